From an optimization exercise on the open Yosys and OpenROAD flow, aimed at small area, a short achievable clock period and few clock cycles per item; shortcuts taken in it are not production practice.
Function was checked by simulation only, so behaviour that the tests miss may differ from the original.
The runs stand in the order in which they began. Some may have run side by side, so a run need not build on the results above it, and the first need not be the original design.
Not every run is shown, and edits may drop behaviour that the tests do not exercise.
Power is estimated from default activity; no workload was simulated.

===== flow/run.sh =====
#!/bin/bash
# synth_recipe.tcl (not shown) runs the flow's synth.tcl, then flattens the netlist and writes it again
# the make line also repeats each setting of config.mk as NAME=value (left out here)
make -C /OpenROAD-flow-scripts/flow DESIGN_CONFIG=/design/flow/config.mk WORK_HOME=/design/flow/orfs CLKGATE_MAP_FILE= SYNTH_SCRIPT=/design/flow/synth_recipe.tcl finish

===== flow/config.mk =====
export PLATFORM = sky130hd
export DESIGN_NAME = ising_metropolis_spin_update
export DESIGN_NICKNAME = ising_metropolis_spin_update
export VERILOG_FILES = /design/flow/design.v
export SDC_FILE = /design/flow/constraint.sdc
export NUM_CORES = 4
export LEC_CHECK = 0
export CAP_MARGIN = 20
export CORE_MARGIN = 2
export CORE_UTILIZATION = 40
export SLEW_MARGIN = 20

===== flow/constraint.sdc =====
create_clock -name core_clock -period 9.0 [get_ports {clk}]
set_input_delay 1.8000 -clock core_clock [delete_from_list [all_inputs] [get_ports {clk}]]
set_output_delay 1.8000 -clock core_clock [all_outputs]
set_load 0.01 [all_outputs]

===== flow/design.v =====
module ism_ram #(
  parameter int WIDTH    = 64,
  parameter int DEPTH    = 64,
  parameter int RD_PORTS = 1
) (
  input  logic                                  clk,
  input  logic                                  wr_en,
  input  logic [$clog2(DEPTH)-1:0]              wr_addr,
  input  logic [WIDTH-1:0]                      wr_data,
  input  logic                                  rd_en,
  input  logic [RD_PORTS*$clog2(DEPTH)-1:0]     rd_addr,
  output logic [RD_PORTS*WIDTH-1:0]             rd_data
);
  localparam int AW = $clog2(DEPTH);
  logic [WIDTH-1:0] mem [DEPTH];
  always_ff @(posedge clk) begin
    if (wr_en) begin
      mem[wr_addr] <= wr_data;
    end
  end
  always_ff @(posedge clk) begin
    if (rd_en) begin
      for (int p = 0; p < RD_PORTS; p++) begin
        rd_data[p*WIDTH +: WIDTH] <= mem[rd_addr[p*AW +: AW]];
      end
    end
  end
endmodule
module ism_site_eval #(
  parameter int SIDE      = 64,
  parameter int PROB_BITS = 16
) (
  input  logic [SIDE-1:0]          up_row,
  input  logic [SIDE-1:0]          dn_row,
  input  logic [SIDE-1:0]          ctr_row,
  input  logic [$clog2(SIDE)-1:0]  col,
  input  logic [$clog2(SIDE)-1:0]  col_lf,
  input  logic [$clog2(SIDE)-1:0]  col_rt,
  input  logic [1:0]               op,           
  input  logic                     spin_value,
  input  logic [15:0]              draw,
  input  logic [15:0]              prob_four,
  input  logic [15:0]              prob_eight,
  output logic                     accepted,
  output logic                     flip,
  output logic                     new_spin,
  output logic [3:0]               bond,
  output logic [4:0]               de,
  output logic [SIDE-1:0]          new_row
);
  localparam int PW = (PROB_BITS < 16) ? PROB_BITS : 16;
  logic              s;
  logic [2:0]        n_up;
  logic signed [4:0] nsum;
  logic signed [4:0] bond5;
  logic signed [4:0] de_s;
  logic              acc;
  always_comb begin
    s     = ctr_row[col];
    n_up  = 3'(up_row[col]) + 3'(dn_row[col]) + 3'(ctr_row[col_lf]) + 3'(ctr_row[col_rt]);
    nsum  = $signed({1'b0, n_up, 1'b0}) - 5'sd4;
    bond5 = s ? -nsum : nsum;
    de_s  = -(bond5 <<< 1);
    if (de_s <= 0) begin
      acc = 1'b1;
    end else if (de_s == 5'sd4) begin
      acc = draw[PW-1:0] < prob_four[PW-1:0];
    end else if (de_s == 5'sd8) begin
      acc = draw[PW-1:0] < prob_eight[PW-1:0];
    end else begin
      acc = 1'b0;
    end
    case (op)
      2'd0:    flip = (s != spin_value);
      2'd1:    flip = acc;
      default: flip = 1'b0;
    endcase
    accepted = (op == 2'd1) && acc;
    new_spin = s ^ flip;
    bond     = bond5[3:0];
    de       = de_s;
    new_row      = ctr_row;
    new_row[col] = s ^ flip;
  end
endmodule
module ising_metropolis_spin_update #(
  parameter int SIDE      = 32,
  parameter int PROB_BITS = 16
) (
  input  logic        clk,
  input  logic        rst_n,
  input  logic        in_tvalid,
  output logic        in_tready,
  input  logic [31:0] in_tdata,    
  input  logic [1:0]  in_tuser,    
  output logic        out_tvalid,
  input  logic        out_tready,
  output logic [39:0] out_tdata,   
  input  logic        cfg_we,
  input  logic        cfg_index,
  input  logic [15:0] cfg_wdata
);
  localparam int IW       = $clog2(SIDE);
  localparam int ENERGY_W = 15;
  localparam int MAG_W    = 14;
  localparam int E_RST    = -2 * SIDE * SIDE;
  localparam int M_RST    = SIDE * SIDE;
  localparam logic [1:0] ST_CLEAR = 2'd0;
  localparam logic [1:0] ST_RUN   = 2'd1;
  localparam logic [1:0] ST_EXEC  = 2'd2;
  logic [5:0]  in_row;
  logic [5:0]  in_col;
  logic        in_spin;
  logic [15:0] in_draw;
  logic [1:0]  in_op;
  assign in_row  = in_tdata[5:0];
  assign in_col  = in_tdata[11:6];
  assign in_spin = in_tdata[12];
  assign in_draw = in_tdata[28:13];
  assign in_op   = in_tuser;
  logic [1:0]    state_r, state_nxt;
  logic          clearing;
  logic          commit;
  logic          in_hs;
  logic [IW-1:0] clr_r, clr_nxt;
  logic [15:0] prob_four_r, prob_eight_r;
  logic [1:0]    op_r;
  logic [IW-1:0] r_r, c_r, cl_r, cr_r;
  logic          spin_r;
  logic [15:0]   draw_r;
  logic [IW-1:0] r_in, c_in, up_in, dn_in, cl_in, cr_in;
  logic                 wr_en;
  logic [IW-1:0]        wr_addr;
  logic [SIDE-1:0]      wr_data;
  logic [2*IW-1:0]      nb_addr;
  logic [2*SIDE-1:0]    nb_rows;
  logic [IW-1:0]        ctr_addr;
  logic [SIDE-1:0]      ctr_rows;
  logic            ev_accepted, ev_flip, ev_new_spin;
  logic [3:0]      ev_bond;
  logic [4:0]      ev_de;
  logic [SIDE-1:0] new_row;
  logic [ENERGY_W-1:0] energy_r, energy_nxt;
  logic [MAG_W-1:0]    magnet_r, magnet_nxt;
  logic        out_valid_r, out_valid_nxt;
  logic [39:0] out_data_r;
  always_comb begin
    r_in  = IW'(in_row % SIDE);
    c_in  = IW'(in_col % SIDE);
    up_in = (r_in == '0) ? IW'(SIDE - 1) : r_in - IW'(1);
    dn_in = (r_in == IW'(SIDE - 1)) ? '0 : r_in + IW'(1);
    cl_in = (c_in == '0) ? IW'(SIDE - 1) : c_in - IW'(1);
    cr_in = (c_in == IW'(SIDE - 1)) ? '0 : c_in + IW'(1);
  end
  always_comb begin
    state_nxt = state_r;
    case (state_r)
      ST_CLEAR: if (clr_r == IW'(SIDE - 1)) state_nxt = ST_RUN;
      ST_RUN:   if (in_tvalid) state_nxt = ST_EXEC;
      ST_EXEC:  if (!out_valid_r || out_tready) state_nxt = ST_RUN;
      default:  state_nxt = ST_CLEAR;
    endcase
  end
  always_comb begin
    clearing  = 1'b0;
    in_tready = 1'b0;
    commit    = 1'b0;
    case (state_r)
      ST_CLEAR: clearing  = 1'b1;
      ST_RUN:   in_tready = 1'b1;
      ST_EXEC:  commit    = !out_valid_r || out_tready;
      default:  clearing  = 1'b0;
    endcase
  end
  assign in_hs   = in_tvalid && in_tready;
  assign clr_nxt = clearing ? clr_r + IW'(1) : clr_r;
  assign nb_addr  = {dn_in, up_in};
  assign ctr_addr = r_in;
  assign wr_en    = clearing || (commit && ev_flip);
  assign wr_addr  = clearing ? clr_r : r_r;
  assign wr_data  = clearing ? '1 : new_row;
  ism_ram #(
    .WIDTH    (SIDE),
    .DEPTH    (SIDE),
    .RD_PORTS (2)
  ) u_nb_ram (
    .clk     (clk),
    .wr_en   (wr_en),
    .wr_addr (wr_addr),
    .wr_data (wr_data),
    .rd_en   (in_hs),
    .rd_addr (nb_addr),
    .rd_data (nb_rows)
  );
  ism_ram #(
    .WIDTH    (SIDE),
    .DEPTH    (SIDE),
    .RD_PORTS (1)
  ) u_ctr_ram (
    .clk     (clk),
    .wr_en   (wr_en),
    .wr_addr (wr_addr),
    .wr_data (wr_data),
    .rd_en   (in_hs),
    .rd_addr (ctr_addr),
    .rd_data (ctr_rows)
  );
  ism_site_eval #(
    .SIDE      (SIDE),
    .PROB_BITS (PROB_BITS)
  ) u_eval (
    .up_row     (nb_rows[SIDE-1:0]),
    .dn_row     (nb_rows[2*SIDE-1:SIDE]),
    .ctr_row    (ctr_rows),
    .col        (c_r),
    .col_lf     (cl_r),
    .col_rt     (cr_r),
    .op         (op_r),
    .spin_value (spin_r),
    .draw       (draw_r),
    .prob_four  (prob_four_r),
    .prob_eight (prob_eight_r),
    .accepted   (ev_accepted),
    .flip       (ev_flip),
    .new_spin   (ev_new_spin),
    .bond       (ev_bond),
    .de         (ev_de),
    .new_row    (new_row)
  );
  always_comb begin
    energy_nxt = energy_r;
    magnet_nxt = magnet_r;
    if (commit && ev_flip) begin
      energy_nxt = energy_r + {{(ENERGY_W - 5){ev_de[4]}}, ev_de};
      magnet_nxt = ev_new_spin ? magnet_r + MAG_W'(2) : magnet_r - MAG_W'(2);
    end
  end
  always_comb begin
    if (commit) begin
      out_valid_nxt = 1'b1;
    end else if (out_tready) begin
      out_valid_nxt = 1'b0;
    end else begin
      out_valid_nxt = out_valid_r;
    end
  end
  always_ff @(posedge clk) begin
    if (!rst_n) begin
      state_r      <= ST_CLEAR;
      clr_r        <= '0;
      out_valid_r  <= 1'b0;
      energy_r     <= E_RST[ENERGY_W-1:0];
      magnet_r     <= M_RST[MAG_W-1:0];
      prob_four_r  <= '0;
      prob_eight_r <= '0;
    end else begin
      state_r     <= state_nxt;
      clr_r       <= clr_nxt;
      out_valid_r <= out_valid_nxt;
      energy_r    <= energy_nxt;
      magnet_r    <= magnet_nxt;
      if (cfg_we) begin
        if (cfg_index) prob_eight_r <= cfg_wdata;
        else           prob_four_r  <= cfg_wdata;
      end
    end
  end
  always_ff @(posedge clk) begin
    if (in_hs) begin
      op_r   <= in_op;
      r_r    <= r_in;
      c_r    <= c_in;
      cl_r   <= cl_in;
      cr_r   <= cr_in;
      spin_r <= in_spin;
      draw_r <= in_draw;
    end
    if (commit) begin
      out_data_r <= {magnet_nxt, energy_nxt, ev_new_spin, ev_de, ev_bond, ev_accepted};
    end
  end
  assign out_tvalid = out_valid_r;
  assign out_tdata  = out_data_r;
endmodule

==> results of run 1 <==
==> where the power goes <==
part / switching, mW / internal [mW] / total (mW)
sequential: 0.00869 / 6.37 / 6.38
clock: 2.50 / 3.40 / 5.90
combinational: 1.21 / 0.642 / 1.85
total: 3.72 / 10.4 / 14.1
==> critical path, stage by stage (launching register included) <==
cell and delay (ns):
sky130_fd_sc_hd__edfxtp_1 0.37, sky130_fd_sc_hd__buf_12 0.26, sky130_fd_sc_hd__mux4_2 0.59, sky130_fd_sc_hd__mux4_2 0.53
sky130_fd_sc_hd__mux2_2 0.29, sky130_fd_sc_hd__ha_1 0.28, sky130_fd_sc_hd__inv_1 0.05, sky130_fd_sc_hd__fa_1 0.67
sky130_fd_sc_hd__inv_1 0.17, sky130_fd_sc_hd__fa_1 0.37, sky130_fd_sc_hd__mux2_2 0.28, sky130_fd_sc_hd__ha_1 0.29
sky130_fd_sc_hd__buf_4 0.20, sky130_fd_sc_hd__nor4b_1 0.28, sky130_fd_sc_hd__o21ai_0 0.14, sky130_fd_sc_hd__a21oi_1 0.13
sky130_fd_sc_hd__o22ai_1 0.18, sky130_fd_sc_hd__a2111oi_0 0.79, sky130_fd_sc_hd__a211oi_4 0.17, sky130_fd_sc_hd__ha_1 0.38
sky130_fd_sc_hd__nor2b_1 0.16, sky130_fd_sc_hd__o31ai_1 0.39, sky130_fd_sc_hd__a21oi_1 0.22, sky130_fd_sc_hd__o2111ai_1 0.28
sky130_fd_sc_hd__and3_1 0.19, sky130_fd_sc_hd__o221ai_1 0.16, sky130_fd_sc_hd__xnor2_1 0.17
==> final cells by class <==
type	instances	area [um^2]	share of cell area (%)
diodes	2	5.00	0.00647
clock buffers	171	3710	4.80
clock inverters	81	936	1.21
inverters	65	251	0.325
multi-input cells	3462	29900	38.6
flip-flops and latches	1258	37100	47.9
well taps	2233	2790	3.61
repair buffers	261	2700	3.48
==> cell usage after synthesis (51+ instances only) <==
| cell type | count |
|---|---|
| sky130_fd_sc_hd__a21oi_1 | 180 |
| sky130_fd_sc_hd__ha_1 | 71 |
| sky130_fd_sc_hd__mux4_2 | 497 |
| sky130_fd_sc_hd__o221ai_1 | 317 |
| sky130_fd_sc_hd__or3_1 | 132 |
| sky130_fd_sc_hd__edfxtp_1 | 1192 |
| sky130_fd_sc_hd__o22ai_1 | 54 |
| sky130_fd_sc_hd__inv_1 | 63 |
| sky130_fd_sc_hd__clkbuf_1 | 432 |
| sky130_fd_sc_hd__o21ai_0 | 275 |
| sky130_fd_sc_hd__dfxtp_1 | 66 |
| sky130_fd_sc_hd__a311oi_1 | 157 |
| sky130_fd_sc_hd__and3_1 | 70 |
| sky130_fd_sc_hd__mux2i_1 | 52 |
| sky130_fd_sc_hd__a211oi_1 | 80 |
| sky130_fd_sc_hd__mux2_2 | 51 |
| sky130_fd_sc_hd__nand2_1 | 882 |
| sky130_fd_sc_hd__buf_1 | 66 |
| sky130_fd_sc_hd__nand3_1 | 213 |
==> logic make-up after synthesis <==
logic type,Yosys count,synth area share [%]
fa+ha+maj,75,1.41
buf+inv,595,3.36
other cells,1,0.00546
simple gates,1465,9.64
compound gates,1289,13.4
xor+xnor,27,0.344
mux,600,17.9
flops,1258,54.0
==> worst min path at each step <==
| stage | slack, ns | depth (start not counted) | to | from |
|---|---|---|---|---|
| 6_report | 0.45 | 2 | prob_four_r[4] | prob_four_r[4] |
| 5_1_grt | 0.47 | 2 | prob_four_r[5] | prob_four_r[5] |
| 4_1_cts | 0.45 | 2 | prob_four_r[3] | prob_four_r[3] |
| 3_5_place_dp | 0.45 | 2 | prob_four_r[3] | prob_four_r[3] |
| 3_3_place_gp | 0.44 | 2 | prob_eight_r[0] | prob_eight_r[0] |
| 2_1_floorplan | 0.43 | 2 | prob_eight_r[0] | prob_eight_r[0] |
==> flip-flops by register name, indices dropped and copies added, names as in the netlist, 2 cells and up <==
| name | count |
|---|---|
| energy_r | 13 |
| draw_r | 16 |
| u_nb_ram.mem | 1024 |
| prob_four_r | 16 |
| cl_r | 5 |
| prob_eight_r | 16 |
| cr_r | 5 |
| c_r | 5 |
| u_ctr_ram.rd_data | 32 |
| clr_r | 5 |
| state_r | 2 |
| op_r | 2 |
| magnet_r | 13 |
| r_r | 5 |
| u_nb_ram.rd_data | 64 |
| out_data_r | 33 |
==> routing by layer <==
layer	vias up	track usage, %	wire length, um
met5	-	0	122
met4	18	14.8	14400
met3	879	7.30	31800
met2	4098	41.0	108000
met1	26300	36.7	91100
li1	21300	-	-
==> through the flow <==
step           util, %  cell area (um^2)  power (mW)
2_1_floorplan        -             68700        7.63
3_3_place_gp      42.5             72700        8.29
3_5_place_dp      42.5             72700        8.30
6_report          45.2             77400        14.1
5_1_grt           45.2             77400        14.5
4_1_cts           45.2             77400        14.1
==> results.toml, run 1 <==
[status]
status = "finished clean"

[layout]
leading_cell_type_in_the_layout_fill_and_taps_excluded = "sky130_fd_sc_hd__edfxtp_1"
drive_above_1_share_pct = 20.0
mostFrequentLayoutCells = "sky130_fd_sc_hd__edfxtp_1 (1,192), sky130_fd_sc_hd__nand2_1 (878), sky130_fd_sc_hd__mux4_2 (497), sky130_fd_sc_hd__o221ai_1 (317), sky130_fd_sc_hd__o21ai_0 (267)"
finalNonFillerCells = 7533
finalNetCount = 5320
filler_cell_count = 15100
area.growth.synth_to_final_pct = 12.6

[global_routing]
grt_first_pass_wirelength_um = 352000
grt_overflow_total = 0
grt_max_degree = 144
globalRouteTotalUtil_pct = 27.5
grt_pass1_vias = 50500
initial_antenna_violation_count = 14

[placed_design]
pre_cts_slack_ns = 0.688
dp_hpwl_um = 138000
port_buffers = 86
dp_cells = 7279
gp_routability_congestion = 0.943

[power]
leakagePower_nw = 24.2
power-per-cell-area_nw_per_um2 = 182
irDropWorstVdd_mv = 0.172

[timing]
setup_repair_after_global_routing_missed_its_margin = "false"
maxSlewViolCount = 0
finalCriticalPeriod_ns = 8.30
min_period_over_period_pct = 92.2
worstMarginPinSlew_ns = 1.17
tns_ns = 0
timing.final.hold_violations = 0
timing.final.ws_setup_ns = 0.705
timing.max_slew.rel_slack_pct = 21.8
final.setup_skew_ns = 0.0313
setup_viol_count_final = 0
final.hold.worst_slack_ns = 0.454
clock.fmax_mhz = 121

[clock_network]
root_buffer = "sky130_fd_sc_hd__clkbuf_16"
clock_insertion_delay_worst_skew_ns = 0.80
tritoncts = "done"
clkSinkCount = 1258
clockBufferDepth = 3
worst_setup_hold_path_clk_slew_ns = 0.06
postCtsHoldBufs = 0
cts-htree-levels = 4
number_of_post_cts_setup_repair_buffers = 0
post_cts.resized_instances = 0
cts_made_buffers = 141

[yosys]
synth.top_cells.by_area = "sky130_fd_sc_hd__edfxtp_1 (52%), sky130_fd_sc_hd__mux4_2 (16%), sky130_fd_sc_hd__nand2_1 (4.8%)"
synthDominantAreaCellType = "sky130_fd_sc_hd__edfxtp_1"
count_of_warnings_emitted_by_yosys = 4
synthArstFlopShare_pct = 0
yosysUniqueCellTypes = 73
synth_top_flop_cell = "sky130_fd_sc_hd__edfxtp_1"
yosys.area.top_type_share_pct = 52.1
ys_seq_area_share_pct = 54.0
synthesis.instances = 5310
synth.ff_latch_count = 1258
synth_enable_flop_cells = 1192
syn_area_per_cell_um2 = 12.9
mappedNetlistArea_um2 = 68700

[detailed_routing]
wire_per_inst_um = 32.6
final_antenna_net_count = 0
firstDrtPassIters = 12
remaining_drc_errors = 0
detailroute.via_count = 52700
detail_route.iter0.violations = 8733
viasPerCell = 6.99
route.final.wire_length_um = 245000

[worst_setup_path]
critical_path.startpoint_type = "flip-flop"
crit_path_max_fanout = 38
critical_path.reg2reg.endpoint = "out_data_r[39]"
cp-end-kind = "flip-flop"
end_of_the_critical_path = "out_data_r[39]"
critical_path_arrival_ns = 8.83
worst-r2r-setup-slack_ns = 0.70
crit_required_ns = 9.53
ff_to_ff_path_depth = 26
critPathKind = "reg -> reg"
reg2reg_from = "c_r[0]"
worst_setup_startpoint = "c_r[0]"

[floorplan]
top_level_ports = 98
placement_rows = 152
core_area_um2 = 171000
die-area_um2 = 175000
start_util_pct = 40.2
die_width_um = 419
die_h_um = 419

[flow_run]
timing.max_cap.violations = 0

[min_path]
min-delay-path-class = "reg -> reg"
Testbench counts, summed over its fixed seeds: cycles 24,008, items 12,000.
==> run 2, diff against run 1 <==
==> flow/design.v (replaced) <==
module ism_ram #(
  parameter int SIDE = 32,
  parameter int IW   = $clog2(SIDE)
) (
  input  logic            clk,
  input  logic [SIDE-1:0] wr_row,     
  input  logic [SIDE-1:0] wr_col,     
  input  logic            wr_bit,     
  input  logic [IW-1:0]   rd_row,
  input  logic [IW-1:0]   rd_col,
  output logic            rd_s,       
  output logic            rd_up,      
  output logic            rd_dn,      
  output logic            rd_lf,      
  output logic            rd_rt       
);
  localparam int NB = SIDE / 4;       
  localparam int BW = IW - 2;
  logic [SIDE-1:0] mem [SIDE];
  always_ff @(posedge clk) begin
    for (int i = 0; i < SIDE; i++) begin
      for (int j = 0; j < SIDE; j++) begin
        if (wr_row[i] && wr_col[j]) mem[i][j] <= wr_bit;
      end
    end
  end
  logic [1:0]    rr, cr;
  logic [BW-1:0] rq, cq;
  logic [BW-1:0] lrow [4];
  logic [BW-1:0] lcol [4];
  logic [SIDE-1:0] rmask [4];         
  logic [SIDE-1:0] cmask [4];         
  assign rr = rd_row[1:0];
  assign rq = rd_row[IW-1:2];
  assign cr = rd_col[1:0];
  assign cq = rd_col[IW-1:2];
  always_comb begin
    lrow[0] = rq + BW'(rr == 2'd3);
    lrow[1] = rq;
    lrow[2] = rq;
    lrow[3] = rq - BW'(rr == 2'd0);
    lcol[0] = cq + BW'(cr == 2'd3);
    lcol[1] = cq;
    lcol[2] = cq;
    lcol[3] = cq - BW'(cr == 2'd0);
    for (int a = 0; a < 4; a++) begin
      for (int i = 0; i < SIDE; i++) begin
        rmask[a][i] = (i % 4 == a) && (lrow[a] == BW'(i / 4));
        cmask[a][i] = (i % 4 == a) && (lcol[a] == BW'(i / 4));
      end
    end
  end
  logic [SIDE-1:0] colbits [4];       
  logic [3:0]      bank [4];          
  always_comb begin
    for (int b = 0; b < 4; b++) begin
      for (int i = 0; i < SIDE; i++) begin
        colbits[b][i] = |(mem[i] & cmask[b]);
      end
    end
    for (int a = 0; a < 4; a++) begin
      for (int b = 0; b < 4; b++) begin
        bank[a][b] = |(colbits[b] & rmask[a]);
      end
    end
  end
  logic [1:0] rm, rp, cm, cp;
  assign rm = rr - 2'd1;
  assign rp = rr + 2'd1;
  assign cm = cr - 2'd1;
  assign cp = cr + 2'd1;
  assign rd_s  = bank[rr][cr];
  assign rd_up = bank[rm][cr];
  assign rd_dn = bank[rp][cr];
  assign rd_lf = bank[rr][cm];
  assign rd_rt = bank[rr][cp];
endmodule
module ism_site_eval (
  input  logic       s,            
  input  logic       nb_up,
  input  logic       nb_dn,
  input  logic       nb_lf,
  input  logic       nb_rt,
  input  logic [1:0] op,           
  input  logic       spin_value,
  input  logic       lt_four,      
  input  logic       lt_eight,     
  output logic       accepted,
  output logic       flip,
  output logic       new_spin,
  output logic [3:0] bond
);
  logic [2:0] k;      
  logic       acc;
  always_comb begin
    k = 3'(nb_up ~^ s) + 3'(nb_dn ~^ s) + 3'(nb_lf ~^ s) + 3'(nb_rt ~^ s);
    acc = (k[2] && lt_eight) || (!k[2] && (!(k[1] && k[0]) || lt_four));
    case (op)
      2'd0:    flip = (s != spin_value);
      2'd1:    flip = acc;
      default: flip = 1'b0;
    endcase
    accepted = (op == 2'd1) && acc;
    new_spin = s ^ flip;
    bond     = 4'd4 - {k, 1'b0};         
  end
endmodule
module ising_metropolis_spin_update #(
  parameter int SIDE      = 32,
  parameter int PROB_BITS = 16
) (
  input  logic        clk,
  input  logic        rst_n,
  input  logic        in_tvalid,
  output logic        in_tready,
  input  logic [31:0] in_tdata,    
  input  logic [1:0]  in_tuser,    
  output logic        out_tvalid,
  input  logic        out_tready,
  output logic [39:0] out_tdata,   
  input  logic        cfg_we,
  input  logic        cfg_index,
  input  logic [15:0] cfg_wdata
);
  localparam int IW       = $clog2(SIDE);
  localparam int ENERGY_W = 15;
  localparam int MAG_W    = 14;
  localparam int E_RST    = -2 * SIDE * SIDE;
  localparam int M_RST    = SIDE * SIDE;
  localparam int QD       = 4;             
  localparam int CAP      = QD + 1;        
  logic       clr_r;                       
  logic       in_rdy_r;
  logic [2:0] outst_r, outst_nxt;          
  logic       in_hs, out_hs;
  assign in_hs  = in_tvalid && in_rdy_r;
  assign out_hs = out_tvalid && out_tready;
  always_comb begin
    outst_nxt = outst_r;
    case ({in_hs, out_hs})
      2'b10:   outst_nxt = outst_r + 3'd1;
      2'b01:   outst_nxt = outst_r - 3'd1;
      default: outst_nxt = outst_r;
    endcase
  end
  always_ff @(posedge clk) begin
    if (!rst_n) begin
      clr_r    <= 1'b1;
      in_rdy_r <= 1'b0;
      outst_r  <= '0;
    end else begin
      clr_r    <= 1'b0;
      in_rdy_r <= (outst_nxt < 3'(CAP));
      outst_r  <= outst_nxt;
    end
  end
  assign in_tready = in_rdy_r;
  logic [15:0] prob_four_r, prob_eight_r;
  always_ff @(posedge clk) begin
    if (!rst_n) begin
      prob_four_r  <= '0;
      prob_eight_r <= '0;
    end else if (cfg_we) begin
      if (cfg_index) prob_eight_r <= cfg_wdata;
      else           prob_four_r  <= cfg_wdata;
    end
  end
  logic          v1;
  logic [IW-1:0] r1, c1;
  logic [1:0]    op1;
  logic          spin1;
  logic [15:0]   draw1;
  always_ff @(posedge clk) begin
    v1    <= rst_n && in_hs;
    r1    <= in_tdata[IW-1:0];
    c1    <= in_tdata[6 +: IW];
    spin1 <= in_tdata[12];
    draw1 <= in_tdata[28:13];
    op1   <= in_tuser;
  end
  logic          v2;
  logic [IW-1:0] r2, c2;
  logic [1:0]    op2;
  logic          spin2;
  logic          lt4_2, lt8_2;
  logic          s2, up2, dn2, lf2, rt2;
  logic [SIDE-1:0] wr_row, wr_col;
  logic            wr_bit;
  logic            rd_s, rd_up, rd_dn, rd_lf, rd_rt;
  logic            ev_acc, ev_flip, ev_ns;
  logic [3:0]      ev_bond;
  logic            wr_go;
  ism_ram #(.SIDE(SIDE)) u_lat (
    .clk    (clk),
    .wr_row (wr_row),
    .wr_col (wr_col),
    .wr_bit (wr_bit),
    .rd_row (r1),
    .rd_col (c1),
    .rd_s   (rd_s),
    .rd_up  (rd_up),
    .rd_dn  (rd_dn),
    .rd_lf  (rd_lf),
    .rd_rt  (rd_rt)
  );
  logic [IW-1:0] r1_up, r1_dn, c1_lf, c1_rt;
  assign r1_up = r1 - IW'(1);
  assign r1_dn = r1 + IW'(1);
  assign c1_lf = c1 - IW'(1);
  assign c1_rt = c1 + IW'(1);
  logic same_row, f_s, f_lf, f_rt, f_up, f_dn;
  assign wr_go    = v2 && ev_flip;
  assign same_row = wr_go && (r1 == r2);
  assign f_s      = same_row && (c1 == c2);
  assign f_lf     = same_row && (c1_lf == c2);
  assign f_rt     = same_row && (c1_rt == c2);
  assign f_up     = wr_go && (r1_up == r2) && (c1 == c2);
  assign f_dn     = wr_go && (r1_dn == r2) && (c1 == c2);
  always_ff @(posedge clk) begin
    v2    <= rst_n && v1;
    r2    <= r1;
    c2    <= c1;
    op2   <= op1;
    spin2 <= spin1;
    lt4_2 <= draw1 < prob_four_r;
    lt8_2 <= draw1 < prob_eight_r;
    s2    <= f_s  ? ev_ns : rd_s;
    lf2   <= f_lf ? ev_ns : rd_lf;
    rt2   <= f_rt ? ev_ns : rd_rt;
    up2   <= f_up ? ev_ns : rd_up;
    dn2   <= f_dn ? ev_ns : rd_dn;
  end
  ism_site_eval u_eval (
    .s          (s2),
    .nb_up      (up2),
    .nb_dn      (dn2),
    .nb_lf      (lf2),
    .nb_rt      (rt2),
    .op         (op2),
    .spin_value (spin2),
    .lt_four    (lt4_2),
    .lt_eight   (lt8_2),
    .accepted   (ev_acc),
    .flip       (ev_flip),
    .new_spin   (ev_ns),
    .bond       (ev_bond)
  );
  always_comb begin
    wr_bit = clr_r || !s2;
    for (int j = 0; j < SIDE; j++) begin
      wr_row[j] = clr_r || (wr_go && (r2 == IW'(j)));
      wr_col[j] = clr_r || (c2 == IW'(j));
    end
  end
  localparam int EW = 7;
  logic [EW-1:0]     q_mem [QD];
  logic [1:0]        q_wp, q_rp;
  logic [2:0]        q_cnt;
  logic              q_push, q_pop;
  logic [EW-1:0]     q_head;
  assign q_push = v2;
  assign q_head = q_mem[q_rp];
  always_ff @(posedge clk) begin
    if (q_push) q_mem[q_wp] <= {ev_flip, ev_ns, ev_bond, ev_acc};
  end
  always_ff @(posedge clk) begin
    if (!rst_n) begin
      q_wp  <= '0;
      q_rp  <= '0;
      q_cnt <= '0;
    end else begin
      if (q_push) q_wp <= q_wp + 2'd1;
      if (q_pop)  q_rp <= q_rp + 2'd1;
      q_cnt <= q_cnt + 3'(q_push) - 3'(q_pop);
    end
  end
  logic                out_valid_r;
  logic [ENERGY_W-1:0] energy_r, energy_nxt;
  logic [MAG_W-1:0]    magnet_r, magnet_nxt;
  logic [10:0]         item_r;
  logic                h_flip, h_ns, h_acc;
  logic [3:0]          h_bond;
  logic [4:0]          h_de;
  assign {h_flip, h_ns, h_bond, h_acc} = q_head;
  assign h_de  = 5'd0 - {h_bond, 1'b0};    
  assign q_pop = (q_cnt != 3'd0) && (!out_valid_r || out_tready);
  always_comb begin
    energy_nxt = energy_r;
    magnet_nxt = magnet_r;
    if (h_flip) begin
      energy_nxt = energy_r + {{(ENERGY_W - 5){h_de[4]}}, h_de};
      magnet_nxt = h_ns ? magnet_r + MAG_W'(2) : magnet_r - MAG_W'(2);
    end
  end
  always_ff @(posedge clk) begin
    if (!rst_n) begin
      out_valid_r <= 1'b0;
      energy_r    <= E_RST[ENERGY_W-1:0];
      magnet_r    <= M_RST[MAG_W-1:0];
    end else begin
      if (q_pop) begin
        out_valid_r <= 1'b1;
        energy_r    <= energy_nxt;
        magnet_r    <= magnet_nxt;
      end else if (out_tready) begin
        out_valid_r <= 1'b0;
      end
    end
  end
  always_ff @(posedge clk) begin
    if (q_pop) item_r <= {h_ns, h_de, h_bond, h_acc};
  end
  assign out_tvalid = out_valid_r;
  assign out_tdata  = {magnet_r, energy_r, item_r};
endmodule
--- a/flow/config.mk
+++ b/flow/config.mk
@@ -6,6 +6,8 @@
 export NUM_CORES = 4
 export LEC_CHECK = 0
+export ABC_CLOCK_PERIOD_IN_PS = 3000
 export CAP_MARGIN = 20
 export CORE_MARGIN = 2
-export CORE_UTILIZATION = 40
+export CORE_UTILIZATION = 55
+export SETUP_SLACK_MARGIN = 5
 export SLEW_MARGIN = 20
==> run 2 against run 1 <==
Compared with the run above: still clean on timing, DRC and antenna; routed wire length down 34%; total power grew 2.6%; maximum frequency is 110% higher; via count is 30% lower; cell count fell by 23%; cell area fell by 20%; core utilization increased by 19 points; clock power fell by 14%; synthesized cell count shrank 17%; sequential power increased by 4.7%; flip-flop and latch count down 79; combinational power grew 46%.
==> results.toml, run 2 <==
[status]
status = "finished clean"

[yosys]
synth.ff_latch_count = 1179
yosysUniqueCellTypes = 92
post_synth_mux_area_share_pct = 7.51
yosys.area_share.simple_pct = 13.1
synth_comb_area_leader = "simple AND/OR/NAND/NOR gates"
synthesis.instances = 4415
synth_enable_flop_cells = 1055
yosys.area.top_type_share_pct = 59.3
mappedNetlistArea_um2 = 53400
synth_top_flop_cell = "sky130_fd_sc_hd__edfxtp_1"
count_leader_synth = "sky130_fd_sc_hd__nor2_1"
synthDominantAreaCellType = "sky130_fd_sc_hd__edfxtp_1"
synth_top_cells_by_count = "sky130_fd_sc_hd__nor2_1 (1,147), sky130_fd_sc_hd__edfxtp_1 (1,055), sky130_fd_sc_hd__clkbuf_1 (265), sky130_fd_sc_hd__nand2_1 (262), sky130_fd_sc_hd__a21oi_1 (215)"
synth.top_cells.by_area = "sky130_fd_sc_hd__edfxtp_1 (59%), sky130_fd_sc_hd__nor2_1 (8.1%), sky130_fd_sc_hd__dfxtp_1 (4.6%)"
count_of_warnings_emitted_by_yosys = 10
post_synth_xor_area_fraction_pct = 1.22
ys_seq_area_share_pct = 64.0
synth_compound_gate_area_share_pct = 8.18
adder_cell_share_of_the_synthesized_area_pct = 2.15
syn_area_per_cell_um2 = 12.1
synthArstFlopShare_pct = 0

[timing]
clock.fmax_mhz = 250
final.setup_skew_ns = 0.0243
final.hold.worst_slack_ns = 0.336
setup_viol_count_final = 0
timing.final.ws_setup_ns = 5.00
timing.final.hold_violations = 0
worstMarginPinSlew_ns = 1.44
timing.max_slew.rel_slack_pct = 3.70
setup_repair_after_global_routing_missed_its_margin = "true"
min_period_over_period_pct = 44.5
maxSlewViolCount = 0
tns_ns = 0
finalCriticalPeriod_ns = 4.00

[layout]
largest_register_by_flop_count = "u_lat.mem"
largest_register_ff_count = 1024
drive_above_1_share_pct = 16.0
finalNetCount = 4602
fin_util_pct = 64.3
mostFrequentLayoutCells = "sky130_fd_sc_hd__nor2_1 (1,119), sky130_fd_sc_hd__edfxtp_1 (1,055), sky130_fd_sc_hd__nand2_1 (258), sky130_fd_sc_hd__clkbuf_16 (149), sky130_fd_sc_hd__a21oi_1 (148)"
filler_cell_count = 7577
leading_cell_type_in_the_layout_fill_and_taps_excluded = "sky130_fd_sc_hd__nor2_1"
area.growth.synth_to_final_pct = 16.1
largest_registers = "u_lat.mem (1024), q_mem (24)"

[worst_setup_path]
crit_path_max_fanout = 11
crit_required_ns = 9.60
slowest_stage = "sky130_fd_sc_hd__or4_4"
worstPathCellList = "clkinv_8, ha_4, ha_4, xor2_4, clkbuf_16, buf_6, mux4_2, o211ai_1, o211ai_1, or4_4, a2111oi_4, o32a_1, mux2_2, o21ai_1"
critical_path_arrival_ns = 4.60
cp-end-kind = "flip-flop"
critPathKind = "reg -> reg"
critical_path.startpoint_type = "flip-flop"
worst_path_max_stage_delay_ns = 0.61
ff_to_ff_path_depth = 14

[detailed_routing]
viasPerCell = 6.29
remaining_drc_errors = 0
route.final.wire_length_um = 161000
detailroute.via_count = 36700
wire_per_inst_um = 27.6
firstDrtPassIters = 6
final_antenna_net_count = 0
detail_route.iter0.violations = 4979

[clock_network]
clockBufferDepth = 3
root_buffer = "sky130_fd_sc_hd__clkbuf_16"
cts_made_buffers = 131
clock_insertion_delay_worst_skew_ns = 0.74
postCtsHoldBufs = 0
tritoncts = "done"
worst_setup_hold_path_clk_slew_ns = 0.06
cts-htree-levels = 4
clkSinkCount = 1179

[placed_design]
pre_cts_slack_ns = 2.93
port_buffers = 86
gp_routability_congestion = 0.877
dp_hpwl_um = 83600

[floorplan]
top_level_ports = 98
placement_rows = 114
start_util_pct = 55.4
die_h_um = 316
die-area_um2 = 99600
core_area_um2 = 96400
die_width_um = 316

[global_routing]
initial_antenna_violation_count = 2
grt_overflow_total = 0
grt_first_pass_wirelength_um = 225000
grt_pass1_vias = 34100
globalRouteTotalUtil_pct = 30.9
grt_max_degree = 295

[power]
leakagePower_nw = 21.5
irDropWorstVdd_mv = 0.205
power-per-cell-area_nw_per_um2 = 234

[flow_run]
timing.max_cap.violations = 0

[min_path]
worstHoldPathCells = 0
min-delay-path-class = "reg -> reg"
-- run 2: cell types whose count changed after synthesis, sizes merged, moves of 95 or more --
cell | previous run | this run
edfxtp | 1192 | 1055
nand2 | 882 | 262
nor2 | 39 | 1147
mux4 | 497 | 88
clkbuf | 432 | 265
a311oi | 157 | 7
or3 | 132 | 7
o221ai | 317 | 6
nand3 | 214 | 119
o21ai | 275 | 64
-- run 2: critical path: cells and delay by family (launching register included) --
| kind | cells | cell delay [ns] |
|---|---|---|
| AOI/OAI and AO/OA | 5 | 1.07 |
| xor gates and xnor gates | 1 | 0.32 |
| adders and majority gates | 2 | 0.39 |
| buffers and inverters | 3 | 0.52 |
| DFF | 1 | 0.48 |
| muxes | 2 | 0.46 |
| and+or+nand+nor | 1 | 0.61 |
-- run 2: through the flow --
stage | total power [mW] | cells | cell area [um^2]
global placement | 9.20 | 5498 | 55600
finish | 14.5 | 5832 | 62000
detailed placement | 9.23 | 5498 | 55600
global route | 15.0 | 5831 | 62000
CTS | 14.4 | 5769 | 60800
floorplan | 8.46 | 4420 | 53500
-- run 2: layout make-up --
class                      count  area (um^2)  share of cell area (%)
clock buffer                 177         3690                    5.95
antenna                        1         2.50                 0.00404
tap                         1276         1600                    2.58
timing repair buffer         283         3310                    5.34
multi-input combinational   2791        18500                    29.9
clock inverter                53          338                   0.545
inverter                      72          325                   0.525
sequential                  1179        34200                    55.2
-- run 2: worst paths after layout --
check / start / end / slack (ns)
worst min-delay path: spin1 / spin2 / 0.34
worst max register to register: c1[2] / rt2 / 5.00
worst max-delay path: c1[2] / rt2 / 5.00
worst min register to register: spin1 / spin2 / 0.34
-- run 2: repair_timing --
item	CTS	global route
setup endpoints to repair	1032	990
resized for setup	132	101
cloned	12	18
setup buffers	29	43
pin swaps	17	31
-- run 2: power by group --
group	internal [mW]	total, mW	switching [mW]	leakage, nW
Sequential	6.52	6.68	0.160	10.3
Combinational	1.07	2.71	1.64	9.22
Clock	2.95	5.10	2.15	1.97
Total	10.5	14.5	3.96	21.5
-- run 2: routing by layer --
layer | GRT usage, % | vias up | wire length [um] | share of wire, %
met3 | 5.12 | 250 | 15300 | 9.5
met1 | 44.3 | 18600 | 65500 | 41
met2 | 48.8 | 1800 | 75500 | 47
met5 | 0 | - | 0 | 0
li1 | - | 16100 | - | -
met4 | 9.13 | 0 | 4550 | 2.8
-- run 2: cells by family (layout without fill, tap and decap cells) --
kind of cell	count (synthesis)	in the layout
xor gates and xnor gates	66	66
adders and majority gates	88	88
AOI/OAI and AO/OA	639	651
DFF	1179	1179
muxes	279	279
buffers and inverters	462	585
and+or+nand+nor	1701	1701
other	1	7
Testbench counts for the RTL of run 2, summed over its fixed seeds: cycles 12,032, items 12,000.
==> run 3, diff against run 2 <==
--- a/flow/design.v
+++ b/flow/design.v
@@ -170,5 +170,5 @@
   logic [1:0]    op1;
   logic          spin1;
-  logic [15:0]   draw1;
+  logic          lt4_1, lt8_1;             
   always_ff @(posedge clk) begin
     v1    <= rst_n && in_hs;
@@ -176,5 +176,6 @@
     c1    <= in_tdata[6 +: IW];
     spin1 <= in_tdata[12];
-    draw1 <= in_tdata[28:13];
+    lt4_1 <= in_tdata[28:13] < prob_four_r;
+    lt8_1 <= in_tdata[28:13] < prob_eight_r;
     op1   <= in_tuser;
   end
@@ -223,6 +224,6 @@
     op2   <= op1;
     spin2 <= spin1;
-    lt4_2 <= draw1 < prob_four_r;
-    lt8_2 <= draw1 < prob_eight_r;
+    lt4_2 <= lt4_1;
+    lt8_2 <= lt8_1;
     s2    <= f_s  ? ev_ns : rd_s;
     lf2   <= f_lf ? ev_ns : rd_lf;
--- a/flow/config.mk
+++ b/flow/config.mk
@@ -9,5 +9,7 @@
 export CAP_MARGIN = 20
 export CORE_MARGIN = 2
-export CORE_UTILIZATION = 55
+export CORE_UTILIZATION = 50
+export CTS_CLUSTER_DIAMETER = 100
+export CTS_CLUSTER_SIZE = 30
 export SETUP_SLACK_MARGIN = 5
 export SLEW_MARGIN = 20
==> run 3 against run 2 <==
Compared with the run above: cell count fell by 0.79%; sequential share of layout area rose by 1.8 points; clock-buffer cell count fell by 106; maximum frequency fell by 0.82%; flip-flop and latch count fell by 14; register-to-register slack got worse by 0.03 ns; non-clock buffer count rose by 38; total power fell by 16%; core utilization fell by 7.7 points.
==> results.toml, run 3 <==
[detailed_routing]
detail_route.iter0.violations = 4587
detailroute.via_count = 35800
viasPerCell = 6.20
final_antenna_net_count = 0
firstDrtPassIters = 8
wire_per_inst_um = 27.4
remaining_drc_errors = 0
route.final.wire_length_um = 159000

[min_path]
worstHoldPathCells = 0
min-delay-path-class = "reg -> reg"

[yosys]
count_leader_synth = "sky130_fd_sc_hd__nor2_1"
synthesis.instances = 4360
synth_top_flop_cell = "sky130_fd_sc_hd__edfxtp_1"
synth.ff_latch_count = 1165
synthDominantAreaCellType = "sky130_fd_sc_hd__edfxtp_1"
synthArstFlopShare_pct = 0
ys_seq_area_share_pct = 63.8
syn_area_per_cell_um2 = 12.2
synth.top_cells.by_area = "sky130_fd_sc_hd__edfxtp_1 (60%), sky130_fd_sc_hd__nor2_1 (8.1%), sky130_fd_sc_hd__dfxtp_1 (4.1%)"
synth_top_cells_by_count = "sky130_fd_sc_hd__nor2_1 (1,142), sky130_fd_sc_hd__edfxtp_1 (1,055), sky130_fd_sc_hd__clkbuf_1 (275), sky130_fd_sc_hd__nand2_1 (233), sky130_fd_sc_hd__a21oi_1 (200)"
count_of_warnings_emitted_by_yosys = 10
yosysUniqueCellTypes = 94
yosys.area.top_type_share_pct = 59.7
synth_enable_flop_cells = 1055
mappedNetlistArea_um2 = 53100

[placed_design]
pre_cts_slack_ns = 3.39
dp_hpwl_um = 86800
port_buffers = 86
gp_routability_congestion = 0.902
dp_cells = 5578

[floorplan]
die_h_um = 330
core_area_um2 = 105000
top_level_ports = 98
placement_rows = 119
start_util_pct = 50.4
die-area_um2 = 109000
die_width_um = 330

[worst_setup_path]
cp_common_cell = "sky130_fd_sc_hd__ha_1"
worst_path_max_stage_delay_ns = 0.61
cp-end-kind = "flip-flop"
slowest_stage = "sky130_fd_sc_hd__nor4b_4"
worstPathCellList = "ha_1, ha_1, ha_1, nand2b_1, or2_2, o22ai_1, nor4b_4, nand3_1, o311ai_1, o21ai_1, mux2i_1, mux2i_2"
crit_path_max_fanout = 9
ff_to_ff_path_depth = 12
critPathKind = "reg -> reg"
crit_required_ns = 9.53
critical_path_arrival_ns = 4.57
critical_path.startpoint_type = "flip-flop"

[global_routing]
globalRoute.busiestLayer = "met2"
grt_pass1_vias = 33400
gr-usage-met1_pct = 39.5
grt_first_pass_wirelength_um = 225000
grt_use_met2_pct = 45.7
grt_overflow_total = 0
globalRouteMet3Util_pct = 4.31
initial_antenna_violation_count = 4
grt_max_degree = 286
globalRouteTotalUtil_pct = 28.3

[layout]
largest_register_ff_count = 1024
filler_cell_count = 8871
largest_register_by_flop_count = "u_lat.mem"
drive_above_1_share_pct = 15.0
finalNonFillerCells = 5786
largest_registers = "u_lat.mem (1024), q_mem (24)"
mostFrequentLayoutCells = "sky130_fd_sc_hd__nor2_1 (1,137), sky130_fd_sc_hd__edfxtp_1 (1,055), sky130_fd_sc_hd__nand2_1 (229), sky130_fd_sc_hd__buf_4 (166), sky130_fd_sc_hd__a21oi_1 (140)"
fin_util_pct = 56.6
area.growth.synth_to_final_pct = 12.2
finalNetCount = 4504
leading_cell_type_in_the_layout_fill_and_taps_excluded = "sky130_fd_sc_hd__nor2_1"

[clock_network]
worst_setup_hold_path_clk_slew_ns = 0.11
clock_insertion_delay_worst_skew_ns = 0.70
tritoncts = "done"
cts_made_buffers = 47
clkSinkCount = 1165
postCtsHoldBufs = 0
clockBufferDepth = 3
root_buffer = "sky130_fd_sc_hd__clkbuf_16"
cts-htree-levels = 2

[status]
status = "finished clean"

[power]
p_comb_share_pct = 22.7
switching_share_pct = 29.1
cell_internal_pwr_mw = 8.64
seq_power_share_pct = 54.3
irDropWorstVdd_mv = 0.205
power-per-cell-area_nw_per_um2 = 204
power_switching_mw = 3.54
leakagePower_nw = 20.3
pwr-share-clk_pct = 23.1

[timing]
timing.final.hold_violations = 0
timing.final.ws_setup_ns = 4.96
finalCriticalPeriod_ns = 4.04
clock.fmax_mhz = 248
tns_ns = 0
setup_viol_count_final = 0
timing.max_slew.rel_slack_pct = 8.65
final.setup_skew_ns = 0.0253
worstMarginPinSlew_ns = 1.37
min_period_over_period_pct = 44.8
maxSlewViolCount = 0
setup_repair_after_global_routing_missed_its_margin = "true"
final.hold.worst_slack_ns = 0.340

[flow_run]
timing.max_cap.violations = 0
==> run 3: cell count changes in the layout (fill, tap and decap cells not counted), moves of 15 or more <==
cell                        before   now
sky130_fd_sc_hd__a21oi_2        21     6
sky130_fd_sc_hd__nor2_1       1119  1137
sky130_fd_sc_hd__clkbuf_16     149    56
sky130_fd_sc_hd__buf_4         122   166
sky130_fd_sc_hd__nand3_1       118    85
sky130_fd_sc_hd__clkinv_1       26     0
sky130_fd_sc_hd__a22oi_1        56    35
sky130_fd_sc_hd__clkinv_2       16     1
sky130_fd_sc_hd__nand2_1       258   229
sky130_fd_sc_hd__mux2i_1       117   133
sky130_fd_sc_hd__nor2_2         20     2
==> run 3: metrics by stage <==
step | power [mW] | area, um^2
floorplan | 8.41 | 53200
global placement | 9.20 | 55700
detailed placement | 9.25 | 55800
CTS | 12.1 | 58500
global route | 12.7 | 59600
finish | 12.2 | 59600
==> run 3: worst max-delay path, delay by kind of cell (launching register included) <==
kind | cells | cell delay [ns]
compound gates | 3 | 0.44
fa+ha+maj | 3 | 0.93
flops | 1 | 0.47
mux | 2 | 0.36
simple gates | 4 | 1.69
==> run 3: per-layer routing <==
| layer | wire [um] | vias up |
|---|---|---|
| met3 | 14700 | 246 |
| met4 | 5700 | 0 |
| met1 | 64300 | 18300 |
| met5 | 0 | - |
| met2 | 74100 | 1630 |
| li1 | - | 15700 |
==> run 3: cells by family after synthesis <==
family / after synthesis / synth area share, %
simple gates: 1658 / 12.9
flops: 1165 / 63.8
compound gates: 623 / 7.90
buf+inv: 453 / 3.77
mux: 305 / 8.20
fa+ha+maj: 88 / 2.16
xor+xnor: 67 / 1.22
other cells: 1 / 0.00706
==> run 3: power by group through the flow <==
stage | clock, mW | combinational, mW | sequential (mW)
finish | 2.81 | 2.76 | 6.61
global route | 3.01 | 3.00 | 6.65
CTS | 2.85 | 2.62 | 6.62
detailed placement | 0 | 2.51 | 6.74
global placement | 0 | 2.47 | 6.73
floorplan | 0 | 1.65 | 6.76
==> run 3: area by class of cell <==
| cell class | count | area, um^2 | area share, % |
|---|---|---|---|
| inverter | 72 | 294 | 0.494 |
| multi-input combinational | 2753 | 18700 | 31.4 |
| sequential | 1165 | 33900 | 56.9 |
| tap | 1391 | 1740 | 2.92 |
| antenna | 1 | 2.50 | 0.00420 |
| clock inverter | 12 | 143 | 0.239 |
| timing repair buffer | 321 | 3420 | 5.75 |
| clock buffer | 71 | 1330 | 2.24 |
==> run 3: path summary, 6_finish.rpt <==
kind	from	end	slack [ns]
worst min register to register	lt8_1	lt8_2	0.34
worst min-delay path	lt8_1	lt8_2	0.34
worst max register to register	r1[0]	lf2	4.96
worst max-delay path	r1[0]	lf2	4.96
==> run 3: timing repair <==
item                                    in CTS  in global routing
pin swaps                                   22                 31
gates cloned                                10                 11
setup buffers                               45                 56
resized for setup                          117                 79
endpoints found under the setup margin    1035                768
Testbench counts for the RTL of run 3, summed over its fixed seeds: cycles 12,032, items 12,000.
==> run 4, diff against run 3 <==
--- a/flow/design.v
+++ b/flow/design.v
@@ -1,5 +1,6 @@
 module ism_ram #(
   parameter int SIDE = 32,
-  parameter int IW   = $clog2(SIDE)
+  parameter int IW   = $clog2(SIDE),
+  parameter int BW   = IW - 2
 ) (
   input  logic            clk,
@@ -7,6 +8,12 @@
   input  logic [SIDE-1:0] wr_col,     
   input  logic            wr_bit,     
-  input  logic [IW-1:0]   rd_row,
-  input  logic [IW-1:0]   rd_col,
+  input  logic [1:0]      rd_rr,      
+  input  logic [BW-1:0]   rd_rq,      
+  input  logic [BW-1:0]   rd_r0,      
+  input  logic [BW-1:0]   rd_r3,      
+  input  logic [1:0]      rd_cr,      
+  input  logic [BW-1:0]   rd_cq,
+  input  logic [BW-1:0]   rd_c0,
+  input  logic [BW-1:0]   rd_c3,
   output logic            rd_s,       
   output logic            rd_up,      
@@ -16,5 +23,4 @@
 );
   localparam int NB = SIDE / 4;       
-  localparam int BW = IW - 2;
   logic [SIDE-1:0] mem [SIDE];
   always_ff @(posedge clk) begin
@@ -25,23 +31,17 @@
     end
   end
-  logic [1:0]    rr, cr;
-  logic [BW-1:0] rq, cq;
-  logic [BW-1:0] lrow [4];
-  logic [BW-1:0] lcol [4];
+  logic [BW-1:0]   lrow [4];
+  logic [BW-1:0]   lcol [4];
   logic [SIDE-1:0] rmask [4];         
   logic [SIDE-1:0] cmask [4];         
-  assign rr = rd_row[1:0];
-  assign rq = rd_row[IW-1:2];
-  assign cr = rd_col[1:0];
-  assign cq = rd_col[IW-1:2];
-  always_comb begin
-    lrow[0] = rq + BW'(rr == 2'd3);
-    lrow[1] = rq;
-    lrow[2] = rq;
-    lrow[3] = rq - BW'(rr == 2'd0);
-    lcol[0] = cq + BW'(cr == 2'd3);
-    lcol[1] = cq;
-    lcol[2] = cq;
-    lcol[3] = cq - BW'(cr == 2'd0);
+  always_comb begin
+    lrow[0] = rd_r0;
+    lrow[1] = rd_rq;
+    lrow[2] = rd_rq;
+    lrow[3] = rd_r3;
+    lcol[0] = rd_c0;
+    lcol[1] = rd_cq;
+    lcol[2] = rd_cq;
+    lcol[3] = rd_c3;
     for (int a = 0; a < 4; a++) begin
       for (int i = 0; i < SIDE; i++) begin
@@ -66,13 +66,21 @@
   end
   logic [1:0] rm, rp, cm, cp;
-  assign rm = rr - 2'd1;
-  assign rp = rr + 2'd1;
-  assign cm = cr - 2'd1;
-  assign cp = cr + 2'd1;
-  assign rd_s  = bank[rr][cr];
-  assign rd_up = bank[rm][cr];
-  assign rd_dn = bank[rp][cr];
-  assign rd_lf = bank[rr][cm];
-  assign rd_rt = bank[rr][cp];
+  logic [3:0] at_c, at_cm, at_cp;     
+  assign rm = rd_rr - 2'd1;
+  assign rp = rd_rr + 2'd1;
+  assign cm = rd_cr - 2'd1;
+  assign cp = rd_cr + 2'd1;
+  always_comb begin
+    for (int a = 0; a < 4; a++) begin
+      at_c[a]  = bank[a][rd_cr];
+      at_cm[a] = bank[a][cm];
+      at_cp[a] = bank[a][cp];
+    end
+  end
+  assign rd_s  = at_c[rd_rr];
+  assign rd_up = at_c[rm];
+  assign rd_dn = at_c[rp];
+  assign rd_lf = at_cm[rd_rr];
+  assign rd_rt = at_cp[rd_rr];
 endmodule
 module ism_site_eval (
@@ -91,9 +99,13 @@
   output logic [3:0] bond
 );
-  logic [2:0] k;      
+  logic [3:0] x;      
+  logic       any, two;
   logic       acc;
   always_comb begin
-    k = 3'(nb_up ~^ s) + 3'(nb_dn ~^ s) + 3'(nb_lf ~^ s) + 3'(nb_rt ~^ s);
-    acc = (k[2] && lt_eight) || (!k[2] && (!(k[1] && k[0]) || lt_four));
+    x   = {nb_up, nb_dn, nb_lf, nb_rt} ^ {4{s}};
+    any = |x;
+    two = (x[0] & x[1]) | (x[0] & x[2]) | (x[0] & x[3]) |
+          (x[1] & x[2]) | (x[1] & x[3]) | (x[2] & x[3]);
+    acc = two || (any && lt_four) || (!any && lt_eight);
     case (op)
       2'd0:    flip = (s != spin_value);
@@ -103,5 +115,5 @@
     accepted = (op == 2'd1) && acc;
     new_spin = s ^ flip;
-    bond     = 4'd4 - {k, 1'b0};         
+    bond     = {1'b0, 3'(x[0]) + 3'(x[1]) + 3'(x[2]) + 3'(x[3])} * 4'd2 - 4'd4;
   end
 endmodule
@@ -124,4 +136,5 @@
 );
   localparam int IW       = $clog2(SIDE);
+  localparam int BW       = IW - 2;        
   localparam int ENERGY_W = 15;
   localparam int MAG_W    = 14;
@@ -171,8 +184,35 @@
   logic          spin1;
   logic          lt4_1, lt8_1;             
+  logic [BW-1:0]   r0_1, r3_1, c0_1, c3_1;   
+  logic          eq_s1, eq_lf1, eq_rt1, eq_up1, eq_dn1;    
+  logic          eq2_s1, eq2_lf1, eq2_rt1, eq2_up1, eq2_dn1;  
+  logic [IW-1:0] r2, c2;
+  logic [IW-1:0] r_in, c_in;
+  logic [BW-1:0] rq_in, cq_in;
+  logic [1:0]    rr_in, cr_in;
+  assign r_in  = in_tdata[IW-1:0];
+  assign c_in  = in_tdata[6 +: IW];
+  assign rq_in = r_in[IW-1:2];
+  assign rr_in = r_in[1:0];
+  assign cq_in = c_in[IW-1:2];
+  assign cr_in = c_in[1:0];
   always_ff @(posedge clk) begin
     v1    <= rst_n && in_hs;
-    r1    <= in_tdata[IW-1:0];
-    c1    <= in_tdata[6 +: IW];
+    r1    <= r_in;
+    c1    <= c_in;
+    r0_1  <= rq_in + BW'(rr_in == 2'd3);
+    r3_1  <= rq_in - BW'(rr_in == 2'd0);
+    c0_1  <= cq_in + BW'(cr_in == 2'd3);
+    c3_1  <= cq_in - BW'(cr_in == 2'd0);
+    eq_s1  <= (r_in == r1) && (c_in == c1);
+    eq_lf1 <= (r_in == r1) && (c_in - IW'(1) == c1);
+    eq_rt1 <= (r_in == r1) && (c_in + IW'(1) == c1);
+    eq_up1 <= (r_in - IW'(1) == r1) && (c_in == c1);
+    eq_dn1 <= (r_in + IW'(1) == r1) && (c_in == c1);
+    eq2_s1  <= (r_in == r2) && (c_in == c2);
+    eq2_lf1 <= (r_in == r2) && (c_in - IW'(1) == c2);
+    eq2_rt1 <= (r_in == r2) && (c_in + IW'(1) == c2);
+    eq2_up1 <= (r_in - IW'(1) == r2) && (c_in == c2);
+    eq2_dn1 <= (r_in + IW'(1) == r2) && (c_in == c2);
     spin1 <= in_tdata[12];
     lt4_1 <= in_tdata[28:13] < prob_four_r;
@@ -181,5 +221,4 @@
   end
   logic          v2;
-  logic [IW-1:0] r2, c2;
   logic [1:0]    op2;
   logic          spin2;
@@ -197,6 +236,12 @@
     .wr_col (wr_col),
     .wr_bit (wr_bit),
-    .rd_row (r1),
-    .rd_col (c1),
+    .rd_rr  (r1[1:0]),
+    .rd_rq  (r1[IW-1:2]),
+    .rd_r0  (r0_1),
+    .rd_r3  (r3_1),
+    .rd_cr  (c1[1:0]),
+    .rd_cq  (c1[IW-1:2]),
+    .rd_c0  (c0_1),
+    .rd_c3  (c3_1),
     .rd_s   (rd_s),
     .rd_up  (rd_up),
@@ -205,17 +250,21 @@
     .rd_rt  (rd_rt)
   );
-  logic [IW-1:0] r1_up, r1_dn, c1_lf, c1_rt;
-  assign r1_up = r1 - IW'(1);
-  assign r1_dn = r1 + IW'(1);
-  assign c1_lf = c1 - IW'(1);
-  assign c1_rt = c1 + IW'(1);
-  logic same_row, f_s, f_lf, f_rt, f_up, f_dn;
-  assign wr_go    = v2 && ev_flip;
-  assign same_row = wr_go && (r1 == r2);
-  assign f_s      = same_row && (c1 == c2);
-  assign f_lf     = same_row && (c1_lf == c2);
-  assign f_rt     = same_row && (c1_rt == c2);
-  assign f_up     = wr_go && (r1_up == r2) && (c1 == c2);
-  assign f_dn     = wr_go && (r1_dn == r2) && (c1 == c2);
+  logic          w3, ns3;
+  logic [IW-1:0] r3, c3;
+  assign wr_go = v2 && ev_flip;
+  always_ff @(posedge clk) begin
+    w3  <= rst_n && wr_go;
+    r3  <= r2;
+    c3  <= c2;
+    ns3 <= ev_ns;
+  end
+  logic s_f, lf_f, rt_f, up_f, dn_f;
+  always_comb begin
+    s_f  = (wr_go && eq_s1)  ? ev_ns : (w3 && eq2_s1)  ? ns3 : rd_s;
+    lf_f = (wr_go && eq_lf1) ? ev_ns : (w3 && eq2_lf1) ? ns3 : rd_lf;
+    rt_f = (wr_go && eq_rt1) ? ev_ns : (w3 && eq2_rt1) ? ns3 : rd_rt;
+    up_f = (wr_go && eq_up1) ? ev_ns : (w3 && eq2_up1) ? ns3 : rd_up;
+    dn_f = (wr_go && eq_dn1) ? ev_ns : (w3 && eq2_dn1) ? ns3 : rd_dn;
+  end
   always_ff @(posedge clk) begin
     v2    <= rst_n && v1;
@@ -226,9 +275,9 @@
     lt4_2 <= lt4_1;
     lt8_2 <= lt8_1;
-    s2    <= f_s  ? ev_ns : rd_s;
-    lf2   <= f_lf ? ev_ns : rd_lf;
-    rt2   <= f_rt ? ev_ns : rd_rt;
-    up2   <= f_up ? ev_ns : rd_up;
-    dn2   <= f_dn ? ev_ns : rd_dn;
+    s2    <= s_f;
+    lf2   <= lf_f;
+    rt2   <= rt_f;
+    up2   <= up_f;
+    dn2   <= dn_f;
   end
   ism_site_eval u_eval (
@@ -248,8 +297,8 @@
   );
   always_comb begin
-    wr_bit = clr_r || !s2;
+    wr_bit = clr_r || ns3;
     for (int j = 0; j < SIDE; j++) begin
-      wr_row[j] = clr_r || (wr_go && (r2 == IW'(j)));
-      wr_col[j] = clr_r || (c2 == IW'(j));
+      wr_row[j] = clr_r || (w3 && (r3 == IW'(j)));
+      wr_col[j] = clr_r || (c3 == IW'(j));
     end
   end
==> flow/flow/run.sh (new file) <==
#!/bin/bash
set -euo pipefail
bash standard.sh SETUP_SLACK_MARGIN=6 finish > standard_make.log 2>&1
==> flow/standard.sh (new file) <==
#!/bin/bash
# synth_recipe.tcl (not shown) runs the flow's synth.tcl, then flattens the netlist and writes it again
# the make line also repeats each setting of config.mk as NAME=value (left out here)
make -C /OpenROAD-flow-scripts/flow DESIGN_CONFIG=/design/flow/config.mk WORK_HOME=/design/flow/orfs CLKGATE_MAP_FILE= SYNTH_SCRIPT=/design/flow/synth_recipe.tcl "${@:-finish}"
--- a/flow/config.mk
+++ b/flow/config.mk
@@ -6,10 +6,10 @@
 export NUM_CORES = 4
 export LEC_CHECK = 0
-export ABC_CLOCK_PERIOD_IN_PS = 3000
+export ABC_CLOCK_PERIOD_IN_PS = 2500
 export CAP_MARGIN = 20
 export CORE_MARGIN = 2
-export CORE_UTILIZATION = 50
-export CTS_CLUSTER_DIAMETER = 100
-export CTS_CLUSTER_SIZE = 30
+export CORE_UTILIZATION = 55
+export CTS_CLUSTER_DIAMETER = 90
+export CTS_CLUSTER_SIZE = 25
 export SETUP_SLACK_MARGIN = 5
 export SLEW_MARGIN = 20
removed: flow/run.sh
==> run 4 against run 3 <==
Compared with the run above: clock skew decreased by 0.011 ns; core utilization increased by 7.3 points; cell area increased by 3.6%; critical endpoint is now s2; routed wire length decreased by 3.2%; critical path depth decreased by 2; sequential power increased by 11%; highest routed layer unchanged; non-clock buffer count increased by 72; first-iteration DRC count increased by 3.0%.
==> results.toml, run 4 <==
[floorplan]
die-area_um2 = 99900
top_level_ports = 98
die_h_um = 316
placement_rows = 114
start_util_pct = 55.5
core_area_um2 = 96600
die_width_um = 316

[clock_network]
clockBufferDepth = 3
cts_made_buffers = 55
worst_setup_hold_path_clk_slew_ns = 0.10
cts-htree-levels = 2
tritoncts = "done"
clkSinkCount = 1199
clock_insertion_delay_worst_skew_ns = 0.70
root_buffer = "sky130_fd_sc_hd__clkbuf_16"

[yosys]
synth_top_cells_by_count = "sky130_fd_sc_hd__nor2_1 (1,099), sky130_fd_sc_hd__edfxtp_1 (1,055), sky130_fd_sc_hd__clkbuf_1 (269), sky130_fd_sc_hd__nand2_1 (177), sky130_fd_sc_hd__a21oi_1 (162)"
synth.top_cells.by_area = "sky130_fd_sc_hd__edfxtp_1 (59%), sky130_fd_sc_hd__nor2_1 (7.7%), sky130_fd_sc_hd__dfxtp_1 (5.4%)"
synthesis.instances = 4250
syn_area_per_cell_um2 = 12.6
synth_enable_flop_cells = 1055
synth.ff_latch_count = 1199
synth_top_flop_cell = "sky130_fd_sc_hd__edfxtp_1"
synthDominantAreaCellType = "sky130_fd_sc_hd__edfxtp_1"
yosys.area.top_type_share_pct = 59.2
mappedNetlistArea_um2 = 53600
ys_seq_area_share_pct = 64.5
yosysUniqueCellTypes = 85
synthArstFlopShare_pct = 0
count_leader_synth = "sky130_fd_sc_hd__nor2_1"
count_of_warnings_emitted_by_yosys = 10

[global_routing]
grt_use_met2_pct = 47.4
grt_overflow_total = 0
grt_max_degree = 227
grt_first_pass_wirelength_um = 222000
initial_antenna_violation_count = 3
gr-usage-met1_pct = 45.2
grt_pass1_vias = 33500
globalRouteTotalUtil_pct = 30.3
globalRoute.busiestLayer = "met2"
globalRouteMet3Util_pct = 2.76

[timing]
timing.max_slew.rel_slack_pct = 22.8
worstMarginPinSlew_ns = 1.16
timing.final.hold_violations = 0
finalCriticalPeriod_ns = 3.34
final.setup_skew_ns = 0.0147
timing.final.ws_setup_ns = 5.66
clock.fmax_mhz = 299
maxSlewViolCount = 0
setup_repair_after_global_routing_missed_its_margin = "true"
min_period_over_period_pct = 37.1
setup_viol_count_final = 0
tns_ns = 0

[detailed_routing]
wire_per_inst_um = 27.2
remaining_drc_errors = 0
viasPerCell = 6.30
detail_route.iter0.violations = 4723
firstDrtPassIters = 6
route.final.wire_length_um = 154000
final_antenna_net_count = 0
detailroute.via_count = 35600

[worst_setup_path]
cp-end-kind = "flip-flop"
worstPathCellList = "clkbuf_16, and2_2, a221oi_1, o21ai_1, a211oi_1, o2111ai_2, mux2_4, mux4_2, mux2i_4, a31oi_1"
critPathKind = "reg -> reg"
critical_path.startpoint_type = "flip-flop"
worst_path_max_stage_delay_ns = 0.53
crit_path_max_fanout = 10
ff_to_ff_path_depth = 10
critical_path_arrival_ns = 3.93
crit_required_ns = 9.59
critical_path.reg2reg.endpoint = "s2"
worst-path-buf-inv = 1
reg2reg_from = "c3_1[0]"
worst-r2r-setup-slack_ns = 5.66
slowest_stage = "sky130_fd_sc_hd__mux4_2"
critical_path.top_delay_family = "compound AO/OA/AOI/OAI gates"

[placed_design]
detailed_place.area_um2 = 56200
dp_hpwl_um = 85300
pre_cts_slack_ns = 4.23
gp_routability_congestion = 0.839
port_buffers = 86

[layout]
filler_cell_count = 7398
drive_above_1_share_pct = 20.8
area.growth.synth_to_final_pct = 15.2
largest_register_ff_count = 1024
mostFrequentLayoutCells = "sky130_fd_sc_hd__nor2_1 (1,094), sky130_fd_sc_hd__edfxtp_1 (1,055), sky130_fd_sc_hd__buf_4 (204), sky130_fd_sc_hd__nand2_1 (171), sky130_fd_sc_hd__mux4_2 (127)"
finalNetCount = 4478
final_design_area_no_fill_um2 = 61700
largest_registers = "u_lat.mem (1024), q_mem (24)"
largest_register_by_flop_count = "u_lat.mem"
leading_cell_type_in_the_layout_fill_and_taps_excluded = "sky130_fd_sc_hd__nor2_1"

[power]
power.total_mw = 14.1
power-per-cell-area_nw_per_um2 = 228
leakagePower_nw = 21.5
irDropWorstVdd_mv = 0.207

[flow_run]
timing.max_cap.violations = 0

[min_path]
min-delay-path-class = "reg -> reg"
holdCritStartpoint = "op1[1]"
worstHoldPathCells = 0
endpoint_of_the_worst_hold_timing_path = "op2[1]"

[status]
status = "finished clean"
==> run 4: changes by cell type in the layout (fill, tap and decap cells not counted), sizes merged, moves of 42 or more <==
cell and delta:
buf +99, nand2 -56, clkdlybuf4s50 -47, nor2 -45
o21ai -45, a21oi -42
==> run 4: timing repair <==
| action | in CTS | in global routing |
|---|---|---|
| pin swaps | 55 | 60 |
| cloned | 18 | 5 |
| gates resized for setup | 402 | 108 |
| setup endpoints to repair | 829 | 271 |
| setup buffers | 146 | 35 |
| hold buffers | 0 | 0 |
==> run 4: report_power, final <==
part	switching (mW)	total (mW)	internal, mW
Sequential	0.241	7.35	7.11
Clock	1.75	2.99	1.24
Combinational	2.10	3.74	1.63
Total	4.09	14.1	9.98
==> run 4: worst max path at each step <==
stage                 start               to  slack [ns]  cells past startpoint
finish              c3_1[0]               s2        5.66                     10
global route          c1[3]              rt2        5.62                     12
detailed placement  c3_1[2]              up2        4.23                      9
global placement    c3_1[2]               s2        4.30                      9
CTS                 c0_1[0]               s2        5.69                     10
floorplan             clr_r  u_lat.mem[0][0]        3.38                      3
==> run 4: layout make-up <==
cell class              count  area (um^2)  area share, %
diodes                      1         2.50        0.00406
clock inverters             8          105          0.170
repair buffers            393         4470           7.24
flip-flops and latches   1199        34700           56.2
multi-input cells        2610        19000           30.8
well taps                1276         1600           2.59
clock buffers              83         1530           2.49
inverters                  82          340          0.551
==> run 4: cells by family (layout without fill, tap and decap cells) <==
kind of cell,Yosys count,in the layout,synth area share (%)
muxes,307,307,8.88
buffers and inverters,446,566,3.41
adders and majority gates,81,81,1.96
AOI/OAI and AO/OA,572,572,7.50
and+or+nand+nor,1557,1557,12.3
DFF,1199,1199,64.5
other,1,7,0.00700
xor gates and xnor gates,87,87,1.42
==> run 4: metrics by stage <==
stage / std cells / hold WS, ns / utilization (%)
final: 5652 / 0.336 / 63.9
after global routing: 5652 / 0.353 / 63.9
after CTS: 5605 / 0.339 / 62.8
after detailed placement: 5350 / 0.314 / 58.2
after global placement: 5349 / 0.315 / 58.1
after floorplan: 4255 / 0.310 / -
==> run 4: per-layer routing <==
metal  part of all wire [%]  routed length (um)
met5                      0                   0
met4                    3.4                5230
met3                    8.4               12900
met2                     46               70200
met1                     43               65400
==> run 4: worst reg2reg max path, cell delays in order (launching register included) <==
cell and delay [ns]:
sky130_fd_sc_hd__dfxtp_4 0.41, sky130_fd_sc_hd__clkbuf_16 0.21, sky130_fd_sc_hd__and2_2 0.27, sky130_fd_sc_hd__a221oi_1 0.32, sky130_fd_sc_hd__o21ai_1 0.21, sky130_fd_sc_hd__a211oi_1 0.30, sky130_fd_sc_hd__o2111ai_2 0.29, sky130_fd_sc_hd__mux2_4 0.39
sky130_fd_sc_hd__mux4_2 0.53, sky130_fd_sc_hd__mux2i_4 0.20, sky130_fd_sc_hd__a31oi_1 0.11
Testbench counts for the RTL of run 4, summed over its fixed seeds: cycles 12,032, items 12,000.
==> run 5, diff against run 4 <==
==> flow/run.sh (new file) <==
#!/bin/bash
# synth_recipe.tcl (not shown) runs the flow's synth.tcl, then flattens the netlist and writes it again
# the make line also repeats each setting of config.mk as NAME=value (left out here)
make -C /OpenROAD-flow-scripts/flow DESIGN_CONFIG=/design/flow/config.mk WORK_HOME=/design/flow/orfs CLKGATE_MAP_FILE= SYNTH_SCRIPT=/design/flow/synth_recipe.tcl finish
removed: flow/flow/run.sh
removed: flow/standard.sh
==> run 5 against run 4 <==
Compared with the run above: still clean; first-iteration DRC count shrank 16%; non-clock buffer count fell by 150; routed wire length fell by 1.2%; core utilization shrank 3.3 points; sequential power hardly changed; maximum frequency fell by 15%; synthesized area is the same; critical path type unchanged; largest cell class unchanged; highest routed layer unchanged.
==> results.toml, run 5 <==
[global_routing]
grt_pass1_vias = 32600
grt_first_pass_wirelength_um = 219000
globalRouteTotalUtil_pct = 30.2
grt_max_degree = 237
grt_overflow_total = 0
initial_antenna_violation_count = 7

[clock_network]
cts-htree-levels = 2
cts_made_buffers = 55
clkSinkCount = 1199
root_buffer = "sky130_fd_sc_hd__clkbuf_16"
clockBufferDepth = 3
worst_setup_hold_path_clk_slew_ns = 0.09
clock_insertion_delay_worst_skew_ns = 0.73
tritoncts = "done"

[layout]
final_design_area_no_fill_um2 = 58500
fin_util_pct = 60.6
largest_register_by_flop_count = "u_lat.mem"
largest_register_ff_count = 1024
filler_cell_count = 7842
finalNetCount = 4328
drive_above_1_share_pct = 12.8
largest_registers = "u_lat.mem (1024), q_mem (24)"
area.growth.synth_to_final_pct = 9.20
mostFrequentLayoutCells = "sky130_fd_sc_hd__nor2_1 (1,098), sky130_fd_sc_hd__edfxtp_1 (1,055), sky130_fd_sc_hd__nand2_1 (177), sky130_fd_sc_hd__dfxtp_1 (133), sky130_fd_sc_hd__buf_4 (127)"
leading_cell_type_in_the_layout_fill_and_taps_excluded = "sky130_fd_sc_hd__nor2_1"

[detailed_routing]
detail_route.iter0.violations = 3974
wire_per_inst_um = 27.7
firstDrtPassIters = 6
final_antenna_net_count = 0
viasPerCell = 6.30
route.final.wire_length_um = 152000
detailroute.via_count = 34600
remaining_drc_errors = 0

[power]
leakagePower_nw = 19.9
irDropWorstVdd_mv = 0.265
switching_share_pct = 28.7
seq_power_share_pct = 55.9
pwr-share-clk_pct = 22.4
power-per-cell-area_nw_per_um2 = 225
cell_internal_pwr_mw = 9.39
p_comb_share_pct = 21.7
power_switching_mw = 3.78

[flow_run]
timing.max_cap.violations = 0

[timing]
maxSlewViolCount = 0
final.hold.worst_slack_ns = 0.335
timing.max_slew.rel_slack_pct = 24.2
worstMarginPinSlew_ns = 1.13
tns_ns = 0
min_period_over_period_pct = 43.8
timing.final.hold_violations = 0
finalCriticalPeriod_ns = 3.94
final.setup_skew_ns = 0.0469
setup_repair_after_global_routing_missed_its_margin = "true"
clock.fmax_mhz = 254
setup_viol_count_final = 0

[placed_design]
port_buffers = 86
detailed_place.area_um2 = 56200
gp_routability_congestion = 0.859
dp_hpwl_um = 87600

[floorplan]
top_level_ports = 98
die_width_um = 316
start_util_pct = 55.5
die_h_um = 316
placement_rows = 114
die-area_um2 = 99900
core_area_um2 = 96600

[yosys]
mappedNetlistArea_um2 = 53600
synthesis.instances = 4250
synth.ff_latch_count = 1199
yosys.area.top_type_share_pct = 59.2
synth_enable_flop_cells = 1055
synth_top_flop_cell = "sky130_fd_sc_hd__edfxtp_1"
count_leader_synth = "sky130_fd_sc_hd__nor2_1"
synth.top_cells.by_area = "sky130_fd_sc_hd__edfxtp_1 (59%), sky130_fd_sc_hd__nor2_1 (7.7%), sky130_fd_sc_hd__dfxtp_1 (5.4%)"
ys_seq_area_share_pct = 64.5
synthDominantAreaCellType = "sky130_fd_sc_hd__edfxtp_1"
syn_area_per_cell_um2 = 12.6
synthArstFlopShare_pct = 0
synth_top_cells_by_count = "sky130_fd_sc_hd__nor2_1 (1,099), sky130_fd_sc_hd__edfxtp_1 (1,055), sky130_fd_sc_hd__clkbuf_1 (269), sky130_fd_sc_hd__nand2_1 (177), sky130_fd_sc_hd__a21oi_1 (162)"
count_of_warnings_emitted_by_yosys = 10
yosysUniqueCellTypes = 85

[worst_setup_path]
critical_path.startpoint_type = "flip-flop"
critPathKind = "reg -> reg"
worst_path_max_stage_delay_ns = 0.45
cp-end-kind = "flip-flop"
crit_required_ns = 9.59
critical_path.top_delay_family = "compound AO/OA/AOI/OAI gates"
worstPathCellList = "buf_16, nor2b_2, buf_4, a221o_1, a22oi_1, o32ai_2, o41a_1, a21boi_0, nor4_2, mux2i_1, a31o_1"
worst-path-buf-inv = 2
critical_path_arrival_ns = 4.53
slowest_stage = "sky130_fd_sc_hd__o41a_1"
crit_path_max_fanout = 101

[status]
status = "finished clean"

[min_path]
min-delay-path-class = "reg -> reg"
-- run 5: cell count changes in the layout (fill, tap and decap cells not counted), moves of 13 or more --
cell                              before  now
sky130_fd_sc_hd__buf_4               204  127
sky130_fd_sc_hd__nor2b_1              20   33
sky130_fd_sc_hd__buf_2                23    0
sky130_fd_sc_hd__buf_16               25    5
sky130_fd_sc_hd__bufbuf_16            16    0
sky130_fd_sc_hd__ha_4                 19    0
sky130_fd_sc_hd__a21oi_1              89  106
sky130_fd_sc_hd__a21oi_2              27    5
sky130_fd_sc_hd__buf_6                43    9
sky130_fd_sc_hd__clkdlybuf4s50_1      39   86
sky130_fd_sc_hd__dfxtp_1              98  133
sky130_fd_sc_hd__dfxtp_2              29    1
sky130_fd_sc_hd__ha_1                 55   76
-- run 5: path summary, 6_finish.rpt --
check	slack [ns]	end	cells after the start	start
worst max-delay path	5.06	rt2	11	c1[4]
worst min-delay path	0.33	op2[0]	0	op1[0]
worst max register to register	5.06	rt2	11	c1[4]
worst min register to register	0.33	op2[0]	0	op1[0]
-- run 5: worst reg2reg max path, cell delays in order (launching register included) --
cell	delay [ns]
sky130_fd_sc_hd__dfxtp_4	0.37
sky130_fd_sc_hd__buf_16	0.19
sky130_fd_sc_hd__nor2b_2	0.62
sky130_fd_sc_hd__buf_4	0.23
sky130_fd_sc_hd__a221o_1	0.36
sky130_fd_sc_hd__a22oi_1	0.37
sky130_fd_sc_hd__o32ai_2	0.27
sky130_fd_sc_hd__o41a_1	0.46
sky130_fd_sc_hd__a21boi_0	0.15
sky130_fd_sc_hd__nor4_2	0.33
sky130_fd_sc_hd__mux2i_1	0.22
sky130_fd_sc_hd__a31o_1	0.27
-- run 5: through the flow --
step	std cells	setup WS, ns	total power [mW]
after floorplan	4255	3.38	9.35
after global placement	5366	4.28	10.2
after detailed placement	5368	4.23	10.3
after CTS	5462	5.01	13.2
after global routing	5493	4.99	13.7
final	5493	5.06	13.2
-- run 5: layer usage --
metal	global-route usage, %	part of all wire (%)	vias to the layer above
li1	-	-	15300
met1	41.9	41	17800
met2	49.6	48	1385
met3	4.66	8.0	206
met4	9.37	3.3	0
met5	0	0	-
-- run 5: power by group through the flow --
stage	registers (mW)	clock network [mW]	logic (mW)
5_1_grt	7.42	3.15	3.13
4_1_cts	7.37	3.00	2.82
3_3_place_gp	7.48	0	2.74
2_1_floorplan	7.50	0	1.85
3_5_place_dp	7.51	0	2.77
6_report	7.36	2.96	2.86
-- run 5: kinds of logic after synthesis --
logic type,count (synthesis),share of synthesized area (%)
XOR/XNOR,87,1.42
adder cells (fa/ha/maj),81,1.96
buffers and inverters,446,3.41
flip-flops,1199,64.5
AO/OA/AOI/OAI,572,7.50
AND/OR/NAND/NOR,1557,12.3
multiplexers,307,8.88
other,1,0.00700
-- run 5: final cells by class --
| class | count | area [um^2] | share of cell area, % |
|---|---|---|---|
| Antenna cell | 1 | 2.50 | 0.00428 |
| Clock buffer | 72 | 1470 | 2.52 |
| Clock inverter | 10 | 111 | 0.190 |
| Inverter | 82 | 323 | 0.552 |
| Multi-Input combinational cell | 2610 | 18000 | 30.8 |
| Sequential cell | 1199 | 34600 | 59.2 |
| Tap cell | 1276 | 1600 | 2.73 |
| Timing Repair Buffer | 243 | 2370 | 4.05 |
-- run 5: what timing repair did --
| action | CTS | global route |
|---|---|---|
| gates resized for setup | 23 | 16 |
| pin swaps | 1 | 0 |
| hold buffers | 0 | 0 |
| setup buffers | 12 | 28 |
| cloned | 0 | 0 |
| endpoints found under the setup margin | 6 | 8 |
==> run 6, diff against run 5 <==
--- a/flow/design.v
+++ b/flow/design.v
@@ -8,19 +8,12 @@
   input  logic [SIDE-1:0] wr_col,     
   input  logic            wr_bit,     
-  input  logic [1:0]      rd_rr,      
   input  logic [BW-1:0]   rd_rq,      
   input  logic [BW-1:0]   rd_r0,      
   input  logic [BW-1:0]   rd_r3,      
-  input  logic [1:0]      rd_cr,      
-  input  logic [BW-1:0]   rd_cq,
+  input  logic [BW-1:0]   rd_cq,      
   input  logic [BW-1:0]   rd_c0,
   input  logic [BW-1:0]   rd_c3,
-  output logic            rd_s,       
-  output logic            rd_up,      
-  output logic            rd_dn,      
-  output logic            rd_lf,      
-  output logic            rd_rt       
+  output logic [15:0]     rd_bank     
 );
-  localparam int NB = SIDE / 4;       
   logic [SIDE-1:0] mem [SIDE];
   always_ff @(posedge clk) begin
@@ -52,5 +45,4 @@
   end
   logic [SIDE-1:0] colbits [4];       
-  logic [3:0]      bank [4];          
   always_comb begin
     for (int b = 0; b < 4; b++) begin
@@ -61,26 +53,8 @@
     for (int a = 0; a < 4; a++) begin
       for (int b = 0; b < 4; b++) begin
-        bank[a][b] = |(colbits[b] & rmask[a]);
+        rd_bank[4*a + b] = |(colbits[b] & rmask[a]);
       end
     end
   end
-  logic [1:0] rm, rp, cm, cp;
-  logic [3:0] at_c, at_cm, at_cp;     
-  assign rm = rd_rr - 2'd1;
-  assign rp = rd_rr + 2'd1;
-  assign cm = rd_cr - 2'd1;
-  assign cp = rd_cr + 2'd1;
-  always_comb begin
-    for (int a = 0; a < 4; a++) begin
-      at_c[a]  = bank[a][rd_cr];
-      at_cm[a] = bank[a][cm];
-      at_cp[a] = bank[a][cp];
-    end
-  end
-  assign rd_s  = at_c[rd_rr];
-  assign rd_up = at_c[rm];
-  assign rd_dn = at_c[rp];
-  assign rd_lf = at_cm[rd_rr];
-  assign rd_rt = at_cp[rd_rr];
 endmodule
 module ism_site_eval (
@@ -141,5 +115,5 @@
   localparam int E_RST    = -2 * SIDE * SIDE;
   localparam int M_RST    = SIDE * SIDE;
-  localparam int QD       = 4;             
+  localparam int QD       = 5;             
   localparam int CAP      = QD + 1;        
   logic       clr_r;                       
@@ -184,8 +158,5 @@
   logic          spin1;
   logic          lt4_1, lt8_1;             
-  logic [BW-1:0]   r0_1, r3_1, c0_1, c3_1;   
-  logic          eq_s1, eq_lf1, eq_rt1, eq_up1, eq_dn1;    
-  logic          eq2_s1, eq2_lf1, eq2_rt1, eq2_up1, eq2_dn1;  
-  logic [IW-1:0] r2, c2;
+  logic [BW-1:0] r0_1, r3_1, c0_1, c3_1;   
   logic [IW-1:0] r_in, c_in;
   logic [BW-1:0] rq_in, cq_in;
@@ -205,14 +176,4 @@
     c0_1  <= cq_in + BW'(cr_in == 2'd3);
     c3_1  <= cq_in - BW'(cr_in == 2'd0);
-    eq_s1  <= (r_in == r1) && (c_in == c1);
-    eq_lf1 <= (r_in == r1) && (c_in - IW'(1) == c1);
-    eq_rt1 <= (r_in == r1) && (c_in + IW'(1) == c1);
-    eq_up1 <= (r_in - IW'(1) == r1) && (c_in == c1);
-    eq_dn1 <= (r_in + IW'(1) == r1) && (c_in == c1);
-    eq2_s1  <= (r_in == r2) && (c_in == c2);
-    eq2_lf1 <= (r_in == r2) && (c_in - IW'(1) == c2);
-    eq2_rt1 <= (r_in == r2) && (c_in + IW'(1) == c2);
-    eq2_up1 <= (r_in - IW'(1) == r2) && (c_in == c2);
-    eq2_dn1 <= (r_in + IW'(1) == r2) && (c_in == c2);
     spin1 <= in_tdata[12];
     lt4_1 <= in_tdata[28:13] < prob_four_r;
@@ -220,64 +181,92 @@
     op1   <= in_tuser;
   end
-  logic          v2;
-  logic [1:0]    op2;
-  logic          spin2;
-  logic          lt4_2, lt8_2;
-  logic          s2, up2, dn2, lf2, rt2;
   logic [SIDE-1:0] wr_row, wr_col;
   logic            wr_bit;
-  logic            rd_s, rd_up, rd_dn, rd_lf, rd_rt;
-  logic            ev_acc, ev_flip, ev_ns;
-  logic [3:0]      ev_bond;
-  logic            wr_go;
+  logic [15:0]     rd_bank;
   ism_ram #(.SIDE(SIDE)) u_lat (
-    .clk    (clk),
-    .wr_row (wr_row),
-    .wr_col (wr_col),
-    .wr_bit (wr_bit),
-    .rd_rr  (r1[1:0]),
-    .rd_rq  (r1[IW-1:2]),
-    .rd_r0  (r0_1),
-    .rd_r3  (r3_1),
-    .rd_cr  (c1[1:0]),
-    .rd_cq  (c1[IW-1:2]),
-    .rd_c0  (c0_1),
-    .rd_c3  (c3_1),
-    .rd_s   (rd_s),
-    .rd_up  (rd_up),
-    .rd_dn  (rd_dn),
-    .rd_lf  (rd_lf),
-    .rd_rt  (rd_rt)
+    .clk     (clk),
+    .wr_row  (wr_row),
+    .wr_col  (wr_col),
+    .wr_bit  (wr_bit),
+    .rd_rq   (r1[IW-1:2]),
+    .rd_r0   (r0_1),
+    .rd_r3   (r3_1),
+    .rd_cq   (c1[IW-1:2]),
+    .rd_c0   (c0_1),
+    .rd_c3   (c3_1),
+    .rd_bank (rd_bank)
   );
-  logic          w3, ns3;
-  logic [IW-1:0] r3, c3;
-  assign wr_go = v2 && ev_flip;
+  logic [IW-1:0] rb, cb, r2, c2, r3, c3;
+  function automatic logic [4:0] hits(input logic [IW-1:0] r, input logic [IW-1:0] c,
+                                      input logic [IW-1:0] ra, input logic [IW-1:0] ca);
+    hits = {(r == ra) && (c == ca),
+            (r == ra) && (c - IW'(1) == ca),
+            (r == ra) && (c + IW'(1) == ca),
+            (r - IW'(1) == ra) && (c == ca),
+            (r + IW'(1) == ra) && (c == ca)};
+  endfunction
+  logic          vb;
+  logic [1:0]    opb;
+  logic          spinb;
+  logic          lt4_b, lt8_b;
+  logic [15:0]   bank_b;
+  logic [4:0]    hit1_b, hit2_b, hit3_b;   
   always_ff @(posedge clk) begin
-    w3  <= rst_n && wr_go;
-    r3  <= r2;
-    c3  <= c2;
-    ns3 <= ev_ns;
+    vb     <= rst_n && v1;
+    rb     <= r1;
+    cb     <= c1;
+    opb    <= op1;
+    spinb  <= spin1;
+    lt4_b  <= lt4_1;
+    lt8_b  <= lt8_1;
+    bank_b <= rd_bank;
+    hit1_b <= hits(r1, c1, rb, cb);
+    hit2_b <= hits(r1, c1, r2, c2);
+    hit3_b <= hits(r1, c1, r3, c3);
+  end
+  logic [1:0] rr_b, rm_b, rp_b, cr_b, cm_b, cp_b;
+  logic [3:0] at_c, at_cm, at_cp;          
+  logic [4:0] pick;                        
+  assign rr_b = rb[1:0];
+  assign cr_b = cb[1:0];
+  assign rm_b = rr_b - 2'd1;
+  assign rp_b = rr_b + 2'd1;
+  assign cm_b = cr_b - 2'd1;
+  assign cp_b = cr_b + 2'd1;
+  always_comb begin
+    for (int a = 0; a < 4; a++) begin
+      at_c[a]  = bank_b[4*a + cr_b];
+      at_cm[a] = bank_b[4*a + cm_b];
+      at_cp[a] = bank_b[4*a + cp_b];
+    end
+    pick = {at_c[rr_b], at_cm[rr_b], at_cp[rr_b], at_c[rm_b], at_c[rp_b]};
   end
-  logic s_f, lf_f, rt_f, up_f, dn_f;
+  logic          ev_acc, ev_flip, ev_ns;
+  logic [3:0]    ev_bond;
+  logic          wr_go;
+  logic          w3, ns3, w4, ns4;
+  logic [4:0]    fwd;
+  assign wr_go = v2 && ev_flip;
   always_comb begin
-    s_f  = (wr_go && eq_s1)  ? ev_ns : (w3 && eq2_s1)  ? ns3 : rd_s;
-    lf_f = (wr_go && eq_lf1) ? ev_ns : (w3 && eq2_lf1) ? ns3 : rd_lf;
-    rt_f = (wr_go && eq_rt1) ? ev_ns : (w3 && eq2_rt1) ? ns3 : rd_rt;
-    up_f = (wr_go && eq_up1) ? ev_ns : (w3 && eq2_up1) ? ns3 : rd_up;
-    dn_f = (wr_go && eq_dn1) ? ev_ns : (w3 && eq2_dn1) ? ns3 : rd_dn;
+    for (int k = 0; k < 5; k++) begin
+      fwd[k] = (wr_go && hit1_b[k]) ? ev_ns :
+               (w3    && hit2_b[k]) ? ns3   :
+               (w4    && hit3_b[k]) ? ns4   : pick[k];
+    end
   end
+  logic          v2;
+  logic [1:0]    op2;
+  logic          spin2;
+  logic          lt4_2, lt8_2;
+  logic          s2, up2, dn2, lf2, rt2;
   always_ff @(posedge clk) begin
-    v2    <= rst_n && v1;
-    r2    <= r1;
-    c2    <= c1;
-    op2   <= op1;
-    spin2 <= spin1;
-    lt4_2 <= lt4_1;
-    lt8_2 <= lt8_1;
-    s2    <= s_f;
-    lf2   <= lf_f;
-    rt2   <= rt_f;
-    up2   <= up_f;
-    dn2   <= dn_f;
+    v2    <= rst_n && vb;
+    r2    <= rb;
+    c2    <= cb;
+    op2   <= opb;
+    spin2 <= spinb;
+    lt4_2 <= lt4_b;
+    lt8_2 <= lt8_b;
+    {s2, lf2, rt2, up2, dn2} <= fwd;
   end
   ism_site_eval u_eval (
@@ -296,4 +285,12 @@
     .bond       (ev_bond)
   );
+  always_ff @(posedge clk) begin
+    w3  <= rst_n && wr_go;
+    r3  <= r2;
+    c3  <= c2;
+    ns3 <= ev_ns;
+    w4  <= rst_n && w3;
+    ns4 <= ns3;
+  end
   always_comb begin
     wr_bit = clr_r || ns3;
@@ -303,14 +300,16 @@
     end
   end
-  localparam int EW = 7;
+  localparam int EW = 8;
   logic [EW-1:0]     q_mem [QD];
-  logic [1:0]        q_wp, q_rp;
+  logic [2:0]        q_wp, q_rp;
   logic [2:0]        q_cnt;
   logic              q_push, q_pop;
   logic [EW-1:0]     q_head;
+  logic [4:0]        ev_de;
+  assign ev_de  = 5'd0 - {ev_bond, 1'b0};    
   assign q_push = v2;
   assign q_head = q_mem[q_rp];
   always_ff @(posedge clk) begin
-    if (q_push) q_mem[q_wp] <= {ev_flip, ev_ns, ev_bond, ev_acc};
+    if (q_push) q_mem[q_wp] <= {ev_flip, ev_ns, ev_de, ev_acc};
   end
   always_ff @(posedge clk) begin
@@ -320,6 +319,6 @@
       q_cnt <= '0;
     end else begin
-      if (q_push) q_wp <= q_wp + 2'd1;
-      if (q_pop)  q_rp <= q_rp + 2'd1;
+      if (q_push) q_wp <= (q_wp == 3'(QD - 1)) ? 3'd0 : q_wp + 3'd1;
+      if (q_pop)  q_rp <= (q_rp == 3'(QD - 1)) ? 3'd0 : q_rp + 3'd1;
       q_cnt <= q_cnt + 3'(q_push) - 3'(q_pop);
     end
@@ -330,9 +329,9 @@
   logic [10:0]         item_r;
   logic                h_flip, h_ns, h_acc;
-  logic [3:0]          h_bond;
   logic [4:0]          h_de;
-  assign {h_flip, h_ns, h_bond, h_acc} = q_head;
-  assign h_de  = 5'd0 - {h_bond, 1'b0};    
-  assign q_pop = (q_cnt != 3'd0) && (!out_valid_r || out_tready);
+  logic [3:0]          h_bond;
+  assign {h_flip, h_ns, h_de, h_acc} = q_head;
+  assign h_bond = 4'd0 - h_de[4:1];          
+  assign q_pop  = (q_cnt != 3'd0) && (!out_valid_r || out_tready);
   always_comb begin
     energy_nxt = energy_r;
==> flow/flow/run.sh (new file) <==
#!/bin/bash
set -euo pipefail
bash standard.sh SETUP_SLACK_MARGIN=6 finish > standard_make.log 2>&1
==> flow/standard.sh (new file) <==
#!/bin/bash
# synth_recipe.tcl (not shown) runs the flow's synth.tcl, then flattens the netlist and writes it again
# the make line also repeats each setting of config.mk as NAME=value (left out here)
make -C /OpenROAD-flow-scripts/flow DESIGN_CONFIG=/design/flow/config.mk WORK_HOME=/design/flow/orfs CLKGATE_MAP_FILE= SYNTH_SCRIPT=/design/flow/synth_recipe.tcl "${@:-finish}"
removed: flow/run.sh
==> run 6 against run 5 <==
Compared with the run above: still clean on timing, DRC and antenna; non-clock buffer count up 43; sequential share of layout area decreased by 0.66 points; sequential power increased by 4.6%; clock-buffer cell count increased by 27; combinational power increased by 19%; synthesized cell count rose by 4.4%; critical endpoint is now out_tdata[0]; largest cell class unchanged.
==> results.toml, run 6 <==
[status]
status = "finished clean"

[layout]
largest_register_by_flop_count = "u_lat.mem"
fin_util_pct = 61.0
area.growth.synth_to_final_pct = 10.4
drive_above_1_share_pct = 16.0
finalNetCount = 4532
largest_registers = "u_lat.mem (1024), q_mem (30)"
leading_cell_type_in_the_layout_fill_and_taps_excluded = "sky130_fd_sc_hd__nor2_1"
mostFrequentLayoutCells = "sky130_fd_sc_hd__nor2_1 (1,153), sky130_fd_sc_hd__edfxtp_1 (1,061), sky130_fd_sc_hd__nand2_1 (200), sky130_fd_sc_hd__buf_4 (162), sky130_fd_sc_hd__dfxtp_1 (141)"
largest_register_ff_count = 1024

[worst_setup_path]
critPathKind = "reg -> out"
worst_path_max_stage_delay_ns = 0.45
crit_required_ns = 7.20
critical_path.top_delay_family = "flip-flops"
crit_path_max_fanout = 1
worstPathCellList = "buf_2"
critical_path.startpoint_type = "flip-flop"
cp-end-kind = "primary output"
worst-path-buf-inv = 1
slowest_stage = "sky130_fd_sc_hd__edfxtp_1"
critical_path_arrival_ns = 1.32

[yosys]
synth.ff_latch_count = 1247
count_of_warnings_emitted_by_yosys = 9
synth_enable_flop_cells = 1061
yosysUniqueCellTypes = 85
count_leader_synth = "sky130_fd_sc_hd__nor2_1"
syn_area_per_cell_um2 = 12.4
synthDominantAreaCellType = "sky130_fd_sc_hd__edfxtp_1"
mappedNetlistArea_um2 = 55200
ys_seq_area_share_pct = 64.4
yosys.area.top_type_share_pct = 57.7
synthArstFlopShare_pct = 0
synthesis.instances = 4437
synth.top_cells.by_area = "sky130_fd_sc_hd__edfxtp_1 (58%), sky130_fd_sc_hd__nor2_1 (7.8%), sky130_fd_sc_hd__dfxtp_1 (6.7%)"
synth_top_flop_cell = "sky130_fd_sc_hd__edfxtp_1"
synth_top_cells_by_count = "sky130_fd_sc_hd__nor2_1 (1,154), sky130_fd_sc_hd__edfxtp_1 (1,061), sky130_fd_sc_hd__clkbuf_1 (294), sky130_fd_sc_hd__nand2_1 (202), sky130_fd_sc_hd__dfxtp_1 (186)"

[timing]
clock.fmax_mhz = 320
timing.max_slew.rel_slack_pct = 26.0
maxSlewViolCount = 0
final.hold.worst_slack_ns = 0.335
min_period_over_period_pct = 34.7
final.setup_skew_ns = 0.0444
setup_viol_count_final = 0
timing.final.hold_violations = 0
setup_repair_after_global_routing_missed_its_margin = "true"
finalCriticalPeriod_ns = 3.12
worstMarginPinSlew_ns = 1.11
tns_ns = 0

[global_routing]
grt_use_met2_pct = 47.5
grt_overflow_total = 0
grt_pass1_vias = 33800
globalRoute.busiestLayer = "met2"
globalRouteTotalUtil_pct = 29.8
grt_first_pass_wirelength_um = 225000
globalRouteMet3Util_pct = 3.01
initial_antenna_violation_count = 5
gr-usage-met1_pct = 43.3
grt_max_degree = 293

[power]
irDropWorstVdd_mv = 0.161
pwr-share-clk_pct = 21.9
seq_power_share_pct = 54.1
cell_internal_pwr_mw = 10.1
leakagePower_nw = 20.7
p_comb_share_pct = 23.9
power-per-cell-area_nw_per_um2 = 233
power_switching_mw = 4.16
switching_share_pct = 29.3

[detailed_routing]
wire_per_inst_um = 27.0
final_antenna_net_count = 0
firstDrtPassIters = 6
detailroute.via_count = 36000
remaining_drc_errors = 0
viasPerCell = 6.27
detail_route.iter0.violations = 4557
route.final.wire_length_um = 155000

[floorplan]
die_h_um = 321
placement_rows = 116
die-area_um2 = 103000
top_level_ports = 98
start_util_pct = 55.3
core_area_um2 = 99900
die_width_um = 321

[clock_network]
cts_made_buffers = 58
clkSinkCount = 1247
clock_insertion_delay_worst_skew_ns = 0.73
worst_setup_hold_path_clk_slew_ns = 0.10
cts-htree-levels = 2
tritoncts = "done"
clockBufferDepth = 3
root_buffer = "sky130_fd_sc_hd__clkbuf_16"

[placed_design]
gp_routability_congestion = 0.843
dp_hpwl_um = 88500
port_buffers = 86

[min_path]
min-delay-path-class = "reg -> reg"

[flow_run]
timing.max_cap.violations = 0
==> run 6: layout make-up <==
cell class / instances / area [um^2]
antenna: 6 / 15.0
clock buffer: 99 / 1630
clock inverter: 9 / 108
fill: 8013 / 38900
inverter: 78 / 298
multi-input combinational: 2724 / 18900
sequential: 1247 / 35700
tap: 1298 / 1620
timing repair buffer: 286 / 2720
==> run 6: metal layers <==
metal,wire (um),vias to the layer above
li1,-,16000
met2,72100,1348
met5,0,-
met1,66500,18500
met4,5080,0
met3,11500,189
==> run 6: stage by stage <==
step           area, um^2  cells  setup WS, ns  power [mW]
5_1_grt             60900   5741          5.77        14.8
2_1_floorplan       55400   4442          3.38        9.82
3_5_place_dp        57900   5559          4.56        10.8
4_1_cts             60400   5717          5.79        14.0
3_3_place_gp        57900   5558          4.56        10.7
6_report            61000   5747          5.88        14.2
==> run 6: kinds of logic (layout without fill, tap and decap cells) <==
family | count (synthesis) | in the layout | share of synthesized area (%)
AND/OR/NAND/NOR | 1574 | 1575 | 11.6
flip-flops | 1247 | 1247 | 64.4
AO/OA/AOI/OAI | 657 | 657 | 8.36
buffers and inverters | 472 | 472 | 3.61
multiplexers | 317 | 317 | 8.66
XOR/XNOR | 88 | 88 | 1.41
adder cells (fa/ha/maj) | 81 | 81 | 1.92
other | 1 | 12 | 0.00679
==> run 6: path summary, 6_finish.rpt <==
check                  from      endpoint  cells past startpoint  slack (ns)
hold / removal        spinb         spin2                      0        0.33
setup reg to reg  flip-flop  magnet_r[11]                     15        5.89
hold reg to reg       spinb         spin2                      0        0.33
setup / recovery  item_r[0]  out_tdata[0]                      1        5.88
==> run 6: power by group through the flow <==
stage | sequential, mW | clock, mW | combinational [mW]
3_3_place_gp | 7.82 | 0 | 2.88
4_1_cts | 7.69 | 3.17 | 3.16
2_1_floorplan | 7.81 | 0 | 2.01
6_report | 7.70 | 3.12 | 3.40
5_1_grt | 7.76 | 3.34 | 3.71
3_5_place_dp | 7.84 | 0 | 2.94
==> run 6: timing repair <==
item / in CTS / in global routing
hold buffers: 0 / 0
setup buffers: 49 / 19
gates cloned: 1 / 1
setup endpoints to repair: 859 / 251
gates resized for setup: 255 / 55
pin swaps: 6 / 29
Testbench counts for the RTL of run 6, summed over its fixed seeds: cycles 12,040, items 12,000.
==> run 7, diff against run 6 <==
--- a/flow/design.v
+++ b/flow/design.v
@@ -71,5 +71,5 @@
   output logic       flip,
   output logic       new_spin,
-  output logic [3:0] bond
+  output logic [2:0] unlike        
 );
   logic [3:0] x;      
@@ -89,5 +89,5 @@
     accepted = (op == 2'd1) && acc;
     new_spin = s ^ flip;
-    bond     = {1'b0, 3'(x[0]) + 3'(x[1]) + 3'(x[2]) + 3'(x[3])} * 4'd2 - 4'd4;
+    unlike   = 3'(x[0]) + 3'(x[1]) + 3'(x[2]) + 3'(x[3]);
   end
 endmodule
@@ -243,5 +243,5 @@
   end
   logic          ev_acc, ev_flip, ev_ns;
-  logic [3:0]    ev_bond;
+  logic [2:0]    ev_d;
   logic          wr_go;
   logic          w3, ns3, w4, ns4;
@@ -283,5 +283,5 @@
     .flip       (ev_flip),
     .new_spin   (ev_ns),
-    .bond       (ev_bond)
+    .unlike     (ev_d)
   );
   always_ff @(posedge clk) begin
@@ -300,5 +300,5 @@
     end
   end
-  localparam int EW = 8;
+  localparam int EW = 6;
   logic [EW-1:0]     q_mem [QD];
   logic [2:0]        q_wp, q_rp;
@@ -306,10 +306,8 @@
   logic              q_push, q_pop;
   logic [EW-1:0]     q_head;
-  logic [4:0]        ev_de;
-  assign ev_de  = 5'd0 - {ev_bond, 1'b0};    
   assign q_push = v2;
   assign q_head = q_mem[q_rp];
   always_ff @(posedge clk) begin
-    if (q_push) q_mem[q_wp] <= {ev_flip, ev_ns, ev_de, ev_acc};
+    if (q_push) q_mem[q_wp] <= {ev_flip, ev_ns, ev_d, ev_acc};
   end
   always_ff @(posedge clk) begin
@@ -329,8 +327,10 @@
   logic [10:0]         item_r;
   logic                h_flip, h_ns, h_acc;
+  logic [2:0]          h_d;
   logic [4:0]          h_de;
   logic [3:0]          h_bond;
-  assign {h_flip, h_ns, h_de, h_acc} = q_head;
-  assign h_bond = 4'd0 - h_de[4:1];          
+  assign {h_flip, h_ns, h_d, h_acc} = q_head;
+  assign h_bond = {h_d, 1'b0} - 4'd4;        
+  assign h_de   = 5'd8 - {h_d, 2'b00};       
   assign q_pop  = (q_cnt != 3'd0) && (!out_valid_r || out_tready);
   always_comb begin
--- a/flow/config.mk
+++ b/flow/config.mk
@@ -9,5 +9,5 @@
 export CAP_MARGIN = 20
 export CORE_MARGIN = 2
-export CORE_UTILIZATION = 55
+export CORE_UTILIZATION = 62
 export CTS_CLUSTER_DIAMETER = 90
 export CTS_CLUSTER_SIZE = 25
==> run 7 against run 6 <==
Compared with the run above: largest cell class unchanged; still clean on timing, DRC and antenna; highest routed layer unchanged; critical endpoint is now energy_r[14]; clock-buffer cell count shrank 1; critical path type is now reg -> reg; sequential power shrank 0.9%; combinational power grew 7.6%; core utilization grew 7.9 points; cell area shrank 0.11%.
==> results.toml, run 7 <==
[layout]
area.growth.synth_to_final_pct = 10.1
largest_register_by_flop_count = "u_lat.mem"
filler_cell_count = 6414
fin_util_pct = 68.9
largest_register_ff_count = 1024
leading_cell_type_in_the_layout_fill_and_taps_excluded = "sky130_fd_sc_hd__nor2_1"
finalNetCount = 4546
mostFrequentLayoutCells = "sky130_fd_sc_hd__nor2_1 (1,128), sky130_fd_sc_hd__edfxtp_1 (1,061), sky130_fd_sc_hd__nand2_1 (204), sky130_fd_sc_hd__buf_4 (148), sky130_fd_sc_hd__dfxtp_1 (144)"
drive_above_1_share_pct = 16.2
largest_registers = "u_lat.mem (1024), q_mem (30)"

[worst_setup_path]
worstPathCellList = "mux4_2, mux2_4, ha_4, xnor2_4, buf_12, buf_8, ha_4, or3_4, o221ai_4, a31oi_2, mux2i_1, mux2_2"
critical_path.startpoint_type = "flip-flop"
slowest_stage = "sky130_fd_sc_hd__mux4_2"
cp-end-kind = "flip-flop"
ff_to_ff_path_depth = 12
crit_path_max_fanout = 6
critical_path_arrival_ns = 3.91
critPathKind = "reg -> reg"
worst_path_max_stage_delay_ns = 0.50
cp_common_cell = "sky130_fd_sc_hd__ha_4"
crit_required_ns = 9.57

[timing]
maxSlewViolCount = 0
timing.max_slew.rel_slack_pct = 19.9
setup_repair_after_global_routing_missed_its_margin = "true"
final.hold.worst_slack_ns = 0.334
worstMarginPinSlew_ns = 1.20
timing.final.ws_setup_ns = 5.65
min_period_over_period_pct = 37.2
setup_viol_count_final = 0
tns_ns = 0
finalCriticalPeriod_ns = 3.35
clock.fmax_mhz = 299
final.setup_skew_ns = 0.0302
timing.final.hold_violations = 0

[floorplan]
core_area_um2 = 88400
top_level_ports = 98
placement_rows = 109
die-area_um2 = 91600
start_util_pct = 62.6
die_width_um = 303
die_h_um = 303

[global_routing]
grt_first_pass_wirelength_um = 221000
grt_max_degree = 296
globalRouteTotalUtil_pct = 32.9
initial_antenna_violation_count = 0
grt_overflow_total = 0
grt_pass1_vias = 34100

[detailed_routing]
wire_per_inst_um = 27.3
route.final.wire_length_um = 154000
viasPerCell = 6.52
detail_route.iter0.violations = 4443
detailroute.via_count = 36700
firstDrtPassIters = 8
final_antenna_net_count = 0
remaining_drc_errors = 0

[yosys]
yosysUniqueCellTypes = 85
ys_seq_area_share_pct = 64.3
count_of_warnings_emitted_by_yosys = 9
synth_top_flop_cell = "sky130_fd_sc_hd__edfxtp_1"
mappedNetlistArea_um2 = 55300
syn_area_per_cell_um2 = 12.4
synth_top_cells_by_count = "sky130_fd_sc_hd__nor2_1 (1,131), sky130_fd_sc_hd__edfxtp_1 (1,061), sky130_fd_sc_hd__clkbuf_1 (291), sky130_fd_sc_hd__nand2_1 (205), sky130_fd_sc_hd__dfxtp_1 (186)"
yosys.area.top_type_share_pct = 57.6
synth_enable_flop_cells = 1061
synth.ff_latch_count = 1247
synthDominantAreaCellType = "sky130_fd_sc_hd__edfxtp_1"
count_leader_synth = "sky130_fd_sc_hd__nor2_1"
synthesis.instances = 4475
synthArstFlopShare_pct = 0
synth.top_cells.by_area = "sky130_fd_sc_hd__edfxtp_1 (58%), sky130_fd_sc_hd__nor2_1 (7.7%), sky130_fd_sc_hd__dfxtp_1 (6.7%)"

[placed_design]
dp_hpwl_um = 87500
pre_cts_slack_ns = 4.56
port_buffers = 86
gp_routability_congestion = 0.851

[clock_network]
cts-htree-levels = 2
root_buffer = "sky130_fd_sc_hd__clkbuf_16"
tritoncts = "done"
clockBufferDepth = 3
postCtsHoldBufs = 0
clkSinkCount = 1247
cts_made_buffers = 56
clock_insertion_delay_worst_skew_ns = 0.70
worst_setup_hold_path_clk_slew_ns = 0.09

[flow_run]
timing.max_cap.violations = 0

[status]
status = "finished clean"

[power]
power-per-cell-area_nw_per_um2 = 235
irDropWorstVdd_mv = 0.279
leakagePower_nw = 20.4

[min_path]
min-delay-path-class = "reg -> reg"
worstHoldPathCells = 0
==> run 7: worst paths after layout <==
kind                            startpoint            to  slack [ns]
worst max-delay path             flip-flop  energy_r[14]        5.65
worst min-delay path                 lt8_b         lt8_2        0.33
worst max register to register   flip-flop  energy_r[14]        5.65
worst min register to register       lt8_b         lt8_2        0.33
==> run 7: power breakdown <==
part	switching (mW)	total (mW)	internal, mW
clock network	1.78	3.03	1.25
logic	2.12	3.66	1.54
registers	0.300	7.63	7.33
total	4.20	14.3	10.1
==> run 7: metal layers <==
layer / GRT usage, % / wire length (um) / vias to the layer above
met5: 0 / 0 / -
met4: 11.0 / 5820 / 0
met3: 4.58 / 14300 / 242
met2: 53.4 / 72400 / 1722
met1: 46.3 / 61000 / 18600
li1: - / - / 16100
==> run 7: logic make-up (layout without fill, tap and decap cells) <==
logic type	count (synthesis)	after routing	share of synthesized area, %
adders and majority gates	81	81	1.90
xor gates and xnor gates	89	89	1.41
AOI/OAI and AO/OA	707	707	8.95
DFF	1247	1247	64.3
buffers and inverters	480	456	3.65
muxes	307	307	8.18
other	1	7	0.00678
and+or+nand+nor	1563	1563	11.6
==> run 7: worst max-delay path, delay by kind of cell, from the launching register on <==
family	cells	cell delay, ns
AOI/OAI and AO/OA	2	0.35
xor gates and xnor gates	1	0.13
adders and majority gates	2	0.35
buffers and inverters	2	0.29
DFF	1	0.39
muxes	4	1.34
and+or+nand+nor	1	0.39
==> run 7: what timing repair did <==
action                     4_1_cts  5_1_grt
setup endpoints to repair      746      490
gates cloned                     0        3
gates resized for setup        264       51
setup buffers                   62       19
pin swaps                       23       35
==> run 7: area by class of cell <==
| cell class | instances | area, um^2 | share of cell area [%] |
|---|---|---|---|
| flip-flops and latches | 1247 | 35700 | 58.6 |
| multi-input cells | 2753 | 19100 | 31.3 |
| repair buffers | 276 | 2730 | 4.49 |
| clock buffers | 98 | 1590 | 2.61 |
| well taps | 1165 | 1460 | 2.39 |
| inverters | 75 | 289 | 0.475 |
| clock inverters | 7 | 77.6 | 0.127 |
| diodes | 1 | 2.50 | 0.00411 |
==> run 7: through the flow <==
stage	area [um^2]	instances	total power, mW
global placement	57600	5423	10.7
global route	60900	5621	14.9
detailed placement	57700	5425	10.8
floorplan	55500	4480	9.86
finish	60900	5622	14.3
CTS	60200	5592	14.1
Testbench counts for the RTL of run 7, summed over its fixed seeds: cycles 12,040, items 12,000.
==> run 8, diff against run 7 <==
--- a/flow/design.v
+++ b/flow/design.v
@@ -302,10 +302,16 @@
   localparam int EW = 6;
   logic [EW-1:0]     q_mem [QD];
-  logic [2:0]        q_wp, q_rp;
+  logic [2:0]        q_wp;
+  logic [QD-1:0]     q_rp;
   logic [2:0]        q_cnt;
   logic              q_push, q_pop;
   logic [EW-1:0]     q_head;
   assign q_push = v2;
-  assign q_head = q_mem[q_rp];
+  always_comb begin
+    q_head = '0;
+    for (int e = 0; e < QD; e++) begin
+      q_head = q_head | (q_mem[e] & {EW{q_rp[e]}});
+    end
+  end
   always_ff @(posedge clk) begin
     if (q_push) q_mem[q_wp] <= {ev_flip, ev_ns, ev_d, ev_acc};
@@ -314,9 +320,9 @@
     if (!rst_n) begin
       q_wp  <= '0;
-      q_rp  <= '0;
+      q_rp  <= QD'(1);
       q_cnt <= '0;
     end else begin
       if (q_push) q_wp <= (q_wp == 3'(QD - 1)) ? 3'd0 : q_wp + 3'd1;
-      if (q_pop)  q_rp <= (q_rp == 3'(QD - 1)) ? 3'd0 : q_rp + 3'd1;
+      if (q_pop)  q_rp <= {q_rp[QD-2:0], q_rp[QD-1]};
       q_cnt <= q_cnt + 3'(q_push) - 3'(q_pop);
     end
@@ -330,14 +336,30 @@
   logic [4:0]          h_de;
   logic [3:0]          h_bond;
+  logic [ENERGY_W-3:0] e_hi, e_p1, e_p2, e_m1, e_m2;
+  logic [MAG_W-2:0]    m_hi, m_p1, m_m1;
   assign {h_flip, h_ns, h_d, h_acc} = q_head;
   assign h_bond = {h_d, 1'b0} - 4'd4;        
   assign h_de   = 5'd8 - {h_d, 2'b00};       
   assign q_pop  = (q_cnt != 3'd0) && (!out_valid_r || out_tready);
+  assign e_hi = energy_r[ENERGY_W-1:2];
+  assign e_p1 = e_hi + 1'b1;
+  assign e_p2 = e_hi + 2'd2;
+  assign e_m1 = e_hi - 1'b1;
+  assign e_m2 = e_hi - 2'd2;
+  assign m_hi = magnet_r[MAG_W-1:1];
+  assign m_p1 = m_hi + 1'b1;
+  assign m_m1 = m_hi - 1'b1;
   always_comb begin
     energy_nxt = energy_r;
     magnet_nxt = magnet_r;
     if (h_flip) begin
-      energy_nxt = energy_r + {{(ENERGY_W - 5){h_de[4]}}, h_de};
-      magnet_nxt = h_ns ? magnet_r + MAG_W'(2) : magnet_r - MAG_W'(2);
+      case (h_d)
+        3'd0:    energy_nxt[ENERGY_W-1:2] = e_p2;
+        3'd1:    energy_nxt[ENERGY_W-1:2] = e_p1;
+        3'd3:    energy_nxt[ENERGY_W-1:2] = e_m1;
+        3'd4:    energy_nxt[ENERGY_W-1:2] = e_m2;
+        default: energy_nxt[ENERGY_W-1:2] = e_hi;
+      endcase
+      magnet_nxt[MAG_W-1:1] = h_ns ? m_p1 : m_m1;
     end
   end
@@ -347,4 +369,5 @@
       energy_r    <= E_RST[ENERGY_W-1:0];
       magnet_r    <= M_RST[MAG_W-1:0];
+      item_r      <= '0;
     end else begin
       if (q_pop) begin
@@ -352,4 +375,5 @@
         energy_r    <= energy_nxt;
         magnet_r    <= magnet_nxt;
+        item_r      <= {h_ns, h_de, h_bond, h_acc};
       end else if (out_tready) begin
         out_valid_r <= 1'b0;
@@ -357,7 +381,4 @@
     end
   end
-  always_ff @(posedge clk) begin
-    if (q_pop) item_r <= {h_ns, h_de, h_bond, h_acc};
-  end
   assign out_tvalid = out_valid_r;
   assign out_tdata  = {magnet_r, energy_r, item_r};
--- a/flow/config.mk
+++ b/flow/config.mk
@@ -9,5 +9,5 @@
 export CAP_MARGIN = 20
 export CORE_MARGIN = 2
-export CORE_UTILIZATION = 62
+export CORE_UTILIZATION = 55
 export CTS_CLUSTER_DIAMETER = 90
 export CTS_CLUSTER_SIZE = 25
==> run 8 against run 7 <==
Compared with the run above: still clean on timing, DRC and antenna; routed wire length increased by 5.8%; worst hold slack about the same; clock-buffer cell count decreased by 1; total power decreased by 4.1%; via count increased by 3.7%; clock skew increased by 0.026 ns; sequential power about the same; global-route usage decreased by 1.8 points; cell area increased by 0.21%; critical path depth decreased by 5; register-to-register slack improved by 0.34 ns; critical path type unchanged; largest power group unchanged.
==> results.toml, run 8 <==
[yosys]
count_leader_synth = "sky130_fd_sc_hd__nor2_1"
yosys.area.top_type_share_pct = 57.1
synth_enable_flop_cells = 1054
synth_top_cells_by_count = "sky130_fd_sc_hd__nor2_1 (1,168), sky130_fd_sc_hd__edfxtp_1 (1,054), sky130_fd_sc_hd__clkbuf_1 (362), sky130_fd_sc_hd__nand2_1 (239), sky130_fd_sc_hd__a21oi_1 (237)"
syn_area_per_cell_um2 = 11.8
yosysUniqueCellTypes = 87
synthArstFlopShare_pct = 0
synth_top_flop_cell = "sky130_fd_sc_hd__edfxtp_1"
mappedNetlistArea_um2 = 55400
synthesis.instances = 4694
synthDominantAreaCellType = "sky130_fd_sc_hd__edfxtp_1"
synth.ff_latch_count = 1246
count_of_warnings_emitted_by_yosys = 9
ys_seq_area_share_pct = 64.1
synth.top_cells.by_area = "sky130_fd_sc_hd__edfxtp_1 (57%), sky130_fd_sc_hd__nor2_1 (7.9%), sky130_fd_sc_hd__dfxtp_1 (6.9%)"

[flow_run]
timing.max_cap.violations = 0

[global_routing]
grt_first_pass_wirelength_um = 238000
globalRouteTotalUtil_pct = 31.1
grt_overflow_total = 0
grt_max_degree = 253
initial_antenna_violation_count = 1
grt_pass1_vias = 36200

[clock_network]
cts-htree-levels = 2
postCtsHoldBufs = 0
clock_insertion_delay_worst_skew_ns = 0.73
cts_made_buffers = 57
clkSinkCount = 1246
tritoncts = "done"
root_buffer = "sky130_fd_sc_hd__clkbuf_16"
worst_setup_hold_path_clk_slew_ns = 0.10
clockBufferDepth = 3

[floorplan]
top_level_ports = 98
die_width_um = 321
start_util_pct = 55.4
placement_rows = 116
die_h_um = 321
die-area_um2 = 103000
core_area_um2 = 100000

[worst_setup_path]
critical_path_arrival_ns = 3.59
crit_path_max_fanout = 51
critPathKind = "reg -> reg"
crit_required_ns = 9.58
critical_path.startpoint_type = "flip-flop"
worst-r2r-setup-slack_ns = 6.00
slowest_stage = "sky130_fd_sc_hd__a2111oi_0"
critical_path.reg2reg.endpoint = "bank_b[3]"
cp-end-kind = "flip-flop"
worstPathCellList = "buf_8, and2_1, a22oi_1, o22ai_1, a2111oi_0, a31oi_1, mux4_2"
reg2reg_from = "c3_1[1]"
ff_to_ff_path_depth = 7
worst_path_max_stage_delay_ns = 0.87

[layout]
largest_registers = "u_lat.mem (1024), q_mem (30)"
mostFrequentLayoutCells = "sky130_fd_sc_hd__nor2_1 (1,160), sky130_fd_sc_hd__edfxtp_1 (1,054), sky130_fd_sc_hd__nand2_1 (235), sky130_fd_sc_hd__a21oi_1 (180), sky130_fd_sc_hd__buf_4 (144)"
finalNetCount = 4722
largest_register_ff_count = 1024
drive_above_1_share_pct = 14.1
filler_cell_count = 8195
leading_cell_type_in_the_layout_fill_and_taps_excluded = "sky130_fd_sc_hd__nor2_1"
area.growth.synth_to_final_pct = 10.2
largest_register_by_flop_count = "u_lat.mem"

[power]
leakagePower_nw = 20.7
power.total_mw = 13.7
power-per-cell-area_nw_per_um2 = 225
irDropWorstVdd_mv = 0.170

[detailed_routing]
final_antenna_net_count = 0
viasPerCell = 6.40
remaining_drc_errors = 0
route.final.wire_length_um = 162000
firstDrtPassIters = 6
wire_per_inst_um = 27.3
detail_route.iter0.violations = 4678
detailroute.via_count = 38000

[timing]
setup_repair_after_global_routing_missed_its_margin = "true"
worstMarginPinSlew_ns = 1.22
min_period_over_period_pct = 33.4
final.hold.worst_slack_ns = 0.334
final.setup_skew_ns = 0.0561
finalCriticalPeriod_ns = 3.00
clock.fmax_mhz = 333
timing.max_slew.rel_slack_pct = 18.8
timing.final.hold_violations = 0
tns_ns = 0
setup_viol_count_final = 0
maxSlewViolCount = 0

[min_path]
min-delay-path-class = "reg -> reg"
endpoint_of_the_worst_hold_timing_path = "op2[1]"
holdCritStartpoint = "opb[1]"
worstHoldPathCells = 0

[placed_design]
dp_hpwl_um = 90800
port_buffers = 86
gp_routability_congestion = 0.818

[status]
status = "finished clean"
[run 8: layer usage]
layer	routed length (um)	vias up	GRT usage (%)
met5	0	-	0
met4	4130	0	7.68
met3	14100	198	4.29
met2	76500	1604	50.6
met1	67700	19400	44.5
li1	-	16800	-
[run 8: cell type report]
class	instances	area [um^2]	area share, %
Sequential cell	1246	35600	58.3
Timing Repair Buffer	268	2720	4.45
Tap cell	1298	1620	2.66
Antenna cell	1	2.50	0.00410
Multi-Input combinational cell	2953	19100	31.3
Clock buffer	97	1590	2.61
Clock inverter	8	78.8	0.129
Inverter	73	287	0.470
[run 8: per-stage QoR]
| step | instance area (um^2) | std cells | utilization [%] | worst slack (ns) |
|---|---|---|---|---|
| floorplan | 55600 | 4699 | - | 3.38 |
| global placement | 58100 | 5770 | 58.1 | 4.75 |
| detailed placement | 58200 | 5773 | 58.2 | 4.75 |
| CTS | 60600 | 5925 | 60.6 | 5.96 |
| global route | 61000 | 5943 | 61.0 | 5.93 |
| finish | 61000 | 5944 | 61.0 | 6.00 |
[run 8: repair_timing]
action	CTS	global route
endpoints found under the setup margin	488	474
pin swaps	7	12
gates cloned	3	0
setup buffers	44	11
gates resized for setup	282	29
[run 8: worst max path at each step]
stage	start	to	depth (start not counted)
after floorplan	clr_r	u_lat.mem[0][0]	3
after global routing	q_rp[0]	energy_r[13]	12
after global placement	out_tready	energy_r[12]	7
after detailed placement	out_tready	energy_r[12]	7
after CTS	energy_r[10]	out_tdata[21]	1
final	c3_1[1]	bank_b[3]	7
[run 8: kinds of logic after synthesis]
kind of cell,after synthesis,share of synthesized area [%]
buf+inv,501,3.52
other cells,1,0.00677
flops,1246,64.1
fa+ha+maj,68,1.59
compound gates,834,10.4
xor+xnor,82,1.30
simple gates,1683,12.6
mux,279,6.49
[run 8: power by group]
part           switching [mW]  leakage [nW]  internal (mW)  total (mW)
registers               0.290          11.0           7.32        7.61
logic                    1.94          8.90           1.12        3.06
clock network            1.83         0.801           1.23        3.06
[run 8: critical path: cells and delay by family, from the launching register on]
family | cells | cell delay, ns
compound gates | 4 | 1.33
mux | 1 | 0.52
simple gates | 1 | 0.44
flops | 1 | 0.33
buf+inv | 1 | 0.22
Testbench counts for the RTL of run 8, summed over its fixed seeds: cycles 12,040, items 12,000.
==> run 9, diff against run 8 <==
--- a/flow/design.v
+++ b/flow/design.v
@@ -2,5 +2,5 @@
   parameter int SIDE = 32,
   parameter int IW   = $clog2(SIDE),
-  parameter int BW   = IW - 2
+  parameter int NB   = SIDE / 4        
 ) (
   input  logic            clk,
@@ -8,10 +8,10 @@
   input  logic [SIDE-1:0] wr_col,     
   input  logic            wr_bit,     
-  input  logic [BW-1:0]   rd_rq,      
-  input  logic [BW-1:0]   rd_r0,      
-  input  logic [BW-1:0]   rd_r3,      
-  input  logic [BW-1:0]   rd_cq,      
-  input  logic [BW-1:0]   rd_c0,
-  input  logic [BW-1:0]   rd_c3,
+  input  logic [NB-1:0]   rd_rq,      
+  input  logic [NB-1:0]   rd_r0,      
+  input  logic [NB-1:0]   rd_r3,      
+  input  logic [NB-1:0]   rd_cq,      
+  input  logic [NB-1:0]   rd_c0,
+  input  logic [NB-1:0]   rd_c3,
   output logic [15:0]     rd_bank     
 );
@@ -24,8 +24,6 @@
     end
   end
-  logic [BW-1:0]   lrow [4];
-  logic [BW-1:0]   lcol [4];
-  logic [SIDE-1:0] rmask [4];         
-  logic [SIDE-1:0] cmask [4];         
+  logic [NB-1:0]   lrow [4];
+  logic [NB-1:0]   lcol [4];
   always_comb begin
     lrow[0] = rd_r0;
@@ -37,10 +35,4 @@
     lcol[2] = rd_cq;
     lcol[3] = rd_c3;
-    for (int a = 0; a < 4; a++) begin
-      for (int i = 0; i < SIDE; i++) begin
-        rmask[a][i] = (i % 4 == a) && (lrow[a] == BW'(i / 4));
-        cmask[a][i] = (i % 4 == a) && (lcol[a] == BW'(i / 4));
-      end
-    end
   end
   logic [SIDE-1:0] colbits [4];       
@@ -48,10 +40,16 @@
     for (int b = 0; b < 4; b++) begin
       for (int i = 0; i < SIDE; i++) begin
-        colbits[b][i] = |(mem[i] & cmask[b]);
+        colbits[b][i] = 1'b0;
+        for (int y = 0; y < NB; y++) begin
+          colbits[b][i] = colbits[b][i] | (lcol[b][y] & mem[i][4*y + b]);
+        end
       end
     end
     for (int a = 0; a < 4; a++) begin
       for (int b = 0; b < 4; b++) begin
-        rd_bank[4*a + b] = |(colbits[b] & rmask[a]);
+        rd_bank[4*a + b] = 1'b0;
+        for (int x = 0; x < NB; x++) begin
+          rd_bank[4*a + b] = rd_bank[4*a + b] | (lrow[a][x] & colbits[b][4*x + a]);
+        end
       end
     end
@@ -111,4 +109,5 @@
   localparam int IW       = $clog2(SIDE);
   localparam int BW       = IW - 2;        
+  localparam int NB       = SIDE / 4;      
   localparam int ENERGY_W = 15;
   localparam int MAG_W    = 14;
@@ -158,5 +157,5 @@
   logic          spin1;
   logic          lt4_1, lt8_1;             
-  logic [BW-1:0] r0_1, r3_1, c0_1, c3_1;   
+  logic [NB-1:0] rq_1, r0_1, r3_1, cq_1, c0_1, c3_1;
   logic [IW-1:0] r_in, c_in;
   logic [BW-1:0] rq_in, cq_in;
@@ -168,12 +167,18 @@
   assign cq_in = c_in[IW-1:2];
   assign cr_in = c_in[1:0];
+  function automatic logic [NB-1:0] onehot(input logic [BW-1:0] k);
+    onehot = '0;
+    onehot[k] = 1'b1;
+  endfunction
   always_ff @(posedge clk) begin
     v1    <= rst_n && in_hs;
     r1    <= r_in;
     c1    <= c_in;
-    r0_1  <= rq_in + BW'(rr_in == 2'd3);
-    r3_1  <= rq_in - BW'(rr_in == 2'd0);
-    c0_1  <= cq_in + BW'(cr_in == 2'd3);
-    c3_1  <= cq_in - BW'(cr_in == 2'd0);
+    rq_1  <= onehot(rq_in);
+    r0_1  <= onehot(rq_in + BW'(rr_in == 2'd3));
+    r3_1  <= onehot(rq_in - BW'(rr_in == 2'd0));
+    cq_1  <= onehot(cq_in);
+    c0_1  <= onehot(cq_in + BW'(cr_in == 2'd3));
+    c3_1  <= onehot(cq_in - BW'(cr_in == 2'd0));
     spin1 <= in_tdata[12];
     lt4_1 <= in_tdata[28:13] < prob_four_r;
@@ -189,8 +194,8 @@
     .wr_col  (wr_col),
     .wr_bit  (wr_bit),
-    .rd_rq   (r1[IW-1:2]),
+    .rd_rq   (rq_1),
     .rd_r0   (r0_1),
     .rd_r3   (r3_1),
-    .rd_cq   (c1[IW-1:2]),
+    .rd_cq   (cq_1),
     .rd_c0   (c0_1),
     .rd_c3   (c3_1),
==> run 9 against run 8 <==
Compared with the run above: still clean; sequential power grew 3.0%; synthesized cell count decreased by 4.3%; cell count fell by 3.6%; setup slack improved by 0.020 ns; global-route usage fell by 0.97 points; total power increased by 0.19%; clock power up 3%; critical endpoint is now out_tdata[17]; highest routed layer unchanged.
==> results.toml, run 9 <==
[yosys]
syn_area_per_cell_um2 = 12.0
count_of_warnings_emitted_by_yosys = 7
synth.ff_latch_count = 1282
synth_enable_flop_cells = 1054
yosys.area.top_type_share_pct = 58.8
synthesis.instances = 4491
mappedNetlistArea_um2 = 53800
synth.top_cells.by_area = "sky130_fd_sc_hd__edfxtp_1 (59%), sky130_fd_sc_hd__dfxtp_1 (8.5%), sky130_fd_sc_hd__a22oi_1 (8.1%)"
synth_top_cells_by_count = "sky130_fd_sc_hd__nor2_1 (1,096), sky130_fd_sc_hd__edfxtp_1 (1,054), sky130_fd_sc_hd__a22oi_1 (581), sky130_fd_sc_hd__clkbuf_1 (356), sky130_fd_sc_hd__dfxtp_1 (228)"
ys_seq_area_share_pct = 67.3
yosysUniqueCellTypes = 70
synthArstFlopShare_pct = 0
count_leader_synth = "sky130_fd_sc_hd__nor2_1"
synthDominantAreaCellType = "sky130_fd_sc_hd__edfxtp_1"
synth_top_flop_cell = "sky130_fd_sc_hd__edfxtp_1"

[worst_setup_path]
worst-path-buf-inv = 1
cp-end-kind = "primary output"
crit_required_ns = 7.20
worst_path_max_stage_delay_ns = 0.37
critical_path.top_delay_family = "flip-flops"
critical_path.startpoint_type = "flip-flop"
worstPathCellList = "buf_6"
slowest_stage = "sky130_fd_sc_hd__dfxtp_4"
critical_path_arrival_ns = 1.18
critPathKind = "reg -> out"
crit_path_max_fanout = 2

[layout]
largest_register_by_flop_count = "u_lat.mem"
register_area_um2 = 36300
mostFrequentLayoutCells = "sky130_fd_sc_hd__nor2_1 (1,093), sky130_fd_sc_hd__edfxtp_1 (1,054), sky130_fd_sc_hd__a22oi_1 (581), sky130_fd_sc_hd__dfxtp_1 (175), sky130_fd_sc_hd__nand2_1 (159)"
largest_registers = "u_lat.mem (1024), q_mem (30)"
area_of_the_multi_input_gates_um2 = 17000
filler_cell_count = 7955
area.growth.synth_to_final_pct = 9.97
leading_cell_type_in_the_layout_fill_and_taps_excluded = "sky130_fd_sc_hd__nor2_1"
finalNetCount = 4546
largest_register_ff_count = 1024
drive_above_1_share_pct = 10.8
final_design_area_no_fill_um2 = 59200

[power]
power.total_mw = 13.8
switching_share_pct = 28.9
seq_power_share_pct = 57.0
leakagePower_nw = 19.3
power-per-cell-area_nw_per_um2 = 232
pwr-share-clk_pct = 22.9
power_switching_mw = 3.98
cell_internal_pwr_mw = 9.78
p_comb_share_pct = 20.2
irDropWorstVdd_mv = 0.169

[timing]
timing.final.hold_violations = 0
finalCriticalPeriod_ns = 2.98
worstMarginPinSlew_ns = 1.28
clock.fmax_mhz = 335
final.setup_skew_ns = 0.0310
maxSlewViolCount = 0
timing.max_slew.rel_slack_pct = 14.7
setup_repair_after_global_routing_missed_its_margin = "true"
min_period_over_period_pct = 33.2
setup_viol_count_final = 0
tns_ns = 0

[placed_design]
gp_routability_congestion = 0.859
dp_hpwl_um = 84600
detailed_place.area_um2 = 56600
port_buffers = 86

[clock_network]
worst_setup_hold_path_clk_slew_ns = 0.10
clockBufferDepth = 3
cts_made_buffers = 59
tritoncts = "done"
clkSinkCount = 1282
root_buffer = "sky130_fd_sc_hd__clkbuf_16"
clock_insertion_delay_worst_skew_ns = 0.72
cts-htree-levels = 2

[floorplan]
start_util_pct = 55.6
placement_rows = 114
die_h_um = 317
die_width_um = 317
core_area_um2 = 96900
die-area_um2 = 100000
top_level_ports = 98

[global_routing]
initial_antenna_violation_count = 6
grt_pass1_vias = 34200
grt_overflow_total = 0
globalRouteTotalUtil_pct = 30.2
grt_first_pass_wirelength_um = 223000
grt_max_degree = 246

[status]
status = "finished clean"

[detailed_routing]
detailroute.via_count = 36600
remaining_drc_errors = 0
route.final.wire_length_um = 153000
viasPerCell = 6.39
firstDrtPassIters = 6
final_antenna_net_count = 0
wire_per_inst_um = 26.7
detail_route.iter0.violations = 4589

[flow_run]
timing.max_cap.violations = 0

[min_path]
min-delay-path-class = "reg -> reg"
## run 9: timing repair
action,4_1_cts,5_1_grt
gates cloned,4,0
endpoints found under the hold margin,0,0
setup buffers,34,13
setup endpoints to repair,898,125
hold buffers,0,0
pin swaps,5,13
gates resized for setup,277,31
## run 9: through the flow
stage	utilization, %	hold slack, ns	worst slack, ns	std cells
after floorplan	-	0.310	3.38	4496
after global placement	58.3	0.315	4.38	5556
after detailed placement	58.4	0.314	4.37	5561
after CTS	60.8	0.333	5.91	5711
after global routing	61.1	0.323	5.90	5727
final	61.1	0.332	6.02	5731
## run 9: final timing paths
path,slack (ns),depth (start not counted),endpoint,start
worst max-delay path,6.02,1,out_tdata[17],energy_r[6]
worst max register to register,6.03,13,energy_r[13],q_mem[1][2]
worst min-delay path,0.33,0,lt8_2,lt8_b
worst min register to register,0.33,0,lt8_2,lt8_b
## run 9: cells by family (layout without fill, tap and decap cells)
group / after synthesis / after routing / share of synthesized area (%)
multiplexers: 34 / 34 / 0.983
AO/OA/AOI/OAI: 862 / 863 / 11.3
buffers and inverters: 464 / 415 / 3.34
XOR/XNOR: 101 / 101 / 1.64
other: 1 / 10 / 0.00697
adder cells (fa/ha/maj): 90 / 90 / 2.15
flip-flops: 1282 / 1282 / 67.3
AND/OR/NAND/NOR: 1657 / 1660 / 13.3
## run 9: layout make-up
class / instances / area share (%)
sequential: 1282 / 61.4
clock buffer: 101 / 2.81
clock inverter: 11 / 0.182
multi-input combinational: 2754 / 28.7
inverter: 68 / 0.484
timing repair buffer: 235 / 3.70
antenna: 4 / 0.0169
tap: 1276 / 2.70
## run 9: power by group through the flow
stage               Clock (mW)  Combinational, mW  Sequential [mW]
finish                    3.15               2.77             7.84
global route              3.37               3.04             7.89
CTS                       3.19               2.68             7.83
detailed placement           0               2.51             7.96
global placement             0               2.48             7.94
floorplan                    0               1.70             7.91
## run 9: per-layer routing
layer	track usage, %	wire, um	up-vias	share of wire [%]
li1	-	-	16200	-
met1	43.9	64900	18700	42
met2	48.5	70900	1498	46
met3	3.03	12500	198	8.2
met4	8.90	4710	0	3.1
met5	0	0	-	0
Testbench counts for the RTL of run 9, summed over its fixed seeds: cycles 12,040, items 12,000.
==> run 10, diff against run 9 <==
--- a/flow/design.v
+++ b/flow/design.v
@@ -114,5 +114,5 @@
   localparam int E_RST    = -2 * SIDE * SIDE;
   localparam int M_RST    = SIDE * SIDE;
-  localparam int QD       = 5;             
+  localparam int QD       = 4;             
   localparam int CAP      = QD + 1;        
   logic       clr_r;                       
@@ -159,4 +159,6 @@
   logic [NB-1:0] rq_1, r0_1, r3_1, cq_1, c0_1, c3_1;
   logic [IW-1:0] r_in, c_in;
+  logic [IW-1:0] r2, c2, r3, c3;
+  logic [4:0]    hit1_1, hit2_1;           
   logic [BW-1:0] rq_in, cq_in;
   logic [1:0]    rr_in, cr_in;
@@ -167,4 +169,12 @@
   assign cq_in = c_in[IW-1:2];
   assign cr_in = c_in[1:0];
+  function automatic logic [4:0] hits(input logic [IW-1:0] r, input logic [IW-1:0] c,
+                                      input logic [IW-1:0] ra, input logic [IW-1:0] ca);
+    hits = {(r == ra) && (c == ca),
+            (r == ra) && (c - IW'(1) == ca),
+            (r == ra) && (c + IW'(1) == ca),
+            (r - IW'(1) == ra) && (c == ca),
+            (r + IW'(1) == ra) && (c == ca)};
+  endfunction
   function automatic logic [NB-1:0] onehot(input logic [BW-1:0] k);
     onehot = '0;
@@ -181,4 +191,6 @@
     c0_1  <= onehot(cq_in + BW'(cr_in == 2'd3));
     c3_1  <= onehot(cq_in - BW'(cr_in == 2'd0));
+    hit1_1 <= hits(r_in, c_in, r1, c1);
+    hit2_1 <= hits(r_in, c_in, r2, c2);
     spin1 <= in_tdata[12];
     lt4_1 <= in_tdata[28:13] < prob_four_r;
@@ -202,60 +214,31 @@
     .rd_bank (rd_bank)
   );
-  logic [IW-1:0] rb, cb, r2, c2, r3, c3;
-  function automatic logic [4:0] hits(input logic [IW-1:0] r, input logic [IW-1:0] c,
-                                      input logic [IW-1:0] ra, input logic [IW-1:0] ca);
-    hits = {(r == ra) && (c == ca),
-            (r == ra) && (c - IW'(1) == ca),
-            (r == ra) && (c + IW'(1) == ca),
-            (r - IW'(1) == ra) && (c == ca),
-            (r + IW'(1) == ra) && (c == ca)};
-  endfunction
-  logic          vb;
-  logic [1:0]    opb;
-  logic          spinb;
-  logic          lt4_b, lt8_b;
-  logic [15:0]   bank_b;
-  logic [4:0]    hit1_b, hit2_b, hit3_b;   
-  always_ff @(posedge clk) begin
-    vb     <= rst_n && v1;
-    rb     <= r1;
-    cb     <= c1;
-    opb    <= op1;
-    spinb  <= spin1;
-    lt4_b  <= lt4_1;
-    lt8_b  <= lt8_1;
-    bank_b <= rd_bank;
-    hit1_b <= hits(r1, c1, rb, cb);
-    hit2_b <= hits(r1, c1, r2, c2);
-    hit3_b <= hits(r1, c1, r3, c3);
-  end
-  logic [1:0] rr_b, rm_b, rp_b, cr_b, cm_b, cp_b;
+  logic [1:0] rr_1, rm_1, rp_1, cr_1, cm_1, cp_1;
   logic [3:0] at_c, at_cm, at_cp;          
   logic [4:0] pick;                        
-  assign rr_b = rb[1:0];
-  assign cr_b = cb[1:0];
-  assign rm_b = rr_b - 2'd1;
-  assign rp_b = rr_b + 2'd1;
-  assign cm_b = cr_b - 2'd1;
-  assign cp_b = cr_b + 2'd1;
+  assign rr_1 = r1[1:0];
+  assign cr_1 = c1[1:0];
+  assign rm_1 = rr_1 - 2'd1;
+  assign rp_1 = rr_1 + 2'd1;
+  assign cm_1 = cr_1 - 2'd1;
+  assign cp_1 = cr_1 + 2'd1;
   always_comb begin
     for (int a = 0; a < 4; a++) begin
-      at_c[a]  = bank_b[4*a + cr_b];
-      at_cm[a] = bank_b[4*a + cm_b];
-      at_cp[a] = bank_b[4*a + cp_b];
+      at_c[a]  = rd_bank[4*a + cr_1];
+      at_cm[a] = rd_bank[4*a + cm_1];
+      at_cp[a] = rd_bank[4*a + cp_1];
     end
-    pick = {at_c[rr_b], at_cm[rr_b], at_cp[rr_b], at_c[rm_b], at_c[rp_b]};
+    pick = {at_c[rr_1], at_cm[rr_1], at_cp[rr_1], at_c[rm_1], at_c[rp_1]};
   end
   logic          ev_acc, ev_flip, ev_ns;
   logic [2:0]    ev_d;
   logic          wr_go;
-  logic          w3, ns3, w4, ns4;
+  logic          w3, ns3;
   logic [4:0]    fwd;
   assign wr_go = v2 && ev_flip;
   always_comb begin
     for (int k = 0; k < 5; k++) begin
-      fwd[k] = (wr_go && hit1_b[k]) ? ev_ns :
-               (w3    && hit2_b[k]) ? ns3   :
-               (w4    && hit3_b[k]) ? ns4   : pick[k];
+      fwd[k] = (wr_go && hit1_1[k]) ? ev_ns :
+               (w3    && hit2_1[k]) ? ns3   : pick[k];
     end
   end
@@ -266,11 +249,11 @@
   logic          s2, up2, dn2, lf2, rt2;
   always_ff @(posedge clk) begin
-    v2    <= rst_n && vb;
-    r2    <= rb;
-    c2    <= cb;
-    op2   <= opb;
-    spin2 <= spinb;
-    lt4_2 <= lt4_b;
-    lt8_2 <= lt8_b;
+    v2    <= rst_n && v1;
+    r2    <= r1;
+    c2    <= c1;
+    op2   <= op1;
+    spin2 <= spin1;
+    lt4_2 <= lt4_1;
+    lt8_2 <= lt8_1;
     {s2, lf2, rt2, up2, dn2} <= fwd;
   end
@@ -295,6 +278,4 @@
     c3  <= c2;
     ns3 <= ev_ns;
-    w4  <= rst_n && w3;
-    ns4 <= ns3;
   end
   always_comb begin
@@ -307,5 +288,5 @@
   localparam int EW = 6;
   logic [EW-1:0]     q_mem [QD];
-  logic [2:0]        q_wp;
+  logic [1:0]        q_wp;
   logic [QD-1:0]     q_rp;
   logic [2:0]        q_cnt;
@@ -328,5 +309,5 @@
       q_cnt <= '0;
     end else begin
-      if (q_push) q_wp <= (q_wp == 3'(QD - 1)) ? 3'd0 : q_wp + 3'd1;
+      if (q_push) q_wp <= q_wp + 2'd1;
       if (q_pop)  q_rp <= {q_rp[QD-2:0], q_rp[QD-1]};
       q_cnt <= q_cnt + 3'(q_push) - 3'(q_pop);
==> run 10 against run 9 <==
Compared with the run above: cell area is 1.3% lower; clock skew is 0.012 ns higher; synthesized cell count is 3.9% lower; maximum frequency is 1.2% lower; core utilization is 0.58 points higher; cell count is 2.4% lower; sequential power is 4.0% lower; worst hold slack better by 0.0038 ns; setup slack worse by 0.037 ns; total power is 0.75% lower; routed wire length is 1.3% lower; synthesized area is 2.5% lower; critical endpoint is now energy_r[14]; largest cell class unchanged.
==> results.toml, run 10 <==
[yosys]
yosys.area.top_type_share_pct = 60.0
synth_top_cells_by_count = "sky130_fd_sc_hd__nor2_1 (1,105), sky130_fd_sc_hd__edfxtp_1 (1,048), sky130_fd_sc_hd__a22oi_1 (587), sky130_fd_sc_hd__clkbuf_1 (245), sky130_fd_sc_hd__dfxtp_1 (187)"
synth.top_cells.by_area = "sky130_fd_sc_hd__edfxtp_1 (60%), sky130_fd_sc_hd__a22oi_1 (8.4%), sky130_fd_sc_hd__nor2_1 (7.9%)"
synthesis.instances = 4318
syn_area_per_cell_um2 = 12.1
count_leader_synth = "sky130_fd_sc_hd__nor2_1"
yosysUniqueCellTypes = 58
synthDominantAreaCellType = "sky130_fd_sc_hd__edfxtp_1"
ys_seq_area_share_pct = 67.1
mappedNetlistArea_um2 = 52500
count_of_warnings_emitted_by_yosys = 7
synth_top_flop_cell = "sky130_fd_sc_hd__edfxtp_1"
synthArstFlopShare_pct = 0
synth_enable_flop_cells = 1048
synth.ff_latch_count = 1235

[layout]
largest_register_by_flop_count = "u_lat.mem"
leading_cell_type_in_the_layout_fill_and_taps_excluded = "sky130_fd_sc_hd__nor2_1"
largest_register_ff_count = 1024
register_area_um2 = 35300
drive_above_1_share_pct = 12.7
finalNonFillerCells = 5591
area_of_the_multi_input_gates_um2 = 16700
finalNetCount = 4463
area.growth.synth_to_final_pct = 11.4
filler_cell_count = 7694
largest_registers = "u_lat.mem (1024), q_mem (24)"
mostFrequentLayoutCells = "sky130_fd_sc_hd__nor2_1 (1,105), sky130_fd_sc_hd__edfxtp_1 (1,048), sky130_fd_sc_hd__a22oi_1 (581), sky130_fd_sc_hd__buf_4 (142), sky130_fd_sc_hd__nand2_1 (136)"

[timing]
timing.max_slew.rel_slack_pct = 21.0
maxSlewViolCount = 0
timing.final.hold_violations = 0
setup_viol_count_final = 0
setup_repair_after_global_routing_missed_its_margin = "true"
timing.final.ws_setup_ns = 5.98
finalCriticalPeriod_ns = 3.02
min_period_over_period_pct = 33.6
final.setup_skew_ns = 0.0433
worstMarginPinSlew_ns = 1.18
tns_ns = 0
final.hold.worst_slack_ns = 0.336
clock.fmax_mhz = 331

[min_path]
min-delay-path-class = "reg -> reg"

[clock_network]
worst_setup_hold_path_clk_slew_ns = 0.10
clockBufferDepth = 3
clock_insertion_delay_worst_skew_ns = 0.73
cts-htree-levels = 2
clkSinkCount = 1235
root_buffer = "sky130_fd_sc_hd__clkbuf_16"
postCtsHoldBufs = 0
tritoncts = "done"
cts_made_buffers = 56

[placed_design]
dp_cells = 5406
gp_routability_congestion = 0.800
port_buffers = 86
dp_hpwl_um = 79300
pre_cts_slack_ns = 4.31

[floorplan]
placement_rows = 113
core_area_um2 = 94700
top_level_ports = 98
die_width_um = 313
start_util_pct = 55.4
die-area_um2 = 97900
die_h_um = 313

[global_routing]
initial_antenna_violation_count = 2
globalRouteTotalUtil_pct = 30.2
grt_pass1_vias = 33500
grt_overflow_total = 0
grt_max_degree = 215
grt_first_pass_wirelength_um = 218000

[power]
leakagePower_nw = 19.5
power_switching_mw = 3.98
pwr-share-clk_pct = 22.0
power-per-cell-area_nw_per_um2 = 234
irDropWorstVdd_mv = 0.250
seq_power_share_pct = 55.1
p_comb_share_pct = 22.9
power.total_mw = 13.7
cell_internal_pwr_mw = 9.68
switching_share_pct = 29.2

[detailed_routing]
detailroute.via_count = 35200
viasPerCell = 6.30
final_antenna_net_count = 0
wire_per_inst_um = 27.0
firstDrtPassIters = 6
route.final.wire_length_um = 151000
detail_route.iter0.violations = 4597
remaining_drc_errors = 0

[worst_setup_path]
critPathKind = "reg -> reg"
cp-end-kind = "flip-flop"
critical_path_arrival_ns = 3.57
crit_path_max_fanout = 7
worst-r2r-setup-slack_ns = 5.98
critical_path.startpoint_type = "flip-flop"
crit_required_ns = 9.55

[flow_run]
timing.max_cap.violations = 0

[status]
status = "finished clean"
-- run 10: changes by cell type after synthesis, moves of 13 or more --
cell and delta:
sky130_fd_sc_hd__clkbuf_1 -111, sky130_fd_sc_hd__nand3_1 -25, sky130_fd_sc_hd__nor4_1 -15, sky130_fd_sc_hd__buf_1 -13
sky130_fd_sc_hd__nand4_1 -28, sky130_fd_sc_hd__buf_2 +63, sky130_fd_sc_hd__nand2_1 -22, sky130_fd_sc_hd__dfxtp_1 -41
sky130_fd_sc_hd__ha_1 +23, sky130_fd_sc_hd__buf_4 +38
-- run 10: power groups by stage --
stage	Combinational, mW	Clock (mW)	Sequential, mW
2_1_floorplan	1.84	0	7.65
3_3_place_gp	2.66	0	7.65
3_5_place_dp	2.70	0	7.67
4_1_cts	2.92	3.04	7.52
5_1_grt	3.42	3.23	7.58
6_report	3.12	3.00	7.53
-- run 10: per-layer routing --
metal / vias up / global-route usage [%] / part of all wire (%)
met5: - / 0 / 0.0053
met4: 2 / 9.81 / 3.7
met3: 213 / 5.29 / 8.8
met2: 1441 / 49.0 / 47
met1: 17900 / 41.7 / 41
li1: 15600 / - / -
-- run 10: cell type report --
cell class,count,share of cell area (%)
antenna,1,0.00428
clock buffer,85,2.63
clock inverter,6,0.156
inverter,77,0.614
multi-input combinational,2644,28.6
sequential,1235,60.5
tap,1265,2.71
timing repair buffer,278,4.80
-- run 10: stage by stage --
step / cell area (um^2) / utilization, %
after global placement: 55100 / 58.2
after detailed placement: 55200 / 58.2
after CTS: 57800 / 61.0
after global routing: 58400 / 61.7
after floorplan: 52900 / -
final: 58400 / 61.7
-- run 10: worst max-delay path: stages (launching register included) --
cell	delay [ns]
sky130_fd_sc_hd__dfxtp_4	0.41
sky130_fd_sc_hd__a22oi_2	0.09
sky130_fd_sc_hd__nand2_2	0.14
sky130_fd_sc_hd__inv_2	0.08
sky130_fd_sc_hd__ha_4	0.16
sky130_fd_sc_hd__nand2_4	0.08
sky130_fd_sc_hd__clkinvlp_4	0.20
sky130_fd_sc_hd__ha_4	0.28
sky130_fd_sc_hd__or2_2	0.29
sky130_fd_sc_hd__a21oi_2	0.23
sky130_fd_sc_hd__o31ai_4	0.10
sky130_fd_sc_hd__o41ai_2	0.26
sky130_fd_sc_hd__xnor2_1	0.12
sky130_fd_sc_hd__mux2i_1	0.20
sky130_fd_sc_hd__and3_1	0.18
sky130_fd_sc_hd__o21ai_1	0.05
-- run 10: worst paths after layout --
kind                start           end  cells past startpoint
setup / recovery  q_rp[0]  energy_r[14]                     15
hold / removal     op1[1]        op2[1]                      0
setup reg to reg  q_rp[0]  energy_r[14]                     15
hold reg to reg    op1[1]        op2[1]                      0
-- run 10: repair_timing --
action                                  CTS  global route
gates resized for setup                 323           103
pin swaps                                16            49
setup buffers                            62            22
cloned                                    5             2
endpoints found under the setup margin  889           447
-- run 10: cells by family (layout without fill, tap and decap cells) --
group,after synthesis,after routing,synth area share [%]
multiplexers,32,32,0.875
AO/OA/AOI/OAI,832,832,11.1
AND/OR/NAND/NOR,1549,1549,12.5
buffers and inverters,444,446,3.66
adder cells (fa/ha/maj),115,115,2.83
XOR/XNOR,110,110,1.84
flip-flops,1235,1235,67.1
other,1,7,0.00715
Testbench counts for the RTL of run 10, summed over its fixed seeds: cycles 12,032, items 12,000.
==> run 11, diff against run 10 <==
--- a/flow/design.v
+++ b/flow/design.v
@@ -114,5 +114,5 @@
   localparam int E_RST    = -2 * SIDE * SIDE;
   localparam int M_RST    = SIDE * SIDE;
-  localparam int QD       = 4;             
+  localparam int QD       = 5;             
   localparam int CAP      = QD + 1;        
   logic       clr_r;                       
@@ -159,6 +159,4 @@
   logic [NB-1:0] rq_1, r0_1, r3_1, cq_1, c0_1, c3_1;
   logic [IW-1:0] r_in, c_in;
-  logic [IW-1:0] r2, c2, r3, c3;
-  logic [4:0]    hit1_1, hit2_1;           
   logic [BW-1:0] rq_in, cq_in;
   logic [1:0]    rr_in, cr_in;
@@ -169,12 +167,4 @@
   assign cq_in = c_in[IW-1:2];
   assign cr_in = c_in[1:0];
-  function automatic logic [4:0] hits(input logic [IW-1:0] r, input logic [IW-1:0] c,
-                                      input logic [IW-1:0] ra, input logic [IW-1:0] ca);
-    hits = {(r == ra) && (c == ca),
-            (r == ra) && (c - IW'(1) == ca),
-            (r == ra) && (c + IW'(1) == ca),
-            (r - IW'(1) == ra) && (c == ca),
-            (r + IW'(1) == ra) && (c == ca)};
-  endfunction
   function automatic logic [NB-1:0] onehot(input logic [BW-1:0] k);
     onehot = '0;
@@ -191,6 +181,4 @@
     c0_1  <= onehot(cq_in + BW'(cr_in == 2'd3));
     c3_1  <= onehot(cq_in - BW'(cr_in == 2'd0));
-    hit1_1 <= hits(r_in, c_in, r1, c1);
-    hit2_1 <= hits(r_in, c_in, r2, c2);
     spin1 <= in_tdata[12];
     lt4_1 <= in_tdata[28:13] < prob_four_r;
@@ -214,31 +202,60 @@
     .rd_bank (rd_bank)
   );
-  logic [1:0] rr_1, rm_1, rp_1, cr_1, cm_1, cp_1;
+  logic [IW-1:0] rb, cb, r2, c2, r3, c3;
+  function automatic logic [4:0] hits(input logic [IW-1:0] r, input logic [IW-1:0] c,
+                                      input logic [IW-1:0] ra, input logic [IW-1:0] ca);
+    hits = {(r == ra) && (c == ca),
+            (r == ra) && (c - IW'(1) == ca),
+            (r == ra) && (c + IW'(1) == ca),
+            (r - IW'(1) == ra) && (c == ca),
+            (r + IW'(1) == ra) && (c == ca)};
+  endfunction
+  logic          vb;
+  logic [1:0]    opb;
+  logic          spinb;
+  logic          lt4_b, lt8_b;
+  logic [15:0]   bank_b;
+  logic [4:0]    hit1_b, hit2_b, hit3_b;   
+  always_ff @(posedge clk) begin
+    vb     <= rst_n && v1;
+    rb     <= r1;
+    cb     <= c1;
+    opb    <= op1;
+    spinb  <= spin1;
+    lt4_b  <= lt4_1;
+    lt8_b  <= lt8_1;
+    bank_b <= rd_bank;
+    hit1_b <= hits(r1, c1, rb, cb);
+    hit2_b <= hits(r1, c1, r2, c2);
+    hit3_b <= hits(r1, c1, r3, c3);
+  end
+  logic [1:0] rr_b, rm_b, rp_b, cr_b, cm_b, cp_b;
   logic [3:0] at_c, at_cm, at_cp;          
   logic [4:0] pick;                        
-  assign rr_1 = r1[1:0];
-  assign cr_1 = c1[1:0];
-  assign rm_1 = rr_1 - 2'd1;
-  assign rp_1 = rr_1 + 2'd1;
-  assign cm_1 = cr_1 - 2'd1;
-  assign cp_1 = cr_1 + 2'd1;
+  assign rr_b = rb[1:0];
+  assign cr_b = cb[1:0];
+  assign rm_b = rr_b - 2'd1;
+  assign rp_b = rr_b + 2'd1;
+  assign cm_b = cr_b - 2'd1;
+  assign cp_b = cr_b + 2'd1;
   always_comb begin
     for (int a = 0; a < 4; a++) begin
-      at_c[a]  = rd_bank[4*a + cr_1];
-      at_cm[a] = rd_bank[4*a + cm_1];
-      at_cp[a] = rd_bank[4*a + cp_1];
+      at_c[a]  = bank_b[4*a + cr_b];
+      at_cm[a] = bank_b[4*a + cm_b];
+      at_cp[a] = bank_b[4*a + cp_b];
     end
-    pick = {at_c[rr_1], at_cm[rr_1], at_cp[rr_1], at_c[rm_1], at_c[rp_1]};
+    pick = {at_c[rr_b], at_cm[rr_b], at_cp[rr_b], at_c[rm_b], at_c[rp_b]};
   end
   logic          ev_acc, ev_flip, ev_ns;
   logic [2:0]    ev_d;
   logic          wr_go;
-  logic          w3, ns3;
+  logic          w3, ns3, w4, ns4;
   logic [4:0]    fwd;
   assign wr_go = v2 && ev_flip;
   always_comb begin
     for (int k = 0; k < 5; k++) begin
-      fwd[k] = (wr_go && hit1_1[k]) ? ev_ns :
-               (w3    && hit2_1[k]) ? ns3   : pick[k];
+      fwd[k] = (wr_go && hit1_b[k]) ? ev_ns :
+               (w3    && hit2_b[k]) ? ns3   :
+               (w4    && hit3_b[k]) ? ns4   : pick[k];
     end
   end
@@ -249,11 +266,11 @@
   logic          s2, up2, dn2, lf2, rt2;
   always_ff @(posedge clk) begin
-    v2    <= rst_n && v1;
-    r2    <= r1;
-    c2    <= c1;
-    op2   <= op1;
-    spin2 <= spin1;
-    lt4_2 <= lt4_1;
-    lt8_2 <= lt8_1;
+    v2    <= rst_n && vb;
+    r2    <= rb;
+    c2    <= cb;
+    op2   <= opb;
+    spin2 <= spinb;
+    lt4_2 <= lt4_b;
+    lt8_2 <= lt8_b;
     {s2, lf2, rt2, up2, dn2} <= fwd;
   end
@@ -278,4 +295,6 @@
     c3  <= c2;
     ns3 <= ev_ns;
+    w4  <= rst_n && w3;
+    ns4 <= ns3;
   end
   always_comb begin
@@ -288,5 +307,5 @@
   localparam int EW = 6;
   logic [EW-1:0]     q_mem [QD];
-  logic [1:0]        q_wp;
+  logic [2:0]        q_wp;
   logic [QD-1:0]     q_rp;
   logic [2:0]        q_cnt;
@@ -309,5 +328,5 @@
       q_cnt <= '0;
     end else begin
-      if (q_push) q_wp <= q_wp + 2'd1;
+      if (q_push) q_wp <= (q_wp == 3'(QD - 1)) ? 3'd0 : q_wp + 3'd1;
       if (q_pop)  q_rp <= {q_rp[QD-2:0], q_rp[QD-1]};
       q_cnt <= q_cnt + 3'(q_push) - 3'(q_pop);
@@ -322,30 +341,17 @@
   logic [4:0]          h_de;
   logic [3:0]          h_bond;
-  logic [ENERGY_W-3:0] e_hi, e_p1, e_p2, e_m1, e_m2;
-  logic [MAG_W-2:0]    m_hi, m_p1, m_m1;
+  logic [2:0]          e_step;              
   assign {h_flip, h_ns, h_d, h_acc} = q_head;
   assign h_bond = {h_d, 1'b0} - 4'd4;        
   assign h_de   = 5'd8 - {h_d, 2'b00};       
   assign q_pop  = (q_cnt != 3'd0) && (!out_valid_r || out_tready);
-  assign e_hi = energy_r[ENERGY_W-1:2];
-  assign e_p1 = e_hi + 1'b1;
-  assign e_p2 = e_hi + 2'd2;
-  assign e_m1 = e_hi - 1'b1;
-  assign e_m2 = e_hi - 2'd2;
-  assign m_hi = magnet_r[MAG_W-1:1];
-  assign m_p1 = m_hi + 1'b1;
-  assign m_m1 = m_hi - 1'b1;
+  assign e_step = 3'd2 - h_d;
   always_comb begin
     energy_nxt = energy_r;
     magnet_nxt = magnet_r;
     if (h_flip) begin
-      case (h_d)
-        3'd0:    energy_nxt[ENERGY_W-1:2] = e_p2;
-        3'd1:    energy_nxt[ENERGY_W-1:2] = e_p1;
-        3'd3:    energy_nxt[ENERGY_W-1:2] = e_m1;
-        3'd4:    energy_nxt[ENERGY_W-1:2] = e_m2;
-        default: energy_nxt[ENERGY_W-1:2] = e_hi;
-      endcase
-      magnet_nxt[MAG_W-1:1] = h_ns ? m_p1 : m_m1;
+      energy_nxt[ENERGY_W-1:2] = energy_r[ENERGY_W-1:2] +
+                                 {{(ENERGY_W - 5){e_step[2]}}, e_step};
+      magnet_nxt[MAG_W-1:1]    = magnet_r[MAG_W-1:1] + {{(MAG_W - 2){!h_ns}}, 1'b1};
     end
   end
==> run 11 against run 10 <==
Compared with the run above: clock-buffer cell count up 19; core utilization down 0.86 points; largest power group unchanged; flip-flop and latch count up 47; worst hold slack worse by 0.0026 ns; routed wire length down 5.2%; die area up 1.8%; sequential share of layout area up 1.4 points; maximum frequency up 0.81%; total power up 3.1%; via count about the same; clock power up 4%; global-route usage down 1.8 points.
==> results.toml, run 11 <==
[placed_design]
pre_cts_slack_ns = 4.86
dp_cells = 5509
dp_hpwl_um = 78600
port_buffers = 86
gp_routability_congestion = 0.823

[yosys]
synthArstFlopShare_pct = 0
synth.ff_latch_count = 1282
mappedNetlistArea_um2 = 53400
count_leader_synth = "sky130_fd_sc_hd__nor2_1"
yosys.area.top_type_share_pct = 59.3
synth_enable_flop_cells = 1054
synth_top_cells_by_count = "sky130_fd_sc_hd__nor2_1 (1,100), sky130_fd_sc_hd__edfxtp_1 (1,054), sky130_fd_sc_hd__a22oi_1 (582), sky130_fd_sc_hd__clkbuf_1 (339), sky130_fd_sc_hd__dfxtp_1 (228)"
synthesis.instances = 4429
ys_seq_area_share_pct = 67.8
count_of_warnings_emitted_by_yosys = 7
yosysUniqueCellTypes = 64
synth_top_flop_cell = "sky130_fd_sc_hd__edfxtp_1"
synth.top_cells.by_area = "sky130_fd_sc_hd__edfxtp_1 (59%), sky130_fd_sc_hd__dfxtp_1 (8.5%), sky130_fd_sc_hd__a22oi_1 (8.2%)"
syn_area_per_cell_um2 = 12.1
synthDominantAreaCellType = "sky130_fd_sc_hd__edfxtp_1"

[power]
power-per-cell-area_nw_per_um2 = 240
leakagePower_nw = 19.6
irDropWorstVdd_mv = 0.169
power.total_mw = 14.1

[clock_network]
tritoncts = "done"
clkSinkCount = 1282
worst_setup_hold_path_clk_slew_ns = 0.09
clockBufferDepth = 3
clock_insertion_delay_worst_skew_ns = 0.73
cts_made_buffers = 58
root_buffer = "sky130_fd_sc_hd__clkbuf_16"
cts-htree-levels = 2

[detailed_routing]
detail_route.iter0.violations = 3999
wire_per_inst_um = 25.2
route.final.wire_length_um = 143000
detailroute.via_count = 35200
viasPerCell = 6.20
remaining_drc_errors = 0
final_antenna_net_count = 0
firstDrtPassIters = 6

[layout]
finalNetCount = 4503
largest_register_ff_count = 1024
area.growth.synth_to_final_pct = 9.82
leading_cell_type_in_the_layout_fill_and_taps_excluded = "sky130_fd_sc_hd__nor2_1"
largest_registers = "u_lat.mem (1024), q_mem (30)"
mostFrequentLayoutCells = "sky130_fd_sc_hd__nor2_1 (1,096), sky130_fd_sc_hd__edfxtp_1 (1,054), sky130_fd_sc_hd__a22oi_1 (582), sky130_fd_sc_hd__dfxtp_1 (179), sky130_fd_sc_hd__nand2_1 (163)"
diodes = 0
largest_register_by_flop_count = "u_lat.mem"
finalNonFillerCells = 5676
drive_above_1_share_pct = 11.0

[worst_setup_path]
crit_path_max_fanout = 5
critical_path.startpoint_type = "input port"
worst-r2r-setup-slack_ns = 6.05
worst_path_max_stage_delay_ns = 0.47
critPathKind = "in -> reg"
critical_path.top_delay_family = "adder cells"
slowest_stage = "sky130_fd_sc_hd__clkdlybuf4s50_1"
critical_path_arrival_ns = 3.62
worst-path-buf-inv = 4
cp-end-kind = "flip-flop"
worstPathCellList = "clkdlybuf4s50_1, buf_6, inv_1, ha_2, ha_4, inv_1, ha_1, nand2b_4, nor3_2"
cp_common_cell = "sky130_fd_sc_hd__inv_1"
crit_required_ns = 9.62

[floorplan]
start_util_pct = 55.4
top_level_ports = 98
placement_rows = 114
die_width_um = 316
die-area_um2 = 99600
die_h_um = 316
core_area_um2 = 96400

[timing]
worstMarginPinSlew_ns = 1.14
timing.final.ws_setup_ns = 6.00
min_period_over_period_pct = 33.3
tns_ns = 0
timing.final.hold_violations = 0
setup_repair_after_global_routing_missed_its_margin = "true"
clock.fmax_mhz = 334
final.setup_skew_ns = 0.0384
finalCriticalPeriod_ns = 3.00
timing.max_slew.rel_slack_pct = 23.7
maxSlewViolCount = 0
setup_viol_count_final = 0

[global_routing]
grt_overflow_total = 0
grt_max_degree = 140
grt_pass1_vias = 33300
globalRouteTotalUtil_pct = 28.4
grt_first_pass_wirelength_um = 211000
initial_antenna_violation_count = 0

[status]
status = "finished clean"

[flow_run]
timing.max_cap.violations = 0

[min_path]
min-delay-path-class = "reg -> reg"
==> run 11: cell types whose count changed in the layout (fill, tap and decap cells not counted), sizes merged, moves of 14 or more <==
cell and delta:
a21oi +33, nand4 +31, buf -35, and4 -14, ha -17, dfxtp +41
nand2 +29
==> run 11: routing by layer <==
metal  routed length [um]  global-route usage (%)  up-vias
met4                 3250                    6.70        0
met1                60100                    40.0    18000
met5                    0                       0        -
met3                10500                    4.11      159
met2                69400                    46.9     1164
li1                     -                       -    15900
==> run 11: repair_timing <==
action,in CTS,in global routing
pin swaps,7,37
hold buffers,0,0
gates resized for setup,240,59
endpoints found under the hold margin,0,0
setup buffers,42,10
setup endpoints to repair,347,315
cloned,2,1
==> run 11: path summary, 6_finish.rpt <==
check | start | end | depth (start not counted)
worst max-delay path | in_tdata[8] | c3_1[0] | 9
worst min-delay path | spinb | spin2 | 0
worst max register to register | q_rp[0] | energy_r[14] | 12
worst min register to register | spinb | spin2 | 0
==> run 11: layout make-up <==
cell class	instances	area, um^2
fillers	7924	37800
flip-flops and latches	1282	36300
multi-input cells	2701	16600
repair buffers	240	2160
clock buffers	104	1670
well taps	1276	1600
inverters	67	268
clock inverters	6	82.6
==> run 11: through the flow <==
stage	instance area, um^2	util, %	hold slack (ns)
global placement	56000	58.0	0.313
CTS	58300	60.4	0.337
global route	58700	60.8	0.345
detailed placement	56000	58.1	0.315
floorplan	53700	-	0.310
finish	58700	60.8	0.333
==> run 11: report_power, final <==
| part | switching [mW] | internal [mW] |
|---|---|---|
| Sequential | 0.314 | 7.50 |
| Clock | 1.84 | 1.28 |
| Combinational | 1.93 | 1.22 |
==> run 11: cell families after synthesis <==
family | after synthesis | synth area share (%)
and+or+nand+nor | 1603 | 12.8
buffers and inverters | 453 | 3.27
other | 1 | 0.00702
AOI/OAI and AO/OA | 855 | 11.1
muxes | 34 | 0.974
adders and majority gates | 97 | 2.34
DFF | 1282 | 67.8
xor gates and xnor gates | 104 | 1.72
==> run 11: worst reg2reg max path, stage by stage, from the launching register on <==
cell	delay (ns)
sky130_fd_sc_hd__dfxtp_4	0.37
sky130_fd_sc_hd__a222oi_1	0.39
sky130_fd_sc_hd__nand2_2	0.19
sky130_fd_sc_hd__xnor2_4	0.40
sky130_fd_sc_hd__buf_6	0.17
sky130_fd_sc_hd__ha_2	0.30
sky130_fd_sc_hd__a21o_1	0.17
sky130_fd_sc_hd__a21o_1	0.18
sky130_fd_sc_hd__a21oi_2	0.16
sky130_fd_sc_hd__o21ai_2	0.07
sky130_fd_sc_hd__xnor2_1	0.12
sky130_fd_sc_hd__or3_1	0.30
sky130_fd_sc_hd__nand3_1	0.08
Testbench counts for the RTL of run 11, summed over its fixed seeds: cycles 12,040, items 12,000.
==> run 12, diff against run 11 <==
--- a/flow/design.v
+++ b/flow/design.v
@@ -114,5 +114,5 @@
   localparam int E_RST    = -2 * SIDE * SIDE;
   localparam int M_RST    = SIDE * SIDE;
-  localparam int QD       = 5;             
+  localparam int QD       = 4;             
   localparam int CAP      = QD + 1;        
   logic       clr_r;                       
@@ -159,4 +159,6 @@
   logic [NB-1:0] rq_1, r0_1, r3_1, cq_1, c0_1, c3_1;
   logic [IW-1:0] r_in, c_in;
+  logic [IW-1:0] r2, c2, r3, c3;
+  logic [4:0]    hit1_1, hit2_1;           
   logic [BW-1:0] rq_in, cq_in;
   logic [1:0]    rr_in, cr_in;
@@ -167,4 +169,12 @@
   assign cq_in = c_in[IW-1:2];
   assign cr_in = c_in[1:0];
+  function automatic logic [4:0] hits(input logic [IW-1:0] r, input logic [IW-1:0] c,
+                                      input logic [IW-1:0] ra, input logic [IW-1:0] ca);
+    hits = {(r == ra) && (c == ca),
+            (r == ra) && (c - IW'(1) == ca),
+            (r == ra) && (c + IW'(1) == ca),
+            (r - IW'(1) == ra) && (c == ca),
+            (r + IW'(1) == ra) && (c == ca)};
+  endfunction
   function automatic logic [NB-1:0] onehot(input logic [BW-1:0] k);
     onehot = '0;
@@ -181,4 +191,6 @@
     c0_1  <= onehot(cq_in + BW'(cr_in == 2'd3));
     c3_1  <= onehot(cq_in - BW'(cr_in == 2'd0));
+    hit1_1 <= hits(r_in, c_in, r1, c1);
+    hit2_1 <= hits(r_in, c_in, r2, c2);
     spin1 <= in_tdata[12];
     lt4_1 <= in_tdata[28:13] < prob_four_r;
@@ -202,60 +214,31 @@
     .rd_bank (rd_bank)
   );
-  logic [IW-1:0] rb, cb, r2, c2, r3, c3;
-  function automatic logic [4:0] hits(input logic [IW-1:0] r, input logic [IW-1:0] c,
-                                      input logic [IW-1:0] ra, input logic [IW-1:0] ca);
-    hits = {(r == ra) && (c == ca),
-            (r == ra) && (c - IW'(1) == ca),
-            (r == ra) && (c + IW'(1) == ca),
-            (r - IW'(1) == ra) && (c == ca),
-            (r + IW'(1) == ra) && (c == ca)};
-  endfunction
-  logic          vb;
-  logic [1:0]    opb;
-  logic          spinb;
-  logic          lt4_b, lt8_b;
-  logic [15:0]   bank_b;
-  logic [4:0]    hit1_b, hit2_b, hit3_b;   
-  always_ff @(posedge clk) begin
-    vb     <= rst_n && v1;
-    rb     <= r1;
-    cb     <= c1;
-    opb    <= op1;
-    spinb  <= spin1;
-    lt4_b  <= lt4_1;
-    lt8_b  <= lt8_1;
-    bank_b <= rd_bank;
-    hit1_b <= hits(r1, c1, rb, cb);
-    hit2_b <= hits(r1, c1, r2, c2);
-    hit3_b <= hits(r1, c1, r3, c3);
-  end
-  logic [1:0] rr_b, rm_b, rp_b, cr_b, cm_b, cp_b;
+  logic [1:0] rr_1, rm_1, rp_1, cr_1, cm_1, cp_1;
   logic [3:0] at_c, at_cm, at_cp;          
   logic [4:0] pick;                        
-  assign rr_b = rb[1:0];
-  assign cr_b = cb[1:0];
-  assign rm_b = rr_b - 2'd1;
-  assign rp_b = rr_b + 2'd1;
-  assign cm_b = cr_b - 2'd1;
-  assign cp_b = cr_b + 2'd1;
+  assign rr_1 = r1[1:0];
+  assign cr_1 = c1[1:0];
+  assign rm_1 = rr_1 - 2'd1;
+  assign rp_1 = rr_1 + 2'd1;
+  assign cm_1 = cr_1 - 2'd1;
+  assign cp_1 = cr_1 + 2'd1;
   always_comb begin
     for (int a = 0; a < 4; a++) begin
-      at_c[a]  = bank_b[4*a + cr_b];
-      at_cm[a] = bank_b[4*a + cm_b];
-      at_cp[a] = bank_b[4*a + cp_b];
+      at_c[a]  = rd_bank[4*a + cr_1];
+      at_cm[a] = rd_bank[4*a + cm_1];
+      at_cp[a] = rd_bank[4*a + cp_1];
     end
-    pick = {at_c[rr_b], at_cm[rr_b], at_cp[rr_b], at_c[rm_b], at_c[rp_b]};
+    pick = {at_c[rr_1], at_cm[rr_1], at_cp[rr_1], at_c[rm_1], at_c[rp_1]};
   end
   logic          ev_acc, ev_flip, ev_ns;
   logic [2:0]    ev_d;
   logic          wr_go;
-  logic          w3, ns3, w4, ns4;
+  logic          w3, ns3;
   logic [4:0]    fwd;
   assign wr_go = v2 && ev_flip;
   always_comb begin
     for (int k = 0; k < 5; k++) begin
-      fwd[k] = (wr_go && hit1_b[k]) ? ev_ns :
-               (w3    && hit2_b[k]) ? ns3   :
-               (w4    && hit3_b[k]) ? ns4   : pick[k];
+      fwd[k] = (wr_go && hit1_1[k]) ? ev_ns :
+               (w3    && hit2_1[k]) ? ns3   : pick[k];
     end
   end
@@ -266,11 +249,11 @@
   logic          s2, up2, dn2, lf2, rt2;
   always_ff @(posedge clk) begin
-    v2    <= rst_n && vb;
-    r2    <= rb;
-    c2    <= cb;
-    op2   <= opb;
-    spin2 <= spinb;
-    lt4_2 <= lt4_b;
-    lt8_2 <= lt8_b;
+    v2    <= rst_n && v1;
+    r2    <= r1;
+    c2    <= c1;
+    op2   <= op1;
+    spin2 <= spin1;
+    lt4_2 <= lt4_1;
+    lt8_2 <= lt8_1;
     {s2, lf2, rt2, up2, dn2} <= fwd;
   end
@@ -295,6 +278,4 @@
     c3  <= c2;
     ns3 <= ev_ns;
-    w4  <= rst_n && w3;
-    ns4 <= ns3;
   end
   always_comb begin
@@ -307,5 +288,5 @@
   localparam int EW = 6;
   logic [EW-1:0]     q_mem [QD];
-  logic [2:0]        q_wp;
+  logic [1:0]        q_wp;
   logic [QD-1:0]     q_rp;
   logic [2:0]        q_cnt;
@@ -328,5 +309,5 @@
       q_cnt <= '0;
     end else begin
-      if (q_push) q_wp <= (q_wp == 3'(QD - 1)) ? 3'd0 : q_wp + 3'd1;
+      if (q_push) q_wp <= q_wp + 2'd1;
       if (q_pop)  q_rp <= {q_rp[QD-2:0], q_rp[QD-1]};
       q_cnt <= q_cnt + 3'(q_push) - 3'(q_pop);
==> run 12 against run 11 <==
Compared with the run above: non-clock buffer count unchanged; combinational power down 6.6%; worst hold slack worse by 0.0030 ns; first-iteration DRC count up 16%; total power down 3.9%; die area down 2.5%; highest routed layer unchanged; largest power group unchanged; clock power down 4%; critical path type is now reg -> out; cell count down 3.0%.
==> results.toml, run 12 <==
[layout]
largest_registers = "u_lat.mem (1024), q_mem (24)"
finalNetCount = 4371
largest_register_by_flop_count = "u_lat.mem"
drive_above_1_share_pct = 11.7
leading_cell_type_in_the_layout_fill_and_taps_excluded = "sky130_fd_sc_hd__nor2_1"
largest_register_ff_count = 1024
filler_cell_count = 7733
area.growth.synth_to_final_pct = 9.73
finalNonFillerCells = 5504
fin_util_pct = 61.0
final_design_area_no_fill_um2 = 57100
mostFrequentLayoutCells = "sky130_fd_sc_hd__nor2_1 (1,082), sky130_fd_sc_hd__edfxtp_1 (1,048), sky130_fd_sc_hd__a22oi_1 (587), sky130_fd_sc_hd__nand2_1 (169), sky130_fd_sc_hd__dfxtp_1 (130)"

[detailed_routing]
viasPerCell = 6.29
final_antenna_net_count = 0
route.final.wire_length_um = 149000
detailroute.via_count = 34600
wire_per_inst_um = 27.0
detail_route.iter0.violations = 4623
remaining_drc_errors = 0
firstDrtPassIters = 8

[worst_setup_path]
critical_path.reg2reg.endpoint = "energy_r[14]"
critPathKind = "reg -> out"
worst_path_max_stage_delay_ns = 0.38
worst-path-buf-inv = 1
critical_path.top_delay_family = "flip-flops"
slowest_stage = "sky130_fd_sc_hd__dfxtp_2"
reg2reg_from = "q_rp[0]"
critical_path.startpoint_type = "flip-flop"
worstPathCellList = "buf_6"
worst_setup_startpoint = "energy_r[7]"
worst-r2r-setup-slack_ns = 6.05
crit_required_ns = 7.20
critical_path_arrival_ns = 1.18
cp-end-kind = "primary output"
crit_path_max_fanout = 3
ff_to_ff_path_depth = 15

[yosys]
syn_area_per_cell_um2 = 12.2
synth_top_flop_cell = "sky130_fd_sc_hd__edfxtp_1"
synthesis.instances = 4277
count_leader_synth = "sky130_fd_sc_hd__nor2_1"
synthDominantAreaCellType = "sky130_fd_sc_hd__edfxtp_1"
mappedNetlistArea_um2 = 52100
synth_enable_flop_cells = 1048
synth.ff_latch_count = 1235
count_of_warnings_emitted_by_yosys = 7
synth_top_cells_by_count = "sky130_fd_sc_hd__nor2_1 (1,082), sky130_fd_sc_hd__edfxtp_1 (1,048), sky130_fd_sc_hd__a22oi_1 (592), sky130_fd_sc_hd__clkbuf_1 (244), sky130_fd_sc_hd__dfxtp_1 (187)"
synth.top_cells.by_area = "sky130_fd_sc_hd__edfxtp_1 (60%), sky130_fd_sc_hd__a22oi_1 (8.5%), sky130_fd_sc_hd__nor2_1 (7.8%)"
yosysUniqueCellTypes = 62
synthArstFlopShare_pct = 0
ys_seq_area_share_pct = 67.6
yosys.area.top_type_share_pct = 60.5

[clock_network]
clockBufferDepth = 3
tritoncts = "done"
clock_insertion_delay_worst_skew_ns = 0.70
postCtsHoldBufs = 0
cts_made_buffers = 56
cts-htree-levels = 2
worst_setup_hold_path_clk_slew_ns = 0.09
clkSinkCount = 1235
root_buffer = "sky130_fd_sc_hd__clkbuf_16"

[timing]
setup_viol_count_final = 0
tns_ns = 0
finalCriticalPeriod_ns = 2.98
timing.final.ws_setup_ns = 6.02
timing.max_slew.rel_slack_pct = 28.4
timing.final.hold_violations = 0
worstMarginPinSlew_ns = 1.07
clock.fmax_mhz = 335
maxSlewViolCount = 0
setup_repair_after_global_routing_missed_its_margin = "true"
min_period_over_period_pct = 33.2
final.setup_skew_ns = 0.0281

[status]
status = "finished clean"

[global_routing]
grt_first_pass_wirelength_um = 214000
globalRouteTotalUtil_pct = 29.5
grt_overflow_total = 0
grt_max_degree = 313
grt_pass1_vias = 33000
initial_antenna_violation_count = 3

[placed_design]
detailed_place.area_um2 = 54300
port_buffers = 86
pre_cts_slack_ns = 4.65
gp_routability_congestion = 0.831
dp_hpwl_um = 80300
dp_cells = 5348

[floorplan]
die_width_um = 312
die-area_um2 = 97100
core_area_um2 = 93600
start_util_pct = 55.6
top_level_ports = 98
placement_rows = 112
die_h_um = 312

[min_path]
worstHoldPathCells = 0
min-delay-path-class = "reg -> reg"
endpoint_of_the_worst_hold_timing_path = "op2[1]"
holdCritStartpoint = "op1[1]"

[power]
leakagePower_nw = 18.9
irDropWorstVdd_mv = 0.162
power-per-cell-area_nw_per_um2 = 237

[flow_run]
timing.max_cap.violations = 0
[run 12: cell types whose count changed in the layout (fill, tap and decap cells not counted), sizes merged, moves of 11 or more]
cell	previous run	this run
nor2	1100	1082
o21ai	32	16
and4	2	17
dfxtp	228	187
nor3	42	31
nand4	159	129
a21oi	169	155
[run 12: cell type report]
cell class              instances  area, um^2  share of cell area [%]
repair buffers                240        2380                    4.17
flip-flops and latches       1235       35300                    61.9
clock inverters                 8         104                   0.182
well taps                    1254        1570                    2.75
inverters                      66         308                   0.539
multi-input cells            2614       15900                    27.8
clock buffers                  85        1540                    2.70
diodes                          2        5.00                 0.00876
[run 12: logic make-up after synthesis]
logic type               after synthesis  synth area share, %
multiplexers                          22                0.529
adder cells (fa/ha/maj)              102                 2.52
other                                  1              0.00720
AO/OA/AOI/OAI                        817                 11.0
flip-flops                          1235                 67.6
buffers and inverters                435                 3.83
AND/OR/NAND/NOR                     1567                 12.8
XOR/XNOR                              98                 1.65
[run 12: timing repair]
item / in CTS / in global routing
setup endpoints to repair: 304 / 142
gates resized for setup: 297 / 64
cloned: 3 / 6
pin swaps: 9 / 29
setup buffers: 38 / 13
[run 12: per-layer routing]
metal	GRT usage, %	share of wire [%]
met3	3.92	8.3
met2	48.6	47
met1	41.3	41
met5	0	0
met4	8.50	3.4
[run 12: how the worst max path moves through the flow]
stage / slack [ns] / depth (start not counted) / to
2_1_floorplan: 3.40 / 3 / u_lat.mem[0][0]
3_3_place_gp: 4.70 / 12 / q_cnt[2]
3_5_place_dp: 4.65 / 12 / q_cnt[2]
4_1_cts: 5.84 / 12 / q_cnt[2]
5_1_grt: 5.84 / 13 / magnet_r[12]
6_report: 6.02 / 1 / out_tdata[18]
[run 12: metrics by stage]
stage          hold slack, ns  power [mW]
2_1_floorplan           0.310        9.47
3_3_place_gp            0.313        10.3
3_5_place_dp            0.313        10.3
4_1_cts                 0.336        13.4
5_1_grt                 0.339        14.1
6_report                0.330        13.5
[run 12: report_power, final]
part / leakage, nW / switching, mW / internal, mW
Clock: 0.792 / 1.77 / 1.22
Combinational: 7.17 / 1.83 / 1.12
Sequential: 10.9 / 0.330 / 7.26
[run 12: worst register-to-register path: stages (launching register included)]
cell and delay [ns]:
sky130_fd_sc_hd__dfxtp_4 0.39, sky130_fd_sc_hd__a22oi_2 0.20, sky130_fd_sc_hd__nand2_2 0.13, sky130_fd_sc_hd__ha_4 0.18, sky130_fd_sc_hd__xor2_1 0.16, sky130_fd_sc_hd__buf_6 0.16, sky130_fd_sc_hd__buf_12 0.13, sky130_fd_sc_hd__buf_4 0.12
sky130_fd_sc_hd__ha_1 0.38, sky130_fd_sc_hd__a21oi_2 0.10, sky130_fd_sc_hd__a211oi_2 0.23, sky130_fd_sc_hd__nor2_1 0.08, sky130_fd_sc_hd__a21oi_2 0.15, sky130_fd_sc_hd__xnor2_1 0.09, sky130_fd_sc_hd__or3_1 0.31, sky130_fd_sc_hd__nand3_1 0.08
Testbench counts for the RTL of run 12, summed over its fixed seeds: cycles 12,032, items 12,000.
==> run 13, diff against run 12 <==
==> flow/flow/run.sh (replaced) <==
#!/bin/bash
set -euo pipefail
for step in synth floorplan place cts route finish; do
  bash standard.sh SETUP_SLACK_MARGIN=6 "$step" > "flow_${step}.log" 2>&1
done
==> run 13 against run 12 <==
Compared with the run above: still clean on timing, DRC and antenna; worst hold slack did not move; non-clock buffer count did not move; flip-flop and latch count did not move; critical endpoint unchanged; largest cell class unchanged.
==> results.toml, run 13 <==
[global_routing]
grt_pass1_vias = 33000
grt_overflow_total = 0
initial_antenna_violation_count = 3
globalRouteTotalUtil_pct = 29.5
grt_max_degree = 313
grt_first_pass_wirelength_um = 214000

[min_path]
endpoint_of_the_worst_hold_timing_path = "op2[1]"
worstHoldPathCells = 0
holdCritStartpoint = "op1[1]"
min-delay-path-class = "reg -> reg"

[power]
p_comb_share_pct = 21.8
cell_internal_pwr_mw = 9.60
leakagePower_nw = 18.9
power.total_mw = 13.5
seq_power_share_pct = 56.1
irDropWorstVdd_mv = 0.162
power_switching_mw = 3.94
switching_share_pct = 29.1
pwr-share-clk_pct = 22.1
power-per-cell-area_nw_per_um2 = 237

[placed_design]
dp_hpwl_um = 80300
port_buffers = 86
pre_cts_slack_ns = 4.65
gp_routability_congestion = 0.831

[worst_setup_path]
critical_path.reg2reg.endpoint = "energy_r[14]"
worst_path_max_stage_delay_ns = 0.38
crit_required_ns = 7.20
worst_setup_startpoint = "energy_r[7]"
ff_to_ff_path_depth = 15
slowest_stage = "sky130_fd_sc_hd__dfxtp_2"
reg2reg_from = "q_rp[0]"
worstPathCellList = "buf_6"
critical_path.startpoint_type = "flip-flop"
critical_path_arrival_ns = 1.18
worst-path-buf-inv = 1
worst-r2r-setup-slack_ns = 6.05
crit_path_max_fanout = 3
critical_path.top_delay_family = "flip-flops"
cp-end-kind = "primary output"
critPathKind = "reg -> out"

[layout]
area.growth.synth_to_final_pct = 9.73
drive_above_1_share_pct = 11.7
largest_register_by_flop_count = "u_lat.mem"
finalNetCount = 4371
fin_util_pct = 61.0
leading_cell_type_in_the_layout_fill_and_taps_excluded = "sky130_fd_sc_hd__nor2_1"
mostFrequentLayoutCells = "sky130_fd_sc_hd__nor2_1 (1,082), sky130_fd_sc_hd__edfxtp_1 (1,048), sky130_fd_sc_hd__a22oi_1 (587), sky130_fd_sc_hd__nand2_1 (169), sky130_fd_sc_hd__dfxtp_1 (130)"
largest_register_ff_count = 1024
largest_registers = "u_lat.mem (1024), q_mem (24)"

[clock_network]
clockBufferDepth = 3
cts_made_buffers = 56
tritoncts = "done"
clock_insertion_delay_worst_skew_ns = 0.70
postCtsHoldBufs = 0
worst_setup_hold_path_clk_slew_ns = 0.09
clkSinkCount = 1235
cts-htree-levels = 2
root_buffer = "sky130_fd_sc_hd__clkbuf_16"

[timing]
timing.max_slew.rel_slack_pct = 28.4
tns_ns = 0
clock.fmax_mhz = 335
worstMarginPinSlew_ns = 1.07
final.setup_skew_ns = 0.0281
timing.final.hold_violations = 0
min_period_over_period_pct = 33.2
maxSlewViolCount = 0
setup_viol_count_final = 0
setup_repair_after_global_routing_missed_its_margin = "true"
timing.final.ws_setup_ns = 6.02
finalCriticalPeriod_ns = 2.98

[floorplan]
top_level_ports = 98
die-area_um2 = 97100
die_h_um = 312
placement_rows = 112
die_width_um = 312
core_area_um2 = 93600
start_util_pct = 55.6

[detailed_routing]
detail_route.iter0.violations = 4623
dr.max_layer_used = "met4"
detailroute.via_count = 34600
remaining_drc_errors = 0
final_antenna_net_count = 0
firstDrtPassIters = 8
wl_met1_um = 61100
dr_wl_met3_um = 12300
route.final.wire_length_um = 149000
wire_per_inst_um = 27.0
viasPerCell = 6.29
wl_met2_um = 70200

[yosys]
synthDominantAreaCellType = "sky130_fd_sc_hd__edfxtp_1"
synthesis.instances = 4277
synth.top_cells.by_area = "sky130_fd_sc_hd__edfxtp_1 (60%), sky130_fd_sc_hd__a22oi_1 (8.5%), sky130_fd_sc_hd__nor2_1 (7.8%)"
mappedNetlistArea_um2 = 52100
synth_top_flop_cell = "sky130_fd_sc_hd__edfxtp_1"
synth_enable_flop_cells = 1048
synth_top_cells_by_count = "sky130_fd_sc_hd__nor2_1 (1,082), sky130_fd_sc_hd__edfxtp_1 (1,048), sky130_fd_sc_hd__a22oi_1 (592), sky130_fd_sc_hd__clkbuf_1 (244), sky130_fd_sc_hd__dfxtp_1 (187)"
ys_seq_area_share_pct = 67.6
syn_area_per_cell_um2 = 12.2
synth.ff_latch_count = 1235
count_of_warnings_emitted_by_yosys = 7
count_leader_synth = "sky130_fd_sc_hd__nor2_1"
synthArstFlopShare_pct = 0
yosysUniqueCellTypes = 62
yosys.area.top_type_share_pct = 60.5

[flow_run]
timing.max_cap.violations = 0

[status]
status = "finished clean"
[run 13: cell counts in the layout (fill, tap and decap cells not counted)]
No cell type changed its count.
[run 13: cell families (layout without fill, tap and decap cells)]
family,after synthesis,in the layout,share of synthesized area (%)
AND/OR/NAND/NOR,1567,1569,12.8
flip-flops,1235,1235,67.6
XOR/XNOR,98,98,1.65
buffers and inverters,435,399,3.83
multiplexers,22,22,0.529
AO/OA/AOI/OAI,817,817,11.0
other,1,8,0.00720
adder cells (fa/ha/maj),102,102,2.52
[run 13: final cells by class]
class / instances / area [um^2]
timing repair buffer: 240 / 2380
antenna: 2 / 5.00
tap: 1254 / 1570
fill: 7733 / 36500
multi-input combinational: 2614 / 15900
clock buffer: 85 / 1540
inverter: 66 / 308
sequential: 1235 / 35300
clock inverter: 8 / 104
[run 13: worst max-delay path by stage]
| stage | to | slack, ns | cells after the start |
|---|---|---|---|
| after floorplan | u_lat.mem[0][0] | 3.40 | 3 |
| after CTS | q_cnt[2] | 5.84 | 12 |
| after global placement | q_cnt[2] | 4.70 | 12 |
| after detailed placement | q_cnt[2] | 4.65 | 12 |
| after global routing | magnet_r[12] | 5.84 | 13 |
| final | out_tdata[18] | 6.02 | 1 |
[run 13: stage by stage]
stage	hold WS, ns	cell area, um^2	cells
floorplan	0.310	52500	4282
global placement	0.313	54300	5348
CTS	0.336	56600	5482
global route	0.339	57100	5502
finish	0.330	57100	5504
detailed placement	0.313	54300	5348
[run 13: repair_timing]
item                       CTS  global route
gates resized for setup    297            64
setup buffers               38            13
pin swaps                    9            29
setup endpoints to repair  304           142
gates cloned                 3             6
[run 13: power by group through the flow]
| stage | Sequential, mW | Clock (mW) | Combinational, mW |
|---|---|---|---|
| floorplan | 7.68 | 0 | 1.78 |
| global placement | 7.69 | 0 | 2.60 |
| detailed placement | 7.71 | 0 | 2.63 |
| CTS | 7.58 | 3.04 | 2.78 |
| global route | 7.65 | 3.20 | 3.22 |
| finish | 7.59 | 3.00 | 2.95 |
[run 13: routing by layer]
| metal | vias up | track usage (%) |
|---|---|---|
| li1 | 15400 | - |
| met1 | 17600 | 41.3 |
| met2 | 1401 | 48.6 |
| met3 | 204 | 3.92 |
| met4 | 0 | 8.50 |
| met5 | - | 0 |
==> run 14, diff against run 13 <==
--- a/flow/config.mk
+++ b/flow/config.mk
@@ -7,5 +7,5 @@
 export LEC_CHECK = 0
 export ABC_CLOCK_PERIOD_IN_PS = 2500
-export CAP_MARGIN = 20
+export CAP_MARGIN = 10
 export CORE_MARGIN = 2
 export CORE_UTILIZATION = 55
@@ -13,3 +13,3 @@
 export CTS_CLUSTER_SIZE = 25
 export SETUP_SLACK_MARGIN = 5
-export SLEW_MARGIN = 20
+export SLEW_MARGIN = 10
==> run 14 against run 13 <==
Compared with the run above: register-to-register slack worse by 0.05 ns; setup slack got worse by 0.016 ns; sequential share of layout area up 0.15 points; via count about the same; maximum frequency shrank 0.52%; non-clock buffer count down 3; first-iteration DRC count is 10% lower; flip-flop and latch count did not move; clock power hardly changed; combinational power barely moved.
==> results.toml, run 14 <==
[floorplan]
top_level_ports = 98
core_area_um2 = 93600
placement_rows = 112
start_util_pct = 55.6
die_h_um = 312
die_width_um = 312
die-area_um2 = 97100

[timing]
timing.final.hold_violations = 0
setup_viol_count_final = 0
clock.fmax_mhz = 333
worstMarginPinSlew_ns = 1.32
setup_repair_after_global_routing_missed_its_margin = "true"
final.hold.worst_slack_ns = 0.314
finalCriticalPeriod_ns = 3.00
timing.final.ws_setup_ns = 6.00
min_period_over_period_pct = 33.3
final.setup_skew_ns = 0.0265
maxSlewViolCount = 0
tns_ns = 0
timing.max_slew.rel_slack_pct = 12.2

[global_routing]
globalRouteTotalUtil_pct = 29.6
grt_pass1_vias = 32900
grt_max_degree = 313
grt_first_pass_wirelength_um = 215000
initial_antenna_violation_count = 2
grt_overflow_total = 0

[power]
power-per-cell-area_nw_per_um2 = 237
power_switching_mw = 3.92
irDropWorstVdd_mv = 0.199
switching_share_pct = 29.0
cell_internal_pwr_mw = 9.60
leakagePower_nw = 18.9
seq_power_share_pct = 56.2
pwr-share-clk_pct = 22.1
p_comb_share_pct = 21.7

[layout]
largest_registers = "u_lat.mem (1024), q_mem (24)"
area.growth.synth_to_final_pct = 9.47
finalNetCount = 4368
drive_above_1_share_pct = 11.3
filler_cell_count = 7793
largest_register_ff_count = 1024
finalNonFillerCells = 5503
leading_cell_type_in_the_layout_fill_and_taps_excluded = "sky130_fd_sc_hd__nor2_1"
mostFrequentLayoutCells = "sky130_fd_sc_hd__nor2_1 (1,082), sky130_fd_sc_hd__edfxtp_1 (1,048), sky130_fd_sc_hd__a22oi_1 (588), sky130_fd_sc_hd__nand2_1 (169), sky130_fd_sc_hd__dfxtp_1 (130)"
largest_register_by_flop_count = "u_lat.mem"

[worst_setup_path]
cp-end-kind = "flip-flop"
crit_path_max_fanout = 26
critPathKind = "reg -> reg"
critical_path_arrival_ns = 3.62
crit_required_ns = 9.62
critical_path.startpoint_type = "flip-flop"

[yosys]
synth_compound_gate_area_share_pct = 11.0
synth_top_cells_by_count = "sky130_fd_sc_hd__nor2_1 (1,082), sky130_fd_sc_hd__edfxtp_1 (1,048), sky130_fd_sc_hd__a22oi_1 (592), sky130_fd_sc_hd__clkbuf_1 (244), sky130_fd_sc_hd__dfxtp_1 (187)"
count_leader_synth = "sky130_fd_sc_hd__nor2_1"
yosysUniqueCellTypes = 62
syn_area_per_cell_um2 = 12.2
yosys.area_share.simple_pct = 12.8
mappedNetlistArea_um2 = 52100
synth_enable_flop_cells = 1048
yosys.area.top_type_share_pct = 60.5
post_synth_mux_area_share_pct = 0.529
ys_seq_area_share_pct = 67.6
adder_cell_share_of_the_synthesized_area_pct = 2.52
synth.ff_latch_count = 1235
synth.top_cells.by_area = "sky130_fd_sc_hd__edfxtp_1 (60%), sky130_fd_sc_hd__a22oi_1 (8.5%), sky130_fd_sc_hd__nor2_1 (7.8%)"
synthDominantAreaCellType = "sky130_fd_sc_hd__edfxtp_1"
synthesis.instances = 4277
count_of_warnings_emitted_by_yosys = 7
synthArstFlopShare_pct = 0
synth_comb_area_leader = "simple AND/OR/NAND/NOR gates"
synth_top_flop_cell = "sky130_fd_sc_hd__edfxtp_1"
post_synth_xor_area_fraction_pct = 1.65

[placed_design]
dp_hpwl_um = 80400
port_buffers = 86
pre_cts_slack_ns = 4.68
gp_routability_congestion = 0.831
dp_cells = 5348

[clock_network]
cts-htree-levels = 2
root_buffer = "sky130_fd_sc_hd__clkbuf_16"
clkSinkCount = 1235
postCtsHoldBufs = 0
tritoncts = "done"
clockBufferDepth = 3
clock_insertion_delay_worst_skew_ns = 0.70
cts_made_buffers = 56
worst_setup_hold_path_clk_slew_ns = 0.10

[min_path]
min-delay-path-class = "reg -> reg"

[detailed_routing]
viasPerCell = 6.29
route.final.wire_length_um = 147000
wire_per_inst_um = 26.7
final_antenna_net_count = 0
remaining_drc_errors = 0
detailroute.via_count = 34600
detail_route.iter0.violations = 4162
firstDrtPassIters = 8

[status]
status = "finished clean"

[flow_run]
timing.max_cap.violations = 0
run 14: cell count changes in the layout (fill, tap and decap cells not counted), sizes merged:
cell      before  now
buf          185  184
diode          2    1
inv           70   69
clkbuf        95   97
clkinvlp       1    2
bufinv         1    0
run 14: layout make-up:
class	instances	area, um^2	area share (%)
clock inverters	7	67.6	0.119
inverters	66	303	0.531
clock buffers	89	1570	2.75
multi-input cells	2614	15800	27.7
repair buffers	237	2340	4.10
flip-flops and latches	1235	35300	62.0
diodes	1	2.50	0.00439
well taps	1254	1570	2.75
run 14: final timing paths:
path,from,endpoint,slack [ns],cells after the start
worst max-delay path,cq_1[5],dn2,6.00,10
worst min-delay path,op1[1],op2[1],0.31,0
worst max register to register,cq_1[5],dn2,6.00,10
worst min register to register,op1[1],op2[1],0.31,0
run 14: power groups by stage:
stage	clock network [mW]	registers (mW)	logic (mW)
6_report	2.99	7.60	2.94
5_1_grt	3.21	7.66	3.20
4_1_cts	3.04	7.58	2.83
3_5_place_dp	0	7.71	2.63
3_3_place_gp	0	7.69	2.60
2_1_floorplan	0	7.68	1.78
run 14: kinds of logic (layout without fill, tap and decap cells):
| kind of cell | count (synthesis) | after routing |
|---|---|---|
| multiplexers | 22 | 22 |
| buffers and inverters | 435 | 399 |
| other | 1 | 7 |
| flip-flops | 1235 | 1235 |
| XOR/XNOR | 98 | 98 |
| AND/OR/NAND/NOR | 1567 | 1569 |
| adder cells (fa/ha/maj) | 102 | 102 |
| AO/OA/AOI/OAI | 817 | 817 |
run 14: per-layer routing:
| metal | track usage, % | part of all wire (%) | up-vias |
|---|---|---|---|
| met1 | 41.8 | 42 | 17700 |
| met3 | 3.43 | 7.8 | 211 |
| met5 | 0 | 0.0088 | - |
| met2 | 48.6 | 47 | 1287 |
| met4 | 8.36 | 3.1 | 2 |
| li1 | - | - | 15400 |
run 14: what timing repair did:
| item | CTS | global route |
|---|---|---|
| gates cloned | 3 | 4 |
| setup buffers | 44 | 7 |
| pin swaps | 13 | 23 |
| endpoints found under the setup margin | 311 | 246 |
| gates resized for setup | 306 | 60 |
run 14: critical path, stage by stage, from the launching register on:
cell and delay, ns:
sky130_fd_sc_hd__dfxtp_4 0.57, sky130_fd_sc_hd__buf_16 0.26, sky130_fd_sc_hd__a22oi_1 0.13, sky130_fd_sc_hd__nand4_1 0.14, sky130_fd_sc_hd__a22oi_1 0.13, sky130_fd_sc_hd__and4_2 0.36
sky130_fd_sc_hd__mux2i_1 0.21, sky130_fd_sc_hd__mux2i_1 0.15, sky130_fd_sc_hd__mux4_2 0.52, sky130_fd_sc_hd__a221o_1 0.35, sky130_fd_sc_hd__o21ai_2 0.05
run 14: per-stage QoR:
stage	total power [mW]	instance area [um^2]	utilization, %
2_1_floorplan	9.47	52500	-
3_3_place_gp	10.3	54300	58.0
3_5_place_dp	10.3	54300	58.0
4_1_cts	13.4	56700	60.5
5_1_grt	14.1	57000	60.9
6_report	13.5	57000	60.9
==> run 15, diff against run 14 <==
==> flow/flow/run.sh (replaced) <==
#!/bin/bash
set -euo pipefail
for step in synth floorplan place cts route finish; do
  bash standard.sh SETUP_SLACK_MARGIN=6.1 "$step" > "flow_${step}.log" 2>&1
done
--- a/flow/config.mk
+++ b/flow/config.mk
@@ -7,5 +7,5 @@
 export LEC_CHECK = 0
 export ABC_CLOCK_PERIOD_IN_PS = 2500
-export CAP_MARGIN = 10
+export CAP_MARGIN = 20
 export CORE_MARGIN = 2
 export CORE_UTILIZATION = 55
@@ -13,3 +13,3 @@
 export CTS_CLUSTER_SIZE = 25
 export SETUP_SLACK_MARGIN = 5
-export SLEW_MARGIN = 10
+export SLEW_MARGIN = 20
==> run 15 against run 14 <==
Compared with the run above: still clean; maximum frequency grew 0.79%; via count up 0.36%; core utilization grew 1.1 points; critical endpoint is now out_tdata[37]; highest routed layer is now met4.
==> results.toml, run 15 <==
[yosys]
adder_cell_share_of_the_synthesized_area_pct = 2.52
ys_seq_area_share_pct = 67.6
synth_top_flop_cell = "sky130_fd_sc_hd__edfxtp_1"
synth.ff_latch_count = 1235
count_leader_synth = "sky130_fd_sc_hd__nor2_1"
synthArstFlopShare_pct = 0
post_synth_xor_area_fraction_pct = 1.65
synth_top_cells_by_count = "sky130_fd_sc_hd__nor2_1 (1,082), sky130_fd_sc_hd__edfxtp_1 (1,048), sky130_fd_sc_hd__a22oi_1 (592), sky130_fd_sc_hd__clkbuf_1 (244), sky130_fd_sc_hd__dfxtp_1 (187)"
synthDominantAreaCellType = "sky130_fd_sc_hd__edfxtp_1"
yosys.area.top_type_share_pct = 60.5
synth.top_cells.by_area = "sky130_fd_sc_hd__edfxtp_1 (60%), sky130_fd_sc_hd__a22oi_1 (8.5%), sky130_fd_sc_hd__nor2_1 (7.8%)"
mappedNetlistArea_um2 = 52100
yosysUniqueCellTypes = 62
post_synth_mux_area_share_pct = 0.529
synthesis.instances = 4277
syn_area_per_cell_um2 = 12.2
synth_compound_gate_area_share_pct = 11.0
yosys.area_share.simple_pct = 12.8
count_of_warnings_emitted_by_yosys = 7
synth_enable_flop_cells = 1048
synth_comb_area_leader = "simple AND/OR/NAND/NOR gates"

[timing]
timing.final.ws_setup_ns = 6.02
min_period_over_period_pct = 33.1
final.setup_skew_ns = 0.0279
worstMarginPinSlew_ns = 1.30
timing.max_slew.rel_slack_pct = 13.4
setup_repair_after_global_routing_missed_its_margin = "true"
setup_viol_count_final = 0
tns_ns = 0
finalCriticalPeriod_ns = 2.98
maxSlewViolCount = 0
clock.fmax_mhz = 336
timing.final.hold_violations = 0

[clock_network]
postCtsHoldBufs = 0
clockBufferDepth = 3
cts_made_buffers = 56
cts-htree-levels = 2
root_buffer = "sky130_fd_sc_hd__clkbuf_16"
clkSinkCount = 1235
tritoncts = "done"
worst_setup_hold_path_clk_slew_ns = 0.10
clock_insertion_delay_worst_skew_ns = 0.69

[detailed_routing]
dr.max_layer_used = "met4"
final_antenna_net_count = 0
wl_met2_um = 73800
remaining_drc_errors = 0
detail_route.iter0.violations = 3724
wl_met1_um = 61400
firstDrtPassIters = 5
viasPerCell = 6.28
wire_per_inst_um = 27.5
detailroute.via_count = 34800
route.final.wire_length_um = 153000
dr_wl_met3_um = 11900

[layout]
largest_register_ff_count = 1024
area.growth.synth_to_final_pct = 11.5
mostFrequentLayoutCells = "sky130_fd_sc_hd__nor2_1 (1,081), sky130_fd_sc_hd__edfxtp_1 (1,048), sky130_fd_sc_hd__a22oi_1 (588), sky130_fd_sc_hd__nand2_1 (169), sky130_fd_sc_hd__buf_4 (132)"
drive_above_1_share_pct = 12.6
register_area_um2 = 35300
filler_cell_count = 7629
finalNonFillerCells = 5537
finalNetCount = 4404
largest_register_by_flop_count = "u_lat.mem"
leading_cell_type_in_the_layout_fill_and_taps_excluded = "sky130_fd_sc_hd__nor2_1"
final_design_area_no_fill_um2 = 58000
area_of_the_multi_input_gates_um2 = 16100
largest_registers = "u_lat.mem (1024), q_mem (24)"

[floorplan]
core_area_um2 = 93600
start_util_pct = 55.6
die_width_um = 312
die-area_um2 = 97100
placement_rows = 112
top_level_ports = 98
die_h_um = 312

[worst_setup_path]
slowest_stage = "sky130_fd_sc_hd__dfxtp_4"
critPathKind = "reg -> out"
worst_setup_startpoint = "magnet_r[11]"
crit_required_ns = 7.20
critical_path_arrival_ns = 1.18
crit_path_max_fanout = 2
critical_path.top_delay_family = "flip-flops"
cp-end-kind = "primary output"
worst-path-buf-inv = 1
critical_path.startpoint_type = "flip-flop"
worst_path_max_stage_delay_ns = 0.38
reg2reg_from = "q_mem[0][1]"
worstPathCellList = "buf_6"

[global_routing]
grt_overflow_total = 0
globalRouteTotalUtil_pct = 30.3
grt_pass1_vias = 33400
grt_max_degree = 282
grt_first_pass_wirelength_um = 218000
initial_antenna_violation_count = 1

[power]
irDropWorstVdd_mv = 0.160
leakagePower_nw = 19.3
power-per-cell-area_nw_per_um2 = 238
power.total_mw = 13.8

[min_path]
min-delay-path-class = "reg -> reg"
holdCritStartpoint = "spin1"

[placed_design]
port_buffers = 86
gp_routability_congestion = 0.831
dp_hpwl_um = 80300
pre_cts_slack_ns = 4.60
dp_cells = 5359
detailed_place.area_um2 = 54600

[flow_run]
timing.max_cap.violations = 0

[status]
status = "finished clean"
run 15: metrics by stage:
step | utilization [%] | hold slack (ns)
after floorplan | - | 0.310
after global placement | 58.2 | 0.315
after detailed placement | 58.3 | 0.313
after CTS | 61.1 | 0.336
after global routing | 62.0 | 0.344
final | 62.0 | 0.334
run 15: cell type report:
cell class	count	share of cell area, %
flip-flops and latches	1235	60.9
multi-input cells	2614	27.7
diodes	1	0.00431
repair buffers	273	5.22
inverters	66	0.526
clock buffers	87	2.69
clock inverters	7	0.192
well taps	1254	2.70
run 15: kinds of logic (layout without fill, tap and decap cells):
family,after synthesis,after routing
mux,22,22
xor+xnor,98,98
buf+inv,435,433
simple gates,1567,1569
other cells,1,7
flops,1235,1235
fa+ha+maj,102,102
compound gates,817,817
run 15: report_power, final:
group	total [mW]	switching (mW)	internal, mW	leakage (nW)
Clock	3.02	1.76	1.27	0.804
Sequential	7.58	0.311	7.27	11.0
Combinational	3.20	1.96	1.25	7.50
Total	13.8	4.02	9.78	19.3
run 15: timing repair:
action                     CTS  global route
cloned                       4            10
hold endpoints to repair     0             0
pin swaps                   16            32
setup endpoints to repair  948           282
resized for setup          369           126
setup buffers               44            22
run 15: final timing paths:
kind / to / slack (ns) / depth (start not counted)
worst max-delay path: out_tdata[37] / 6.02 / 1
worst max register to register: energy_r[11] / 6.06 / 14
worst min register to register: spin2 / 0.33 / 0
worst min-delay path: spin2 / 0.33 / 0
run 15: routing by layer:
metal	up-vias	global-route usage (%)
met4	0	10.0
met5	-	0
met3	225	3.78
met1	17800	41.2
met2	1320	50.7
li1	15500	-
==> run 16, diff against run 15 <==
==> flow/flow/run.sh (replaced) <==
#!/bin/bash
set -euo pipefail
for step in synth floorplan place cts route finish; do
  bash standard.sh SETUP_SLACK_MARGIN=6 "$step" > "flow_${step}.log" 2>&1
done
--- a/flow/config.mk
+++ b/flow/config.mk
@@ -9,5 +9,5 @@
 export CAP_MARGIN = 20
 export CORE_MARGIN = 2
-export CORE_UTILIZATION = 55
+export CORE_UTILIZATION = 50
 export CTS_CLUSTER_DIAMETER = 90
 export CTS_CLUSTER_SIZE = 25
==> run 16 against run 15 <==
Compared with the run above: still clean on timing, DRC and antenna; clock-buffer cell count down 1; clock skew about the same; first-iteration DRC count rose by 8.7%; total power shrank 1.4%; synthesized cell count unchanged; combinational power decreased by 4%; setup slack lost 0.077 ns; clock power shrank 1%; sequential share of layout area rose by 0.35 points.
==> results.toml, run 16 <==
[status]
status = "finished clean"

[worst_setup_path]
critical_path_arrival_ns = 1.25
crit_required_ns = 7.20
critical_path.startpoint_type = "flip-flop"
slowest_stage = "sky130_fd_sc_hd__dfxtp_2"
worst_path_max_stage_delay_ns = 0.34
crit_path_max_fanout = 2
critPathKind = "reg -> out"
cp_common_cell = "sky130_fd_sc_hd__buf_6"
worst-path-buf-inv = 2
cp-end-kind = "primary output"
critical_path.top_delay_family = "flip-flops"
worstPathCellList = "buf_6, buf_6"

[yosys]
synthDominantAreaCellType = "sky130_fd_sc_hd__edfxtp_1"
yosysUniqueCellTypes = 62
yosys.area.top_type_share_pct = 60.5
synth_top_cells_by_count = "sky130_fd_sc_hd__nor2_1 (1,082), sky130_fd_sc_hd__edfxtp_1 (1,048), sky130_fd_sc_hd__a22oi_1 (592), sky130_fd_sc_hd__clkbuf_1 (244), sky130_fd_sc_hd__dfxtp_1 (187)"
count_of_warnings_emitted_by_yosys = 7
synth_top_flop_cell = "sky130_fd_sc_hd__edfxtp_1"
synth.ff_latch_count = 1235
syn_area_per_cell_um2 = 12.2
mappedNetlistArea_um2 = 52100
synthArstFlopShare_pct = 0
count_leader_synth = "sky130_fd_sc_hd__nor2_1"
synth_enable_flop_cells = 1048
synth.top_cells.by_area = "sky130_fd_sc_hd__edfxtp_1 (60%), sky130_fd_sc_hd__a22oi_1 (8.5%), sky130_fd_sc_hd__nor2_1 (7.8%)"
ys_seq_area_share_pct = 67.6
synthesis.instances = 4277

[power]
leakagePower_nw = 19.1
power_switching_mw = 3.95
pwr-share-clk_pct = 21.9
p_comb_share_pct = 22.6
switching_share_pct = 29.0
cell_internal_pwr_mw = 9.66
irDropWorstVdd_mv = 0.212
power-per-cell-area_nw_per_um2 = 236
seq_power_share_pct = 55.5

[clock_network]
worst_setup_hold_path_clk_slew_ns = 0.10
cts_made_buffers = 56
root_buffer = "sky130_fd_sc_hd__clkbuf_16"
clkSinkCount = 1235
clock_insertion_delay_worst_skew_ns = 0.69
tritoncts = "done"
cts-htree-levels = 2
clockBufferDepth = 3

[layout]
area_of_the_multi_input_gates_um2 = 16000
largest_register_ff_count = 1024
mostFrequentLayoutCells = "sky130_fd_sc_hd__nor2_1 (1,080), sky130_fd_sc_hd__edfxtp_1 (1,048), sky130_fd_sc_hd__a22oi_1 (588), sky130_fd_sc_hd__nand2_1 (169), sky130_fd_sc_hd__dfxtp_1 (131)"
area.growth.synth_to_final_pct = 10.7
finalNetCount = 4390
filler_cell_count = 8908
register_area_um2 = 35300
largest_register_by_flop_count = "u_lat.mem"
largest_registers = "u_lat.mem (1024), q_mem (24)"
drive_above_1_share_pct = 11.8
leading_cell_type_in_the_layout_fill_and_taps_excluded = "sky130_fd_sc_hd__nor2_1"

[placed_design]
dp_hpwl_um = 79700
port_buffers = 86
gp_routability_congestion = 0.806
pre_cts_slack_ns = 4.61

[timing]
min_period_over_period_pct = 33.9
tns_ns = 0
clock.fmax_mhz = 327
worstMarginPinSlew_ns = 1.05
setup_repair_after_global_routing_missed_its_margin = "true"
setup_viol_count_final = 0
finalCriticalPeriod_ns = 3.05
timing.final.hold_violations = 0
maxSlewViolCount = 0
final.hold.worst_slack_ns = 0.334
timing.max_slew.rel_slack_pct = 29.7
final.setup_skew_ns = 0.0279
timing.final.ws_setup_ns = 5.95

[flow_run]
timing.max_cap.violations = 0

[global_routing]
grt_first_pass_wirelength_um = 217000
globalRouteTotalUtil_pct = 27.4
grt_overflow_total = 0
grt_max_degree = 307
initial_antenna_violation_count = 1
grt_pass1_vias = 33500

[detailed_routing]
final_antenna_net_count = 0
detail_route.iter0.violations = 4048
detailroute.via_count = 34600
wire_per_inst_um = 26.4
route.final.wire_length_um = 149000
firstDrtPassIters = 6
viasPerCell = 6.14
remaining_drc_errors = 0

[floorplan]
placement_rows = 118
top_level_ports = 98
core_area_um2 = 103000
die-area_um2 = 107000
start_util_pct = 50.4
die_h_um = 327
die_width_um = 327

[min_path]
min-delay-path-class = "reg -> reg"
-- run 16: cell count changes in the layout (fill, tap and decap cells not counted), moves of 5 or more --
| cell | previous run | this run |
|---|---|---|
| sky130_fd_sc_hd__clkbuf_16 | 67 | 58 |
| sky130_fd_sc_hd__buf_6 | 42 | 49 |
| sky130_fd_sc_hd__buf_4 | 132 | 124 |
| sky130_fd_sc_hd__clkdlybuf4s15_2 | 0 | 5 |
| sky130_fd_sc_hd__dfxtp_1 | 125 | 131 |
| sky130_fd_sc_hd__dfxtp_4 | 23 | 15 |
| sky130_fd_sc_hd__buf_12 | 20 | 9 |
-- run 16: timing repair --
item                                    4_1_cts  5_1_grt
cloned                                        1        1
pin swaps                                     3       32
setup buffers                                50       18
endpoints found under the setup margin      258      229
hold buffers                                  0        0
resized for setup                           307       81
-- run 16: through the flow --
| stage | utilization (%) | cell area [um^2] | std cells | power [mW] |
|---|---|---|---|---|
| 2_1_floorplan | - | 52500 | 4282 | 9.47 |
| 6_report | 55.8 | 57600 | 5647 | 13.6 |
| 3_3_place_gp | 52.9 | 54600 | 5476 | 10.3 |
| 5_1_grt | 55.8 | 57600 | 5646 | 14.2 |
| 3_5_place_dp | 52.9 | 54700 | 5478 | 10.4 |
| 4_1_cts | 55.2 | 57100 | 5621 | 13.5 |
-- run 16: routing by layer --
| metal | part of all wire [%] | vias up | global-route usage [%] |
|---|---|---|---|
| met4 | 3.5 | 0 | 8.37 |
| met1 | 41 | 17700 | 37.1 |
| met5 | 0 | - | 0 |
| met3 | 7.8 | 219 | 4.37 |
| li1 | - | 15400 | - |
| met2 | 48 | 1319 | 45.5 |
-- run 16: worst paths after layout --
path / endpoint / cells after the start / start / slack [ns]
setup / recovery: out_tdata[2] / 2 / item_r[7] / 5.95
hold / removal: op2[1] / 0 / op1[1] / 0.33
setup reg to reg: dn2 / 10 / cq_1[5] / 6.05
hold reg to reg: op2[1] / 0 / op1[1] / 0.33
-- run 16: logic make-up (layout without fill, tap and decap cells) --
logic type	after synthesis	in the layout	synth area share, %
flip-flops	1235	1235	67.6
AND/OR/NAND/NOR	1567	1567	12.8
other	1	7	0.00720
XOR/XNOR	98	98	1.65
multiplexers	22	22	0.529
AO/OA/AOI/OAI	817	817	11.0
buffers and inverters	435	419	3.83
adder cells (fa/ha/maj)	102	102	2.52
-- run 16: layout make-up --
cell class              count  area share (%)
multi-input cells        2612            27.7
clock inverters             6           0.130
clock buffers              86            2.68
inverters                  66           0.543
well taps                1380            3.00
diodes                      1         0.00434
repair buffers            261            4.65
flip-flops and latches   1235            61.3
-- run 16: power groups by stage --
stage                     registers [mW]  logic, mW  clock network [mW]
final                               7.55       3.08                2.98
after detailed placement            7.69       2.69                   0
after global placement              7.67       2.65                   0
after floorplan                     7.68       1.78                   0
after global routing                7.61       3.37                3.21
after CTS                           7.55       2.89                3.04

==> static timing again, ports no longer ideal <==
How much do the figures lean on ideal ports? The routed layouts below were timed once more, with nothing changed but the port constraints.
Step 1 assumes that a clkbuf_16 drives the clock port and a buf_2 every other input.
Step 2, shift: input delay + t, output delay - t, t = (earliest + latest rising clock arrival at the registers) / 2. This alone moves slack from input paths to output paths.
Three values: ideal, step 1, step 2; two values: the first two.
run	t, ns	setup slack, ns	hold slack, ns	latest minus earliest clock arrival (ns)
run 1	0.873	0.705 / 0.705 / 0.705	0.454 / 0.454 / 0.454	0.038 / 0.039
run 2	0.805	4.998 / 4.998 / 4.998	0.336 / 0.336 / 0.336	0.028 / 0.028
run 3	0.765	4.965 / 4.965 / 4.827	0.340 / 0.340 / 0.340	0.028 / 0.028
run 4	0.758	5.659 / 5.659 / 5.357	0.336 / 0.336 / 0.336	0.021 / 0.020
run 5	0.784	5.057 / 5.057 / 4.719	0.335 / 0.335 / 0.335	0.048 / 0.047
run 6	0.780	5.877 / 5.802 / 5.306	0.335 / 0.335 / 0.335	0.047 / 0.047
run 7	0.761	5.655 / 5.655 / 5.371	0.334 / 0.334 / 0.334	0.036 / 0.036
run 8	0.778	5.996 / 5.921 / 5.376	0.334 / 0.334 / 0.334	0.059 / 0.059
run 9	0.774	6.015 / 5.948 / 5.319	0.332 / 0.332 / 0.332	0.042 / 0.041
run 10	0.770	5.979 / 5.949 / 5.346	0.336 / 0.336 / 0.336	0.047 / 0.047
run 11	0.772	6.003 / 5.938 / 5.239	0.333 / 0.333 / 0.333	0.047 / 0.047
run 12	0.762	6.015 / 5.943 / 5.340	0.330 / 0.330 / 0.330	0.028 / 0.028
run 13	0.762	6.015 / 5.943 / 5.340	0.330 / 0.330 / 0.330	0.028 / 0.028
run 14	0.754	5.999 / 5.944 / 5.324	0.314 / 0.314 / 0.314	0.031 / 0.031
run 15	0.756	6.023 / 5.945 / 5.427	0.334 / 0.334 / 0.334	0.037 / 0.037
run 16	0.750	5.945 / 5.876 / 5.336	0.334 / 0.334 / 0.334	0.029 / 0.029
After both steps every run listed still meets setup and hold. The setup slack of run 11, which loses most, moves by -0.065 ns with the drivers and by -0.764 ns with both steps.
